Source: an optimization exercise on an open RTL-to-GDS flow (aim: small area, a short achievable clock period and few clock cycles). Production flows keep margins and buffers that such runs may drop.
RTL that was checked went through simulation tests only; none was proved equivalent to the original.
Runs are listed by start time; runs that overlapped did not see each other's results, and the first one shown may already differ from the original design.
The series may have gaps, and a smaller design here may also do less where the tests do not look.
For runs 5, 13, 14 and 22, only the layout was checked, not whether the RTL still works.

`flow/design.v`:
```
package wpbp_pkg;
    localparam int MAX_RADIUS_DEF = 31;
    localparam int PROB_BITS_DEF  = 16;
    localparam int RADIUS_W   = 5;
    localparam int CNT_CMP_W  = RADIUS_W + 1;
    localparam int THRESH_RESET = 32768;
    localparam logic [RADIUS_W-1:0] RADIUS_RESET = 5'd2;
    localparam int CFG_IDX_W = 1;
    typedef enum logic [CFG_IDX_W-1:0] {
        CFG_THRESHOLD = 1'b0,
        CFG_RADIUS    = 1'b1
    } t_cfg_idx;
    typedef struct packed {
        logic shift;        
        logic clear;        
        logic load;         
        logic keep;         
        logic look_left;    
        logic look_right;   
    } t_cell_ctl;
endpackage
module wpbp_cell #(
    parameter int PROB_BITS = wpbp_pkg::PROB_BITS_DEF
) (
    input  logic                   i_clk,
    input  logic                   i_rst_n,
    input  wpbp_pkg::t_cell_ctl    i_ctl,
    input  logic [PROB_BITS+1:0]   i_new,
    input  logic [PROB_BITS+1:0]   i_nb_ent,
    input  logic                   i_nb_pres,
    input  logic [PROB_BITS:0]     i_cand_key,
    output logic [PROB_BITS+1:0]   o_ent,
    output logic                   o_pres,
    output logic [PROB_BITS:0]     o_key,
    output logic                   o_beat
);
    logic [PROB_BITS+1:0] r_ent;
    logic [PROB_BITS+1:0] n_ent;
    logic                 r_pres;
    logic                 n_pres;
    logic                 w_valid;
    logic                 w_barrier;
    assign w_valid   = r_ent[PROB_BITS+1];
    assign w_barrier = r_ent[PROB_BITS];
    assign o_key = (!w_valid || w_barrier) ? {1'b1, {PROB_BITS{1'b0}}}
                                           : {1'b0, r_ent[PROB_BITS-1:0]};
    assign o_beat = r_pres && ((i_ctl.look_left  && (o_key >= i_cand_key)) ||
                               (i_ctl.look_right && (o_key >  i_cand_key)));
    assign o_ent  = r_ent;
    assign o_pres = r_pres;
    always_comb begin
        n_ent  = r_ent;
        n_pres = r_pres;
        if (i_ctl.shift) begin
            n_ent  = i_nb_ent;
            n_pres = i_nb_pres;
        end
        if (i_ctl.clear || !i_ctl.keep) begin
            n_pres = 1'b0;
        end
        if (i_ctl.load) begin
            n_ent  = i_new;
            n_pres = 1'b1;
        end
    end
    always_ff @(posedge i_clk) begin
        r_ent <= n_ent;
        if (!i_rst_n) begin
            r_pres <= 1'b0;
        end else begin
            r_pres <= n_pres;
        end
    end
endmodule
module windowed_peak_boundary_picker_core #(
    parameter int MAX_RADIUS = wpbp_pkg::MAX_RADIUS_DEF,
    parameter int PROB_BITS  = wpbp_pkg::PROB_BITS_DEF,
    localparam int CFG_W     = (PROB_BITS > wpbp_pkg::RADIUS_W) ? PROB_BITS
                                                                 : wpbp_pkg::RADIUS_W
) (
    input  logic                            i_clk,
    input  logic                            i_rst_n,
    input  logic                            i_cfg_we,
    input  logic [wpbp_pkg::CFG_IDX_W-1:0]  i_cfg_idx,
    input  logic [CFG_W-1:0]                i_cfg_data,
    input  logic                            i_in_valid,
    output logic                            o_in_stall,
    input  logic [PROB_BITS-1:0]            i_prob,
    input  logic                            i_barrier,
    input  logic                            i_valid_req,
    input  logic                            i_seq_last,
    output logic                            o_out_valid,
    input  logic                            i_out_stall,
    output logic                            o_boundary,
    output logic                            o_seq_end,
    output logic                            o_run_end
);
    localparam int DEPTH = 2 * MAX_RADIUS + 1;
    localparam int CTR   = MAX_RADIUS;
    localparam int CW    = $clog2(MAX_RADIUS + 2);
    localparam int ENT_W = PROB_BITS + 2;
    localparam int CMPW  = wpbp_pkg::CNT_CMP_W;
    localparam int RW    = wpbp_pkg::RADIUS_W;
    logic [PROB_BITS-1:0] r_thresh;
    logic [RW-1:0]        r_radius;
    logic [RW-1:0]        w_radius_wr;
    logic                 r_busy;
    logic                 r_last;
    logic [CW-1:0]        r_pend;
    logic                 r_out_valid;
    logic                 r_boundary;
    logic                 r_seq_end;
    logic                 r_run_end;
    logic                 w_need;
    logic                 w_more;
    logic                 w_fire;
    logic                 w_item_done;
    logic                 w_ready;
    logic                 w_in_acc;
    logic [CW-1:0]        w_pend_m1;
    logic [CW-1:0]        w_pend_base;
    logic [CMPW-1:0]      w_radius_x;
    logic                 w_decision;
    logic [DEPTH:0][ENT_W-1:0]     w_ent;
    logic [DEPTH:0]                w_pres;
    logic [DEPTH-1:0][PROB_BITS:0] w_key;
    logic [DEPTH-1:0]              w_beat;
    logic [ENT_W-1:0]              w_new;
    logic [ENT_W-1:0]              w_cand;
    assign w_ent[DEPTH]  = '0;
    assign w_pres[DEPTH] = 1'b0;
    assign w_new  = {i_valid_req, i_barrier, i_prob};
    assign w_cand = w_ent[CTR];
    assign w_radius_wr = (i_cfg_data[RW-1:0] > RW'(MAX_RADIUS)) ? RW'(MAX_RADIUS)
                                                                : i_cfg_data[RW-1:0];
    always_ff @(posedge i_clk) begin
        if (!i_rst_n) begin
            r_thresh <= PROB_BITS'(wpbp_pkg::THRESH_RESET);
            r_radius <= wpbp_pkg::RADIUS_RESET;
        end else if (i_cfg_we) begin
            case (i_cfg_idx)
                wpbp_pkg::CFG_THRESHOLD: r_thresh <= i_cfg_data[PROB_BITS-1:0];
                wpbp_pkg::CFG_RADIUS:    r_radius <= w_radius_wr;
                default:                 r_thresh <= r_thresh;
            endcase
        end
    end
    assign w_radius_x  = CMPW'(r_radius);
    assign w_pend_m1   = r_pend - CW'(1);
    assign w_need      = r_busy && (r_pend != '0) &&
                         (r_last || (CMPW'(r_pend) > w_radius_x));
    assign w_more      = (w_pend_m1 != '0) &&
                         (r_last || (CMPW'(w_pend_m1) > w_radius_x));
    assign w_fire      = w_need && (!r_out_valid || !i_out_stall);
    assign w_item_done = r_busy && (!w_need || (w_fire && !w_more));
    assign w_ready     = !r_busy || w_item_done;
    assign w_in_acc    = i_in_valid && w_ready;
    assign w_pend_base = r_pend - CW'(w_fire);
    assign o_in_stall  = !w_ready;
    always_ff @(posedge i_clk) begin
        if (!i_rst_n) begin
            r_busy <= 1'b0;
            r_last <= 1'b0;
            r_pend <= '0;
        end else begin
            if (w_in_acc) begin
                r_busy <= 1'b1;
                r_last <= i_seq_last;
            end else if (w_item_done) begin
                r_busy <= 1'b0;
            end
            r_pend <= w_pend_base + CW'(w_in_acc);
        end
    end
    for (genvar j = 0; j < DEPTH; j++) begin : g_cell
        wpbp_pkg::t_cell_ctl w_ctl_j;
        always_comb begin
            w_ctl_j.shift      = w_fire;
            w_ctl_j.clear      = w_item_done && r_last;
            w_ctl_j.load       = 1'b0;
            w_ctl_j.keep       = 1'b1;
            w_ctl_j.look_left  = 1'b0;
            w_ctl_j.look_right = 1'b0;
            if (j < CTR) begin
                w_ctl_j.look_left = (RW'(CTR - j) <= r_radius);
                w_ctl_j.keep      = !w_item_done || (RW'(CTR - j) <= r_radius);
            end else begin
                w_ctl_j.load = w_in_acc && (w_pend_base == CW'(j - CTR));
                if (j > CTR) begin
                    w_ctl_j.look_right = (RW'(j - CTR) <= r_radius);
                end
            end
        end
        wpbp_cell #(
            .PROB_BITS (PROB_BITS)
        ) u_cell (
            .i_clk      (i_clk),
            .i_rst_n    (i_rst_n),
            .i_ctl      (w_ctl_j),
            .i_new      (w_new),
            .i_nb_ent   (w_ent[j+1]),
            .i_nb_pres  (w_pres[j+1]),
            .i_cand_key (w_key[CTR]),
            .o_ent      (w_ent[j]),
            .o_pres     (w_pres[j]),
            .o_key      (w_key[j]),
            .o_beat     (w_beat[j])
        );
    end
    assign w_decision = !(|w_beat) && w_cand[PROB_BITS+1] &&
                        (w_cand[PROB_BITS] || (w_cand[PROB_BITS-1:0] >= r_thresh));
    always_ff @(posedge i_clk) begin
        if (!i_rst_n) begin
            r_out_valid <= 1'b0;
        end else if (w_fire) begin
            r_out_valid <= 1'b1;
        end else if (!i_out_stall) begin
            r_out_valid <= 1'b0;
        end
    end
    always_ff @(posedge i_clk) begin
        if (w_fire) begin
            r_boundary <= w_decision;
            r_run_end  <= !w_more;
            r_seq_end  <= !w_more && r_last;
        end
    end
    assign o_out_valid = r_out_valid;
    assign o_boundary  = r_boundary;
    assign o_seq_end   = r_seq_end;
    assign o_run_end   = r_run_end;
endmodule
```
`flow/run.sh`:
```
#!/bin/bash
# synth_recipe.tcl (not shown) runs the flow's synth.tcl, then flattens the netlist and writes it again
# the make line also repeats each setting of config.mk as NAME=value (left out here)
make -C /OpenROAD-flow-scripts/flow DESIGN_CONFIG=/design/flow/config.mk WORK_HOME=/design/flow/orfs CLKGATE_MAP_FILE= SYNTH_SCRIPT=/design/flow/synth_recipe.tcl finish
```
`flow/config.mk`:
```
export PLATFORM = sky130hd
export DESIGN_NAME = windowed_peak_boundary_picker_core
export DESIGN_NICKNAME = windowed_peak_boundary_picker_core
export VERILOG_FILES = /design/flow/design.v
export SDC_FILE = /design/flow/constraint.sdc
export NUM_CORES = 4
export LEC_CHECK = 0
export CAP_MARGIN = 20
export CORE_MARGIN = 2
export CORE_UTILIZATION = 40
export SLEW_MARGIN = 20
```
`flow/constraint.sdc`:
```
create_clock -name core_clock -period 6.0 [get_ports {i_clk}]
set_input_delay 1.2000 -clock core_clock [delete_from_list [all_inputs] [get_ports {i_clk}]]
set_output_delay 1.2000 -clock core_clock [all_outputs]
set_load 0.01 [all_outputs]
```
==> results of run 1 <==
-- logic make-up after synthesis --
family,count (synthesis)
AND/OR/NAND/NOR,2087
flip-flops,1230
AO/OA/AOI/OAI,1213
adder cells (fa/ha/maj),944
multiplexers,617
buffers and inverters,500
XOR/XNOR,135
-- final cells by class --
cell class	count	share of cell area (%)
clock inverters	87	1.03
flip-flops and latches	1230	41.7
diodes	3	0.00869
clock buffers	185	4.63
well taps	2526	3.66
inverters	155	0.688
repair buffers	255	2.43
multi-input cells	4996	45.9
-- worst reg2reg max path, delay by kind of cell, from the launching register on --
kind	cells	cell delay (ns)
flip-flops	1	0.61
AND/OR/NAND/NOR	4	2.11
buffers and inverters	1	0.27
adder cells (fa/ha/maj)	2	0.80
AO/OA/AOI/OAI	5	1.36
-- cells in the final DEF (no fill, tap or decap), types with 49 or more instances in the layout --
cell type / count
edfxtp_1: 1137
ha_1: 870
and2_1: 756
mux2_2: 583
nand2_1: 410
a21oi_1: 345
o21ai_0: 208
buf_4: 196
nand3_1: 153
clkbuf_16: 152
inv_1: 149
nor2_1: 134
nand4_1: 121
a21o_1: 107
nor2b_1: 106
xnor2_1: 106
dfxtp_1: 93
maj3_1: 74
a31oi_1: 66
a211oi_1: 65
and3_1: 52
nor3_1: 49
-- worst paths after layout --
kind                                               from  slack (ns)  depth (start not counted)                                   end
setup / recovery                   r_pend[1]$_SDFF_PN0_        0.40                         13                            o_in_stall
hold / removal     g_cell[17].u_cell.r_ent[2]$_DFFE_PP_        0.43                          0  g_cell[16].u_cell.r_ent[2]$_DFFE_PP_
setup reg to reg  g_cell[31].u_cell.r_ent[17]$_DFFE_PP_        0.67                         12                  r_boundary$_DFFE_PP_
hold reg to reg    g_cell[17].u_cell.r_ent[2]$_DFFE_PP_        0.43                          0  g_cell[16].u_cell.r_ent[2]$_DFFE_PP_
-- through the flow --
step / util, % / setup WS (ns)
floorplan: - / 0.00749
global placement: 42.3 / 0.439
detailed placement: 42.4 / 0.422
CTS: 44.9 / 0.385
global route: 44.9 / 0.177
finish: 44.9 / 0.398
-- state kept, by name, indices dropped and copies added, names as in the netlist --
register,count
r_boundary,1
r_run_end,1
r_thresh,16
r_pend,6
r_busy,1
r_last,1
g_cell.u_cell.r_pres,63
r_out_valid,1
r_seq_end,1
g_cell.u_cell.r_ent,1134
r_radius,5
-- Yosys cell counts (42+ instances only) --
cell and number:
edfxtp_1 1137, ha_1 870, and2_1 757, mux2_2 583, nand2_1 445, a21oi_1 345
clkbuf_1 274, o21ai_0 211, nand3_1 153, inv_1 152, nor2_1 137, nand4_1 121
nor2b_1 115, a21o_1 107, xnor2_1 106, dfxtp_1 93, maj3_1 74, a211oi_1 67
a31oi_1 67, and3_1 52, nor3_1 49, nand3b_1 46, o211ai_1 44, o2111ai_1 42
-- per-layer routing --
layer	vias to the layer above	track usage, %	part of all wire [%]
met5	-	0	0.048
met4	20	11.7	5.1
met3	610	4.25	6.6
met2	1913	40.9	47
met1	27700	30.7	41
li1	25600	-	-
==> out/qor.yml, run 1 <==
clocking:
  cts_buffers: 148
  clk_latency_ns: 0.83
  cts_tree: "built"
  post_cts_buffers: 0
  clock-root-buffer: "clkbuf_16"
  ctsHoldBuffers: 0
  clockBufferDepth: 3
  cts_resized: 0
  cts_sinks: 1230
  clkTransAtPathRegs_ns: 0.06
  htree_levels: 4
hold_path:
  hold_class: "flop to flop"
grt:
  grt_pass1_wl_mm: 363
  grt_max_degree: 177
  first_global_vias: 55800
  grt-ovfl-total: 0
  antenna_found_initial: 15
  track_usage_pct: 24.5
logic_synthesis:
  synth_comb_area_leader: "simple AND/OR/NAND/NOR gates"
  yosysSeqAreaShare_pct: 46.6
  synth_area_leaders: "edfxtp_1 44%, ha_1 14%, mux2_2 8.5%"
  synth-compound-area-share_pct: 10.4
  synth_top_area_share_pct: 44.1
  netlist_area_um2: 77300
  synth-seq-cells: 1230
  syn_area_per_cell_um2: 11.5
  yosys.area_share.simple_pct: 15.1
  synth-edff-count: 1137
  synthAdderAreaFrac_pct: 15.0
  synth-xor-area-share_pct: 1.53
  synth-main-ff-cell: "edfxtp_1"
  synth_top_area_cell: "edfxtp_1"
  synthesis.nets: 7637
  syn_inst: 6726
  ys_warn_count: 2
  async_flop_share_pct: 0
  yosysUniqueCellTypes: 79
  muxShareOfSynthArea_pct: 8.93
sta:
  worst_pin_slew_ns: 1.18
  finalClockSkew_ns: 0.0415
  clock.fmax_ghz: 0.178
  finalCriticalPeriod_ns: 5.60
  grt_setup_unrepaired: "no"
  finalSetupViolations: 0
  relSlewSlack_pct: 20.5
  hold_viol_final: 0
  fin_tns_setup_ns: 0
  drv_slew: 0
  post-route-period-util_pct: 93.4
  holdWs_ns: 0.426
placement:
  place_area_um2: 81500
  routabilityCongestion: 0.950
  hpwl_mm: 174
  dp.cells: 9161
  io_buffers: 45
floorplan:
  rows: 161
  io_pins: 46
  fp.dieW_um: 444
  core_um2: 192000
  die-area_um2: 197000
  start_util_pct: 40.2
  die_h_um: 444
final_layout:
  drive_above_1_share_pct: 16.2
  layout.nets: 7697
  final_cells: 9437
  multi_input_area_um2: 39600
  fillCellCount: 17400
  ff_latch_area_um2: 36000
  syn_to_final_growth_pct: 11.7
  final_area_um2: 86400
flow_run:
  cap_violations: 0
routing:
  drcViolationCount: 0
  drtPass1Iterations: 6
  finalWirelength_mm: 246
  drt_iter0_drc: 5015
  routedWlPerCell_um: 26.1
  vias: 55800
  viasPerCell: 5.92
  ant_nets: 0
worst_setup_path:
  crit_family: "compound AO/OA/AOI/OAI gates"
  cp.arrival_ns: 4.40
  critPathKind: "flop to primary output"
  path_max_fanout: 22
  path_cells: "inv_1 > ha_1 > inv_1 > ha_1 > nor2b_1 > o21a_1 > o21a_1 > o21a_1 > o22a_1 > o31ai_1 > a21bo_2 > inv_1 > clkdlybuf4s50_1"
  critPathRequiredTime_ns: 4.80
  crit_slowest_cell: "clkdlybuf4s50_1"
  end_kind: "primary output"
  cpPeakStageDelay_ns: 0.53
  path_buf_inv: 4
  start_kind: "flop"
outcome:
  status: "finished clean"
Testbench counts, summed over its fixed seeds: cycles 34,297.
Power of run 1 is not shown: the default activity estimate is doubtful for this run.
==> inputs of run 2 (changes only) <==
==> flow/design.v (replaced) <==
package wpbp_pkg;
    localparam int MAX_RADIUS_DEF = 31;
    localparam int PROB_BITS_DEF  = 16;
    localparam int RADIUS_W   = 5;
    localparam int THRESH_RESET = 32768;
    localparam logic [RADIUS_W-1:0] RADIUS_RESET = 5'd2;
    localparam int CFG_IDX_W = 1;
    typedef enum logic [CFG_IDX_W-1:0] {
        CFG_THRESHOLD = 1'b0,
        CFG_RADIUS    = 1'b1
    } t_cfg_idx;
endpackage
module wpbp_cell #(
    parameter int PROB_BITS = wpbp_pkg::PROB_BITS_DEF
) (
    input  logic                 i_clk,
    input  logic                 i_shift,
    input  logic [PROB_BITS-1:0] i_nb_key,
    input  logic [PROB_BITS-1:0] i_new_key,
    input  logic                 i_in_win,
    output logic [PROB_BITS-1:0] o_key,
    output logic                 o_lok
);
    logic [PROB_BITS-1:0] r_key;
    always_ff @(posedge i_clk) begin
        if (i_shift) begin
            r_key <= i_nb_key;
        end
    end
    assign o_key = r_key;
    assign o_lok = !i_in_win || (i_new_key > r_key);
endmodule
module windowed_peak_boundary_picker_core #(
    parameter int MAX_RADIUS = wpbp_pkg::MAX_RADIUS_DEF,
    parameter int PROB_BITS  = wpbp_pkg::PROB_BITS_DEF,
    localparam int CFG_W     = (PROB_BITS > wpbp_pkg::RADIUS_W) ? PROB_BITS
                                                                 : wpbp_pkg::RADIUS_W
) (
    input  logic                            i_clk,
    input  logic                            i_rst_n,
    input  logic                            i_cfg_we,
    input  logic [wpbp_pkg::CFG_IDX_W-1:0]  i_cfg_idx,
    input  logic [CFG_W-1:0]                i_cfg_data,
    input  logic                            i_in_valid,
    output logic                            o_in_stall,
    input  logic [PROB_BITS-1:0]            i_prob,
    input  logic                            i_barrier,
    input  logic                            i_valid_req,
    input  logic                            i_seq_last,
    output logic                            o_out_valid,
    input  logic                            i_out_stall,
    output logic                            o_boundary,
    output logic                            o_seq_end,
    output logic                            o_run_end
);
    localparam int NS = MAX_RADIUS;           
    localparam int RW = wpbp_pkg::RADIUS_W;
    localparam int PW = PROB_BITS;
    localparam logic [RW-1:0] NONE = '1;      
    logic [PW-1:0] r_thresh;
    logic [RW-1:0] r_radius;
    logic [RW-1:0] w_radius_wr;
    assign w_radius_wr = (i_cfg_data[RW-1:0] > RW'(MAX_RADIUS)) ? RW'(MAX_RADIUS)
                                                                : i_cfg_data[RW-1:0];
    always_ff @(posedge i_clk) begin
        if (!i_rst_n) begin
            r_thresh <= PW'(wpbp_pkg::THRESH_RESET);
            r_radius <= wpbp_pkg::RADIUS_RESET;
        end else if (i_cfg_we) begin
            case (i_cfg_idx)
                wpbp_pkg::CFG_THRESHOLD: r_thresh <= i_cfg_data[PW-1:0];
                wpbp_pkg::CFG_RADIUS:    r_radius <= w_radius_wr;
                default:                 r_thresh <= r_thresh;
            endcase
        end
    end
    logic          r_hold;                    
    logic          w_en;
    logic          a_v, a_top, a_real, a_last;
    logic [PW-1:0] a_key;
    logic [RW-1:0] r_lim;                     
    logic [RW-1:0] r_tidx;                    
    logic          b_v, b_top, b_pass, b_last, b_rel, b_blk;
    logic [NS-1:0] b_lok;
    logic [RW-1:0] b_lim;
    logic          c_v, c_top;
    logic [RW-1:0] c_s;
    logic          q0_v, q1_v;
    logic [RW-1:0] q0_rem, q1_rem;
    logic          q0_hv, q1_hv;
    logic [RW-1:0] q0_hit, q1_hit;
    logic          q0_seq, q1_seq;
    logic          o_v, o_b, o_se, o_re;
    assign w_en = !r_hold;
    always_ff @(posedge i_clk) begin
        if (!i_rst_n) begin
            a_v <= 1'b0;
        end else if (w_en) begin
            a_v <= i_in_valid;
        end
    end
    always_ff @(posedge i_clk) begin
        if (w_en) begin
            a_top  <= !i_valid_req || i_barrier;
            a_real <= i_valid_req;
            a_last <= i_seq_last;
            a_key  <= i_prob | {PW{!i_valid_req || i_barrier}};
        end
    end
    logic          w_shift;
    logic [NS:0][PW-1:0] w_k;
    logic [NS-1:0] w_lok;
    assign w_shift = w_en && a_v;
    assign w_k[0]  = a_key;
    for (genvar j = 0; j < NS; j++) begin : g_slot
        wpbp_cell #(
            .PROB_BITS (PW)
        ) u_slot (
            .i_clk     (i_clk),
            .i_shift   (w_shift),
            .i_nb_key  (w_k[j]),
            .i_new_key (a_key),
            .i_in_win  (RW'(j) < r_lim),
            .o_key     (w_k[j+1]),
            .o_lok     (w_lok[j])
        );
    end
    always_ff @(posedge i_clk) begin
        if (!i_rst_n) begin
            r_lim  <= '0;
            r_tidx <= NONE;
        end else if (w_shift) begin
            if (a_last) begin
                r_lim  <= '0;
                r_tidx <= NONE;
            end else begin
                r_lim  <= (r_lim >= r_radius) ? r_radius : r_lim + RW'(1);
                r_tidx <= a_top ? '0 : (r_tidx == NONE) ? NONE : r_tidx + RW'(1);
            end
        end
    end
    always_ff @(posedge i_clk) begin
        if (!i_rst_n) begin
            b_v <= 1'b0;
        end else if (w_en) begin
            b_v <= a_v;
        end
    end
    always_ff @(posedge i_clk) begin
        if (w_en) begin
            b_top  <= a_top;
            b_pass <= a_real && (a_key >= r_thresh);
            b_last <= a_last;
            b_rel  <= (r_lim == r_radius);
            b_blk  <= (r_tidx < r_lim);
            b_lok  <= w_lok;
            b_lim  <= r_lim;
        end
    end
    logic          w_left_ok, w_newc, w_beaten, w_alive, w_r0, w_relc;
    logic          w_ev, w_push;
    logic [RW-1:0] w_ev_rem, w_ev_hit;
    logic          w_ev_hv, w_ev_seq;
    assign w_r0      = (r_radius == '0);
    assign w_left_ok = b_top ? !b_blk : &b_lok;
    assign w_newc    = b_pass && w_left_ok;
    assign w_beaten  = b_top ? !c_top : b_lok[c_s];
    assign w_alive   = c_v && !w_beaten;
    assign w_relc    = w_alive && (c_s == r_radius - RW'(1));
    assign w_ev      = b_v && (b_last || b_rel);
    assign w_push    = w_en && w_ev;
    always_comb begin
        if (b_last) begin
            w_ev_rem = b_lim;
            w_ev_hv  = w_newc || w_alive;
            w_ev_hit = w_newc ? '0 : c_s + RW'(1);
            w_ev_seq = 1'b1;
        end else begin
            w_ev_rem = '0;
            w_ev_hv  = w_r0 ? w_newc : w_relc;
            w_ev_hit = '0;
            w_ev_seq = 1'b0;
        end
    end
    always_ff @(posedge i_clk) begin
        if (!i_rst_n) begin
            c_v <= 1'b0;
        end else if (w_en && b_v) begin
            if (b_last) begin
                c_v <= 1'b0;
            end else if (w_newc && !w_r0) begin
                c_v <= 1'b1;
            end else if (!(w_alive && !w_relc)) begin
                c_v <= 1'b0;
            end
        end
    end
    always_ff @(posedge i_clk) begin
        if (w_en && b_v) begin
            if (w_newc) begin
                c_s   <= '0;
                c_top <= b_top;
            end else begin
                c_s   <= c_s + RW'(1);
            end
        end
    end
    logic w_out_free, w_emit, w_pop, w_to_q0;
    logic n_q0_v, n_q1_v;
    assign w_out_free = !o_v || !i_out_stall;
    assign w_emit     = q0_v && w_out_free;
    assign w_pop      = w_emit && (q0_rem == '0);
    assign w_to_q0    = !q0_v || (w_pop && !q1_v);
    always_comb begin
        n_q0_v = q0_v;
        n_q1_v = q1_v;
        if (w_pop) begin
            n_q0_v = q1_v;
            n_q1_v = 1'b0;
        end
        if (w_push) begin
            if (w_to_q0) n_q0_v = 1'b1;
            else         n_q1_v = 1'b1;
        end
    end
    always_ff @(posedge i_clk) begin
        if (!i_rst_n) begin
            q0_v <= 1'b0;
            q1_v <= 1'b0;
        end else begin
            q0_v <= n_q0_v;
            q1_v <= n_q1_v;
        end
    end
    always_ff @(posedge i_clk) begin
        if (w_push && w_to_q0) begin
            q0_rem <= w_ev_rem;
            q0_hv  <= w_ev_hv;
            q0_hit <= w_ev_hit;
            q0_seq <= w_ev_seq;
        end else if (w_pop) begin
            q0_rem <= q1_rem;
            q0_hv  <= q1_hv;
            q0_hit <= q1_hit;
            q0_seq <= q1_seq;
        end else if (w_emit) begin
            q0_rem <= q0_rem - RW'(1);
        end
        if (w_push && !w_to_q0) begin
            q1_rem <= w_ev_rem;
            q1_hv  <= w_ev_hv;
            q1_hit <= w_ev_hit;
            q1_seq <= w_ev_seq;
        end
    end
    logic n_b_v, n_b_ev;
    assign n_b_v  = w_en ? a_v : b_v;
    assign n_b_ev = w_en ? (a_last || (r_lim == r_radius)) : (b_last || b_rel);
    always_ff @(posedge i_clk) begin
        if (!i_rst_n) begin
            r_hold <= 1'b0;
        end else begin
            r_hold <= n_b_v && n_b_ev && n_q1_v;
        end
    end
    always_ff @(posedge i_clk) begin
        if (!i_rst_n) begin
            o_v <= 1'b0;
        end else if (w_out_free) begin
            o_v <= q0_v;
        end
    end
    always_ff @(posedge i_clk) begin
        if (w_emit) begin
            o_b  <= q0_hv && (q0_rem == q0_hit);
            o_re <= (q0_rem == '0);
            o_se <= q0_seq && (q0_rem == '0);
        end
    end
    assign o_in_stall  = r_hold;
    assign o_out_valid = o_v;
    assign o_boundary  = o_b;
    assign o_seq_end   = o_se;
    assign o_run_end   = o_re;
endmodule
==> run 2 against run 1 <==
Against the previous run:
- die area is 56% lower
- largest cell class is now sequential cells
- critical path depth decreased by 6
- via count down 61%
- clock skew shrank 0.020 ns
- final cell count shrank 56%
- register-to-register slack better by 2.0 ns
- first-iteration DRC count decreased by 72%
- critical path type is now flop to flop
- count of clock-buffer cells in the layout fell by 101
- utilization grew 0.27 points
- critical endpoint is now b_lok[10]$_DFFE_PN_
- still clean
- non-clock buffer count down 184
==> out/qor.yml, run 2 <==
grt:
  first_global_vias: 22300
  grt_pass1_wl_mm: 121
  grt-ovfl-total: 0
  antenna_found_initial: 0
  grt_max_degree: 287
  track_usage_pct: 18.1
routing:
  ant_nets: 0
  finalWirelength_mm: 78.0
  drcViolationCount: 0
  viasPerCell: 5.29
  drt_iter0_drc: 1427
  routedWlPerCell_um: 18.9
  drtPass1Iterations: 5
  vias: 21800
final_layout:
  top_register: "g_slot.u_slot.r_key"
  syn_to_final_growth_pct: 12.0
  reg.largest.list: "g_slot.u_slot.r_key x496, b_lok x31"
  n_antenna_cell: 0
  layout_common_cells: "589 x edfxtp_1, 527 x ha_1, 519 x inv_1"
  mostFrequentLayoutCell: "edfxtp_1"
  fillCellCount: 7551
  drive_above_1_share_pct: 4.47
  largest_reg_flops: 496
  layout.nets: 3510
floorplan:
  fp.dieW_um: 295
  die_h_um: 295
  rows: 106
  die-area_um2: 86800
  start_util_pct: 40.4
  io_pins: 46
  core_um2: 83700
logic_synthesis:
  synth-main-ff-cell: "edfxtp_1"
  ys_warn_count: 2
  async_flop_share_pct: 0
  yosysUniqueCellTypes: 63
  synth-seq-cells: 627
  yosysSeqAreaShare_pct: 54.6
  synth_top_area_cell: "edfxtp_1"
  synth-edff-count: 589
  netlist_area_um2: 33800
  syn_area_per_cell_um2: 12.0
  netlist_top_cells_count: "589 x edfxtp_1, 527 x ha_1, 520 x inv_1"
  yosysMostFrequentCell: "edfxtp_1"
  synth_top_area_share_pct: 52.4
  synthesis.nets: 3393
  syn_inst: 2825
  synth_area_leaders: "edfxtp_1 52%, ha_1 20%, inv_1 5.8%"
placement:
  hpwl_mm: 53.9
  io_buffers: 45
  routabilityCongestion: 0.821
clocking:
  cts_resized: 0
  clock-root-buffer: "clkbuf_16"
  clk_latency_ns: 0.61
  ctsHoldBuffers: 0
  cts_buffers: 69
  clockBufferDepth: 3
  htree_levels: 3
  clkTransAtPathRegs_ns: 0.06
  post_cts_buffers: 0
  cts_sinks: 627
  cts_tree: "built"
sta:
  grt_setup_unrepaired: "no"
  finalCriticalPeriod_ns: 3.37
  relSlewSlack_pct: 27.3
  post-route-period-util_pct: 56.1
  clock.fmax_ghz: 0.297
  fin_tns_setup_ns: 0
  hold_viol_final: 0
  finalSetupViolations: 0
  finalClockSkew_ns: 0.0213
  worst_pin_slew_ns: 1.09
  drv_slew: 0
worst_setup_path:
  crit_slowest_cell: "edfxtp_1"
  critPathRequiredTime_ns: 6.35
  reg2reg_depth: 7
  end_kind: "flop"
  r2r_start: "a_key[15]$_DFFE_PN_"
  path_buf_inv: 1
  path_max_fanout: 20
  crit_family: "simple AND/OR/NAND/NOR gates"
  critPathKind: "flop to flop"
  cpPeakStageDelay_ns: 0.94
  r2r_end: "b_lok[10]$_DFFE_PN_"
  crit_cells: 7
  worstSetupStartpoint: "a_key[15]$_DFFE_PN_"
  reg2reg_slack_ns: 2.63
  start_kind: "flop"
  path_cells: "buf_4 > ha_1 > nand4_1 > or2_2 > or4_1 > nor2b_1 > a221o_1"
  setup.worst_path.end: "b_lok[10]$_DFFE_PN_"
  cp.arrival_ns: 3.72
flow_run:
  cap_violations: 0
hold_path:
  hold_class: "flop to flop"
outcome:
  status: "finished clean"
run 2: layout make-up:
class | count | area (µm²) | area share [%]
Tap cell | 1134 | 1420 | 3.75
Multi-Input combinational cell | 1648 | 13200 | 35.0
Clock buffer | 84 | 1780 | 4.72
Inverter | 525 | 2000 | 5.28
Sequential cell | 627 | 18400 | 48.8
Clock inverter | 40 | 275 | 0.728
Timing Repair Buffer | 71 | 658 | 1.74
run 2: how the worst min path moves through the flow:
stage                                                      from                                    end  depth (start not counted)
after floorplan                              a_key[0]$_DFFE_PN_    g_slot[0].u_slot.r_key[0]$_DFFE_PP_                          0
after global placement     g_slot[20].u_slot.r_key[3]$_DFFE_PP_   g_slot[21].u_slot.r_key[3]$_DFFE_PP_                          0
after detailed placement    g_slot[0].u_slot.r_key[4]$_DFFE_PP_    g_slot[1].u_slot.r_key[4]$_DFFE_PP_                          0
after CTS                  g_slot[20].u_slot.r_key[1]$_DFFE_PP_   g_slot[21].u_slot.r_key[1]$_DFFE_PP_                          0
after global routing      g_slot[12].u_slot.r_key[13]$_DFFE_PP_  g_slot[13].u_slot.r_key[13]$_DFFE_PP_                          0
final                     g_slot[13].u_slot.r_key[15]$_DFFE_PP_  g_slot[14].u_slot.r_key[15]$_DFFE_PP_                          0
run 2: cells by family (layout without fill, tap and decap cells):
| kind of cell | count (synthesis) | after routing | share of synthesized area, % |
|---|---|---|---|
| compound gates | 532 | 532 | 9.99 |
| xor+xnor | 21 | 21 | 0.545 |
| fa+ha+maj | 527 | 527 | 19.5 |
| buf+inv | 550 | 720 | 6.19 |
| flops | 627 | 627 | 54.6 |
| mux | 25 | 25 | 0.852 |
| simple gates | 543 | 543 | 8.26 |
run 2: worst register-to-register path, stage by stage, from the launching register on:
cell	delay, ns
edfxtp_1	0.94
buf_4	0.53
ha_1	0.28
nand4_1	0.11
or2_2	0.32
or4_1	0.49
nor2b_1	0.15
a221o_1	0.28
run 2: layer usage:
| metal | share of wire, % | GRT usage (%) |
|---|---|---|
| met4 | 3.5 | 6.74 |
| met5 | 0 | 0 |
| met3 | 4.4 | 3.41 |
| met2 | 49 | 31.3 |
| met1 | 44 | 22.5 |
run 2: metrics by stage:
stage | utilization (%) | cell area [µm²] | setup slack (ns) | cells | hold WS (ns)
global placement | 42.7 | 35800 | 2.15 | 4005 | 0.431
global route | 45.2 | 37800 | 2.51 | 4129 | 0.451
floorplan | - | 33800 | 0.624 | 2825 | 0.426
finish | 45.2 | 37800 | 2.63 | 4129 | 0.439
CTS | 45.2 | 37800 | 2.65 | 4129 | 0.441
detailed placement | 42.7 | 35800 | 2.09 | 4005 | 0.433
Testbench counts for the RTL of run 2, summed over its fixed seeds: cycles 32,558.
Power of run 2 is not shown: the default activity estimate is doubtful for this run.
==> inputs of run 3 (changes only) <==
--- a/flow/config.mk
+++ b/flow/config.mk
@@ -7,2 +7,3 @@
 export LEC_CHECK = 0
+export ABC_CLOCK_PERIOD_IN_PS = 2400
 export CAP_MARGIN = 20
@@ -10,2 +11,3 @@
 export CORE_UTILIZATION = 40
+export SETUP_SLACK_MARGIN = 3.6
 export SLEW_MARGIN = 20
==> run 3 against run 2 <==
Against the previous run:
- critical path type unchanged
- final cell count rose by 2.2%
- utilization rose by 3.2 points
- still clean
- critical endpoint is now b_lok[19]$_DFFE_PN_
- clock skew rose by 0.0078 ns
- critical path depth rose by 3
- synthesized cell count did not move
==> out/qor.yml, run 3 <==
outcome:
  status: "finished clean"
final_layout:
  mostFrequentLayoutCell: "edfxtp_1"
  syn_to_final_growth_pct: 19.8
  reg.largest.list: "g_slot.u_slot.r_key x496, b_lok x31"
  final_cells: 4221
  top_register: "g_slot.u_slot.r_key"
  layout_common_cells: "589 x edfxtp_1, 518 x inv_1, 481 x ha_1"
  layout.nets: 3603
  drive_above_1_share_pct: 13.3
  n_antenna_cell: 0
  largest_reg_flops: 496
  fin_util_pct: 48.4
logic_synthesis:
  synth_top_area_share_pct: 52.4
  netlist_top_cells_count: "589 x edfxtp_1, 527 x ha_1, 520 x inv_1"
  synthesis.nets: 3393
  synth-compound-area-share_pct: 9.99
  synth-main-ff-cell: "edfxtp_1"
  yosysSeqAreaShare_pct: 54.6
  async_flop_share_pct: 0
  synth_area_leaders: "edfxtp_1 52%, ha_1 20%, inv_1 5.8%"
  syn_area_per_cell_um2: 12.0
  netlist_area_um2: 33800
  synth-edff-count: 589
  syn_inst: 2825
  yosysMostFrequentCell: "edfxtp_1"
  ys_warn_count: 2
  synth-xor-area-share_pct: 0.545
  synth-seq-cells: 627
  synth_top_area_cell: "edfxtp_1"
  muxShareOfSynthArea_pct: 0.852
  yosysUniqueCellTypes: 63
  yosys.area_share.simple_pct: 8.26
  synthAdderAreaFrac_pct: 19.5
  synth_comb_area_leader: "adder cells"
worst_setup_path:
  cpPeakStageDelay_ns: 0.50
  cp.arrival_ns: 2.94
  reg2reg_depth: 10
  critPathRequiredTime_ns: 6.41
  worstSetupStartpoint: "a_key[1]$_DFFE_PN_"
  crit_cells: 10
  path_cells: "buf_6 > buf_6 > clkbuf_16 > ha_4 > nor2b_4 > o21ai_2 > nand2b_1 > a21oi_2 > or4_1 > a41oi_2"
  r2r_start: "a_key[1]$_DFFE_PN_"
  crit_slowest_cell: "or4_1"
  path_buf_inv: 3
  critPathKind: "flop to flop"
  setup.worst_path.end: "b_lok[19]$_DFFE_PN_"
  reg2reg_slack_ns: 3.47
  crit_family: "simple AND/OR/NAND/NOR gates"
  cpMostUsedCell: "buf_6"
  end_kind: "flop"
  r2r_end: "b_lok[19]$_DFFE_PN_"
  path_max_fanout: 8
  start_kind: "flop"
floorplan:
  io_pins: 46
  rows: 106
  die-area_um2: 86800
  die_h_um: 295
  start_util_pct: 40.4
  core_um2: 83700
  fp.dieW_um: 295
clocking:
  cts_sinks: 627
  htree_levels: 3
  ctsHoldBuffers: 0
  clock-root-buffer: "clkbuf_16"
  clk_latency_ns: 0.62
  cts_buffers: 72
  cts_tree: "built"
  clkTransAtPathRegs_ns: 0.06
  clockBufferDepth: 3
grt:
  top_usage_layer: "met2"
  grt_max_degree: 198
  met3_usage_pct: 3.26
  track_usage_pct: 20.2
  first_global_vias: 23200
  grt-ovfl-total: 0
  antenna_found_initial: 1
  grt_use_met2_pct: 34.5
  grtUsageMet1_pct: 25.6
  grt_pass1_wl_mm: 133
sta:
  relSlewSlack_pct: 26.8
  finalClockSkew_ns: 0.0291
  finalCriticalPeriod_ns: 2.53
  finalSetupViolations: 0
  hold_viol_final: 0
  clock.fmax_ghz: 0.396
  worst_pin_slew_ns: 1.09
  post-route-period-util_pct: 42.1
  grt_setup_unrepaired: "yes"
  fin_tns_setup_ns: 0
  drv_slew: 0
routing:
  drt_iter0_drc: 1708
  vias: 22500
  ant_nets: 0
  viasPerCell: 5.34
  drtPass1Iterations: 8
  drcViolationCount: 0
  routedWlPerCell_um: 21.3
  finalWirelength_mm: 89.8
hold_path:
  hp-start: "g_slot[19].u_slot.r_key[3]$_DFFE_PP_"
  hold_class: "flop to flop"
placement:
  routabilityCongestion: 0.844
  hpwl_mm: 55.4
  dp.cells: 4008
  io_buffers: 45
flow_run:
  cap_violations: 0
## run 3: cell count changes in the layout (fill, tap and decap cells not counted), sizes merged
cell / delta
buf: +86
clkinvlp: +1
bufinv: -1
clkbuf: +16
nand2b: +1
inv: -3
bufbuf: +1
a221o: +1
clkdlybuf4s50: -5
clkinv: -5
## run 3: metal layers
metal,share of wire (%),up-vias
li1,-,10700
met1,43,11100
met2,48,552
met3,4.8,200
met4,4.5,0
met5,0,-
## run 3: cell type report
type | count | area (µm²)
clock buffers | 94 | 1960
clock inverters | 32 | 221
fillers | 7188 | 43200
inverters | 525 | 2000
multi-input cells | 1650 | 14500
flip-flops and latches | 627 | 18500
well taps | 1134 | 1420
repair buffers | 159 | 1920
## run 3: worst min path at each step
stage / end / slack, ns / cells past startpoint
after floorplan: g_slot[0].u_slot.r_key[0]$_DFFE_PP_ / 0.43 / 0
after global placement: g_slot[1].u_slot.r_key[11]$_DFFE_PP_ / 0.43 / 0
after detailed placement: g_slot[4].u_slot.r_key[6]$_DFFE_PP_ / 0.43 / 0
after CTS: g_slot[19].u_slot.r_key[7]$_DFFE_PP_ / 0.44 / 0
after global routing: g_slot[4].u_slot.r_key[5]$_DFFE_PP_ / 0.45 / 0
final: g_slot[20].u_slot.r_key[3]$_DFFE_PP_ / 0.44 / 0
## run 3: kinds of logic (layout without fill, tap and decap cells)
kind of cell	count (synthesis)	after routing
DFF	627	627
buffers and inverters	550	810
and+or+nand+nor	543	544
AOI/OAI and AO/OA	532	533
adders and majority gates	527	527
muxes	25	25
xor gates and xnor gates	21	21
## run 3: timing repair
item / CTS / global route
cloned: 5 / 9
setup buffers: 33 / 40
setup endpoints to repair: 93 / 210
pin swaps: 33 / 126
gates resized for setup: 127 / 195
## run 3: worst reg2reg max path, cell delays in order, from the launching register on
cell and delay, ns:
edfxtp_1 0.38, buf_6 0.16, buf_6 0.14, clkbuf_16 0.18
ha_4 0.28, nor2b_4 0.13, o21ai_2 0.05, nand2b_1 0.08
a21oi_2 0.08, or4_1 0.50, a41oi_2 0.34
## run 3: metrics by stage
stage               hold slack (ns)  instance area, µm²  setup WS [ns]
finish                        0.443               40500           3.47
global placement              0.430               35900           2.58
detailed placement            0.432               35900           2.49
CTS                           0.440               39000           3.51
global route                  0.449               40500           3.44
floorplan                     0.426               33900           2.78
Power of run 3 is not shown: the default activity estimate is doubtful for this run.
==> inputs of run 4 (changes only) <==
--- a/flow/config.mk
+++ b/flow/config.mk
@@ -7,3 +7,2 @@
 export LEC_CHECK = 0
-export ABC_CLOCK_PERIOD_IN_PS = 2400
 export CAP_MARGIN = 20
@@ -11,3 +10,3 @@
 export CORE_UTILIZATION = 40
-export SETUP_SLACK_MARGIN = 3.6
+export SETUP_SLACK_MARGIN = 3.2
 export SLEW_MARGIN = 20
==> run 4 against run 3 <==
Against the previous run:
- register-to-register slack worse by 0.16 ns
- clock skew up 0.00082 ns
- worst hold slack worse by 0.0085 ns
- count of clock-buffer cells in the layout down 1
- still clean
- critical path type is now flop to primary output
- fmax down 7.0%
- flip-flop and latch count unchanged
- design area down 5.2%
- global-route usage down 1.4 points
- via count down 2.2%
- synthesized cell count unchanged
- final cell count down 1.8%
- critical endpoint is now o_out_valid
- area after synthesis unchanged
==> out/qor.yml, run 4 <==
worst_setup_path:
  path_max_fanout: 3
  critPathKind: "flop to primary output"
  crit_slowest_cell: "clkdlybuf4s50_1"
  critPathRequiredTime_ns: 4.80
  start_kind: "flop"
  cp.arrival_ns: 1.52
  crit_family: "buffers and inverters"
  path_buf_inv: 1
  cpPeakStageDelay_ns: 0.55
  path_cells: "clkdlybuf4s50_1"
  end_kind: "primary output"
sta:
  post-route-period-util_pct: 45.3
  worst_pin_slew_ns: 1.02
  fin_tns_setup_ns: 0
  drv_slew: 0
  finalClockSkew_ns: 0.0299
  finalSetupViolations: 0
  relSlewSlack_pct: 31.8
  holdWs_ns: 0.435
  finalCriticalPeriod_ns: 2.72
  hold_viol_final: 0
  grt_setup_unrepaired: "yes"
  clock.fmax_ghz: 0.368
logic_synthesis:
  yosys.area_share.simple_pct: 8.26
  yosysUniqueCellTypes: 63
  yosysSeqAreaShare_pct: 54.6
  async_flop_share_pct: 0
  synth-xor-area-share_pct: 0.545
  synth_area_leaders: "edfxtp_1 52%, ha_1 20%, inv_1 5.8%"
  netlist_area_um2: 33800
  synth_top_area_cell: "edfxtp_1"
  syn_area_per_cell_um2: 12.0
  syn_inst: 2825
  synth-seq-cells: 627
  synth-compound-area-share_pct: 9.99
  synthAdderAreaFrac_pct: 19.5
  netlist_top_cells_count: "589 x edfxtp_1, 527 x ha_1, 520 x inv_1"
  synth_comb_area_leader: "adder cells"
  muxShareOfSynthArea_pct: 0.852
  yosysMostFrequentCell: "edfxtp_1"
  synth-edff-count: 589
  ys_warn_count: 2
  synthesis.nets: 3393
  synth-main-ff-cell: "edfxtp_1"
  synth_top_area_share_pct: 52.4
final_layout:
  reg.largest.list: "g_slot.u_slot.r_key x496, b_lok x31"
  mostFrequentLayoutCell: "edfxtp_1"
  fillCellCount: 7440
  drive_above_1_share_pct: 5.71
  syn_to_final_growth_pct: 13.6
  final_area_um2: 38400
  largest_reg_flops: 496
  fin_util_pct: 45.8
  layout.nets: 3524
  ff_latch_area_um2: 18500
  layout_common_cells: "589 x edfxtp_1, 527 x ha_1, 518 x inv_1"
  top_register: "g_slot.u_slot.r_key"
  n_antenna_cell: 0
  multi_input_area_um2: 13300
floorplan:
  die-area_um2: 86800
  die_h_um: 295
  fp.dieW_um: 295
  start_util_pct: 40.4
  core_um2: 83700
  io_pins: 46
  rows: 106
outcome:
  status: "finished clean"
routing:
  routedWlPerCell_um: 19.3
  finalWirelength_mm: 80.0
  drt_iter0_drc: 1400
  drtPass1Iterations: 5
  viasPerCell: 5.32
  ant_nets: 0
  vias: 22000
  drcViolationCount: 0
flow_run:
  cap_violations: 0
placement:
  io_buffers: 45
  place_area_um2: 35800
  hpwl_mm: 54.4
  routabilityCongestion: 0.839
clocking:
  htree_levels: 3
  clk_latency_ns: 0.62
  cts_buffers: 70
  cts_tree: "built"
  cts_sinks: 627
  clock-root-buffer: "clkbuf_16"
  clkTransAtPathRegs_ns: 0.06
  clockBufferDepth: 3
hold_path:
  hold_class: "flop to flop"
grt:
  track_usage_pct: 18.7
  grt_pass1_wl_mm: 126
  antenna_found_initial: 0
  grt_max_degree: 192
  grt-ovfl-total: 0
  first_global_vias: 23000
run 4: cell types whose count changed in the layout (fill, tap and decap cells not counted), moves of 7 or more:
cell,delta
buf_4,-34
o21ai_1,-34
clkbuf_16,-8
buf_6,-8
ha_1,+46
buf_12,-19
o21ai_2,-22
a21oi_2,-32
nor2b_1,+7
o21ai_0,+58
a21oi_1,+34
ha_4,-46
run 4: what timing repair did:
action	4_1_cts	5_1_grt
resized for setup	22	15
setup endpoints to repair	376	269
setup buffers	6	7
hold buffers	0	0
cloned	1	1
run 4: layer usage:
layer / global-route usage [%] / up-vias / share of wire [%]
met1: 22.7 / 10800 / 42
met5: 0 / - / 0
li1: - / 10500 / -
met2: 32.9 / 530 / 49
met4: 6.98 / 0 / 3.6
met3: 3.69 / 175 / 5.3
run 4: final cells by class:
| cell class | count | area share [%] |
|---|---|---|
| Clock inverter | 33 | 0.998 |
| Timing Repair Buffer | 84 | 2.36 |
| Tap cell | 1134 | 3.70 |
| Inverter | 525 | 5.24 |
| Sequential cell | 627 | 48.1 |
| Multi-Input combinational cell | 1648 | 34.7 |
| Clock buffer | 93 | 4.93 |
run 4: cells by family (layout without fill, tap and decap cells):
logic type	Yosys count	count (layout)
buf+inv	550	735
flops	627	627
mux	25	25
compound gates	532	532
fa+ha+maj	527	527
simple gates	543	543
xor+xnor	21	21
run 4: through the flow:
step                      worst slack (ns)  instances
after floorplan                       2.78       2825
after global placement                2.20       4003
after detailed placement              2.10       4003
after CTS                             3.13       4136
after global routing                  3.15       4144
final                                 3.28       4144
run 4: worst paths after layout:
path	startpoint	slack, ns	depth (start not counted)	to
setup / recovery	o_v$_SDFFE_PN0N_	3.28	1	o_out_valid
hold / removal	g_slot[17].u_slot.r_key[1]$_DFFE_PP_	0.43	0	g_slot[18].u_slot.r_key[1]$_DFFE_PP_
setup reg to reg	a_key[10]$_DFFE_PN_	3.31	7	b_lok[10]$_DFFE_PN_
hold reg to reg	g_slot[17].u_slot.r_key[1]$_DFFE_PP_	0.43	0	g_slot[18].u_slot.r_key[1]$_DFFE_PP_
run 4: worst register-to-register path, cell delays in order (launching register included):
cell and delay [ns]:
edfxtp_1 0.38, buf_6 0.27, ha_1 0.45, nand4_1 0.10
or2_2 0.29, or4_1 0.49, nor2b_1 0.15, a221o_1 0.29
Power of run 4 is not shown: the default activity estimate is doubtful for this run.
==> inputs of run 5 (changes only) <==
--- a/flow/design.v
+++ b/flow/design.v
@@ -23,2 +23,4 @@
 );
+    localparam int LV = $clog2(PROB_BITS);
+    localparam int NP = 1 << LV;
     logic [PROB_BITS-1:0] r_key;
@@ -29,4 +31,25 @@
     end
+    logic [LV:0][NP-1:0] w_g;
+    logic [LV:0][NP-1:0] w_p;
+    for (genvar i = 0; i < NP; i++) begin : g_bit
+        if (i < PROB_BITS) begin : g_in
+            assign w_g[0][i] = i_new_key[i] && !r_key[i];
+            assign w_p[0][i] = i_new_key[i] || !r_key[i];
+        end else begin : g_pad
+            assign w_g[0][i] = 1'b0;
+            assign w_p[0][i] = 1'b1;
+        end
+    end
+    for (genvar l = 0; l < LV; l++) begin : g_lvl
+        for (genvar i = 0; i < (NP >> (l + 1)); i++) begin : g_node
+            assign w_g[l+1][i] = w_g[l][2*i+1] || (w_p[l][2*i+1] && w_g[l][2*i]);
+            assign w_p[l+1][i] = w_p[l][2*i+1] && w_p[l][2*i];
+        end
+        for (genvar i = (NP >> (l + 1)); i < NP; i++) begin : g_unused
+            assign w_g[l+1][i] = 1'b0;
+            assign w_p[l+1][i] = 1'b0;
+        end
+    end
     assign o_key = r_key;
-    assign o_lok = !i_in_win || (i_new_key > r_key);
+    assign o_lok = !i_in_win || w_g[LV][0];
 endmodule
@@ -78,4 +101,4 @@
     logic          w_en;
-    logic          a_v, a_top, a_real, a_last;
-    logic [PW-1:0] a_key;
+    logic          w_acc, w_top;
+    logic [PW-1:0] w_key;
     logic [RW-1:0] r_lim;                     
@@ -94,17 +117,5 @@
     assign w_en = !r_hold;
-    always_ff @(posedge i_clk) begin
-        if (!i_rst_n) begin
-            a_v <= 1'b0;
-        end else if (w_en) begin
-            a_v <= i_in_valid;
-        end
-    end
-    always_ff @(posedge i_clk) begin
-        if (w_en) begin
-            a_top  <= !i_valid_req || i_barrier;
-            a_real <= i_valid_req;
-            a_last <= i_seq_last;
-            a_key  <= i_prob | {PW{!i_valid_req || i_barrier}};
-        end
-    end
+    assign w_acc = i_in_valid && w_en;
+    assign w_top = !i_valid_req || i_barrier;
+    assign w_key = i_prob | {PW{w_top}};
     logic          w_shift;
@@ -112,4 +123,4 @@
     logic [NS-1:0] w_lok;
-    assign w_shift = w_en && a_v;
-    assign w_k[0]  = a_key;
+    assign w_shift = w_acc;
+    assign w_k[0]  = w_key;
     for (genvar j = 0; j < NS; j++) begin : g_slot
@@ -121,3 +132,3 @@
             .i_nb_key  (w_k[j]),
-            .i_new_key (a_key),
+            .i_new_key (w_key),
             .i_in_win  (RW'(j) < r_lim),
@@ -132,3 +143,3 @@
         end else if (w_shift) begin
-            if (a_last) begin
+            if (i_seq_last) begin
                 r_lim  <= '0;
@@ -137,3 +148,3 @@
                 r_lim  <= (r_lim >= r_radius) ? r_radius : r_lim + RW'(1);
-                r_tidx <= a_top ? '0 : (r_tidx == NONE) ? NONE : r_tidx + RW'(1);
+                r_tidx <= w_top ? '0 : (r_tidx == NONE) ? NONE : r_tidx + RW'(1);
             end
@@ -145,3 +156,3 @@
         end else if (w_en) begin
-            b_v <= a_v;
+            b_v <= i_in_valid;
         end
@@ -150,5 +161,5 @@
         if (w_en) begin
-            b_top  <= a_top;
-            b_pass <= a_real && (a_key >= r_thresh);
-            b_last <= a_last;
+            b_top  <= w_top;
+            b_pass <= i_valid_req && (w_key >= r_thresh);
+            b_last <= i_seq_last;
             b_rel  <= (r_lim == r_radius);
@@ -256,4 +267,4 @@
     logic n_b_v, n_b_ev;
-    assign n_b_v  = w_en ? a_v : b_v;
-    assign n_b_ev = w_en ? (a_last || (r_lim == r_radius)) : (b_last || b_rel);
+    assign n_b_v  = w_en ? i_in_valid : b_v;
+    assign n_b_ev = w_en ? (i_seq_last || (r_lim == r_radius)) : (b_last || b_rel);
     always_ff @(posedge i_clk) begin
==> run 5 against run 4 <==
Against the previous run:
- still clean
- first-iteration DRC count is 100% higher
- global-route usage grew 6.7 points
- routed wire length is 25% higher
- count of clock-buffer cells in the layout increased by 1
- critical path depth increased by 16
- non-clock buffer count grew 224
- critical endpoint is now b_lok[28]$_DFFE_PN_
==> out/qor.yml, run 5 <==
clocking:
  ctsHoldBuffers: 0
  clk_latency_ns: 0.61
  cts_buffers: 69
  clkTransAtPathRegs_ns: 0.06
  htree_levels: 3
  clockBufferDepth: 3
  cts_tree: "built"
  cts_sinks: 607
  clock-root-buffer: "clkbuf_16"
logic_synthesis:
  netlist_area_um2: 29300
  synth-edff-count: 570
  synthesis.nets: 2564
  synth_top_area_share_pct: 58.4
  synth_area_leaders: "edfxtp_1 58%, a21oi_1 4.2%, maj3_1 2.9%"
  syn_area_per_cell_um2: 11.8
  synth-seq-cells: 607
  yosysSeqAreaShare_pct: 60.9
  yosysUniqueCellTypes: 79
  yosysMostFrequentCell: "edfxtp_1"
  syn_inst: 2494
  synth_top_area_cell: "edfxtp_1"
  netlist_top_cells_count: "570 x edfxtp_1, 245 x a21oi_1, 192 x nand2_1"
  synth-main-ff-cell: "edfxtp_1"
  ys_warn_count: 2
  async_flop_share_pct: 0
final_layout:
  drive_above_1_share_pct: 23.9
  largest_reg_flops: 496
  layout_common_cells: "570 x edfxtp_1, 206 x a21oi_1, 185 x nand2_1"
  reg.largest.list: "g_slot.u_slot.r_key x496, b_lok x31, r_thresh x16"
  syn_to_final_growth_pct: 28.0
  mostFrequentLayoutCell: "edfxtp_1"
  layout.nets: 2803
  n_antenna_cell: 0
  top_register: "g_slot.u_slot.r_key"
worst_setup_path:
  start_kind: "input port"
  cpMostUsedCell: "buf_6"
  r2r_end: "b_lok[12]$_DFFE_PN_"
  path_max_fanout: 8
  path_cells: "buf_6 > buf_6 > nor2b_4 > buf_4 > buf_6 > inv_12 > buf_16 > nor2_4 > buf_6 > buf_6 > buf_16 > o21ai_0 > a31oi_1 > a21oi_1 > a211o_1 > a311oi_2 > nor2_1"
  crit_family: "buffers and inverters"
  reg2reg_slack_ns: 3.07
  cpPeakStageDelay_ns: 0.39
  setup.worst_path.end: "b_lok[28]$_DFFE_PN_"
  reg2reg_depth: 8
  critPathKind: "input port to flop"
  crit_cells: 17
  r2r_start: "g_slot[12].u_slot.r_key[1]$_DFFE_PP_"
  worstSetupStartpoint: "i_valid_req"
  cp.arrival_ns: 3.77
  path_buf_inv: 9
  critPathRequiredTime_ns: 6.34
  crit_slowest_cell: "a311oi_2"
  end_kind: "flop"
routing:
  drt_iter0_drc: 2860
  finalWirelength_mm: 99.9
  vias: 23500
  ant_nets: 0
  drtPass1Iterations: 9
  drcViolationCount: 0
  viasPerCell: 6.29
  routedWlPerCell_um: 26.7
sta:
  fin_tns_setup_ns: 0
  finalSetupViolations: 0
  finalClockSkew_ns: 0.0203
  clock.fmax_ghz: 0.291
  relSlewSlack_pct: 45.0
  worst_pin_slew_ns: 0.819
  hold_viol_final: 0
  grt_setup_unrepaired: "yes"
  post-route-period-util_pct: 57.2
  drv_slew: 0
  finalCriticalPeriod_ns: 3.43
grt:
  track_usage_pct: 25.4
  grt-ovfl-total: 0
  antenna_found_initial: 1
  grt_pass1_wl_mm: 145
  grt_max_degree: 164
  first_global_vias: 21900
floorplan:
  fp.dieW_um: 275
  rows: 99
  core_um2: 72700
  die_h_um: 275
  io_pins: 46
  die-area_um2: 75500
  start_util_pct: 40.3
outcome:
  status: "finished clean"
placement:
  routabilityCongestion: 0.925
  io_buffers: 45
  hpwl_mm: 60.3
hold_path:
  hold_class: "flop to flop"
flow_run:
  cap_violations: 0
-- run 5: changes by cell type after synthesis, sizes merged, moves of 56 or more --
cell    before  now
ha         527   29
o21ai      102  169
a21o       120    9
nand2      136  192
nand4      104   13
a21oi      159  245
maj3         0   96
inv        522   90
clkbuf      17   80
o22ai       14   73
-- run 5: worst min path at each step --
| stage | start | to | slack, ns | cells past startpoint |
|---|---|---|---|---|
| finish | g_slot[7].u_slot.r_key[3]$_DFFE_PP_ | g_slot[8].u_slot.r_key[3]$_DFFE_PP_ | 0.45 | 0 |
| global route | g_slot[7].u_slot.r_key[2]$_DFFE_PP_ | g_slot[8].u_slot.r_key[2]$_DFFE_PP_ | 0.47 | 0 |
| CTS | g_slot[7].u_slot.r_key[3]$_DFFE_PP_ | g_slot[8].u_slot.r_key[3]$_DFFE_PP_ | 0.46 | 0 |
| detailed placement | g_slot[7].u_slot.r_key[3]$_DFFE_PP_ | g_slot[8].u_slot.r_key[3]$_DFFE_PP_ | 0.44 | 0 |
| global placement | g_slot[7].u_slot.r_key[3]$_DFFE_PP_ | g_slot[8].u_slot.r_key[3]$_DFFE_PP_ | 0.43 | 0 |
| floorplan | g_slot[12].u_slot.r_key[0]$_DFFE_PP_ | g_slot[13].u_slot.r_key[0]$_DFFE_PP_ | 0.43 | 0 |
-- run 5: logic make-up after synthesis --
family / share of synthesized area (%)
DFF: 60.9
xor gates and xnor gates: 0.627
and+or+nand+nor: 10.5
AOI/OAI and AO/OA: 19.1
muxes: 1.02
buffers and inverters: 3.29
adders and majority gates: 4.56
-- run 5: final cells by class --
class	instances	area, µm²
clock buffer	94	1960
clock inverter	26	219
fill	6005	35200
inverter	96	475
multi-input combinational	1650	12100
sequential	607	17900
tap	959	1200
timing repair buffer	308	3680
timing repair inverter	1	8.76
-- run 5: worst reg2reg max path, cell delays in order (launching register included) --
cell and delay [ns]:
edfxtp_1 0.46, nand2b_1 0.23, a21oi_1 0.12, or4_4 0.55, a31o_4 0.24, a221oi_4 0.37, o31ai_2 0.15, a211oi_2 0.37
o221ai_1 0.17
-- run 5: per-layer routing --
layer  GRT usage (%)  up-vias  wire (µm)
met5               0        -         13
met2            39.9     1427      45800
met1            34.6    11600      39700
met3            4.63      324       9290
li1                -    10200          -
met4            10.9        2       5010
-- run 5: per-stage QoR --
stage	instance area (µm²)	setup slack, ns	util [%]	cells	hold slack [ns]
4_1_cts	36000	2.71	49.5	3675	0.458
6_report	37500	2.57	51.6	3741	0.453
3_5_place_dp	31200	0.995	42.9	3424	0.442
2_1_floorplan	29800	2.56	-	2494	0.426
5_1_grt	37500	2.56	51.6	3741	0.467
3_3_place_gp	31200	1.00	42.9	3424	0.433
-- run 5: what timing repair did --
action	CTS	global route
setup buffers	110	59
pin swaps	117	146
cloned	21	7
setup endpoints to repair	126	280
resized for setup	327	172
Power of run 5 is not shown: the default activity estimate is doubtful for this run.
==> inputs of run 6 (changes only) <==
--- a/flow/design.v
+++ b/flow/design.v
@@ -16,3 +16,2 @@
     input  logic                 i_clk,
-    input  logic                 i_shift,
     input  logic [PROB_BITS-1:0] i_nb_key,
@@ -27,5 +26,3 @@
     always_ff @(posedge i_clk) begin
-        if (i_shift) begin
-            r_key <= i_nb_key;
-        end
+        r_key <= i_nb_key;
     end
@@ -100,2 +97,3 @@
     logic          r_hold;                    
+    logic          r_stall;                   
     logic          w_en;
@@ -105,2 +103,3 @@
     logic [RW-1:0] r_tidx;                    
+    logic [RW-1:0] r_rot;                     
     logic          b_v, b_top, b_pass, b_last, b_rel, b_blk;
@@ -117,10 +116,8 @@
     assign w_en = !r_hold;
-    assign w_acc = i_in_valid && w_en;
+    assign w_acc = i_in_valid && !r_stall;
     assign w_top = !i_valid_req || i_barrier;
     assign w_key = i_prob | {PW{w_top}};
-    logic          w_shift;
     logic [NS:0][PW-1:0] w_k;
     logic [NS-1:0] w_lok;
-    assign w_shift = w_acc;
-    assign w_k[0]  = w_key;
+    assign w_k[0]  = w_acc ? w_key : w_k[NS];
     for (genvar j = 0; j < NS; j++) begin : g_slot
@@ -130,5 +127,4 @@
             .i_clk     (i_clk),
-            .i_shift   (w_shift),
             .i_nb_key  (w_k[j]),
-            .i_new_key (w_key),
+            .i_new_key (i_prob),
             .i_in_win  (RW'(j) < r_lim),
@@ -142,3 +138,3 @@
             r_tidx <= NONE;
-        end else if (w_shift) begin
+        end else if (w_acc) begin
             if (i_seq_last) begin
@@ -154,5 +150,14 @@
         if (!i_rst_n) begin
+            r_rot <= '0;
+        end else if (w_acc || r_rot == RW'(NS - 1)) begin
+            r_rot <= '0;
+        end else begin
+            r_rot <= r_rot + RW'(1);
+        end
+    end
+    always_ff @(posedge i_clk) begin
+        if (!i_rst_n) begin
             b_v <= 1'b0;
         end else if (w_en) begin
-            b_v <= i_in_valid;
+            b_v <= w_acc;
         end
@@ -162,3 +167,3 @@
             b_top  <= w_top;
-            b_pass <= i_valid_req && (w_key >= r_thresh);
+            b_pass <= i_valid_req && (i_barrier || (i_prob >= r_thresh));
             b_last <= i_seq_last;
@@ -266,10 +271,14 @@
     end
-    logic n_b_v, n_b_ev;
-    assign n_b_v  = w_en ? i_in_valid : b_v;
-    assign n_b_ev = w_en ? (i_seq_last || (r_lim == r_radius)) : (b_last || b_rel);
+    logic n_b_v, n_b_ev, n_hold, n_aligned;
+    assign n_b_v     = w_en ? w_acc : b_v;
+    assign n_b_ev    = w_en ? (i_seq_last || (r_lim == r_radius)) : (b_last || b_rel);
+    assign n_hold    = n_b_v && n_b_ev && n_q1_v;
+    assign n_aligned = w_acc ? 1'b1 : (r_lim == '0) || (r_rot == RW'(NS - 1));
     always_ff @(posedge i_clk) begin
         if (!i_rst_n) begin
-            r_hold <= 1'b0;
+            r_hold  <= 1'b0;
+            r_stall <= 1'b0;
         end else begin
-            r_hold <= n_b_v && n_b_ev && n_q1_v;
+            r_hold  <= n_hold;
+            r_stall <= n_hold || !n_aligned;
         end
@@ -290,3 +299,3 @@
     end
-    assign o_in_stall  = r_hold;
+    assign o_in_stall  = r_stall;
     assign o_out_valid = o_v;
--- a/flow/config.mk
+++ b/flow/config.mk
@@ -10,3 +10,3 @@
 export CORE_UTILIZATION = 40
-export SETUP_SLACK_MARGIN = 3.2
+export SETUP_SLACK_MARGIN = 3.6
 export SLEW_MARGIN = 20
==> run 6 against run 5 <==
Against the previous run:
- still clean
- area after synthesis fell by 23%
- register-to-register slack got worse by 0.26 ns
- final cell count fell by 23%
- fmax fell by 3.4%
- non-clock buffer count fell by 154
- flip-flop and latch count rose by 6
- via count fell by 34%
- largest cell class unchanged
- highest routed layer is now met4
==> out/qor.yml, run 6 <==
outcome:
  status: "finished clean"
worst_setup_path:
  path_buf_inv: 2
  cpMostUsedCell: "maj3_2"
  cpPeakStageDelay_ns: 0.33
  critPathRequiredTime_ns: 6.47
  crit_slowest_cell: "maj3_2"
  cp.arrival_ns: 4.03
  path_cells: "buf_16 > buf_4 > nand2b_1 > maj3_2 > maj3_2 > maj3_2 > maj3_2 > maj3_2 > maj3_2 > maj3_2 > o2111a_1 > o21ai_1"
  path_max_fanout: 7
  start_kind: "input port"
  critPathKind: "input port to flop"
  crit_family: "adder cells"
  end_kind: "flop"
floorplan:
  die_h_um: 241
  die-area_um2: 58000
  core_um2: 55300
  start_util_pct: 40.6
  fp.dieW_um: 241
  io_pins: 46
  rows: 86
final_layout:
  fin_util_pct: 49.9
  layout_common_cells: "537 x dfxtp_1, 166 x maj3_2, 111 x nand2_1"
  mostFrequentLayoutCell: "dfxtp_1"
  final_area_um2: 27600
  syn_to_final_growth_pct: 22.9
  top_register: "g_slot.u_slot.r_key"
  reg.largest.list: "g_slot.u_slot.r_key x496, b_lok x31, r_thresh x16"
  largest_reg_flops: 496
  drive_above_1_share_pct: 24.4
  layout.nets: 2168
  n_antenna_cell: 0
placement:
  place_area_um2: 24000
  hpwl_mm: 39.7
  routabilityCongestion: 0.839
  io_buffers: 45
hold_path:
  hold_class: "flop to flop"
grt:
  first_global_vias: 15900
  antenna_found_initial: 0
  track_usage_pct: 20.7
  grt_max_degree: 43
  grt-ovfl-total: 0
  grt_pass1_wl_mm: 93.6
logic_synthesis:
  netlist_area_um2: 22400
  synth-edff-count: 74
  yosysSeqAreaShare_pct: 58.0
  async_flop_share_pct: 0
  netlist_top_cells_count: "539 x dfxtp_1, 161 x maj3_1, 115 x nand2_1"
  synth-seq-cells: 613
  yosysUniqueCellTypes: 69
  yosysMostFrequentCell: "dfxtp_1"
  syn_inst: 1974
  synth_top_area_cell: "dfxtp_1"
  synth_area_leaders: "dfxtp_1 48%, edfxtp_1 9.9%, maj3_1 7.2%"
  ys_warn_count: 2
  syn_area_per_cell_um2: 11.4
  synth_top_area_share_pct: 48.1
  synth-main-ff-cell: "dfxtp_1"
  synthesis.nets: 2049
sta:
  clock.fmax_ghz: 0.281
  fin_tns_setup_ns: 0
  hold_viol_final: 0
  finalCriticalPeriod_ns: 3.55
  grt_setup_unrepaired: "yes"
  worst_pin_slew_ns: 0.851
  post-route-period-util_pct: 59.2
  holdWs_ns: 0.330
  finalSetupViolations: 0
  drv_slew: 0
  finalClockSkew_ns: 0.0527
  relSlewSlack_pct: 42.9
clocking:
  clkTransAtPathRegs_ns: 0.06
  cts_sinks: 613
  clockBufferDepth: 3
  clk_latency_ns: 0.67
  cts_tree: "built"
  htree_levels: 2
  cts_buffers: 61
  clock-root-buffer: "clkbuf_16"
  ctsHoldBuffers: 0
routing:
  drcViolationCount: 0
  drt_iter0_drc: 1194
  viasPerCell: 5.37
  ant_nets: 0
  routedWlPerCell_um: 20.6
  drtPass1Iterations: 5
  vias: 15500
  finalWirelength_mm: 59.6
flow_run:
  cap_violations: 0
==> run 6: per-stage QoR <==
step / setup WS, ns / cells
after detailed placement: 0.956 / 2699
after floorplan: 2.20 / 1974
after CTS: 2.48 / 2882
after global routing: 2.38 / 2892
after global placement: 1.02 / 2699
final: 2.45 / 2892
==> run 6: kinds of logic after synthesis <==
family,count (synthesis),synth area share [%]
compound gates,459,14.7
xor+xnor,20,0.780
fa+ha+maj,280,13.3
buf+inv,212,3.63
flops,613,58.0
mux,17,1.29
simple gates,373,8.32
==> run 6: per-layer routing <==
| metal | part of all wire (%) | up-vias | global-route usage (%) |
|---|---|---|---|
| met5 | 0 | - | 0 |
| met4 | 4.6 | 0 | 10.0 |
| met3 | 4.3 | 131 | 2.61 |
| met2 | 47 | 401 | 34.6 |
| met1 | 44 | 7581 | 26.5 |
| li1 | - | 7421 | - |
==> run 6: what timing repair did <==
action | 4_1_cts | 5_1_grt
setup buffers | 60 | 9
resized for setup | 195 | 31
pin swaps | 108 | 77
gates cloned | 9 | 1
setup endpoints to repair | 79 | 40
==> run 6: final timing paths <==
path,from,end,slack [ns],cells past startpoint
worst max-delay path,i_prob[0],b_lok[8]$_DFFE_PN_,2.45,12
worst min-delay path,g_slot[22].u_slot.r_key[11]$_DFF_P_,g_slot[23].u_slot.r_key[11]$_DFF_P_,0.33,0
worst max register to register,g_slot[6].u_slot.r_key[0]$_DFF_P_,b_lok[6]$_DFFE_PN_,2.81,10
worst min register to register,g_slot[22].u_slot.r_key[11]$_DFF_P_,g_slot[23].u_slot.r_key[11]$_DFF_P_,0.33,0
==> run 6: final cells by class <==
| cell class | instances | area [µm²] |
|---|---|---|
| inverters | 107 | 509 |
| flip-flops and latches | 613 | 13000 |
| clock buffers | 96 | 1850 |
| repair inverters | 7 | 56.3 |
| fillers | 4931 | 27700 |
| multi-input cells | 1149 | 9370 |
| repair buffers | 154 | 1620 |
| well taps | 748 | 936 |
| clock inverters | 18 | 233 |
==> run 6: worst reg2reg max path, delay by kind of cell, from the launching register on <==
kind            cells  cell delay (ns)
compound gates      2             0.48
fa+ha+maj           7             2.13
simple gates        1             0.14
flops               1             0.32
Testbench counts for the RTL of run 6, summed over its fixed seeds: cycles 32,550.
Power of run 6 is not shown: the default activity estimate is doubtful for this run.
==> inputs of run 7 (changes only) <==
--- a/flow/config.mk
+++ b/flow/config.mk
@@ -10,3 +10,3 @@
 export CORE_UTILIZATION = 40
-export SETUP_SLACK_MARGIN = 3.6
+export SETUP_SLACK_MARGIN = 3.8
 export SLEW_MARGIN = 20
==> run 7 against run 6 <==
Against the previous run:
- synthesized cell count unchanged
- global-route usage increased by 0.66 points
- worst hold slack improved by 0.014 ns
- design area increased by 0.30%
- flip-flop and latch count unchanged
- routed wire length increased by 3.4%
- fmax increased by 4.7%
- clock skew decreased by 0.034 ns
- sequential share of layout area decreased by 0.12 points
- die area unchanged
- non-clock buffer count increased by 4
- first-iteration DRC count increased by 3.4%
- critical path type unchanged
==> out/qor.yml, run 7 <==
outcome:
  status: "finished clean"
logic_synthesis:
  async_flop_share_pct: 0
  synth-edff-count: 74
  yosysSeqAreaShare_pct: 58.0
  synthesis.nets: 2049
  synth-main-ff-cell: "dfxtp_1"
  yosysUniqueCellTypes: 69
  netlist_top_cells_count: "539 x dfxtp_1, 161 x maj3_1, 115 x nand2_1"
  ys_warn_count: 2
  synth_area_leaders: "dfxtp_1 48%, edfxtp_1 9.9%, maj3_1 7.2%"
  netlist_area_um2: 22400
  synth_top_area_cell: "dfxtp_1"
  synth_top_area_share_pct: 48.1
  syn_area_per_cell_um2: 11.4
  synth-seq-cells: 613
  syn_inst: 1974
  yosysMostFrequentCell: "dfxtp_1"
sta:
  post-route-period-util_pct: 56.6
  grt_setup_unrepaired: "yes"
  worst_pin_slew_ns: 0.842
  hold_viol_final: 0
  finalCriticalPeriod_ns: 3.39
  clock.fmax_ghz: 0.295
  finalClockSkew_ns: 0.0185
  relSlewSlack_pct: 43.2
  fin_tns_setup_ns: 0
  finalSetupViolations: 0
  drv_slew: 0
worst_setup_path:
  path_buf_inv: 2
  cpPeakStageDelay_ns: 0.32
  cp.arrival_ns: 3.86
  start_kind: "input port"
  crit_family: "adder cells"
  path_max_fanout: 8
  path_cells: "buf_16 > inv_16 > maj3_2 > maj3_2 > maj3_2 > maj3_2 > maj3_2 > maj3_2 > maj3_2 > o2111a_1 > o21ai_1"
  end_kind: "flop"
  critPathKind: "input port to flop"
  critPathRequiredTime_ns: 6.46
  cpMostUsedCell: "maj3_2"
  crit_slowest_cell: "maj3_2"
floorplan:
  die_h_um: 241
  die-area_um2: 58000
  start_util_pct: 40.6
  core_um2: 55300
  rows: 86
  fp.dieW_um: 241
  io_pins: 46
clocking:
  cts_sinks: 613
  clk_latency_ns: 0.63
  clockBufferDepth: 3
  cts_buffers: 61
  htree_levels: 2
  clock-root-buffer: "clkbuf_16"
  cts_tree: "built"
  ctsHoldBuffers: 0
  clkTransAtPathRegs_ns: 0.06
grt:
  antenna_found_initial: 0
  track_usage_pct: 21.4
  grt_max_degree: 43
  first_global_vias: 15900
  grt-ovfl-total: 0
  grt_pass1_wl_mm: 95.5
final_layout:
  reg.largest.list: "g_slot.u_slot.r_key x496, b_lok x31, r_thresh x16"
  syn_to_final_growth_pct: 23.2
  layout.nets: 2175
  top_register: "g_slot.u_slot.r_key"
  largest_reg_flops: 496
  layout_common_cells: "535 x dfxtp_1, 167 x maj3_2, 111 x nand2_1"
  mostFrequentLayoutCell: "dfxtp_1"
  n_antenna_cell: 0
  drive_above_1_share_pct: 25.3
routing:
  finalWirelength_mm: 61.6
  vias: 15600
  drt_iter0_drc: 1235
  ant_nets: 0
  drtPass1Iterations: 7
  routedWlPerCell_um: 21.2
  viasPerCell: 5.36
  drcViolationCount: 0
flow_run:
  cap_violations: 0
placement:
  routabilityCongestion: 0.826
  hpwl_mm: 40.7
  io_buffers: 45
hold_path:
  hold_class: "flop to flop"
## run 7: changes by cell type in the layout (fill, tap and decap cells not counted), sizes merged
cell and delta:
clkinvlp -1, clkdlybuf4s15 -3, nand2b +2, dlygate4sd2 +2
buf +4, clkdlybuf4s18 +1, inv +1, bufinv -2
clkdlybuf4s50 -1, clkbuf +1, clkinv +3
## run 7: final cells by class
cell class                 instances  area, µm²
timing repair buffer             158       1650
fill                            4888      27600
tap                              748        936
inverter                         107        503
clock buffer                      96       1930
clock inverter                    18        124
sequential                       613      13000
multi-input combinational       1151       9420
timing repair inverter             8       75.1
## run 7: cells by family after synthesis
kind of cell               Yosys count  synth area share (%)
muxes                               17                  1.29
buffers and inverters              212                  3.63
and+or+nand+nor                    373                  8.32
adders and majority gates          280                  13.3
DFF                                613                  58.0
AOI/OAI and AO/OA                  459                  14.7
xor gates and xnor gates            20                 0.780
## run 7: metal layers
metal	share of wire (%)	up-vias	routed length [µm]	GRT usage, %
met2	49	358	30400	37.2
met3	4.1	109	2500	2.58
li1	-	7445	-	-
met1	44	7638	26900	27.4
met4	2.9	0	1760	7.22
met5	0	-	0	0
## run 7: through the flow
step                      worst slack (ns)  hold slack [ns]  util (%)  area (µm²)  cells
after floorplan                       2.20            0.323         -       23000   1974
after global placement                1.04            0.326      43.5       24100   2701
after detailed placement              1.02            0.333      43.5       24100   2701
after CTS                             2.63            0.344      49.4       27300   2873
after global routing                  2.49            0.351      50.0       27700   2899
final                                 2.61            0.343      50.0       27700   2899
## run 7: what timing repair did
item	CTS	global route
setup buffers	44	25
gates cloned	14	1
endpoints found under the setup margin	120	54
pin swaps	124	78
resized for setup	218	38
## run 7: worst register-to-register path, cell delays in order (launching register included)
cell and delay, ns:
dfxtp_1 0.32, nand2b_1 0.15, maj3_2 0.30, maj3_2 0.30, maj3_2 0.30, maj3_2 0.29, maj3_2 0.30, maj3_2 0.29
maj3_2 0.31, o211ai_1 0.19, a221o_1 0.17
## run 7: final timing paths
path / slack [ns] / startpoint / depth (start not counted) / endpoint
setup reg to reg: 2.93 / g_slot[6].u_slot.r_key[0]$_DFF_P_ / 10 / b_lok[6]$_DFFE_PN_
setup / recovery: 2.61 / i_prob[1] / 11 / b_lok[8]$_DFFE_PN_
hold / removal: 0.34 / g_slot[15].u_slot.r_key[0]$_DFF_P_ / 0 / g_slot[16].u_slot.r_key[0]$_DFF_P_
hold reg to reg: 0.34 / g_slot[15].u_slot.r_key[0]$_DFF_P_ / 0 / g_slot[16].u_slot.r_key[0]$_DFF_P_
Power of run 7 is not shown: the default activity estimate is doubtful for this run.
==> inputs of run 8 (changes only) <==
--- a/flow/config.mk
+++ b/flow/config.mk
@@ -7,2 +7,3 @@
 export LEC_CHECK = 0
+export ABC_CLOCK_PERIOD_IN_PS = 2400
 export CAP_MARGIN = 20
@@ -10,3 +11,3 @@
 export CORE_UTILIZATION = 40
-export SETUP_SLACK_MARGIN = 3.8
+export SETUP_SLACK_MARGIN = 3.6
 export SLEW_MARGIN = 20
==> run 8 against run 7 <==
Against the previous run:
- critical path type unchanged
- via count shrank 0.10%
- global-route usage shrank 0.66 points
- sequential share of layout area grew 0.12 points
- die area is the same
- critical path depth grew 1
- utilization shrank 0.15 points
- clock skew grew 0.034 ns
- final cell count shrank 0.24%
- highest routed layer unchanged
- non-clock buffer count shrank 4
- synthesized cell count is the same
- routed wire length shrank 3.3%
==> out/qor.yml, run 8 <==
grt:
  grt-ovfl-total: 0
  grt_pass1_wl_mm: 93.6
  track_usage_pct: 20.7
  grt_max_degree: 43
  antenna_found_initial: 0
  first_global_vias: 15900
logic_synthesis:
  synth_area_leaders: "dfxtp_1 48%, edfxtp_1 9.9%, maj3_1 7.2%"
  ys_warn_count: 2
  syn_area_per_cell_um2: 11.4
  synth-main-ff-cell: "dfxtp_1"
  netlist_top_cells_count: "539 x dfxtp_1, 161 x maj3_1, 115 x nand2_1"
  synthesis.nets: 2049
  yosysSeqAreaShare_pct: 58.0
  netlist_area_um2: 22400
  synth_top_area_share_pct: 48.1
  synth-edff-count: 74
  synth-seq-cells: 613
  syn_inst: 1974
  yosysUniqueCellTypes: 69
  yosysMostFrequentCell: "dfxtp_1"
  async_flop_share_pct: 0
  synth_top_area_cell: "dfxtp_1"
worst_setup_path:
  end_kind: "flop"
  path_max_fanout: 7
  critPathKind: "input port to flop"
  cp.arrival_ns: 4.03
  start_kind: "input port"
  critPathRequiredTime_ns: 6.47
clocking:
  htree_levels: 2
  clkTransAtPathRegs_ns: 0.06
  cts_sinks: 613
  clockBufferDepth: 3
  cts_buffers: 61
  clk_latency_ns: 0.67
  clock-root-buffer: "clkbuf_16"
  cts_tree: "built"
floorplan:
  rows: 86
  die_h_um: 241
  io_pins: 46
  start_util_pct: 40.6
  fp.dieW_um: 241
  die-area_um2: 58000
  core_um2: 55300
final_layout:
  multi_input_area_um2: 9370
  ff_latch_area_um2: 13000
  fillCellCount: 4931
  syn_to_final_growth_pct: 22.9
  layout_common_cells: "537 x dfxtp_1, 166 x maj3_2, 111 x nand2_1"
  n_antenna_cell: 0
  layout.nets: 2168
  largest_reg_flops: 496
  reg.largest.list: "g_slot.u_slot.r_key x496, b_lok x31, r_thresh x16"
  mostFrequentLayoutCell: "dfxtp_1"
  drive_above_1_share_pct: 24.4
  fin_util_pct: 49.9
  top_register: "g_slot.u_slot.r_key"
routing:
  ant_nets: 0
  finalWirelength_mm: 59.6
  routedWlPerCell_um: 20.6
  drcViolationCount: 0
  drtPass1Iterations: 5
  vias: 15500
  drt_iter0_drc: 1194
  viasPerCell: 5.37
outcome:
  status: "finished clean"
sta:
  finalClockSkew_ns: 0.0527
  worst_pin_slew_ns: 0.851
  finalSetupViolations: 0
  post-route-period-util_pct: 59.2
  holdWs_ns: 0.330
  grt_setup_unrepaired: "yes"
  relSlewSlack_pct: 42.9
  hold_viol_final: 0
  fin_tns_setup_ns: 0
  finalCriticalPeriod_ns: 3.55
  clock.fmax_ghz: 0.281
  drv_slew: 0
placement:
  routabilityCongestion: 0.839
  hpwl_mm: 39.7
  io_buffers: 45
flow_run:
  cap_violations: 0
hold_path:
  hold_class: "flop to flop"
run 8: cell families (layout without fill, tap and decap cells):
kind of cell    count (synthesis)  after routing  share of synthesized area [%]
buf+inv                       212            382                           3.63
flops                         613            613                           58.0
xor+xnor                       20             20                          0.780
compound gates                459            459                           14.7
simple gates                  373            373                           8.32
fa+ha+maj                     280            280                           13.3
mux                            17             17                           1.29
run 8: path summary, 6_finish.rpt:
path | start | endpoint | slack [ns] | depth (start not counted)
setup / recovery | i_prob[0] | b_lok[8]$_DFFE_PN_ | 2.45 | 12
hold / removal | g_slot[22].u_slot.r_key[11]$_DFF_P_ | g_slot[23].u_slot.r_key[11]$_DFF_P_ | 0.33 | 0
setup reg to reg | g_slot[6].u_slot.r_key[0]$_DFF_P_ | b_lok[6]$_DFFE_PN_ | 2.81 | 10
hold reg to reg | g_slot[22].u_slot.r_key[11]$_DFF_P_ | g_slot[23].u_slot.r_key[11]$_DFF_P_ | 0.33 | 0
run 8: cell type report:
type                            count  share of cell area (%)
Sequential cell                   613                    47.2
Multi-Input combinational cell   1149                    34.0
Clock buffer                       96                    6.70
Timing Repair Buffer              154                    5.87
Tap cell                          748                    3.39
Inverter                          107                    1.85
Clock inverter                     18                   0.844
Timing Repair inverter              7                   0.204
run 8: worst max-delay path, stage by stage:
cell      delay, ns
buf_16         0.12
buf_4          0.12
nand2b_1       0.06
maj3_2         0.31
maj3_2         0.30
maj3_2         0.30
maj3_2         0.30
maj3_2         0.30
maj3_2         0.30
maj3_2         0.33
o2111a_1       0.25
o21ai_1        0.13
run 8: metal layers:
layer / vias up / share of wire, % / GRT usage (%)
li1: 7421 / - / -
met2: 401 / 47 / 34.6
met4: 0 / 4.6 / 10.0
met5: - / 0 / 0
met1: 7581 / 44 / 26.5
met3: 131 / 4.3 / 2.61
run 8: what timing repair did:
| action | in CTS | in global routing |
|---|---|---|
| gates cloned | 9 | 1 |
| setup endpoints to repair | 79 | 40 |
| setup buffers | 60 | 9 |
| pin swaps | 108 | 77 |
| resized for setup | 195 | 31 |
| hold buffers | 0 | 0 |
run 8: through the flow:
| step | instance area [µm²] | worst slack (ns) | cells |
|---|---|---|---|
| after floorplan | 22900 | 2.20 | 1974 |
| after global placement | 24000 | 1.02 | 2699 |
| after detailed placement | 24000 | 0.956 | 2699 |
| after CTS | 27400 | 2.48 | 2882 |
| after global routing | 27600 | 2.38 | 2892 |
| final | 27600 | 2.45 | 2892 |
Power of run 8 is not shown: the default activity estimate is doubtful for this run.
==> inputs of run 9 (changes only) <==
--- a/flow/config.mk
+++ b/flow/config.mk
@@ -7,3 +7,3 @@
 export LEC_CHECK = 0
-export ABC_CLOCK_PERIOD_IN_PS = 2400
+export ABC_CLOCK_PERIOD_IN_PS = 2000
 export CAP_MARGIN = 20
@@ -11,3 +11,3 @@
 export CORE_UTILIZATION = 40
-export SETUP_SLACK_MARGIN = 3.6
+export SETUP_SLACK_MARGIN = 3.8
 export SLEW_MARGIN = 20
==> run 9 against run 8 <==
Against the previous run:
- still clean on timing, DRC and antenna
- synthesized cell count is the same
- utilization grew 0.15 points
- first-iteration DRC count grew 3.4%
- die area is the same
- global-route usage grew 0.66 points
- critical path depth shrank 1
- non-clock buffer count grew 4
- clock skew shrank 0.034 ns
- critical endpoint unchanged
- largest cell class unchanged
==> out/qor.yml, run 9 <==
outcome:
  status: "finished clean"
worst_setup_path:
  worstSetupStartpoint: "i_prob[1]"
  r2r_end: "b_lok[6]$_DFFE_PN_"
  cp.arrival_ns: 3.86
  start_kind: "input port"
  cpMostUsedCell: "maj3_2"
  critPathKind: "input port to flop"
  setup.worst_path.end: "b_lok[8]$_DFFE_PN_"
  reg2reg_slack_ns: 2.93
  reg2reg_depth: 10
  critPathRequiredTime_ns: 6.46
  crit_slowest_cell: "maj3_2"
  path_cells: "buf_16 > inv_16 > maj3_2 > maj3_2 > maj3_2 > maj3_2 > maj3_2 > maj3_2 > maj3_2 > o2111a_1 > o21ai_1"
  end_kind: "flop"
  cpPeakStageDelay_ns: 0.32
  path_max_fanout: 8
  r2r_start: "g_slot[6].u_slot.r_key[0]$_DFF_P_"
routing:
  drtPass1Iterations: 7
  finalWirelength_mm: 61.6
  drcViolationCount: 0
  routedWlPerCell_um: 21.2
  viasPerCell: 5.36
  ant_nets: 0
  drt_iter0_drc: 1235
  vias: 15600
placement:
  routabilityCongestion: 0.826
  hpwl_mm: 40.7
  place_area_um2: 24100
  place_ws_ns: 1.02
  io_buffers: 45
final_layout:
  fin_util_pct: 50.0
  mostFrequentLayoutCell: "dfxtp_1"
  top_register: "g_slot.u_slot.r_key"
  n_antenna_cell: 0
  drive_above_1_share_pct: 25.3
  layout.nets: 2175
  largest_reg_flops: 496
  layout_common_cells: "535 x dfxtp_1, 167 x maj3_2, 111 x nand2_1"
  reg.largest.list: "g_slot.u_slot.r_key x496, b_lok x31, r_thresh x16"
  final_area_um2: 27700
  syn_to_final_growth_pct: 23.2
logic_synthesis:
  synth_top_area_cell: "dfxtp_1"
  synth-main-ff-cell: "dfxtp_1"
  synth_top_area_share_pct: 48.1
  ys_warn_count: 2
  syn_inst: 1974
  synth_area_leaders: "dfxtp_1 48%, edfxtp_1 9.9%, maj3_1 7.2%"
  synth-seq-cells: 613
  netlist_top_cells_count: "539 x dfxtp_1, 161 x maj3_1, 115 x nand2_1"
  yosysMostFrequentCell: "dfxtp_1"
  async_flop_share_pct: 0
  syn_area_per_cell_um2: 11.4
  yosysSeqAreaShare_pct: 58.0
  yosysUniqueCellTypes: 69
  netlist_area_um2: 22400
  synth-edff-count: 74
  synthesis.nets: 2049
grt:
  first_global_vias: 15900
  grt_max_degree: 43
  grt-ovfl-total: 0
  grt_pass1_wl_mm: 95.5
  antenna_found_initial: 0
  track_usage_pct: 21.4
sta:
  clock.fmax_ghz: 0.295
  fin_tns_setup_ns: 0
  hold_viol_final: 0
  post-route-period-util_pct: 56.6
  drv_slew: 0
  finalCriticalPeriod_ns: 3.39
  grt_setup_unrepaired: "yes"
  finalClockSkew_ns: 0.0185
  worst_pin_slew_ns: 0.842
  setup_slack_ns: 2.61
  finalSetupViolations: 0
  relSlewSlack_pct: 43.2
floorplan:
  rows: 86
  die_h_um: 241
  die-area_um2: 58000
  start_util_pct: 40.6
  io_pins: 46
  core_um2: 55300
  fp.dieW_um: 241
clocking:
  clock-root-buffer: "clkbuf_16"
  cts_buffers: 61
  cts_tree: "built"
  cts_sinks: 613
  htree_levels: 2
  clockBufferDepth: 3
  clkTransAtPathRegs_ns: 0.06
  clk_latency_ns: 0.63
hold_path:
  hold_class: "flop to flop"
  min_path_cells: 0
flow_run:
  cap_violations: 0
[run 9: cell counts after synthesis]
Identical to the previous run, type by type.
[run 9: worst min path at each step]
stage	end	slack, ns	start
finish	g_slot[16].u_slot.r_key[0]$_DFF_P_	0.34	g_slot[15].u_slot.r_key[0]$_DFF_P_
global route	g_slot[25].u_slot.r_key[7]$_DFF_P_	0.35	g_slot[24].u_slot.r_key[7]$_DFF_P_
CTS	g_slot[29].u_slot.r_key[0]$_DFF_P_	0.34	g_slot[28].u_slot.r_key[0]$_DFF_P_
detailed placement	g_slot[29].u_slot.r_key[0]$_DFF_P_	0.33	g_slot[28].u_slot.r_key[0]$_DFF_P_
global placement	g_slot[16].u_slot.r_key[0]$_DFF_P_	0.33	g_slot[15].u_slot.r_key[0]$_DFF_P_
floorplan	g_slot[12].u_slot.r_key[0]$_DFF_P_	0.32	g_slot[11].u_slot.r_key[0]$_DFF_P_
[run 9: repair_timing]
item | CTS | global route
gates resized for setup | 218 | 38
setup endpoints to repair | 120 | 54
hold buffers | 0 | 0
setup buffers | 44 | 25
gates cloned | 14 | 1
pin swaps | 124 | 78
[run 9: logic make-up (layout without fill, tap and decap cells)]
logic type               Yosys count  after routing  share of synthesized area, %
multiplexers                      17             17                          1.29
flip-flops                       613            613                          58.0
XOR/XNOR                          20             20                         0.780
AND/OR/NAND/NOR                  373            375                          8.32
buffers and inverters            212            387                          3.63
AO/OA/AOI/OAI                    459            459                          14.7
adder cells (fa/ha/maj)          280            280                          13.3
[run 9: critical path: cells and delay by family]
family	cells	cell delay [ns]
adder cells (fa/ha/maj)	7	2.08
AO/OA/AOI/OAI	2	0.36
buffers and inverters	2	0.20
[run 9: metal layers]
layer,share of wire [%],track usage (%),routed length (µm)
met4,2.9,7.22,1760
met3,4.1,2.58,2500
met1,44,27.4,26900
met2,49,37.2,30400
met5,0,0,0
[run 9: cell type report]
| type | instances | area, µm² |
|---|---|---|
| Fill cell | 4888 | 27600 |
| Clock buffer | 96 | 1930 |
| Multi-Input combinational cell | 1151 | 9420 |
| Sequential cell | 613 | 13000 |
| Timing Repair Buffer | 158 | 1650 |
| Timing Repair inverter | 8 | 75.1 |
| Clock inverter | 18 | 124 |
| Tap cell | 748 | 936 |
| Inverter | 107 | 503 |
[run 9: metrics by stage]
step                      hold slack, ns  instances
after floorplan                    0.323       1974
after CTS                          0.344       2873
final                              0.343       2899
after global placement             0.326       2701
after global routing               0.351       2899
after detailed placement           0.333       2701
Power of run 9 is not shown: the default activity estimate is doubtful for this run.
==> inputs of run 10 (changes only) <==
--- a/flow/config.mk
+++ b/flow/config.mk
@@ -7,3 +7,3 @@
 export LEC_CHECK = 0
-export ABC_CLOCK_PERIOD_IN_PS = 2000
+export ABC_AREA = 1
 export CAP_MARGIN = 20
@@ -11,3 +11,3 @@
 export CORE_UTILIZATION = 40
-export SETUP_SLACK_MARGIN = 3.8
+export SETUP_SLACK_MARGIN = 3.6
 export SLEW_MARGIN = 20
==> run 10 against run 9 <==
Against the previous run:
- via count is 23% higher
- die area is 3.6% higher
- sequential share of layout area is 0.70 points higher
- area after synthesis is 3.7% higher
- final cell count is 23% higher
- setup slack better by 1.1 ns
- critical path depth is 10 lower
- worst hold slack worse by 0.00056 ns
==> out/qor.yml, run 10 <==
floorplan:
  io_pins: 46
  rows: 88
  fp.dieW_um: 245
  core_um2: 57600
  die_h_um: 245
  start_util_pct: 40.4
  die-area_um2: 60100
final_layout:
  top_register: "g_slot.u_slot.r_key"
  reg.largest.list: "g_slot.u_slot.r_key x496, b_lok x31, r_thresh x16"
  fillCellCount: 5365
  drive_above_1_share_pct: 9.76
  n_antenna_cell: 0
  final_cells: 3562
  largest_reg_flops: 496
  mostFrequentLayoutCell: "nand2_1"
  layout_common_cells: "561 x nand2_1, 537 x dfxtp_1, 259 x inv_1"
  layout.nets: 2821
  syn_to_final_growth_pct: 17.1
logic_synthesis:
  ys_warn_count: 2
  yosysMostFrequentCell: "nand2_1"
  yosysUniqueCellTypes: 48
  netlist_top_cells_count: "565 x nand2_1, 539 x dfxtp_1, 264 x inv_1"
  syn_inst: 2708
  netlist_area_um2: 23300
  synth-main-ff-cell: "dfxtp_1"
  async_flop_share_pct: 0
  synth_area_leaders: "dfxtp_1 46%, edfxtp_1 9.5%, nand2_1 9.1%"
  synth_top_area_share_pct: 46.4
  synth-seq-cells: 613
  synth-edff-count: 74
  syn_area_per_cell_um2: 8.59
  synthesis.nets: 2783
  synth_top_area_cell: "dfxtp_1"
  yosysSeqAreaShare_pct: 55.9
placement:
  place_ws_ns: 2.06
  io_buffers: 45
  dp.cells: 3416
  hpwl_mm: 39.3
  routabilityCongestion: 0.862
grt:
  first_global_vias: 18500
  grt_pass1_wl_mm: 102
  grt-ovfl-total: 0
  antenna_found_initial: 0
  track_usage_pct: 21.4
  grt_max_degree: 65
clocking:
  cts_buffers: 60
  clockBufferDepth: 3
  clkTransAtPathRegs_ns: 0.07
  ctsHoldBuffers: 0
  cts_sinks: 613
  clock-root-buffer: "clkbuf_16"
  cts_tree: "built"
  htree_levels: 2
  clk_latency_ns: 0.64
hold_path:
  hold_end: "g_slot[22].u_slot.r_key[14]$_DFF_P_"
  hp-start: "g_slot[21].u_slot.r_key[14]$_DFF_P_"
  min_path_cells: 0
  hold_class: "flop to flop"
routing:
  viasPerCell: 5.38
  drt_iter0_drc: 1361
  wl_met1_mm: 28.8
  routedWlPerCell_um: 18.3
  highest_layer: "met4"
  ant_nets: 0
  wl_met2_mm: 30.6
  drtPass1Iterations: 5
  drcViolationCount: 0
  dr_wl_met3_mm: 3.72
  finalWirelength_mm: 65.1
  vias: 19200
sta:
  setup_slack_ns: 3.67
  fin_tns_setup_ns: 0
  worst_pin_slew_ns: 0.891
  post-route-period-util_pct: 38.9
  hold_viol_final: 0
  drv_slew: 0
  relSlewSlack_pct: 40.3
  clock.fmax_ghz: 0.428
  finalCriticalPeriod_ns: 2.33
  grt_setup_unrepaired: "yes"
  finalSetupViolations: 0
  finalClockSkew_ns: 0.0140
worst_setup_path:
  r2r_end: "r_lim[3]$_SDFFE_PN0P_"
  crit_family: "flip-flops"
  path_cells: "buf_2"
  start_kind: "flop"
  path_max_fanout: 1
  r2r_start: "r_lim[0]$_SDFFE_PN0P_"
  end_kind: "primary output"
  critPathRequiredTime_ns: 4.80
  path_buf_inv: 1
  critPathKind: "flop to primary output"
  cpPeakStageDelay_ns: 0.36
  cp.arrival_ns: 1.13
  reg2reg_slack_ns: 3.69
  crit_slowest_cell: "edfxtp_1"
  reg2reg_depth: 8
outcome:
  status: "finished clean"
flow_run:
  cap_violations: 0
[run 10: cell types whose count changed after synthesis, moves of 46 or more]
| cell | previous run | this run |
|---|---|---|
| maj3_1 | 161 | 0 |
| nand2b_1 | 87 | 0 |
| a21oi_1 | 89 | 161 |
| nand2_1 | 115 | 565 |
| buf_2 | 0 | 46 |
| inv_1 | 99 | 264 |
| nand3_1 | 22 | 186 |
| maj3_2 | 85 | 0 |
| nor2_1 | 60 | 133 |
| o211ai_1 | 6 | 62 |
| o22ai_1 | 50 | 131 |
| o21ai_0 | 57 | 221 |
[run 10: how the worst max path moves through the flow]
stage	from	end	slack, ns	depth (start not counted)
after floorplan	i_prob[0]	b_pass$_DFFE_PN_	3.53	12
after global placement	i_prob[13]	b_lok[13]$_DFFE_PN_	2.10	7
after detailed placement	i_prob[13]	b_lok[13]$_DFFE_PN_	2.06	7
after CTS	i_prob[15]	b_lok[13]$_DFFE_PN_	3.54	8
after global routing	r_lim[0]$_SDFFE_PN0P_	r_lim[3]$_SDFFE_PN0P_	3.55	8
final	o_se$_DFFE_PP_	o_seq_end	3.67	1
[run 10: kinds of logic after synthesis]
family	count (synthesis)	synth area share, %
XOR/XNOR	13	0.489
buffers and inverters	401	6.94
AND/OR/NAND/NOR	973	17.7
AO/OA/AOI/OAI	674	17.1
adder cells (fa/ha/maj)	34	1.83
flip-flops	613	55.9
[run 10: routing by layer]
layer,vias to the layer above,track usage (%)
met4,0,7.82
li1,9316,-
met1,9204,28.0
met5,-,0
met3,118,3.11
met2,537,36.0
[run 10: through the flow]
step	util (%)	hold WS, ns	cell area (µm²)
final	47.3	0.343	27300
after detailed placement	42.1	0.336	24300
after global routing	47.3	0.352	27300
after global placement	42.1	0.338	24300
after CTS	47.1	0.348	27100
after floorplan	-	0.331	23300
[run 10: final cells by class]
cell class / instances / area [µm²] / share of cell area [%]
clock buffers: 84 / 1780 / 6.51
clock inverters: 29 / 367 / 1.35
inverters: 283 / 1240 / 4.54
multi-input cells: 1694 / 8840 / 32.4
flip-flops and latches: 613 / 13000 / 47.8
well taps: 765 / 957 / 3.51
repair buffers: 83 / 972 / 3.57
repair inverters: 11 / 87.6 / 0.321
[run 10: what timing repair did]
action                                  in CTS  in global routing
endpoints found under the setup margin      95                 61
hold endpoints to repair                     0                  0
resized for setup                          138                 51
cloned                                      17                  2
pin swaps                                    3                  7
setup buffers                                9                  4
Power of run 10 is not shown: the default activity estimate is doubtful for this run.
==> inputs of run 11 (changes only) <==
--- a/flow/config.mk
+++ b/flow/config.mk
@@ -11,3 +11,3 @@
 export CORE_UTILIZATION = 40
-export SETUP_SLACK_MARGIN = 3.6
+export SETUP_SLACK_MARGIN = 3.8
 export SLEW_MARGIN = 20
==> run 11 against run 10 <==
Against the previous run:
- still clean
- non-clock buffer count grew 23
- synthesized cell count is the same
- area after synthesis is the same
- global-route usage grew 0.41 points
- setup slack lost 0.0091 ns
- count of clock-buffer cells in the layout grew 2
- critical path depth is the same
- final cell count grew 1.0%
- fmax shrank 0.39%
- flip-flop and latch count is the same
- register-to-register slack gained 0.20 ns
- sequential share of layout area shrank 0.48 points
- critical endpoint is now o_boundary
==> out/qor.yml, run 11 <==
floorplan:
  rows: 88
  fp.dieW_um: 245
  start_util_pct: 40.4
  die-area_um2: 60100
  die_h_um: 245
  core_um2: 57600
  io_pins: 46
final_layout:
  mostFrequentLayoutCell: "nand2_1"
  layout_common_cells: "553 x nand2_1, 533 x dfxtp_1, 256 x inv_1"
  largest_reg_flops: 496
  reg.largest.list: "g_slot.u_slot.r_key x496, b_lok x31, r_thresh x16"
  fin_util_pct: 47.8
  layout.nets: 2856
  top_register: "g_slot.u_slot.r_key"
  fillCellCount: 5329
  drive_above_1_share_pct: 11.5
  final_area_um2: 27500
  syn_to_final_growth_pct: 18.4
grt:
  track_usage_pct: 21.8
  grt_pass1_wl_mm: 103
  first_global_vias: 18600
  antenna_found_initial: 2
  grt_max_degree: 59
  grt-ovfl-total: 0
logic_synthesis:
  synth_top_area_share_pct: 46.4
  netlist_top_cells_count: "565 x nand2_1, 539 x dfxtp_1, 264 x inv_1"
  synth-edff-count: 74
  yosysMostFrequentCell: "nand2_1"
  yosysUniqueCellTypes: 48
  synth-main-ff-cell: "dfxtp_1"
  async_flop_share_pct: 0
  yosysSeqAreaShare_pct: 55.9
  synth-seq-cells: 613
  synth_area_leaders: "dfxtp_1 46%, edfxtp_1 9.5%, nand2_1 9.1%"
  syn_area_per_cell_um2: 8.59
  synthesis.nets: 2783
  ys_warn_count: 2
  netlist_area_um2: 23300
  synth_top_area_cell: "dfxtp_1"
  syn_inst: 2708
placement:
  place_area_um2: 24400
  io_buffers: 45
  routabilityCongestion: 0.862
  hpwl_mm: 39.4
clocking:
  clockBufferDepth: 3
  cts_sinks: 613
  cts_tree: "built"
  clock-root-buffer: "clkbuf_16"
  ctsHoldBuffers: 0
  cts_buffers: 60
  clkTransAtPathRegs_ns: 0.06
  htree_levels: 2
  clk_latency_ns: 0.64
routing:
  drcViolationCount: 0
  viasPerCell: 5.40
  finalWirelength_mm: 67.1
  vias: 19400
  ant_nets: 0
  drt_iter0_drc: 1536
  routedWlPerCell_um: 18.6
  drtPass1Iterations: 6
worst_setup_path:
  crit_slowest_cell: "edfxtp_1"
  path_max_fanout: 1
  reg2reg_slack_ns: 3.89
  end_kind: "primary output"
  critPathKind: "flop to primary output"
  cpPeakStageDelay_ns: 0.37
  path_buf_inv: 1
  crit_family: "flip-flops"
  path_cells: "buf_2"
  start_kind: "flop"
  cp.arrival_ns: 1.14
  critPathRequiredTime_ns: 4.80
outcome:
  status: "finished clean"
sta:
  drv_slew: 0
  fin_tns_setup_ns: 0
  clock.fmax_ghz: 0.427
  grt_setup_unrepaired: "yes"
  worst_pin_slew_ns: 0.795
  finalClockSkew_ns: 0.0283
  finalCriticalPeriod_ns: 2.34
  hold_viol_final: 0
  finalSetupViolations: 0
  post-route-period-util_pct: 39.1
  relSlewSlack_pct: 46.8
flow_run:
  cap_violations: 0
hold_path:
  hold_class: "flop to flop"
## run 11: cells by family (layout without fill, tap and decap cells)
group | after synthesis | count (layout) | share of synthesized area, %
compound gates | 674 | 674 | 17.1
xor+xnor | 13 | 13 | 0.489
fa+ha+maj | 34 | 34 | 1.83
buf+inv | 401 | 524 | 6.94
flops | 613 | 613 | 55.9
other cells | 0 | 2 | 0
simple gates | 973 | 973 | 17.7
## run 11: cell type report
type / instances / area [µm²] / share of cell area [%]
Sequential cell: 613 / 13000 / 47.3
Multi-Input combinational cell: 1694 / 8940 / 32.4
Clock buffer: 86 / 1720 / 6.25
Inverter: 283 / 1280 / 4.66
Timing Repair Buffer: 106 / 1150 / 4.19
Tap cell: 765 / 957 / 3.47
Clock inverter: 26 / 264 / 0.958
Timing Repair inverter: 23 / 200 / 0.727
Antenna cell: 2 / 5.00 / 0.0182
## run 11: what timing repair did
item	4_1_cts	5_1_grt
setup endpoints to repair	99	68
hold endpoints to repair	0	0
pin swaps	7	12
setup buffers	28	12
gates resized for setup	203	63
gates cloned	25	3
## run 11: metrics by stage
step                      hold slack (ns)  worst slack, ns  cells
after floorplan                     0.331             3.64   2708
after global placement              0.335             2.04   3415
after detailed placement            0.337             2.02   3416
after CTS                           0.314             3.63   3581
after global routing                0.329             3.62   3597
final                               0.330             3.66   3598
## run 11: worst paths after layout
path	from	end	cells after the start
worst max-delay path	o_b$_DFFE_PP_	o_boundary	1
worst max register to register	c_s[2]$_DFFE_PP_	q0_hv$_DFFE_PP_	11
worst min-delay path	g_slot[23].u_slot.r_key[14]$_DFF_P_	g_slot[24].u_slot.r_key[14]$_DFF_P_	0
worst min register to register	g_slot[23].u_slot.r_key[14]$_DFF_P_	g_slot[24].u_slot.r_key[14]$_DFF_P_	0
## run 11: layer usage
layer | vias to the layer above | global-route usage, % | part of all wire (%)
li1 | 9373 | - | -
met1 | 9246 | 30.1 | 46
met2 | 658 | 34.3 | 44
met3 | 135 | 3.32 | 6.8
met4 | 0 | 8.55 | 3.4
met5 | - | 0 | 0
Power of run 11 is not shown: the default activity estimate is doubtful for this run.
==> inputs of run 12 (changes only) <==
--- a/flow/config.mk
+++ b/flow/config.mk
@@ -11,2 +11,4 @@
 export CORE_UTILIZATION = 40
+export CTS_CLUSTER_DIAMETER = 120
+export CTS_CLUSTER_SIZE = 24
 export SETUP_SLACK_MARGIN = 3.8
==> run 12 against run 11 <==
Against the previous run:
- highest routed layer unchanged
- critical path depth did not move
- sequential share of layout area rose by 2.0 points
- clock skew fell by 0.0024 ns
- first-iteration DRC count rose by 2.8%
==> out/qor.yml, run 12 <==
logic_synthesis:
  async_flop_share_pct: 0
  synth-seq-cells: 613
  synth-edff-count: 74
  yosysMostFrequentCell: "nand2_1"
  yosysSeqAreaShare_pct: 55.9
  synth-main-ff-cell: "dfxtp_1"
  synth_area_leaders: "dfxtp_1 46%, edfxtp_1 9.5%, nand2_1 9.1%"
  netlist_top_cells_count: "565 x nand2_1, 539 x dfxtp_1, 264 x inv_1"
  synth_top_area_cell: "dfxtp_1"
  synth_top_area_share_pct: 46.4
  syn_area_per_cell_um2: 8.59
  ys_warn_count: 2
  netlist_area_um2: 23300
  yosysUniqueCellTypes: 48
  synthesis.nets: 2783
  syn_inst: 2708
worst_setup_path:
  end_kind: "primary output"
  path_buf_inv: 1
  cpPeakStageDelay_ns: 0.38
  start_kind: "flop"
  crit_slowest_cell: "edfxtp_1"
  cp.arrival_ns: 1.13
  critPathKind: "flop to primary output"
  crit_family: "flip-flops"
  critPathRequiredTime_ns: 4.80
  path_max_fanout: 1
  path_cells: "buf_2"
grt:
  met3_usage_pct: 2.41
  top_usage_layer: "met2"
  grt-ovfl-total: 0
  grt_pass1_wl_mm: 100
  grtUsageMet1_pct: 29.5
  antenna_found_initial: 2
  grt_max_degree: 64
  grt_use_met2_pct: 33.9
  first_global_vias: 18100
  track_usage_pct: 21.2
clocking:
  cts_buffers: 29
  clock-root-buffer: "clkbuf_16"
  cts_sinks: 613
  htree_levels: 1
  clkTransAtPathRegs_ns: 0.10
  clk_latency_ns: 0.63
  cts_tree: "built"
  clockBufferDepth: 3
  ctsHoldBuffers: 0
final_layout:
  top_register: "g_slot.u_slot.r_key"
  layout_common_cells: "553 x nand2_1, 532 x dfxtp_1, 256 x inv_1"
  reg.largest.list: "g_slot.u_slot.r_key x496, b_lok x31, r_thresh x16"
  syn_to_final_growth_pct: 13.6
  layout.nets: 2827
  final_cells: 3532
  largest_reg_flops: 496
  fin_util_pct: 45.9
  drive_above_1_share_pct: 9.91
  mostFrequentLayoutCell: "nand2_1"
sta:
  hold_viol_final: 0
  fin_tns_setup_ns: 0
  drv_slew: 0
  finalCriticalPeriod_ns: 2.33
  finalClockSkew_ns: 0.0259
  post-route-period-util_pct: 38.9
  relSlewSlack_pct: 40.1
  clock.fmax_ghz: 0.429
  holdWs_ns: 0.345
  grt_setup_unrepaired: "yes"
  finalSetupViolations: 0
  worst_pin_slew_ns: 0.892
floorplan:
  core_um2: 57600
  start_util_pct: 40.4
  die_h_um: 245
  fp.dieW_um: 245
  io_pins: 46
  die-area_um2: 60100
  rows: 88
routing:
  drcViolationCount: 0
  finalWirelength_mm: 65.6
  drtPass1Iterations: 7
  routedWlPerCell_um: 18.6
  drt_iter0_drc: 1579
  vias: 19200
  viasPerCell: 5.43
  ant_nets: 0
placement:
  hpwl_mm: 39.4
  io_buffers: 45
  routabilityCongestion: 0.862
  dp.cells: 3416
flow_run:
  cap_violations: 0
hold_path:
  hold_class: "flop to flop"
outcome:
  status: "finished clean"
run 12: stage by stage:
step | setup slack, ns | cell area [µm²]
finish | 3.67 | 26400
detailed placement | 2.02 | 24400
global placement | 2.04 | 24400
CTS | 3.63 | 26000
global route | 3.63 | 26400
floorplan | 3.64 | 23700
run 12: path summary, 6_finish.rpt:
| check | start | end | slack, ns | cells after the start |
|---|---|---|---|---|
| worst min register to register | g_slot[16].u_slot.r_key[10]$_DFF_P_ | g_slot[17].u_slot.r_key[10]$_DFF_P_ | 0.34 | 0 |
| worst max-delay path | o_b$_DFFE_PP_ | o_boundary | 3.67 | 1 |
| worst min-delay path | g_slot[16].u_slot.r_key[10]$_DFF_P_ | g_slot[17].u_slot.r_key[10]$_DFF_P_ | 0.34 | 0 |
| worst max register to register | b_lok[29]$_DFFE_PN_ | q0_hit[3]$_DFFE_PP_ | 3.90 | 9 |
run 12: logic make-up after synthesis:
family                   count (synthesis)  share of synthesized area, %
adder cells (fa/ha/maj)                 34                          1.83
AO/OA/AOI/OAI                          674                          17.1
AND/OR/NAND/NOR                        973                          17.7
XOR/XNOR                                13                         0.489
buffers and inverters                  401                          6.94
flip-flops                             613                          55.9
run 12: final cells by class:
| cell class | count | area, µm² |
|---|---|---|
| Timing Repair Buffer | 110 | 1200 |
| Timing Repair inverter | 21 | 185 |
| Inverter | 283 | 1280 |
| Clock inverter | 2 | 36.3 |
| Fill cell | 5427 | 31100 |
| Antenna cell | 1 | 2.50 |
| Tap cell | 765 | 957 |
| Clock buffer | 43 | 778 |
| Multi-Input combinational cell | 1694 | 8980 |
| Sequential cell | 613 | 13000 |
run 12: per-layer routing:
layer | share of wire [%] | up-vias
li1 | - | 9294
met1 | 46 | 9169
met2 | 44 | 576
met3 | 5.7 | 124
met4 | 3.5 | 0
met5 | 0 | -
run 12: repair_timing:
| item | 4_1_cts | 5_1_grt |
|---|---|---|
| pin swaps | 10 | 15 |
| hold endpoints to repair | 0 | 0 |
| endpoints found under the setup margin | 99 | 73 |
| setup buffers | 27 | 17 |
| gates cloned | 23 | 3 |
| resized for setup | 203 | 84 |
Power of run 12 is not shown: the default activity estimate is doubtful for this run.
==> inputs of run 13 (changes only) <==
--- a/flow/design.v
+++ b/flow/design.v
@@ -13,3 +13,4 @@
 module wpbp_cell #(
-    parameter int PROB_BITS = wpbp_pkg::PROB_BITS_DEF
+    parameter int PROB_BITS = wpbp_pkg::PROB_BITS_DEF,
+    parameter bit CMP       = 1'b1
 ) (
@@ -18,5 +19,4 @@
     input  logic [PROB_BITS-1:0] i_new_key,
-    input  logic                 i_in_win,
     output logic [PROB_BITS-1:0] o_key,
-    output logic                 o_lok
+    output logic                 o_gt
 );
@@ -28,2 +28,3 @@
     end
+    assign o_key = r_key;
     logic [LV:0][NP-1:0] w_g;
@@ -49,4 +50,3 @@
     end
-    assign o_key = r_key;
-    assign o_lok = !i_in_win || w_g[LV][0];
+    assign o_gt = CMP && w_g[LV][0];
 endmodule
@@ -76,2 +76,4 @@
     localparam int NS = MAX_RADIUS;           
+    localparam int NC = (MAX_RADIUS < 16) ? MAX_RADIUS : 16;  
+    localparam int NG = (NS + NC - 1) / NC;   
     localparam int RW = wpbp_pkg::RADIUS_W;
@@ -104,4 +106,7 @@
     logic [RW-1:0] r_rot;                     
+    logic          r_pass;                    
+    logic          r_abad, r_acb;             
     logic          b_v, b_top, b_pass, b_last, b_rel, b_blk;
-    logic [NS-1:0] b_lok;
+    logic [NC-1:0] b_lok;
+    logic          b_abad, b_acb;
     logic [RW-1:0] b_lim;
@@ -120,3 +125,4 @@
     logic [NS:0][PW-1:0] w_k;
-    logic [NS-1:0] w_lok;
+    logic [NS-1:0] w_gt;
+    logic [NC-1:0] w_lok;
     assign w_k[0]  = w_acc ? w_key : w_k[NS];
@@ -124,3 +130,4 @@
         wpbp_cell #(
-            .PROB_BITS (PW)
+            .PROB_BITS (PW),
+            .CMP       (j < NC)
         ) u_slot (
@@ -129,7 +136,43 @@
             .i_new_key (i_prob),
-            .i_in_win  (RW'(j) < r_lim),
             .o_key     (w_k[j+1]),
-            .o_lok     (w_lok[j])
+            .o_gt      (w_gt[j])
         );
     end
+    for (genvar j = 0; j < NC; j++) begin : g_lok
+        assign w_lok[j] = (RW'(j) >= r_lim) || w_gt[j];
+    end
+    logic w_need, w_pstart, w_gather, w_grp_bad, w_grp_cb;
+    always_comb begin
+        w_grp_bad = 1'b0;
+        w_grp_cb  = 1'b0;
+        for (int g = 1; g < NG; g++) begin
+            if (r_rot == RW'(NS - g * NC)) begin
+                for (int j = 0; j < NC; j++) begin
+                    if (g * NC + j < NS) begin
+                        if ((RW'(g * NC + j) < r_lim) && !w_gt[j]) w_grp_bad = 1'b1;
+                        if ((c_s == RW'(g * NC + j)) && w_gt[j])   w_grp_cb  = 1'b1;
+                    end
+                end
+            end
+        end
+    end
+    assign w_need   = (r_lim > RW'(NC));
+    assign w_pstart = !r_pass && i_in_valid && w_need && !b_v && (r_rot == RW'(1));
+    assign w_gather = r_pass || w_pstart;
+    always_ff @(posedge i_clk) begin
+        if (!i_rst_n || w_acc || !i_in_valid) begin
+            r_pass <= 1'b0;
+        end else if (w_pstart) begin
+            r_pass <= 1'b1;
+        end
+    end
+    always_ff @(posedge i_clk) begin
+        if (w_pstart) begin
+            r_abad <= w_grp_bad;
+            r_acb  <= w_grp_cb;
+        end else if (w_gather) begin
+            r_abad <= r_abad || w_grp_bad;
+            r_acb  <= r_acb  || w_grp_cb;
+        end
+    end
     always_ff @(posedge i_clk) begin
@@ -172,2 +215,4 @@
             b_lok  <= w_lok;
+            b_abad <= r_pass && r_abad;
+            b_acb  <= r_pass && r_acb;
             b_lim  <= r_lim;
@@ -180,5 +225,5 @@
     assign w_r0      = (r_radius == '0);
-    assign w_left_ok = b_top ? !b_blk : &b_lok;
+    assign w_left_ok = b_top ? !b_blk : (&b_lok && !b_abad);
     assign w_newc    = b_pass && w_left_ok;
-    assign w_beaten  = b_top ? !c_top : b_lok[c_s];
+    assign w_beaten  = b_top ? !c_top : (c_s < RW'(NC)) ? b_lok[c_s] : b_acb;
     assign w_alive   = c_v && !w_beaten;
@@ -271,3 +316,4 @@
     end
-    logic n_b_v, n_b_ev, n_hold, n_aligned;
+    logic n_b_v, n_b_ev, n_hold, n_aligned, n_need, n_pass;
+    logic [RW-1:0] n_lim;
     assign n_b_v     = w_en ? w_acc : b_v;
@@ -276,2 +322,7 @@
     assign n_aligned = w_acc ? 1'b1 : (r_lim == '0) || (r_rot == RW'(NS - 1));
+    assign n_lim     = !w_acc ? r_lim :
+                       i_seq_last ? '0 :
+                       (r_lim >= r_radius) ? r_radius : r_lim + RW'(1);
+    assign n_need    = (n_lim > RW'(NC));
+    assign n_pass    = !w_acc && i_in_valid && (r_pass || w_pstart);
     always_ff @(posedge i_clk) begin
@@ -282,3 +333,3 @@
             r_hold  <= n_hold;
-            r_stall <= n_hold || !n_aligned;
+            r_stall <= n_hold || !n_aligned || (n_need && !n_pass);
         end
==> run 13 against run 12 <==
Against the previous run:
- fmax is 3.6% lower
- register-to-register slack got worse by 0.04 ns
- final cell count is 14% lower
- via count decreased by 21%
- synthesized cell count shrank 16%
- first-iteration DRC count fell by 29%
- largest cell class unchanged
- utilization is 1.2 points higher
- area after synthesis fell by 12%
- critical path type is now input port to flop
- still clean
==> out/qor.yml, run 13 <==
outcome:
  status: "finished clean"
worst_setup_path:
  cpPeakStageDelay_ns: 0.28
  crit_slowest_cell: "nor2_2"
  start_kind: "input port"
  path_cells: "buf_6 > buf_12 > inv_12 > buf_8 > a21oi_2 > a22o_1 > nor2_2 > nand2_1 > nand3_1 > nand2_1 > nor2_1 > nand2_1 > nand2_1 > nand2_1"
  cpMostUsedCell: "nand2_1"
  critPathRequiredTime_ns: 6.37
  reg2reg_slack_ns: 3.86
  critPathKind: "input port to flop"
  r2r_end: "r_stall$_SDFF_PN0_"
  path_max_fanout: 7
  reg2reg_depth: 10
  r2r_start: "b_v$_SDFF_PN0_"
  cp.arrival_ns: 2.79
  end_kind: "flop"
sta:
  post-route-period-util_pct: 40.3
  finalSetupViolations: 0
  hold_viol_final: 0
  drv_slew: 0
  clock.fmax_ghz: 0.413
  grt_setup_unrepaired: "yes"
  relSlewSlack_pct: 40.0
  finalCriticalPeriod_ns: 2.42
  fin_tns_setup_ns: 0
  worst_pin_slew_ns: 0.898
  finalClockSkew_ns: 0.0242
grt:
  grt_pass1_wl_mm: 77.6
  track_usage_pct: 18.6
  grt-ovfl-total: 0
  grt_max_degree: 30
  antenna_found_initial: 1
  first_global_vias: 14100
clocking:
  cts_buffers: 29
  cts_tree: "built"
  clkTransAtPathRegs_ns: 0.10
  htree_levels: 1
  cts_sinks: 603
  clockBufferDepth: 3
  clk_latency_ns: 0.60
  clock-root-buffer: "clkbuf_16"
  ctsHoldBuffers: 0
routing:
  viasPerCell: 4.95
  drtPass1Iterations: 8
  finalWirelength_mm: 51.5
  drcViolationCount: 0
  vias: 15100
  ant_nets: 0
  routedWlPerCell_um: 16.9
  drt_iter0_drc: 1117
final_layout:
  top_register: "g_slot.u_slot.r_key"
  final_cells: 3046
  ff_latch_area_um2: 12700
  drive_above_1_share_pct: 15.4
  multi_input_area_um2: 7390
  layout.nets: 2441
  syn_to_final_growth_pct: 17.0
  layout_common_cells: "529 x nand2_1, 529 x dfxtp_1, 194 x inv_1"
  fillCellCount: 4838
  reg.largest.list: "g_slot.u_slot.r_key x496, b_lok x16, r_thresh x16"
  n_antenna_cell: 0
  largest_reg_flops: 496
hold_path:
  hold_end: "g_slot[30].u_slot.r_key[3]$_DFF_P_"
  hold_class: "flop to flop"
  min_path_cells: 0
  hp-start: "g_slot[29].u_slot.r_key[3]$_DFF_P_"
logic_synthesis:
  netlist_area_um2: 20600
  yosysMostFrequentCell: "nand2_1"
  async_flop_share_pct: 0
  syn_area_per_cell_um2: 9.08
  synth_top_area_share_pct: 52.5
  synth-edff-count: 63
  netlist_top_cells_count: "582 x nand2_1, 540 x dfxtp_1, 209 x inv_1"
  yosysUniqueCellTypes: 50
  synth_top_area_cell: "dfxtp_1"
  ys_warn_count: 3
  synth-seq-cells: 603
  synth_area_leaders: "dfxtp_1 53%, nand2_1 11%, edfxtp_1 9.2%"
  synthesis.nets: 2346
  syn_inst: 2266
  synth-main-ff-cell: "dfxtp_1"
  yosysSeqAreaShare_pct: 61.7
floorplan:
  die-area_um2: 53300
  die_h_um: 231
  core_um2: 51100
  start_util_pct: 40.3
  rows: 83
  fp.dieW_um: 231
  io_pins: 46
placement:
  dp.cells: 2930
  io_buffers: 45
  hpwl_mm: 34.5
  routabilityCongestion: 1.00
flow_run:
  cap_violations: 0
-- run 13: changes by cell type in the layout (fill, tap and decap cells not counted), moves of 13 or more --
cell      delta
nand3_1    -107
a21oi_1     -78
o21ai_0     -69
o22ai_1     -68
inv_1       -62
nor2_1      +51
o211ai_1    -45
nand2_2     +36
o21ai_1     -27
nand2_1     -24
or2_2       -18
nor2_4      +17
o221ai_1    -13
-- run 13: cell families (layout without fill, tap and decap cells) --
kind of cell | count (synthesis) | in the layout | share of synthesized area (%)
adders and majority gates | 39 | 39 | 2.37
and+or+nand+nor | 960 | 963 | 19.2
AOI/OAI and AO/OA | 348 | 348 | 9.56
xor gates and xnor gates | 17 | 17 | 0.723
buffers and inverters | 299 | 396 | 6.44
DFF | 603 | 603 | 61.7
-- run 13: layout make-up --
type | count | area share, %
repair buffers | 114 | 4.96
inverters | 234 | 4.32
clock inverters | 2 | 0.161
well taps | 680 | 3.53
clock buffers | 34 | 3.09
multi-input cells | 1367 | 30.7
repair inverters | 12 | 0.379
flip-flops and latches | 603 | 52.9
-- run 13: per-layer routing --
| metal | track usage (%) | up-vias | share of wire [%] |
|---|---|---|---|
| li1 | - | 7496 | - |
| met1 | 26.3 | 7064 | 47 |
| met2 | 28.8 | 424 | 43 |
| met3 | 3.10 | 87 | 6.0 |
| met4 | 6.53 | 0 | 3.3 |
| met5 | 0 | - | 0 |
-- run 13: worst max-delay path: cells and delay by family --
family | cells | cell delay [ns]
AO/OA/AOI/OAI | 2 | 0.26
buffers and inverters | 4 | 0.45
AND/OR/NAND/NOR | 8 | 0.86
-- run 13: per-stage QoR --
step	hold WS (ns)	setup WS [ns]	instance area (µm²)	utilization (%)
2_1_floorplan	0.310	3.39	20800	-
3_3_place_gp	0.310	1.91	21600	42.4
3_5_place_dp	0.312	1.84	21600	42.4
4_1_cts	0.326	3.60	23300	45.5
5_1_grt	0.335	3.57	24100	47.1
6_report	0.328	3.58	24100	47.1
-- run 13: how the worst max path moves through the flow --
stage / from / endpoint / cells past startpoint
floorplan: i_prob[7] / r_acb$_DFFE_PP_ / 18
global placement: i_prob[6] / r_abad$_DFFE_PP_ / 14
detailed placement: i_prob[6] / r_acb$_DFFE_PP_ / 17
CTS: o_b$_DFFE_PP_ / o_boundary / 1
global route: i_prob[13] / r_abad$_DFFE_PP_ / 16
finish: i_prob[13] / r_acb$_DFFE_PP_ / 14
-- run 13: repair_timing --
action	CTS	global route
setup buffers	33	31
setup endpoints to repair	109	60
resized for setup	294	132
pin swaps	38	66
endpoints found under the hold margin	0	0
gates cloned	12	4
Power of run 13 is not shown: the default activity estimate is doubtful for this run.
==> inputs of run 14 (changes only) <==
--- a/flow/design.v
+++ b/flow/design.v
@@ -76,3 +76,3 @@
     localparam int NS = MAX_RADIUS;           
-    localparam int NC = (MAX_RADIUS < 16) ? MAX_RADIUS : 16;  
+    localparam int NC = 10;  
     localparam int NG = (NS + NC - 1) / NC;   
==> run 14 against run 13 <==
Against the previous run:
- first-iteration DRC count down 18%
- non-clock buffer count down 3
- via count decreased by 17%
- sequential share of layout area grew 4.3 points
- design area fell by 8.9%
- still clean on timing, DRC and antenna
- highest routed layer unchanged
- fmax up 1.7%
- largest cell class unchanged
- setup slack better by 0.041 ns
- routed wire length is 20% lower
- final cell count fell by 15%
==> out/qor.yml, run 14 <==
outcome:
  status: "finished clean"
final_layout:
  n_antenna_cell: 0
  ff_latch_area_um2: 12500
  drive_above_1_share_pct: 16.6
  reg.largest.list: "g_slot.u_slot.r_key x496, r_thresh x16, b_lok x10"
  layout.nets: 2064
  syn_to_final_growth_pct: 17.4
  layout_common_cells: "531 x dfxtp_1, 328 x nand2_1, 176 x inv_1"
  multi_input_area_um2: 5770
  largest_reg_flops: 496
  mostFrequentLayoutCell: "dfxtp_1"
  top_register: "g_slot.u_slot.r_key"
  fillCellCount: 4270
routing:
  vias: 12500
  drt_iter0_drc: 912
  ant_nets: 0
  routedWlPerCell_um: 15.8
  viasPerCell: 4.80
  drtPass1Iterations: 7
  finalWirelength_mm: 41.1
  drcViolationCount: 0
clocking:
  clkTransAtPathRegs_ns: 0.11
  clk_latency_ns: 0.60
  cts_tree: "built"
  cts_sinks: 597
  cts_buffers: 28
  clock-root-buffer: "clkbuf_16"
  htree_levels: 1
  clockBufferDepth: 3
  ctsHoldBuffers: 0
logic_synthesis:
  syn_area_per_cell_um2: 10.0
  yosysUniqueCellTypes: 54
  synth_area_leaders: "dfxtp_1 58%, edfxtp_1 9.2%, nand2_1 7.7%"
  synth-edff-count: 57
  syn_inst: 1869
  netlist_top_cells_count: "540 x dfxtp_1, 381 x nand2_1, 192 x inv_1"
  synth-seq-cells: 597
  synth_top_area_share_pct: 57.8
  synth-main-ff-cell: "dfxtp_1"
  yosysSeqAreaShare_pct: 67.0
  synth_top_area_cell: "dfxtp_1"
  synthesis.nets: 1949
  netlist_area_um2: 18700
  async_flop_share_pct: 0
  yosysMostFrequentCell: "dfxtp_1"
  ys_warn_count: 3
grt:
  grt_use_met2_pct: 26.5
  first_global_vias: 11800
  top_usage_layer: "met2"
  grt_pass1_wl_mm: 62.8
  track_usage_pct: 16.5
  antenna_found_initial: 0
  met3_usage_pct: 2.91
  grt_max_degree: 30
  grtUsageMet1_pct: 22.8
  grt-ovfl-total: 0
floorplan:
  rows: 79
  fp.dieW_um: 220
  core_um2: 46400
  start_util_pct: 40.3
  io_pins: 46
  die-area_um2: 48500
  die_h_um: 220
sta:
  holdWs_ns: 0.320
  hold_viol_final: 0
  post-route-period-util_pct: 39.6
  finalSetupViolations: 0
  finalCriticalPeriod_ns: 2.38
  grt_setup_unrepaired: "yes"
  drv_slew: 0
  worst_pin_slew_ns: 0.914
  clock.fmax_ghz: 0.421
  fin_tns_setup_ns: 0
  relSlewSlack_pct: 39.0
  finalClockSkew_ns: 0.0273
worst_setup_path:
  cp.arrival_ns: 2.74
  start_kind: "input port"
  critPathRequiredTime_ns: 6.36
  path_max_fanout: 7
  end_kind: "flop"
  critPathKind: "input port to flop"
flow_run:
  cap_violations: 0
placement:
  hpwl_mm: 27.8
  io_buffers: 45
  routabilityCongestion: 0.901
hold_path:
  hold_class: "flop to flop"
run 14: final cells by class:
class | instances | area share, %
Clock buffer | 34 | 3.39
Inverter | 209 | 4.18
Clock inverter | 1 | 0.0228
Sequential cell | 597 | 57.2
Tap cell | 607 | 3.46
Multi-Input combinational cell | 1024 | 26.3
Timing Repair Buffer | 111 | 5.04
Timing Repair inverter | 13 | 0.428
run 14: worst paths after layout:
kind,from,slack [ns],depth (start not counted),to
setup / recovery,i_prob[3],3.62,13,r_abad$_DFFE_PP_
hold / removal,g_slot[14].u_slot.r_key[7]$_DFF_P_,0.32,0,g_slot[15].u_slot.r_key[7]$_DFF_P_
setup reg to reg,r_lim[2]$_SDFF_PN0_,3.83,10,r_abad$_DFFE_PP_
hold reg to reg,g_slot[14].u_slot.r_key[7]$_DFF_P_,0.32,0,g_slot[15].u_slot.r_key[7]$_DFF_P_
run 14: repair_timing:
item | CTS | global route
setup endpoints to repair | 90 | 37
setup buffers | 40 | 23
gates resized for setup | 232 | 112
pin swaps | 32 | 55
gates cloned | 10 | 6
run 14: cells by family after synthesis:
group	synth area share, %
and+or+nand+nor	15.2
DFF	67.0
AOI/OAI and AO/OA	8.91
buffers and inverters	5.55
adders and majority gates	2.61
xor gates and xnor gates	0.750
run 14: critical path, cell delays in order:
cell,delay (ns)
buf_12,0.10
clkinvlp_4,0.17
buf_4,0.19
o211ai_1,0.29
nand2_1,0.12
nand2_2,0.13
nand2_2,0.09
nand2_2,0.10
nor2_1,0.05
nor2_1,0.09
nand3_1,0.07
nand2_1,0.07
nand3_2,0.05
run 14: metal layers:
metal  wire length (µm)  part of all wire (%)
met4               1260                   3.1
met3               2180                   5.3
met2              18300                    45
met1              19400                    47
met5                  0                     0
run 14: through the flow:
stage          std cells  setup WS [ns]  util (%)  area (µm²)
2_1_floorplan       1869           3.42         -       19000
3_3_place_gp        2482           1.98      42.9       19900
3_5_place_dp        2482           1.95      42.9       19900
4_1_cts             2567           3.67      46.1       21400
5_1_grt             2596           3.55      47.3       21900
6_report            2596           3.62      47.3       21900
Power of run 14 is not shown: the default activity estimate is doubtful for this run.
==> inputs of run 15 (changes only) <==
--- a/flow/design.v
+++ b/flow/design.v
@@ -76,3 +76,3 @@
     localparam int NS = MAX_RADIUS;           
-    localparam int NC = 10;  
+    localparam int NC = (MAX_RADIUS < 16) ? MAX_RADIUS : 16;  
     localparam int NG = (NS + NC - 1) / NC;   
@@ -143,3 +143,3 @@
     end
-    logic w_need, w_pstart, w_gather, w_grp_bad, w_grp_cb;
+    logic w_need, w_pstart, w_grp_bad, w_grp_cb;
     always_comb begin
@@ -148,7 +148,7 @@
         for (int g = 1; g < NG; g++) begin
-            if (r_rot == RW'(NS - g * NC)) begin
+            if (r_rot == RW'(NS - g * NC + 1)) begin
                 for (int j = 0; j < NC; j++) begin
                     if (g * NC + j < NS) begin
-                        if ((RW'(g * NC + j) < r_lim) && !w_gt[j]) w_grp_bad = 1'b1;
-                        if ((c_s == RW'(g * NC + j)) && w_gt[j])   w_grp_cb  = 1'b1;
+                        if ((RW'(g * NC + j) < r_lim) && !b_lok[j]) w_grp_bad = 1'b1;
+                        if ((c_s == RW'(g * NC + j)) && b_lok[j])   w_grp_cb  = 1'b1;
                     end
@@ -160,3 +160,2 @@
     assign w_pstart = !r_pass && i_in_valid && w_need && !b_v && (r_rot == RW'(1));
-    assign w_gather = r_pass || w_pstart;
     always_ff @(posedge i_clk) begin
@@ -170,5 +169,5 @@
         if (w_pstart) begin
-            r_abad <= w_grp_bad;
-            r_acb  <= w_grp_cb;
-        end else if (w_gather) begin
+            r_abad <= 1'b0;
+            r_acb  <= 1'b0;
+        end else if (r_pass) begin
             r_abad <= r_abad || w_grp_bad;
==> run 15 against run 14 <==
Against the previous run:
- critical path depth shrank 12
- global-route usage grew 2.4 points
- area after synthesis grew 6.7%
- synthesized cell count grew 12%
- final cell count grew 9.4%
- non-clock buffer count shrank 6
- routed wire length grew 20%
- via count grew 14%
- worst hold slack is essentially flat
- die area grew 6.6%
- critical endpoint is now o_seq_end
==> out/qor.yml, run 15 <==
logic_synthesis:
  netlist_top_cells_count: "542 x dfxtp_1, 410 x nand2_1, 234 x inv_1"
  yosysSeqAreaShare_pct: 63.6
  synth-seq-cells: 603
  ys_warn_count: 3
  syn_inst: 2090
  synth_area_leaders: "dfxtp_1 54%, edfxtp_1 9.2%, nand2_1 7.7%"
  synth-main-ff-cell: "dfxtp_1"
  yosysMostFrequentCell: "dfxtp_1"
  netlist_area_um2: 19900
  yosysUniqueCellTypes: 52
  async_flop_share_pct: 0
  synth_top_area_cell: "dfxtp_1"
  syn_area_per_cell_um2: 9.54
  synth-edff-count: 61
  synth_top_area_share_pct: 54.4
  synthesis.nets: 2170
floorplan:
  fp.dieW_um: 227
  die-area_um2: 51600
  rows: 81
  die_h_um: 227
  io_pins: 46
  core_um2: 49100
  start_util_pct: 40.6
placement:
  io_buffers: 45
  hpwl_mm: 32.7
  routabilityCongestion: 0.934
grt:
  grt_max_degree: 36
  first_global_vias: 13400
  grt_pass1_wl_mm: 75.6
  grt-ovfl-total: 0
  antenna_found_initial: 0
  track_usage_pct: 18.9
worst_setup_path:
  cpPeakStageDelay_ns: 0.37
  cp.arrival_ns: 1.11
  critPathRequiredTime_ns: 4.80
  end_kind: "primary output"
  crit_cells: 1
  path_buf_inv: 1
  path_cells: "buf_2"
  critPathKind: "flop to primary output"
  path_max_fanout: 1
  crit_family: "flip-flops"
  crit_slowest_cell: "edfxtp_1"
  reg2reg_depth: 4
  start_kind: "flop"
final_layout:
  n_antenna_cell: 0
  layout_common_cells: "535 x dfxtp_1, 397 x nand2_1, 221 x inv_1"
  mostFrequentLayoutCell: "dfxtp_1"
  reg.largest.list: "g_slot.u_slot.r_key x496, b_lok x16, r_thresh x16"
  layout.nets: 2246
  drive_above_1_share_pct: 11.5
  fillCellCount: 4716
  largest_reg_flops: 496
  syn_to_final_growth_pct: 14.3
  top_register: "g_slot.u_slot.r_key"
sta:
  hold_viol_final: 0
  relSlewSlack_pct: 50.2
  clock.fmax_ghz: 0.434
  fin_tns_setup_ns: 0
  finalCriticalPeriod_ns: 2.31
  post-route-period-util_pct: 38.4
  finalClockSkew_ns: 0.0273
  grt_setup_unrepaired: "yes"
  worst_pin_slew_ns: 0.739
  finalSetupViolations: 0
  drv_slew: 0
clocking:
  cts_buffers: 29
  clock-root-buffer: "clkbuf_16"
  cts_sinks: 603
  ctsHoldBuffers: 0
  clk_latency_ns: 0.62
  cts_tree: "built"
  clkTransAtPathRegs_ns: 0.09
  clockBufferDepth: 3
  htree_levels: 1
routing:
  wl_met2_mm: 21.2
  viasPerCell: 5.02
  dr_wl_met3_mm: 3.22
  routedWlPerCell_um: 17.3
  ant_nets: 0
  vias: 14300
  finalWirelength_mm: 49.2
  highest_layer: "met4"
  drcViolationCount: 0
  drtPass1Iterations: 5
  wl_met1_mm: 22.9
  drt_iter0_drc: 1095
outcome:
  status: "finished clean"
hold_path:
  hold_class: "flop to flop"
  min_path_cells: 0
flow_run:
  cap_violations: 0
-- run 15: logic make-up (layout without fill, tap and decap cells) --
family	Yosys count	in the layout	synth area share (%)
adder cells (fa/ha/maj)	39	39	2.45
XOR/XNOR	14	14	0.653
AO/OA/AOI/OAI	437	437	12.8
flip-flops	603	603	63.6
buffers and inverters	307	393	6.04
AND/OR/NAND/NOR	690	691	14.5
-- run 15: per-stage QoR --
stage          util [%]  cell area [µm²]  worst slack [ns]  std cells  hold slack (ns)
2_1_floorplan         -            20100              3.55       2090            0.310
5_1_grt            46.4            22800              3.64       2841            0.313
3_3_place_gp       42.9            21000              1.63       2741            0.309
3_5_place_dp       42.9            21000              1.59       2741            0.312
4_1_cts            45.9            22500              3.65       2832            0.322
6_report           46.4            22800              3.69       2841            0.320
-- run 15: final timing paths --
| path | start | end | slack, ns |
|---|---|---|---|
| setup reg to reg | r_lim[3]$_SDFF_PN0_ | b_lok[10]$_DFFE_PN_ | 3.78 |
| setup / recovery | o_se$_DFFE_PP_ | o_seq_end | 3.69 |
| hold / removal | g_slot[23].u_slot.r_key[11]$_DFF_P_ | g_slot[24].u_slot.r_key[11]$_DFF_P_ | 0.32 |
| hold reg to reg | g_slot[23].u_slot.r_key[11]$_DFF_P_ | g_slot[24].u_slot.r_key[11]$_DFF_P_ | 0.32 |
-- run 15: area by class of cell --
class	instances	area [µm²]	area share [%]
flip-flops and latches	603	12700	55.7
multi-input cells	1181	6430	28.2
repair buffers	105	1010	4.43
inverters	239	955	4.19
well taps	664	831	3.65
clock buffers	40	767	3.37
repair inverters	7	52.6	0.231
clock inverters	2	38.8	0.170
-- run 15: repair_timing --
item,in CTS,in global routing
setup buffers,40,8
pin swaps,12,5
cloned,9,1
endpoints found under the setup margin,107,43
gates resized for setup,179,59
-- run 15: per-layer routing --
layer	global-route usage, %	vias to the layer above
met1	26.7	6694
met2	29.1	441
met4	6.89	0
met3	3.36	97
met5	0	-
li1	-	7028
Testbench counts for the RTL of run 15, summed over its fixed seeds: cycles 32,550.
Power of run 15 is not shown: the default activity estimate is doubtful for this run.
==> inputs of run 16 (changes only) <==
--- a/flow/design.v
+++ b/flow/design.v
@@ -76,3 +76,3 @@
     localparam int NS = MAX_RADIUS;           
-    localparam int NC = (MAX_RADIUS < 16) ? MAX_RADIUS : 16;  
+    localparam int NC = 10;  
     localparam int NG = (NS + NC - 1) / NC;   
==> run 16 against run 15 <==
Against the previous run:
- still clean
- routed wire length fell by 22%
- global-route usage fell by 2.8 points
- utilization fell by 0.35 points
- die area fell by 7.9%
- first-iteration DRC count fell by 25%
- sequential share of layout area rose by 4.2 points
- worst hold slack got worse by 0.0015 ns
- final cell count fell by 13%
- clock skew fell by 0.0085 ns
- design area fell by 8.4%
- via count fell by 16%
- flip-flop and latch count fell by 6
- highest routed layer unchanged
==> out/qor.yml, run 16 <==
sta:
  grt_setup_unrepaired: "yes"
  relSlewSlack_pct: 32.2
  clock.fmax_ghz: 0.434
  drv_slew: 0
  fin_tns_setup_ns: 0
  finalClockSkew_ns: 0.0188
  holdWs_ns: 0.318
  hold_viol_final: 0
  setup_slack_ns: 3.70
  post-route-period-util_pct: 38.4
  finalSetupViolations: 0
  worst_pin_slew_ns: 1.02
  finalCriticalPeriod_ns: 2.30
routing:
  finalWirelength_mm: 38.5
  ant_nets: 0
  drtPass1Iterations: 5
  viasPerCell: 4.86
  routedWlPerCell_um: 15.6
  drcViolationCount: 0
  vias: 12000
  drt_iter0_drc: 822
placement:
  place_ws_ns: 2.35
  routabilityCongestion: 0.862
  place_area_um2: 19600
  hpwl_mm: 25.6
  io_buffers: 45
clocking:
  htree_levels: 1
  clkTransAtPathRegs_ns: 0.10
  ctsHoldBuffers: 0
  clk_latency_ns: 0.60
  cts_tree: "built"
  clock-root-buffer: "clkbuf_16"
  clockBufferDepth: 3
  cts_buffers: 28
  cts_sinks: 597
worst_setup_path:
  crit_slowest_cell: "edfxtp_1"
  crit_family: "flip-flops"
  start_kind: "flop"
  path_max_fanout: 1
  cp.arrival_ns: 1.10
  path_buf_inv: 1
  end_kind: "primary output"
  cpPeakStageDelay_ns: 0.37
  path_cells: "buf_2"
  critPathRequiredTime_ns: 4.80
  critPathKind: "flop to primary output"
logic_synthesis:
  synthesis.nets: 1858
  synth-edff-count: 55
  ys_warn_count: 3
  synth-main-ff-cell: "dfxtp_1"
  synth_area_leaders: "dfxtp_1 59%, edfxtp_1 9.0%, nand2_1 6.9%"
  muxShareOfSynthArea_pct: 0.0546
  synth-seq-cells: 597
  async_flop_share_pct: 0
  syn_inst: 1777
  yosysUniqueCellTypes: 46
  yosysSeqAreaShare_pct: 68.2
  synth_top_area_share_pct: 59.2
  syn_area_per_cell_um2: 10.3
  netlist_top_cells_count: "542 x dfxtp_1, 336 x nand2_1, 188 x inv_1"
  synthAdderAreaFrac_pct: 2.73
  yosys.area_share.simple_pct: 12.4
  netlist_area_um2: 18300
  synth-xor-area-share_pct: 0.765
  synth-compound-area-share_pct: 10.4
  synth_top_area_cell: "dfxtp_1"
  yosysMostFrequentCell: "dfxtp_1"
  synth_comb_area_leader: "simple AND/OR/NAND/NOR gates"
grt:
  grt-ovfl-total: 0
  first_global_vias: 11400
  grt_pass1_wl_mm: 60.6
  track_usage_pct: 16.1
  grt_max_degree: 27
  antenna_found_initial: 0
final_layout:
  mostFrequentLayoutCell: "dfxtp_1"
  ff_latch_area_um2: 12500
  multi_input_area_um2: 5170
  fillCellCount: 4232
  reg.largest.list: "g_slot.u_slot.r_key x496, r_thresh x16, b_lok x10"
  top_register: "g_slot.u_slot.r_key"
  syn_to_final_growth_pct: 13.9
  layout.nets: 1944
  largest_reg_flops: 496
  layout_common_cells: "536 x dfxtp_1, 329 x nand2_1, 171 x inv_1"
  n_antenna_cell: 0
  drive_above_1_share_pct: 11.3
  final_area_um2: 20900
hold_path:
  hold_class: "flop to flop"
floorplan:
  core_um2: 45300
  die_h_um: 218
  rows: 78
  fp.dieW_um: 218
  start_util_pct: 40.5
  die-area_um2: 47500
  io_pins: 46
outcome:
  status: "finished clean"
flow_run:
  cap_violations: 0
==> run 16: cell count changes after synthesis, moves of 21 or more <==
cell     before  now
a21oi_1     138   88
o21ai_0     146  115
o21ai_1       2   23
inv_1       234  188
nand2_1     410  336
nor2_1      108   68
nand3_1     114   92
==> run 16: final timing paths <==
check	slack, ns	to	cells after the start	startpoint
max	3.70	o_boundary	1	o_b$_DFFE_PP_
max reg2reg	3.83	r_stall$_SDFF_PN0_	14	r_lim[1]$_SDFF_PN0_
min	0.32	g_slot[24].u_slot.r_key[15]$_DFF_P_	0	g_slot[23].u_slot.r_key[15]$_DFF_P_
min reg2reg	0.32	g_slot[24].u_slot.r_key[15]$_DFF_P_	0	g_slot[23].u_slot.r_key[15]$_DFF_P_
==> run 16: what timing repair did <==
| action | 4_1_cts | 5_1_grt |
|---|---|---|
| resized for setup | 113 | 40 |
| pin swaps | 4 | 6 |
| cloned | 12 | 2 |
| setup endpoints to repair | 106 | 50 |
| setup buffers | 26 | 19 |
==> run 16: area by class of cell <==
| cell class | instances | area share, % |
|---|---|---|
| clock inverter | 1 | 0.0779 |
| clock buffer | 36 | 3.55 |
| inverter | 206 | 4.07 |
| tap | 600 | 3.60 |
| sequential | 597 | 60.0 |
| timing repair inverter | 11 | 0.378 |
| timing repair buffer | 90 | 3.62 |
| multi-input combinational | 929 | 24.8 |
==> run 16: per-layer routing <==
| metal | track usage, % | vias up | share of wire, % |
|---|---|---|---|
| li1 | - | 5983 | - |
| met1 | 22.5 | 5646 | 47 |
| met2 | 25.5 | 313 | 44 |
| met4 | 5.01 | 0 | 2.9 |
| met5 | 0 | - | 0 |
| met3 | 2.72 | 68 | 5.9 |
==> run 16: per-stage QoR <==
stage | util [%] | std cells
2_1_floorplan | - | 1777
3_3_place_gp | 43.2 | 2374
3_5_place_dp | 43.2 | 2374
4_1_cts | 45.7 | 2449
5_1_grt | 46.1 | 2470
6_report | 46.1 | 2470
==> run 16: kinds of logic after synthesis <==
kind of cell,count (synthesis)
AOI/OAI and AO/OA,330
xor gates and xnor gates,16
buffers and inverters,254
DFF,597
and+or+nand+nor,539
muxes,1
adders and majority gates,40
Testbench counts for the RTL of run 16, summed over its fixed seeds: cycles 32,550.
Power of run 16 is not shown: the default activity estimate is doubtful for this run.
==> inputs of run 17 (changes only) <==
--- a/flow/design.v
+++ b/flow/design.v
@@ -347,2 +347,6 @@
             o_se <= q0_seq && (q0_rem == '0);
+        end else begin
+            o_b  <= o_b  && o_v && i_out_stall;
+            o_re <= o_re && o_v && i_out_stall;
+            o_se <= o_se && o_v && i_out_stall;
         end
==> run 17 against run 16 <==
Against the previous run:
- clock skew about the same
- fmax up 0.12%
- register-to-register slack better by 0.04 ns
- global-route usage is 0.45 points higher
- highest routed layer unchanged
- final cell count is 0.20% lower
==> out/qor.yml, run 17 <==
outcome:
  status: "finished clean"
routing:
  vias: 12000
  drt_iter0_drc: 803
  viasPerCell: 4.87
  ant_nets: 0
  routedWlPerCell_um: 15.9
  drcViolationCount: 0
  finalWirelength_mm: 39.3
  drtPass1Iterations: 6
clocking:
  cts_tree: "built"
  clk_latency_ns: 0.60
  cts_sinks: 597
  cts_buffers: 28
  clkTransAtPathRegs_ns: 0.10
  clockBufferDepth: 3
  clock-root-buffer: "clkbuf_16"
  htree_levels: 1
worst_setup_path:
  cpPeakStageDelay_ns: 0.38
  cp.arrival_ns: 1.10
  crit_slowest_cell: "dfxtp_4"
  critPathRequiredTime_ns: 4.80
  r2r_end: "r_stall$_SDFF_PN0_"
  end_kind: "primary output"
  start_kind: "flop"
  critPathKind: "flop to primary output"
  reg2reg_depth: 15
  path_buf_inv: 1
  path_max_fanout: 2
  crit_family: "flip-flops"
  reg2reg_slack_ns: 3.87
  path_cells: "buf_6"
  r2r_start: "r_lim[0]$_SDFF_PN0_"
grt:
  grt_pass1_wl_mm: 62.6
  grt_use_met2_pct: 25.9
  first_global_vias: 11600
  antenna_found_initial: 2
  grt-ovfl-total: 0
  top_usage_layer: "met2"
  met3_usage_pct: 2.56
  track_usage_pct: 16.5
  grtUsageMet1_pct: 23.2
  grt_max_degree: 27
logic_synthesis:
  syn_area_per_cell_um2: 10.3
  ys_warn_count: 3
  synthesis.nets: 1858
  synth-main-ff-cell: "dfxtp_1"
  yosysMostFrequentCell: "dfxtp_1"
  yosysUniqueCellTypes: 45
  synth_top_area_share_pct: 59.4
  synth-edff-count: 52
  synth_top_area_cell: "dfxtp_1"
  netlist_area_um2: 18400
  yosysSeqAreaShare_pct: 68.0
  async_flop_share_pct: 0
  synth_area_leaders: "dfxtp_1 59%, edfxtp_1 8.5%, nand2_1 6.7%"
  synth-seq-cells: 597
  syn_inst: 1777
  netlist_top_cells_count: "545 x dfxtp_1, 329 x nand2_1, 190 x inv_1"
final_layout:
  largest_reg_flops: 496
  final_area_um2: 20700
  layout_common_cells: "536 x dfxtp_1, 325 x nand2_1, 171 x inv_1"
  drive_above_1_share_pct: 11.0
  syn_to_final_growth_pct: 12.8
  layout.nets: 1938
  reg.largest.list: "g_slot.u_slot.r_key x496, r_thresh x16, b_lok x10"
  mostFrequentLayoutCell: "dfxtp_1"
  top_register: "g_slot.u_slot.r_key"
  fillCellCount: 4264
placement:
  routabilityCongestion: 0.877
  place_area_um2: 19400
  io_buffers: 45
  place_ws_ns: 2.44
  hpwl_mm: 26.3
floorplan:
  start_util_pct: 40.4
  die_h_um: 218
  die-area_um2: 47600
  fp.dieW_um: 218
  io_pins: 46
  core_um2: 45400
  rows: 78
sta:
  finalCriticalPeriod_ns: 2.30
  finalSetupViolations: 0
  worst_pin_slew_ns: 0.973
  clock.fmax_ghz: 0.435
  hold_viol_final: 0
  fin_tns_setup_ns: 0
  post-route-period-util_pct: 38.4
  grt_setup_unrepaired: "yes"
  setup_slack_ns: 3.70
  finalClockSkew_ns: 0.0191
  relSlewSlack_pct: 35.1
  drv_slew: 0
hold_path:
  min_path_cells: 0
  hold_end: "g_slot[30].u_slot.r_key[1]$_DFF_P_"
  hp-start: "g_slot[29].u_slot.r_key[1]$_DFF_P_"
  hold_class: "flop to flop"
flow_run:
  cap_violations: 0
run 17: changes by cell type after synthesis, moves of 3 or more:
cell and change:
o21ai_1 -7, inv_2 -7, clkinv_1 -3, buf_2 +7, buf_1 -3, edfxtp_1 -3
nand3_1 +8, o221ai_1 -3, nand2_2 +4, nand2_1 -7, nor2_2 +5, dfxtp_1 +3
clkbuf_1 -6
run 17: kinds of logic (layout without fill, tap and decap cells):
group	count (synthesis)	count (layout)	synth area share [%]
AO/OA/AOI/OAI	328	328	10.4
XOR/XNOR	17	17	0.811
adder cells (fa/ha/maj)	40	40	2.73
buffers and inverters	246	331	5.40
flip-flops	597	597	68.0
other	0	1	0
AND/OR/NAND/NOR	549	551	12.7
run 17: how the worst max path moves through the flow:
| stage | slack, ns | depth (start not counted) | end | startpoint |
|---|---|---|---|---|
| final | 3.70 | 1 | o_in_stall | r_stall$_SDFF_PN0_ |
| after global routing | 3.67 | 1 | o_in_stall | r_stall$_SDFF_PN0_ |
| after CTS | 3.65 | 1 | o_in_stall | r_stall$_SDFF_PN0_ |
| after detailed placement | 2.44 | 13 | r_stall$_SDFF_PN0_ | i_in_valid |
| after global placement | 2.47 | 13 | r_stall$_SDFF_PN0_ | i_in_valid |
| after floorplan | 3.64 | 8 | q0_hit[0]$_DFFE_PP_ | i_out_stall |
run 17: metal layers:
layer  vias up  part of all wire [%]
met5         -                     0
met4         0                   3.2
met3        63                   5.3
met2       308                    44
met1      5645                    48
li1       5987                     -
run 17: stage by stage:
| step | hold slack [ns] | utilization (%) | cells |
|---|---|---|---|
| 6_report | 0.318 | 45.6 | 2465 |
| 5_1_grt | 0.331 | 45.6 | 2465 |
| 4_1_cts | 0.328 | 45.3 | 2448 |
| 3_5_place_dp | 0.312 | 42.7 | 2373 |
| 3_3_place_gp | 0.310 | 42.7 | 2373 |
| 2_1_floorplan | 0.310 | - | 1777 |
run 17: what timing repair did:
item                       4_1_cts  5_1_grt
setup buffers                   23       11
resized for setup              129       45
pin swaps                        4        8
hold buffers                     0        0
cloned                          15        5
setup endpoints to repair      105       45
run 17: final cells by class:
cell class	count	area, µm²	area share (%)
sequential	597	12500	60.3
multi-input combinational	936	5110	24.7
inverter	197	806	3.89
tap	600	751	3.63
clock buffer	35	727	3.51
timing repair buffer	79	677	3.27
timing repair inverter	18	121	0.586
clock inverter	2	21.3	0.103
antenna	1	2.50	0.0121
run 17: worst reg2reg max path, cell delays in order (launching register included):
cell     delay [ns]
dfxtp_2        0.47
inv_1          0.18
ha_1           0.31
nand3_1        0.10
nor2_2         0.21
nor2_4         0.08
nand2_2        0.12
nand2_1        0.08
nand3_2        0.07
nand2_1        0.06
nand2_1        0.06
nand2_1        0.05
nand2_1        0.05
nand2_1        0.05
nand2_1        0.05
a21oi_1        0.06
Testbench counts for the RTL of run 17, summed over its fixed seeds: cycles 32,550.
Power of run 17 is not shown: the default activity estimate is doubtful for this run.
==> inputs of run 18 (changes only) <==
--- a/flow/config.mk
+++ b/flow/config.mk
@@ -10,5 +10,6 @@
 export CORE_MARGIN = 2
-export CORE_UTILIZATION = 40
+export CORE_UTILIZATION = 60
 export CTS_CLUSTER_DIAMETER = 120
 export CTS_CLUSTER_SIZE = 24
+export PLACE_DENSITY = 0.7
 export SETUP_SLACK_MARGIN = 3.8
==> run 18 against run 17 <==
Against the previous run:
- still clean
- register-to-register slack got worse by 0.02 ns
- clock skew increased by 0.0011 ns
- flip-flop and latch count stayed put
==> out/qor.yml, run 18 <==
logic_synthesis:
  ys_warn_count: 3
  netlist_top_cells_count: "545 x dfxtp_1, 329 x nand2_1, 190 x inv_1"
  syn_inst: 1777
  synthesis.nets: 1858
  yosysUniqueCellTypes: 45
  synth_area_leaders: "dfxtp_1 59%, edfxtp_1 8.5%, nand2_1 6.7%"
  synth-edff-count: 52
  yosysSeqAreaShare_pct: 68.0
  synth-seq-cells: 597
  netlist_area_um2: 18400
  synth_top_area_cell: "dfxtp_1"
  syn_area_per_cell_um2: 10.3
  synth_top_area_share_pct: 59.4
  async_flop_share_pct: 0
  yosysMostFrequentCell: "dfxtp_1"
  synth-main-ff-cell: "dfxtp_1"
floorplan:
  io_pins: 46
  start_util_pct: 60.5
  die_h_um: 179
  die-area_um2: 32000
  fp.dieW_um: 179
  core_um2: 30300
  rows: 64
final_layout:
  largest_reg_flops: 496
  mostFrequentLayoutCell: "dfxtp_1"
  n_antenna_cell: 0
  fin_util_pct: 67.7
  final_cells: 2267
  drive_above_1_share_pct: 11.3
  syn_to_final_growth_pct: 11.9
  fillCellCount: 2330
  reg.largest.list: "g_slot.u_slot.r_key x496, r_thresh x16, b_lok x10"
  layout_common_cells: "536 x dfxtp_1, 322 x nand2_1, 171 x inv_1"
  top_register: "g_slot.u_slot.r_key"
  layout.nets: 1945
worst_setup_path:
  reg2reg_slack_ns: 3.85
  cp.arrival_ns: 1.06
  crit_slowest_cell: "dfxtp_4"
  cpPeakStageDelay_ns: 0.37
  critPathKind: "flop to primary output"
  end_kind: "primary output"
  start_kind: "flop"
  reg2reg_depth: 12
  critPathRequiredTime_ns: 4.80
  crit_cells: 1
  path_cells: "buf_6"
  path_max_fanout: 2
  path_buf_inv: 1
  crit_family: "flip-flops"
routing:
  vias: 12100
  drtPass1Iterations: 5
  drt_iter0_drc: 1201
  viasPerCell: 5.34
  ant_nets: 0
  routedWlPerCell_um: 16.5
  drcViolationCount: 0
  finalWirelength_mm: 37.4
clocking:
  cts_buffers: 28
  clockBufferDepth: 3
  cts_sinks: 597
  clk_latency_ns: 0.58
  cts_tree: "built"
  clock-root-buffer: "clkbuf_16"
  clkTransAtPathRegs_ns: 0.10
  htree_levels: 1
  ctsHoldBuffers: 0
sta:
  hold_viol_final: 0
  post-route-period-util_pct: 37.6
  finalClockSkew_ns: 0.0202
  setup_slack_ns: 3.74
  fin_tns_setup_ns: 0
  finalCriticalPeriod_ns: 2.26
  clock.fmax_ghz: 0.443
  relSlewSlack_pct: 36.7
  drv_slew: 0
  worst_pin_slew_ns: 0.949
  finalSetupViolations: 0
  grt_setup_unrepaired: "yes"
placement:
  dp.cells: 2169
  io_buffers: 45
  hpwl_mm: 24.2
  place_ws_ns: 2.41
  routabilityCongestion: 0.897
grt:
  grt_pass1_wl_mm: 58.5
  track_usage_pct: 23.2
  antenna_found_initial: 0
  grt_max_degree: 27
  first_global_vias: 11300
  grt-ovfl-total: 0
flow_run:
  cap_violations: 0
outcome:
  status: "finished clean"
hold_path:
  min_path_cells: 0
  hold_class: "flop to flop"
## run 18: worst paths after layout
path                                        from                                   to
max                           r_stall$_SDFF_PN0_                           o_in_stall
min          g_slot[13].u_slot.r_key[14]$_DFF_P_  g_slot[14].u_slot.r_key[14]$_DFF_P_
max reg2reg                  q0_rem[0]$_DFFE_PP_                  q1_hit[2]$_DFFE_PP_
min reg2reg  g_slot[13].u_slot.r_key[14]$_DFF_P_  g_slot[14].u_slot.r_key[14]$_DFF_P_
## run 18: area by class of cell
| type | instances | area [µm²] | area share [%] |
|---|---|---|---|
| inverters | 197 | 810 | 3.94 |
| clock inverters | 1 | 5.00 | 0.0244 |
| flip-flops and latches | 597 | 12500 | 60.8 |
| repair inverters | 16 | 103 | 0.500 |
| well taps | 396 | 495 | 2.41 |
| repair buffers | 87 | 763 | 3.72 |
| clock buffers | 36 | 752 | 3.66 |
| multi-input cells | 937 | 5120 | 24.9 |
## run 18: cell families after synthesis
logic type,after synthesis,share of synthesized area (%)
adders and majority gates,40,2.73
buffers and inverters,246,5.40
AOI/OAI and AO/OA,328,10.4
DFF,597,68.0
xor gates and xnor gates,17,0.811
and+or+nand+nor,549,12.7
## run 18: metrics by stage
step	area (µm²)	hold slack, ns
detailed placement	19100	0.312
floorplan	18500	0.310
finish	20500	0.317
CTS	20300	0.321
global route	20500	0.331
global placement	19100	0.309
## run 18: layer usage
metal	vias to the layer above	wire length, µm	GRT usage (%)	part of all wire, %
met5	-	0	0	0
li1	6000	-	-	-
met3	86	2400	3.35	6.4
met4	0	1420	8.67	3.8
met1	5596	17400	33.6	47
met2	430	16200	35.5	43
## run 18: what timing repair did
action / 4_1_cts / 5_1_grt
setup endpoints to repair: 105 / 70
pin swaps: 3 / 13
gates cloned: 14 / 6
setup buffers: 21 / 20
gates resized for setup: 126 / 50
Power of run 18 is not shown: the default activity estimate is doubtful for this run.
==> inputs of run 19 (changes only) <==
--- a/flow/config.mk
+++ b/flow/config.mk
@@ -14,3 +14,3 @@
 export PLACE_DENSITY = 0.7
-export SETUP_SLACK_MARGIN = 3.8
+export SETUP_SLACK_MARGIN = 3.7
 export SLEW_MARGIN = 20
==> run 19 against run 18 <==
Against the previous run:
- area after synthesis is the same
- still clean on timing, DRC and antenna
- non-clock buffer count shrank 13
- die area is the same
- largest cell class unchanged
- fmax shrank 1.7%
- count of clock-buffer cells in the layout grew 2
- design area shrank 0.93%
- critical endpoint is now r_stall$_SDFF_PN0_
- global-route usage grew 1.1 points
- critical path type is now input port to flop
- highest routed layer unchanged
- via count grew 0.25%
- first-iteration DRC count shrank 15%
- flip-flop and latch count is the same
- routed wire length grew 2.5%
==> out/qor.yml, run 19 <==
outcome:
  status: "finished clean"
final_layout:
  fillCellCount: 2362
  syn_to_final_growth_pct: 10.9
  largest_reg_flops: 496
  reg.largest.list: "g_slot.u_slot.r_key x496, r_thresh x16, b_lok x10"
  fin_util_pct: 67.0
  drive_above_1_share_pct: 9.89
  mostFrequentLayoutCell: "dfxtp_1"
  layout_common_cells: "536 x dfxtp_1, 325 x nand2_1, 172 x inv_1"
  ff_latch_area_um2: 12500
  layout.nets: 1933
  top_register: "g_slot.u_slot.r_key"
  multi_input_area_um2: 5030
sta:
  fin_tns_setup_ns: 0
  clock.fmax_ghz: 0.435
  worst_pin_slew_ns: 0.614
  holdWs_ns: 0.322
  finalSetupViolations: 0
  grt_setup_unrepaired: "yes"
  finalCriticalPeriod_ns: 2.30
  finalClockSkew_ns: 0.0242
  hold_viol_final: 0
  drv_slew: 0
  relSlewSlack_pct: 59.0
  post-route-period-util_pct: 38.3
flow_run:
  cap_violations: 0
routing:
  drtPass1Iterations: 7
  viasPerCell: 5.38
  dr_wl_met3_mm: 2.21
  vias: 12100
  finalWirelength_mm: 38.4
  highest_layer: "met4"
  drcViolationCount: 0
  drt_iter0_drc: 1019
  routedWlPerCell_um: 17.0
  wl_met2_mm: 17.1
  wl_met1_mm: 17.4
  ant_nets: 0
clocking:
  clkTransAtPathRegs_ns: 0.10
  clk_latency_ns: 0.59
  clock-root-buffer: "clkbuf_16"
  htree_levels: 1
  ctsHoldBuffers: 0
  cts_sinks: 597
  clockBufferDepth: 3
  cts_buffers: 28
  cts_tree: "built"
floorplan:
  die-area_um2: 32000
  start_util_pct: 60.5
  rows: 64
  io_pins: 46
  die_h_um: 179
  fp.dieW_um: 179
  core_um2: 30300
worst_setup_path:
  end_kind: "flop"
  critPathKind: "input port to flop"
  worstSetupStartpoint: "i_in_valid"
  r2r_start: "r_hold$_SDFF_PN0_"
  start_kind: "input port"
  path_max_fanout: 3
  critPathRequiredTime_ns: 6.51
  cp.arrival_ns: 2.81
logic_synthesis:
  syn_inst: 1777
  netlist_area_um2: 18400
  synth_top_area_cell: "dfxtp_1"
  async_flop_share_pct: 0
  synth-main-ff-cell: "dfxtp_1"
  synthesis.nets: 1858
  syn_area_per_cell_um2: 10.3
  synth-seq-cells: 597
  synth_area_leaders: "dfxtp_1 59%, edfxtp_1 8.5%, nand2_1 6.7%"
  ys_warn_count: 3
  yosysUniqueCellTypes: 45
  synth_top_area_share_pct: 59.4
  netlist_top_cells_count: "545 x dfxtp_1, 329 x nand2_1, 190 x inv_1"
  yosysMostFrequentCell: "dfxtp_1"
  synth-edff-count: 52
  yosysSeqAreaShare_pct: 68.0
grt:
  grt_pass1_wl_mm: 60.5
  grt-ovfl-total: 0
  grt_max_degree: 27
  antenna_found_initial: 1
  track_usage_pct: 24.3
  first_global_vias: 11400
placement:
  routabilityCongestion: 0.897
  io_buffers: 45
  hpwl_mm: 25.3
hold_path:
  hold_class: "flop to flop"
  hp-start: "g_slot[26].u_slot.r_key[4]$_DFF_P_"
[run 19: cell counts after synthesis]
No cell type changed its count.
[run 19: through the flow]
step                      setup WS [ns]  area, µm²  instances
after floorplan                    3.64      18400       1777
after global placement             2.49      19100       2169
after detailed placement           2.47      19100       2169
after CTS                          3.66      20300       2246
after global routing               3.58      20300       2258
final                              3.70      20300       2258
[run 19: timing repair]
item | CTS | global route
pin swaps | 3 | 3
setup buffers | 20 | 8
hold endpoints to repair | 0 | 0
resized for setup | 103 | 36
endpoints found under the setup margin | 104 | 38
gates cloned | 18 | 2
[run 19: logic make-up after synthesis]
family / synth area share, %
AO/OA/AOI/OAI: 10.4
adder cells (fa/ha/maj): 2.73
buffers and inverters: 5.40
AND/OR/NAND/NOR: 12.7
flip-flops: 68.0
XOR/XNOR: 0.811
[run 19: worst paths after layout]
path,slack (ns),end,cells past startpoint
max,3.70,r_stall$_SDFF_PN0_,9
min,0.32,g_slot[27].u_slot.r_key[4]$_DFF_P_,0
max reg2reg,3.80,q1_rem[1]$_DFFE_PP_,5
min reg2reg,0.32,g_slot[27].u_slot.r_key[4]$_DFF_P_,0
[run 19: worst max-delay path, stage by stage]
cell	delay [ns]
clkdlybuf4s50_1	0.49
inv_2	0.06
nor2_4	0.22
buf_8	0.14
o21ai_0	0.09
a211oi_1	0.24
nand2_1	0.12
o21a_1	0.12
a21oi_1	0.12
[run 19: layout make-up]
cell class / instances / area share [%]
Sequential cell: 597 / 61.4
Multi-Input combinational cell: 936 / 24.7
Inverter: 197 / 3.97
Clock buffer: 38 / 3.73
Timing Repair Buffer: 74 / 3.09
Tap cell: 396 / 2.44
Timing Repair inverter: 18 / 0.609
Clock inverter: 1 / 0.0246
Antenna cell: 1 / 0.0123
[run 19: routing by layer]
metal  vias up  track usage, %
li1       5983               -
met1      5631            33.7
met2       424            38.6
met3       104            2.95
met4         0            10.4
met5         -               0
Power of run 19 is not shown: the default activity estimate is doubtful for this run.
==> inputs of run 20 (changes only) <==
--- a/flow/config.mk
+++ b/flow/config.mk
@@ -10,7 +10,7 @@
 export CORE_MARGIN = 2
-export CORE_UTILIZATION = 60
+export CORE_UTILIZATION = 70
 export CTS_CLUSTER_DIAMETER = 120
 export CTS_CLUSTER_SIZE = 24
-export PLACE_DENSITY = 0.7
-export SETUP_SLACK_MARGIN = 3.7
+export PLACE_DENSITY = 0.8
+export SETUP_SLACK_MARGIN = 3.8
 export SLEW_MARGIN = 20
==> run 20 against run 19 <==
Against the previous run:
- still clean
- die area fell by 14%
- clock skew shrank 0.0061 ns
- via count rose by 2.5%
- design area did not move
- largest cell class unchanged
==> out/qor.yml, run 20 <==
routing:
  routedWlPerCell_um: 18.0
  drcViolationCount: 0
  drt_iter0_drc: 1466
  viasPerCell: 5.68
  vias: 12400
  drtPass1Iterations: 6
  ant_nets: 0
  finalWirelength_mm: 39.5
logic_synthesis:
  synth-seq-cells: 597
  yosysUniqueCellTypes: 45
  yosysMostFrequentCell: "dfxtp_1"
  synth_area_leaders: "dfxtp_1 59%, edfxtp_1 8.5%, nand2_1 6.7%"
  syn_area_per_cell_um2: 10.3
  synth-main-ff-cell: "dfxtp_1"
  ys_warn_count: 3
  synthesis.nets: 1858
  async_flop_share_pct: 0
  syn_inst: 1777
  synth-edff-count: 52
  netlist_area_um2: 18400
  synth_top_area_share_pct: 59.4
  synth_top_area_cell: "dfxtp_1"
  yosysSeqAreaShare_pct: 68.0
  netlist_top_cells_count: "545 x dfxtp_1, 329 x nand2_1, 190 x inv_1"
floorplan:
  rows: 59
  die_h_um: 166
  die-area_um2: 27500
  fp.dieW_um: 166
  core_um2: 25900
  io_pins: 46
  start_util_pct: 70.8
final_layout:
  layout_common_cells: "536 x dfxtp_1, 324 x nand2_1, 171 x inv_1"
  reg.largest.list: "g_slot.u_slot.r_key x496, r_thresh x16, b_lok x10"
  drive_above_1_share_pct: 10.5
  fin_util_pct: 78.5
  top_register: "g_slot.u_slot.r_key"
  largest_reg_flops: 496
  mostFrequentLayoutCell: "dfxtp_1"
  layout.nets: 1930
  syn_to_final_growth_pct: 10.9
clocking:
  clock-root-buffer: "clkbuf_16"
  clk_latency_ns: 0.58
  cts_buffers: 28
  cts_tree: "built"
  htree_levels: 1
  clockBufferDepth: 3
  clkTransAtPathRegs_ns: 0.10
  ctsHoldBuffers: 0
  cts_sinks: 597
worst_setup_path:
  crit_family: "flip-flops"
  crit_cells: 1
  cpPeakStageDelay_ns: 0.37
  path_buf_inv: 1
  critPathRequiredTime_ns: 4.80
  crit_slowest_cell: "dfxtp_4"
  path_cells: "buf_6"
  critPathKind: "flop to primary output"
  cp.arrival_ns: 1.07
  start_kind: "flop"
  path_max_fanout: 2
  end_kind: "primary output"
  reg2reg_depth: 15
sta:
  fin_tns_setup_ns: 0
  finalCriticalPeriod_ns: 2.27
  relSlewSlack_pct: 27.1
  finalClockSkew_ns: 0.0181
  clock.fmax_ghz: 0.441
  finalSetupViolations: 0
  drv_slew: 0
  grt_setup_unrepaired: "yes"
  worst_pin_slew_ns: 1.09
  post-route-period-util_pct: 37.8
  hold_viol_final: 0
hold_path:
  hold_class: "flop to flop"
  min_path_cells: 0
outcome:
  status: "finished clean"
grt:
  grt_max_degree: 27
  grt_pass1_wl_mm: 61.4
  grt-ovfl-total: 0
  track_usage_pct: 27.8
  antenna_found_initial: 1
  first_global_vias: 11600
placement:
  io_buffers: 45
  routabilityCongestion: 0.943
  hpwl_mm: 25.2
flow_run:
  cap_violations: 0
-- run 20: timing repair --
item / 4_1_cts / 5_1_grt
setup buffers: 13 / 14
hold endpoints to repair: 0 / 0
pin swaps: 5 / 10
cloned: 16 / 3
endpoints found under the setup margin: 105 / 66
resized for setup: 120 / 66
-- run 20: metrics by stage --
stage	instance area (µm²)	hold WS [ns]	cells	worst slack [ns]
6_report	20300	0.326	2193	3.73
3_5_place_dp	19000	0.312	2108	2.52
5_1_grt	20300	0.331	2193	3.69
3_3_place_gp	19000	0.310	2108	2.54
4_1_cts	20100	0.328	2175	3.62
2_1_floorplan	18500	0.310	1777	3.64
-- run 20: cell families (layout without fill, tap and decap cells) --
family / Yosys count / count (layout) / share of synthesized area, %
compound gates: 328 / 328 / 10.4
fa+ha+maj: 40 / 40 / 2.73
flops: 597 / 597 / 68.0
other cells: 0 / 1 / 0
buf+inv: 246 / 324 / 5.40
xor+xnor: 17 / 17 / 0.811
simple gates: 549 / 551 / 12.7
-- run 20: final cells by class --
| type | count | area [µm²] |
|---|---|---|
| timing repair inverter | 17 | 124 |
| tap | 335 | 419 |
| timing repair buffer | 72 | 627 |
| sequential | 597 | 12500 |
| multi-input combinational | 936 | 5110 |
| inverter | 197 | 816 |
| clock buffer | 36 | 731 |
| antenna | 1 | 2.50 |
| fill | 1603 | 5570 |
| clock inverter | 2 | 21.3 |
-- run 20: worst paths after layout --
kind                                                           from                                   to  slack [ns]
worst min register to register  g_slot[27].u_slot.r_key[12]$_DFF_P_  g_slot[28].u_slot.r_key[12]$_DFF_P_        0.33
worst max register to register                  r_lim[0]$_SDFF_PN0_                   r_stall$_SDFF_PN0_        3.85
worst max-delay path                             r_stall$_SDFF_PN0_                           o_in_stall        3.73
worst min-delay path            g_slot[27].u_slot.r_key[12]$_DFF_P_  g_slot[28].u_slot.r_key[12]$_DFF_P_        0.33
-- run 20: routing by layer --
| layer | global-route usage, % | routed length, µm | up-vias |
|---|---|---|---|
| met2 | 45.6 | 18400 | 528 |
| met1 | 38.9 | 16900 | 5845 |
| met5 | 0 | 0 | - |
| li1 | - | - | 5972 |
| met3 | 2.91 | 2620 | 101 |
| met4 | 9.57 | 1610 | 0 |
Power of run 20 is not shown: the default activity estimate is doubtful for this run.
==> inputs of run 21 (changes only) <==
--- a/flow/config.mk
+++ b/flow/config.mk
@@ -10,6 +10,6 @@
 export CORE_MARGIN = 2
-export CORE_UTILIZATION = 70
+export CORE_UTILIZATION = 80
 export CTS_CLUSTER_DIAMETER = 120
 export CTS_CLUSTER_SIZE = 24
-export PLACE_DENSITY = 0.8
+export PLACE_DENSITY = 0.88
 export SETUP_SLACK_MARGIN = 3.8
==> run 21 against run 20 <==
Against the previous run:
- the flow now stops in global routing (5_1_grt)
- area after synthesis is the same
- synthesized cell count is the same
==> out/qor.yml, run 21 <==
outcome:
  status: "did not finish"
  stop_stage: "global routing (5_1_grt)"
  error: "[ERROR GRT-0232] Routing congestion too high. Check the congestion heatmap in the GUI."
logic_synthesis:
  synth_top_area_share_pct: 59.4
  yosysMostFrequentCell: "dfxtp_1"
  synth_top_area_cell: "dfxtp_1"
  netlist_top_cells_count: "545 x dfxtp_1, 329 x nand2_1, 190 x inv_1"
  netlist_area_um2: 18400
  synth_area_leaders: "dfxtp_1 59%, edfxtp_1 8.5%, nand2_1 6.7%"
  yosysSeqAreaShare_pct: 68.0
  ys_warn_count: 3
  synthesis.nets: 1858
  async_flop_share_pct: 0
  synth-edff-count: 52
  synth-main-ff-cell: "dfxtp_1"
  synth-seq-cells: 597
  yosysUniqueCellTypes: 45
  syn_area_per_cell_um2: 10.3
  syn_inst: 1777
placement:
  hpwl_mm: 31.5
  io_buffers: 45
  routabilityCongestion: 0.980
floorplan:
  start_util_pct: 81.3
  die_h_um: 155
  rows: 55
  fp.dieW_um: 155
  io_pins: 46
sta:
  crit_endpoint: "o_in_stall"
  endpoint_type: "output port"
clocking:
  clock-root-buffer: "clkbuf_16"
  cts_sinks: 597
  htree_levels: 1
  cts_buffers: 28
  clockBufferDepth: 3
grt:
  track_usage_pct: 77.7
  grt-ovfl-total: 264
  grt_max_degree: 27
==> run 21: cell counts after synthesis <==
No cell type changed its count.
==> run 21: timing repair <==
item | CTS
gates resized for setup | 186
pin swaps | 15
hold buffers | 0
setup buffers | 43
cloned | 15
setup endpoints to repair | 110
==> run 21: cell families after synthesis <==
group	share of synthesized area (%)
AOI/OAI and AO/OA	10.4
adders and majority gates	2.73
buffers and inverters	5.40
xor gates and xnor gates	0.811
DFF	68.0
and+or+nand+nor	12.7
==> run 21: worst max-delay path by stage <==
| stage | from | to | slack [ns] | cells past startpoint |
|---|---|---|---|---|
| global placement | i_in_valid | r_stall$_SDFF_PN0_ | 2.48 | 13 |
| CTS | i_prob[10] | b_pass$_DFFE_PN_ | 3.71 | 8 |
| floorplan | i_out_stall | q0_hit[0]$_DFFE_PP_ | 3.64 | 8 |
| detailed placement | i_prob[14] | b_pass$_DFFE_PN_ | 2.30 | 10 |
==> run 21: routing by layer <==
layer	GRT usage, %	overflow
met5	23.6	0
met4	80.9	113
met3	61.4	5
met2	95.8	142
met1	76.0	4
==> run 21: per-stage QoR <==
| stage | area [µm²] | utilization (%) | std cells | hold WS [ns] | setup slack, ns |
|---|---|---|---|---|---|
| after floorplan | 18500 | - | 1777 | 0.310 | 3.64 |
| after global placement | 19000 | 84.1 | 2058 | 0.310 | 2.48 |
| after detailed placement | 19000 | 84.1 | 2058 | 0.312 | 2.30 |
| after CTS | 20400 | 90.5 | 2154 | 0.329 | 3.71 |
==> inputs of run 22 (changes only) <==
--- a/flow/design.v
+++ b/flow/design.v
@@ -29,24 +29,14 @@
     assign o_key = r_key;
-    logic [LV:0][NP-1:0] w_g;
-    logic [LV:0][NP-1:0] w_p;
-    for (genvar i = 0; i < NP; i++) begin : g_bit
-        if (i < PROB_BITS) begin : g_in
-            assign w_g[0][i] = i_new_key[i] && !r_key[i];
-            assign w_p[0][i] = i_new_key[i] || !r_key[i];
-        end else begin : g_pad
-            assign w_g[0][i] = 1'b0;
-            assign w_p[0][i] = 1'b1;
-        end
+    logic [PROB_BITS-1:0] w_gtb, w_geb, w_t;
+    logic [PROB_BITS:0]   w_allge;
+    logic                 w_gt;
+    assign w_gtb = i_new_key & ~r_key;
+    assign w_geb = i_new_key | ~r_key;
+    assign w_allge[PROB_BITS] = 1'b1;
+    for (genvar i = PROB_BITS - 1; i >= 0; i--) begin : g_ge
+        assign w_allge[i] = w_allge[i+1] && w_geb[i];
     end
-    for (genvar l = 0; l < LV; l++) begin : g_lvl
-        for (genvar i = 0; i < (NP >> (l + 1)); i++) begin : g_node
-            assign w_g[l+1][i] = w_g[l][2*i+1] || (w_p[l][2*i+1] && w_g[l][2*i]);
-            assign w_p[l+1][i] = w_p[l][2*i+1] && w_p[l][2*i];
-        end
-        for (genvar i = (NP >> (l + 1)); i < NP; i++) begin : g_unused
-            assign w_g[l+1][i] = 1'b0;
-            assign w_p[l+1][i] = 1'b0;
-        end
-    end
-    assign o_gt = CMP && w_g[LV][0];
+    assign w_t  = w_gtb & w_allge[PROB_BITS:1];
+    assign w_gt = |w_t;
+    assign o_gt = CMP && w_gt;
 endmodule
--- a/flow/config.mk
+++ b/flow/config.mk
@@ -10,6 +10,6 @@
 export CORE_MARGIN = 2
-export CORE_UTILIZATION = 80
+export CORE_UTILIZATION = 70
 export CTS_CLUSTER_DIAMETER = 120
 export CTS_CLUSTER_SIZE = 24
-export PLACE_DENSITY = 0.88
+export PLACE_DENSITY = 0.8
 export SETUP_SLACK_MARGIN = 3.8
==> run 22 against run 21 <==
Against the previous run:
- now clean on timing, DRC and antenna
- synthesized cell count is 0.39% lower
- area after synthesis fell by 0.65%
==> out/qor.yml, run 22 <==
grt:
  first_global_vias: 11800
  grtUsageMet1_pct: 36.6
  antenna_found_initial: 0
  grt_pass1_wl_mm: 60.8
  track_usage_pct: 28.7
  met3_usage_pct: 3.17
  grt-ovfl-total: 0
  grt_use_met2_pct: 50.4
  grt_max_degree: 27
  top_usage_layer: "met2"
routing:
  drcViolationCount: 0
  finalWirelength_mm: 39.6
  viasPerCell: 5.61
  vias: 12300
  drt_iter0_drc: 1225
  drtPass1Iterations: 6
  ant_nets: 0
  routedWlPerCell_um: 18.0
logic_synthesis:
  syn_area_per_cell_um2: 10.3
  ys_warn_count: 3
  synth-edff-count: 52
  yosysSeqAreaShare_pct: 68.4
  yosysMostFrequentCell: "dfxtp_1"
  synth-seq-cells: 597
  netlist_top_cells_count: "545 x dfxtp_1, 345 x nand2_1, 176 x inv_1"
  synth_top_area_cell: "dfxtp_1"
  synth_top_area_share_pct: 59.8
  yosysUniqueCellTypes: 49
  async_flop_share_pct: 0
  netlist_area_um2: 18200
  synthesis.nets: 1851
  synth_area_leaders: "dfxtp_1 60%, edfxtp_1 8.6%, nand2_1 7.1%"
  synth-main-ff-cell: "dfxtp_1"
  syn_inst: 1770
floorplan:
  fp.dieW_um: 165
  die-area_um2: 27400
  io_pins: 46
  rows: 59
  die_h_um: 165
  start_util_pct: 70.6
  core_um2: 25800
sta:
  clock.fmax_ghz: 0.440
  hold_viol_final: 0
  fin_tns_setup_ns: 0
  finalClockSkew_ns: 0.0175
  post-route-period-util_pct: 37.8
  grt_setup_unrepaired: "yes"
  finalCriticalPeriod_ns: 2.27
  relSlewSlack_pct: 64.3
  setup_slack_ns: 3.73
  finalSetupViolations: 0
  worst_pin_slew_ns: 0.535
  drv_slew: 0
final_layout:
  layout_common_cells: "534 x dfxtp_1, 336 x nand2_1, 161 x inv_1"
  fillCellCount: 1589
  syn_to_final_growth_pct: 12.1
  top_register: "g_slot.u_slot.r_key"
  reg.largest.list: "g_slot.u_slot.r_key x496, r_thresh x16, b_lok x10"
  layout.nets: 1930
  mostFrequentLayoutCell: "dfxtp_1"
  n_antenna_cell: 0
  multi_input_area_um2: 5170
  drive_above_1_share_pct: 11.0
  ff_latch_area_um2: 12500
  largest_reg_flops: 496
  final_area_um2: 20400
clocking:
  cts_sinks: 597
  cts_buffers: 28
  ctsHoldBuffers: 0
  clockBufferDepth: 3
  htree_levels: 1
  cts_tree: "built"
  clkTransAtPathRegs_ns: 0.10
  clock-root-buffer: "clkbuf_16"
  clk_latency_ns: 0.59
outcome:
  status: "finished clean"
placement:
  place_area_um2: 19200
  io_buffers: 45
  hpwl_mm: 25.6
  routabilityCongestion: 0.892
  place_ws_ns: 2.36
worst_setup_path:
  crit_slowest_cell: "dfxtp_4"
  cpPeakStageDelay_ns: 0.37
  path_buf_inv: 1
  critPathRequiredTime_ns: 4.80
  crit_family: "flip-flops"
  path_cells: "buf_6"
  cp.arrival_ns: 1.07
  end_kind: "primary output"
  critPathKind: "flop to primary output"
  start_kind: "flop"
  path_max_fanout: 2
hold_path:
  hold_class: "flop to flop"
flow_run:
  cap_violations: 0
[run 22: kinds of logic (layout without fill, tap and decap cells)]
logic type      count (synthesis)  after routing  synth area share [%]
xor+xnor                       18             18                 0.865
mux                             1              1                0.0549
compound gates                312            312                  10.1
flops                         597            597                  68.4
simple gates                  567            568                  12.8
buf+inv                       235            322                  4.95
fa+ha+maj                      40             40                  2.74
[run 22: path summary, 6_finish.rpt]
kind         slack [ns]  cells past startpoint                                start                                  end
min                0.33                      0  g_slot[18].u_slot.r_key[15]$_DFF_P_  g_slot[19].u_slot.r_key[15]$_DFF_P_
max                3.73                      1                   r_stall$_SDFF_PN0_                           o_in_stall
min reg2reg        0.33                      0  g_slot[18].u_slot.r_key[15]$_DFF_P_  g_slot[19].u_slot.r_key[15]$_DFF_P_
max reg2reg        3.88                     14             r_radius[2]$_SDFFE_PN0P_                   r_stall$_SDFF_PN0_
[run 22: per-layer routing]
metal | share of wire [%] | vias to the layer above
met1 | 41 | 5723
met2 | 49 | 512
met3 | 6.0 | 124
met5 | 0 | -
met4 | 4.3 | 0
li1 | - | 5940
[run 22: layout make-up]
cell class	count	share of cell area, %
Clock buffer	37	3.59
Clock inverter	2	0.171
Inverter	194	3.98
Multi-Input combinational cell	939	25.3
Sequential cell	597	61.1
Tap cell	335	2.05
Timing Repair Buffer	82	3.56
Timing Repair inverter	7	0.245
[run 22: timing repair]
action / in CTS / in global routing
endpoints found under the hold margin: 0 / 0
resized for setup: 117 / 61
setup endpoints to repair: 91 / 37
setup buffers: 28 / 7
cloned: 8 / 1
pin swaps: 4 / 7
[run 22: per-stage QoR]
step | hold WS (ns) | utilization, % | cells
3_5_place_dp | 0.312 | 74.2 | 2109
5_1_grt | 0.328 | 79.1 | 2193
2_1_floorplan | 0.310 | - | 1770
6_report | 0.327 | 79.1 | 2193
4_1_cts | 0.328 | 78.5 | 2184
3_3_place_gp | 0.310 | 74.2 | 2109
Power of run 22 is not shown: the default activity estimate is doubtful for this run.
==> inputs of run 23 (changes only) <==
--- a/flow/design.v
+++ b/flow/design.v
@@ -29,14 +29,24 @@
     assign o_key = r_key;
-    logic [PROB_BITS-1:0] w_gtb, w_geb, w_t;
-    logic [PROB_BITS:0]   w_allge;
-    logic                 w_gt;
-    assign w_gtb = i_new_key & ~r_key;
-    assign w_geb = i_new_key | ~r_key;
-    assign w_allge[PROB_BITS] = 1'b1;
-    for (genvar i = PROB_BITS - 1; i >= 0; i--) begin : g_ge
-        assign w_allge[i] = w_allge[i+1] && w_geb[i];
+    logic [LV:0][NP-1:0] w_g;
+    logic [LV:0][NP-1:0] w_p;
+    for (genvar i = 0; i < NP; i++) begin : g_bit
+        if (i < PROB_BITS) begin : g_in
+            assign w_g[0][i] = i_new_key[i] && !r_key[i];
+            assign w_p[0][i] = i_new_key[i] || !r_key[i];
+        end else begin : g_pad
+            assign w_g[0][i] = 1'b0;
+            assign w_p[0][i] = 1'b1;
+        end
     end
-    assign w_t  = w_gtb & w_allge[PROB_BITS:1];
-    assign w_gt = |w_t;
-    assign o_gt = CMP && w_gt;
+    for (genvar l = 0; l < LV; l++) begin : g_lvl
+        for (genvar i = 0; i < (NP >> (l + 1)); i++) begin : g_node
+            assign w_g[l+1][i] = w_g[l][2*i+1] || (w_p[l][2*i+1] && w_g[l][2*i]);
+            assign w_p[l+1][i] = w_p[l][2*i+1] && w_p[l][2*i];
+        end
+        for (genvar i = (NP >> (l + 1)); i < NP; i++) begin : g_unused
+            assign w_g[l+1][i] = 1'b0;
+            assign w_p[l+1][i] = 1'b0;
+        end
+    end
+    assign o_gt = CMP && w_g[LV][0];
 endmodule
--- a/flow/config.mk
+++ b/flow/config.mk
@@ -11,4 +11,4 @@
 export CORE_UTILIZATION = 70
-export CTS_CLUSTER_DIAMETER = 120
-export CTS_CLUSTER_SIZE = 24
+export CTS_CLUSTER_DIAMETER = 80
+export CTS_CLUSTER_SIZE = 16
 export PLACE_DENSITY = 0.8
==> run 23 against run 22 <==
Against the previous run:
- first-iteration DRC count increased by 19%
- area after synthesis increased by 0.65%
- register-to-register slack got worse by 0.10 ns
- flip-flop and latch count unchanged
- routed wire length increased by 5.8%
- die area increased by 0.64%
- non-clock buffer count increased by 5
- final cell count increased by 1.6%
==> out/qor.yml, run 23 <==
worst_setup_path:
  path_max_fanout: 10
  cpMostUsedCell: "nand3_1"
  start_kind: "input port"
  crit_slowest_cell: "o22ai_1"
  path_buf_inv: 2
  critPathKind: "input port to flop"
  path_cells: "buf_2 > clkinvlp_4 > nor2_1 > nand2_1 > nand3_1 > a21oi_1 > o22ai_1 > nand3_1 > nand3_1"
  cp.arrival_ns: 2.69
  critPathRequiredTime_ns: 6.42
  end_kind: "flop"
  crit_family: "simple AND/OR/NAND/NOR gates"
  cpPeakStageDelay_ns: 0.27
routing:
  drtPass1Iterations: 7
  dr_wl_met3_mm: 3.01
  highest_layer: "met4"
  drcViolationCount: 0
  vias: 12700
  drt_iter0_drc: 1460
  finalWirelength_mm: 41.8
  routedWlPerCell_um: 18.8
  wl_met1_mm: 17.2
  ant_nets: 0
  wl_met2_mm: 19.8
  viasPerCell: 5.71
logic_synthesis:
  synth-seq-cells: 597
  synth-edff-count: 52
  synth_top_area_cell: "dfxtp_1"
  yosysUniqueCellTypes: 45
  synthesis.nets: 1858
  async_flop_share_pct: 0
  synth_top_area_share_pct: 59.4
  synth_area_leaders: "dfxtp_1 59%, edfxtp_1 8.5%, nand2_1 6.7%"
  syn_area_per_cell_um2: 10.3
  netlist_top_cells_count: "545 x dfxtp_1, 329 x nand2_1, 190 x inv_1"
  yosysMostFrequentCell: "dfxtp_1"
  synth-main-ff-cell: "dfxtp_1"
  netlist_area_um2: 18400
  yosysSeqAreaShare_pct: 68.0
  ys_warn_count: 3
  syn_inst: 1777
floorplan:
  start_util_pct: 70.8
  fp.dieW_um: 166
  rows: 59
  die_h_um: 166
  core_um2: 25900
  die-area_um2: 27500
  io_pins: 46
clocking:
  clockBufferDepth: 3
  htree_levels: 2
  clock-root-buffer: "clkbuf_16"
  clkTransAtPathRegs_ns: 0.07
  clk_latency_ns: 0.55
  cts_tree: "built"
  ctsHoldBuffers: 0
  cts_buffers: 43
  cts_sinks: 597
placement:
  dp.cells: 2108
  hpwl_mm: 25.2
  place_ws_ns: 2.52
  routabilityCongestion: 0.943
  io_buffers: 45
final_layout:
  reg.largest.list: "g_slot.u_slot.r_key x496, r_thresh x16, b_lok x10"
  fillCellCount: 1513
  layout.nets: 1962
  layout_common_cells: "536 x dfxtp_1, 323 x nand2_1, 172 x inv_1"
  drive_above_1_share_pct: 12.4
  largest_reg_flops: 496
  syn_to_final_growth_pct: 14.1
  final_cells: 2229
  mostFrequentLayoutCell: "dfxtp_1"
  top_register: "g_slot.u_slot.r_key"
  fin_util_pct: 80.8
hold_path:
  hold_class: "flop to flop"
grt:
  grt_pass1_wl_mm: 65.4
  first_global_vias: 12400
  antenna_found_initial: 2
  grt-ovfl-total: 0
  grt_max_degree: 27
  track_usage_pct: 29.7
sta:
  grt_setup_unrepaired: "yes"
  worst_pin_slew_ns: 1.07
  drv_slew: 0
  finalCriticalPeriod_ns: 2.27
  hold_viol_final: 0
  finalClockSkew_ns: 0.0184
  setup_slack_ns: 3.73
  clock.fmax_ghz: 0.440
  relSlewSlack_pct: 28.6
  post-route-period-util_pct: 37.9
  fin_tns_setup_ns: 0
  finalSetupViolations: 0
outcome:
  status: "finished clean"
flow_run:
  cap_violations: 0
[run 23: layout make-up]
cell class	count	area (µm²)	share of cell area [%]
multi-input combinational	937	5170	24.7
timing repair inverter	18	126	0.603
clock buffer	55	1140	5.45
sequential	597	12500	59.6
clock inverter	2	46.3	0.221
timing repair buffer	87	737	3.52
antenna	1	2.50	0.0119
tap	335	419	2.00
inverter	197	810	3.86
[run 23: worst paths after layout]
check | startpoint | end | slack (ns) | cells past startpoint
setup / recovery | i_prob[2] | b_lok[3]$_DFFE_PN_ | 3.73 | 9
hold reg to reg | g_slot[16].u_slot.r_key[7]$_DFF_P_ | g_slot[17].u_slot.r_key[7]$_DFF_P_ | 0.32 | 0
hold / removal | g_slot[16].u_slot.r_key[7]$_DFF_P_ | g_slot[17].u_slot.r_key[7]$_DFF_P_ | 0.32 | 0
setup reg to reg | q0_rem[0]$_DFFE_PP_ | q0_rem[3]$_DFFE_PP_ | 3.78 | 12
[run 23: cells by family after synthesis]
family,Yosys count,share of synthesized area (%)
flops,597,68.0
xor+xnor,17,0.811
simple gates,549,12.7
fa+ha+maj,40,2.73
buf+inv,246,5.40
compound gates,328,10.4
[run 23: layer usage]
layer  global-route usage (%)  vias up
met5                        0        -
met1                     39.9     5975
met2                     48.3      572
met3                     4.67      115
met4                     13.3        0
li1                         -     6066
[run 23: timing repair]
item	in CTS	in global routing
endpoints found under the setup margin	105	84
cloned	18	3
gates resized for setup	139	70
hold endpoints to repair	0	0
setup buffers	24	18
pin swaps	6	13
[run 23: through the flow]
| step | hold slack (ns) | instance area [µm²] |
|---|---|---|
| after floorplan | 0.310 | 18500 |
| after global placement | 0.310 | 19000 |
| after detailed placement | 0.312 | 19000 |
| after CTS | 0.325 | 20700 |
| after global routing | 0.323 | 20900 |
| final | 0.323 | 20900 |
Testbench counts for the RTL of run 23, summed over its fixed seeds: cycles 32,550.
Power of run 23 is not shown: the default activity estimate is doubtful for this run.
==> inputs of run 24 (changes only) <==
--- a/flow/config.mk
+++ b/flow/config.mk
@@ -11,6 +11,6 @@
 export CORE_UTILIZATION = 70
-export CTS_CLUSTER_DIAMETER = 80
-export CTS_CLUSTER_SIZE = 16
+export CTS_CLUSTER_DIAMETER = 120
+export CTS_CLUSTER_SIZE = 24
 export PLACE_DENSITY = 0.8
-export SETUP_SLACK_MARGIN = 3.8
+export SETUP_SLACK_MARGIN = 3.9
 export SLEW_MARGIN = 20
==> run 24 against run 23 <==
Against the previous run:
- register-to-register slack improved by 0.10 ns
- global-route usage is 0.074 points lower
- count of clock-buffer cells in the layout shrank 19
- largest cell class unchanged
- flip-flop and latch count did not move
- worst hold slack improved by 0.0047 ns
- highest routed layer unchanged
- final cell count decreased by 1.0%
- utilization fell by 1.0 points
==> out/qor.yml, run 24 <==
outcome:
  status: "finished clean"
clocking:
  clk_latency_ns: 0.58
  clockBufferDepth: 3
  clkTransAtPathRegs_ns: 0.10
  ctsHoldBuffers: 0
  cts_buffers: 28
  cts_sinks: 597
  cts_tree: "built"
  clock-root-buffer: "clkbuf_16"
  htree_levels: 1
floorplan:
  start_util_pct: 70.8
  die_h_um: 166
  rows: 59
  core_um2: 25900
  die-area_um2: 27500
  io_pins: 46
  fp.dieW_um: 166
logic_synthesis:
  synth-seq-cells: 597
  syn_area_per_cell_um2: 10.3
  synthesis.nets: 1858
  ys_warn_count: 3
  syn_inst: 1777
  netlist_area_um2: 18400
  yosysUniqueCellTypes: 45
  yosysMostFrequentCell: "dfxtp_1"
  synth-main-ff-cell: "dfxtp_1"
  synth_top_area_share_pct: 59.4
  synth_area_leaders: "dfxtp_1 59%, edfxtp_1 8.5%, nand2_1 6.7%"
  synth_top_area_cell: "dfxtp_1"
  yosysSeqAreaShare_pct: 68.0
  netlist_top_cells_count: "545 x dfxtp_1, 329 x nand2_1, 190 x inv_1"
  async_flop_share_pct: 0
  synth-edff-count: 52
grt:
  antenna_found_initial: 1
  grt_max_degree: 27
  grtUsageMet1_pct: 39.5
  first_global_vias: 12400
  grt_use_met2_pct: 49.6
  grt-ovfl-total: 0
  grt_pass1_wl_mm: 65.5
  met3_usage_pct: 4.43
  track_usage_pct: 29.7
  top_usage_layer: "met2"
routing:
  finalWirelength_mm: 42.8
  ant_nets: 0
  drtPass1Iterations: 5
  drcViolationCount: 0
  viasPerCell: 5.77
  routedWlPerCell_um: 19.4
  vias: 12700
  drt_iter0_drc: 1236
sta:
  hold_viol_final: 0
  drv_slew: 0
  finalClockSkew_ns: 0.0237
  finalSetupViolations: 0
  relSlewSlack_pct: 34.6
  setup_slack_ns: 3.73
  clock.fmax_ghz: 0.440
  holdWs_ns: 0.327
  post-route-period-util_pct: 37.9
  worst_pin_slew_ns: 0.979
  grt_setup_unrepaired: "yes"
  finalCriticalPeriod_ns: 2.27
  fin_tns_setup_ns: 0
final_layout:
  final_area_um2: 20700
  layout_common_cells: "536 x dfxtp_1, 315 x nand2_1, 168 x inv_1"
  largest_reg_flops: 496
  syn_to_final_growth_pct: 12.7
  reg.largest.list: "g_slot.u_slot.r_key x496, r_thresh x16, b_lok x10"
  layout.nets: 1944
  drive_above_1_share_pct: 12.7
  fillCellCount: 1550
  mostFrequentLayoutCell: "dfxtp_1"
  top_register: "g_slot.u_slot.r_key"
worst_setup_path:
  path_cells: "buf_6"
  end_kind: "primary output"
  critPathRequiredTime_ns: 4.80
  start_kind: "flop"
  path_max_fanout: 2
  crit_family: "flip-flops"
  path_buf_inv: 1
  cpPeakStageDelay_ns: 0.37
  critPathKind: "flop to primary output"
  crit_slowest_cell: "dfxtp_4"
  cp.arrival_ns: 1.07
placement:
  hpwl_mm: 26.3
  place_area_um2: 19100
  routabilityCongestion: 0.920
  io_buffers: 45
  place_ws_ns: 2.43
hold_path:
  hold_class: "flop to flop"
flow_run:
  cap_violations: 0
## run 24: path summary, 6_finish.rpt
kind | startpoint | to | slack [ns] | cells past startpoint
setup / recovery | r_stall$_SDFF_PN0_ | o_in_stall | 3.73 | 1
hold / removal | g_slot[15].u_slot.r_key[5]$_DFF_P_ | g_slot[16].u_slot.r_key[5]$_DFF_P_ | 0.33 | 0
setup reg to reg | r_lim[0]$_SDFF_PN0_ | r_stall$_SDFF_PN0_ | 3.88 | 15
hold reg to reg | g_slot[15].u_slot.r_key[5]$_DFF_P_ | g_slot[16].u_slot.r_key[5]$_DFF_P_ | 0.33 | 0
## run 24: repair_timing
| action | in CTS | in global routing |
|---|---|---|
| gates cloned | 12 | 3 |
| pin swaps | 10 | 13 |
| gates resized for setup | 139 | 75 |
| setup buffers | 24 | 21 |
| endpoints found under the setup margin | 110 | 75 |
## run 24: per-layer routing
| metal | wire [µm] | share of wire (%) |
|---|---|---|
| met1 | 17500 | 41 |
| met2 | 20500 | 48 |
| met3 | 3100 | 7.2 |
| met4 | 1660 | 3.9 |
| met5 | 0 | 0 |
## run 24: cell families (layout without fill, tap and decap cells)
kind of cell	after synthesis	after routing	synth area share, %
XOR/XNOR	17	17	0.811
buffers and inverters	246	336	5.40
other	0	1	0
adder cells (fa/ha/maj)	40	40	2.73
AO/OA/AOI/OAI	328	328	10.4
AND/OR/NAND/NOR	549	552	12.7
flip-flops	597	597	68.0
## run 24: stage by stage
step	cells	util [%]
2_1_floorplan	1777	-
3_3_place_gp	2108	73.7
3_5_place_dp	2108	73.7
4_1_cts	2181	78.4
5_1_grt	2206	79.8
6_report	2206	79.8
## run 24: final cells by class
class                   count  area [µm²]  share of cell area (%)
flip-flops and latches    597       12500                    60.4
multi-input cells         937        5270                    25.5
repair buffers             91         852                    4.12
inverters                 197         818                    3.96
clock buffers              36         752                    3.64
well taps                 335         419                    2.03
repair inverters           11        70.1                   0.339
clock inverters             1        5.00                  0.0242
diodes                      1        2.50                  0.0121
Power of run 24 is not shown: the default activity estimate is doubtful for this run.

-- afterwards: timing with drivers on the ports --
Ports are ideal in the flow. The routed layouts listed here were re-timed in OpenROAD. Step 1 assumes that a clkbuf_16 drives the clock port and a buf_2 every other input. Step 2 times the ports against the registers' clock, not the clock port: input delays grow and output delays shrink by t, the midpoint of the rising clock arrivals with the driver on. Slacks: ideal / step 1 / step 2; pairs: ideal / step 1.
run | t, ns | setup slack, ns | worst hold slack (ns) | worst register clock-pin slew, ns
run 1 | 0.894 | 0.398 / 0.315 / 0.574 | 0.426 / 0.426 / 0.426 | 0.07 / 0.07
run 2 | 0.663 | 2.633 / 2.633 / 2.054 | 0.439 / 0.439 / 0.439 | 0.07 / 0.07
run 3 | 0.667 | 3.472 / 3.472 / 2.952 | 0.443 / 0.443 / 0.443 | 0.06 / 0.06
run 4 | 0.665 | 3.281 / 3.220 / 2.761 | 0.435 / 0.435 / 0.435 | 0.07 / 0.07
run 5 | 0.661 | 2.568 / 2.595 / 1.933 | 0.453 / 0.453 / 0.453 | 0.06 / 0.06
run 6 | 0.700 | 2.447 / 2.420 / 1.720 | 0.330 / 0.330 / 0.330 | 0.07 / 0.07
run 7 | 0.675 | 2.607 / 2.327 / 1.652 | 0.343 / 0.343 / 0.343 | 0.07 / 0.07
run 8 | 0.700 | 2.447 / 2.420 / 1.720 | 0.330 / 0.330 / 0.330 | 0.07 / 0.07
run 9 | 0.675 | 2.607 / 2.327 / 1.652 | 0.343 / 0.343 / 0.343 | 0.07 / 0.07
run 10 | 0.689 | 3.666 / 3.608 / 3.025 | 0.343 / 0.343 / 0.343 | 0.07 / 0.07
run 11 | 0.690 | 3.657 / 3.597 / 3.154 | 0.330 / 0.330 / 0.330 | 0.07 / 0.07
run 12 | 0.679 | 3.667 / 3.609 / 3.155 | 0.345 / 0.345 / 0.345 | 0.10 / 0.10
run 13 | 0.651 | 3.581 / 3.598 / 2.954 | 0.328 / 0.328 / 0.328 | 0.10 / 0.10
run 14 | 0.635 | 3.623 / 3.613 / 2.978 | 0.320 / 0.320 / 0.320 | 0.11 / 0.11
run 15 | 0.656 | 3.694 / 3.639 / 3.182 | 0.320 / 0.320 / 0.320 | 0.11 / 0.11
run 16 | 0.639 | 3.696 / 3.643 / 3.184 | 0.318 / 0.318 / 0.318 | 0.11 / 0.11
run 17 | 0.635 | 3.699 / 3.648 / 3.185 | 0.318 / 0.318 / 0.318 | 0.10 / 0.10
run 18 | 0.612 | 3.741 / 3.693 / 3.226 | 0.317 / 0.317 / 0.317 | 0.10 / 0.10
run 19 | 0.629 | 3.701 / 3.673 / 3.081 | 0.322 / 0.322 / 0.322 | 0.10 / 0.10
run 20 | 0.627 | 3.733 / 3.683 / 3.232 | 0.326 / 0.326 / 0.326 | 0.10 / 0.10
run 22 | 0.637 | 3.730 / 3.676 / 3.104 | 0.327 / 0.327 / 0.327 | 0.10 / 0.10
run 23 | 0.594 | 3.728 / 3.713 / 3.165 | 0.323 / 0.323 / 0.323 | 0.08 / 0.08
run 24 | 0.621 | 3.728 / 3.679 / 3.277 | 0.327 / 0.327 / 0.327 | 0.10 / 0.10
After both steps setup and hold are still met in every run listed.
